This design comes from an exercise in tuning for small area, a short achievable clock period and few clock cycles on the open sky130 flow, not from production work. Only simulation tests tie the RTL to the original design; equivalence was not proved. Runs are listed by start time; runs that overlapped did not see each other's results, and the first one shown may already differ from the original design. The series may have gaps, and a smaller design here may also do less where the tests do not look.

### flow/design.v
package exec_pkg;
    localparam int XLEN       = 32;
    localparam int REG_ADDR_W = 5;
    localparam int NUM_REGS   = 32;
    localparam logic [6:0] OPC_OP     = 7'b0110011;
    localparam logic [6:0] OPC_OP_IMM = 7'b0010011;
    localparam logic [6:0] FUNCT7_ALT    = 7'b0100000;
    localparam logic [6:0] FUNCT7_MULDIV = 7'b0000001;
    localparam logic [2:0] F3_ADD_SUB = 3'b000;
    localparam logic [2:0] F3_SLL     = 3'b001;
    localparam logic [2:0] F3_SLT     = 3'b010;
    localparam logic [2:0] F3_SLTU    = 3'b011;
    localparam logic [2:0] F3_XOR     = 3'b100;
    localparam logic [2:0] F3_SRL_SRA = 3'b101;
    localparam logic [2:0] F3_OR      = 3'b110;
    localparam logic [2:0] F3_AND     = 3'b111;
    localparam logic [2:0] F3_MUL    = 3'b000;
    localparam logic [2:0] F3_MULH   = 3'b001;
    localparam logic [2:0] F3_MULHSU = 3'b010;
    localparam logic [2:0] F3_MULHU  = 3'b011;
    localparam int MUL_STEPS = 32;
    localparam logic [4:0] OP_NOP    = 5'd0;
    localparam logic [4:0] OP_ADD    = 5'd1;
    localparam logic [4:0] OP_SUB    = 5'd2;
    localparam logic [4:0] OP_AND    = 5'd3;
    localparam logic [4:0] OP_OR     = 5'd4;
    localparam logic [4:0] OP_XOR    = 5'd5;
    localparam logic [4:0] OP_SLL    = 5'd6;
    localparam logic [4:0] OP_SRL    = 5'd7;
    localparam logic [4:0] OP_SRA    = 5'd8;
    localparam logic [4:0] OP_SLT    = 5'd9;
    localparam logic [4:0] OP_SLTU   = 5'd10;
    localparam logic [4:0] OP_MUL    = 5'd11;
    localparam logic [4:0] OP_MULH   = 5'd12;
    localparam logic [4:0] OP_MULHSU = 5'd13;
    localparam logic [4:0] OP_MULHU  = 5'd14;
endpackage
import exec_pkg::*;
module reg_file (
    input  logic                  clk,
    input  logic                  rst,
    input  logic [REG_ADDR_W-1:0] rs1,
    input  logic [REG_ADDR_W-1:0] rs2,
    output logic [XLEN-1:0]       rdata1,
    output logic [XLEN-1:0]       rdata2,
    input  logic                  we,
    input  logic [REG_ADDR_W-1:0] waddr,
    input  logic [XLEN-1:0]       wdata
);
    logic [XLEN-1:0] regs [1:NUM_REGS-1];
    always_ff @(posedge clk) begin
        if (rst) begin
            for (int n = 1; n < NUM_REGS; n++) begin
                regs[n] <= '0;
            end
        end else if (we && waddr != '0) begin
            regs[waddr] <= wdata;
        end
    end
    assign rdata1 = (rs1 == '0) ? '0 : regs[rs1];
    assign rdata2 = (rs2 == '0) ? '0 : regs[rs2];
endmodule
import exec_pkg::*;
module alu_unit (
    input  logic [4:0]      ex_op,
    input  logic [XLEN-1:0] ex_a,
    input  logic [XLEN-1:0] ex_b,
    output logic [XLEN-1:0] alu_result
);
    logic [4:0] shamt;
    assign shamt = ex_b[4:0];
    always_comb begin
        case (ex_op)
            OP_ADD: begin
                alu_result = ex_a + ex_b;
            end
            OP_SUB: begin
                alu_result = ex_a - ex_b;
            end
            OP_AND: begin
                alu_result = ex_a & ex_b;
            end
            OP_OR: begin
                alu_result = ex_a | ex_b;
            end
            OP_XOR: begin
                alu_result = ex_a ^ ex_b;
            end
            OP_SLL: begin
                alu_result = ex_a << shamt;
            end
            OP_SRL: begin
                alu_result = ex_a >> shamt;
            end
            OP_SRA: begin
                alu_result = $signed(ex_a) >>> shamt;
            end
            OP_SLT: begin
                alu_result = {{(XLEN-1){1'b0}}, $signed(ex_a) < $signed(ex_b)};
            end
            OP_SLTU: begin
                alu_result = {{(XLEN-1){1'b0}}, ex_a < ex_b};
            end
            default: begin
                alu_result = '0;
            end
        endcase
    end
endmodule
import exec_pkg::*;
module mul_unit (
    input  logic                  clk,
    input  logic                  rst,
    input  logic                  ex_valid,
    input  logic [4:0]            ex_op,
    input  logic [XLEN-1:0]       ex_a,
    input  logic [XLEN-1:0]       ex_b,
    input  logic [REG_ADDR_W-1:0] ex_rd,
    output logic                  busy,
    output logic                  mul_done,
    output logic [XLEN-1:0]       mul_result,
    output logic [REG_ADDR_W-1:0] mul_rd
);
    logic                         start;
    logic                         running;
    logic [$clog2(MUL_STEPS)-1:0] step_cnt;
    logic                         a_signed;
    logic                         b_signed;
    logic [XLEN-1:0]              a_mag;
    logic [XLEN-1:0]              b_mag;
    logic [2*XLEN-1:0]            mcand;
    logic [XLEN-1:0]              mplier;
    logic [2*XLEN-1:0]            acc;
    logic                         neg;
    logic                         want_low;
    logic [2*XLEN-1:0]            product;
    assign start    = ex_valid && (ex_op == OP_MUL || ex_op == OP_MULH || ex_op == OP_MULHSU || ex_op == OP_MULHU);
    assign a_signed = ex_op != OP_MULHU;
    assign b_signed = ex_op == OP_MUL || ex_op == OP_MULH;
    assign a_mag    = (a_signed && ex_a[XLEN-1]) ? -ex_a : ex_a;
    assign b_mag    = (b_signed && ex_b[XLEN-1]) ? -ex_b : ex_b;
    always_ff @(posedge clk) begin
        if (rst) begin
            running  <= 1'b0;
            step_cnt <= '0;
            mul_done <= 1'b0;
        end else begin
            mul_done <= running && (&step_cnt);
            if (start) begin
                running  <= 1'b1;
                step_cnt <= '0;
            end else if (running) begin
                step_cnt <= step_cnt + 1'b1;
                if (&step_cnt) begin
                    running <= 1'b0;
                end
            end
        end
    end
    always_ff @(posedge clk) begin
        if (start) begin
            mcand    <= {{XLEN{1'b0}}, a_mag};
            mplier   <= b_mag;
            acc      <= '0;
            neg      <= (a_signed && ex_a[XLEN-1]) ^ (b_signed && ex_b[XLEN-1]);
            want_low <= ex_op == OP_MUL;
            mul_rd   <= ex_rd;
        end else if (running) begin
            if (mplier[0]) begin
                acc <= acc + mcand;
            end
            mcand  <= mcand << 1;
            mplier <= mplier >> 1;
        end
    end
    assign product    = neg ? -acc : acc;
    assign mul_result = want_low ? product[XLEN-1:0] : product[2*XLEN-1:XLEN];
    assign busy = start || running || mul_done;
endmodule
import exec_pkg::*;
module writeback_merge (
    input  logic                  clk,
    input  logic                  rst,
    input  logic                  ex_valid,
    input  logic [4:0]            ex_op,
    input  logic [REG_ADDR_W-1:0] ex_rd,
    input  logic [XLEN-1:0]       alu_result,
    input  logic                  mul_done,
    input  logic [REG_ADDR_W-1:0] mul_rd,
    input  logic [XLEN-1:0]       mul_result,
    output logic                  wb_valid,
    output logic [REG_ADDR_W-1:0] wb_rd,
    output logic [XLEN-1:0]       wb_data
);
    logic alu_fin;
    assign alu_fin = ex_valid && !(ex_op == OP_MUL || ex_op == OP_MULH || ex_op == OP_MULHSU || ex_op == OP_MULHU);
    always_ff @(posedge clk) begin
        if (rst) begin
            wb_valid <= 1'b0;
        end else if (alu_fin) begin
            wb_valid <= ex_rd != '0;
        end else if (mul_done) begin
            wb_valid <= mul_rd != '0;
        end else begin
            wb_valid <= 1'b0;
        end
    end
    always_ff @(posedge clk) begin
        if (alu_fin) begin
            wb_rd   <= ex_rd;
            wb_data <= alu_result;
        end else if (mul_done) begin
            wb_rd   <= mul_rd;
            wb_data <= mul_result;
        end
    end
endmodule
import exec_pkg::*;
module issue_stage (
    input  logic                  clk,
    input  logic                  rst,
    input  logic                  insn_valid,
    input  logic [31:0]         insn,
    input  logic [XLEN-1:0]       alu_result,
    input  logic                  wb_valid,
    input  logic [REG_ADDR_W-1:0] wb_rd,
    input  logic [XLEN-1:0]       wb_data,
    output logic                  ex_valid,
    output logic [4:0]            ex_op,
    output logic [XLEN-1:0]       ex_a,
    output logic [XLEN-1:0]       ex_b,
    output logic [REG_ADDR_W-1:0] ex_rd
);
    logic [4:0]      dec_op;
    logic            dec_we;
    logic            use_imm;
    logic            alt;
    logic [XLEN-1:0] imm_sext;
    logic [XLEN-1:0] rf_rdata1;
    logic [XLEN-1:0] rf_rdata2;
    logic            fwd_ex1, fwd_ex2;
    logic            fwd_wb1, fwd_wb2;
    logic [XLEN-1:0] rs1_val;
    logic [XLEN-1:0] rs2_val;
    logic [6:0]      insn_funct7;
    logic [4:0]      insn_rs2;
    logic [4:0]      insn_rs1;
    logic [2:0]      insn_funct3;
    logic [4:0]      insn_rd;
    logic [6:0]      insn_opcode;
    logic [11:0]     insn_imm12;
    assign insn_funct7 = insn[31:25];
    assign insn_rs2    = insn[24:20];
    assign insn_rs1    = insn[19:15];
    assign insn_funct3 = insn[14:12];
    assign insn_rd     = insn[11:7];
    assign insn_opcode = insn[6:0];
    assign insn_imm12  = insn[31:20];
    reg_file reg_file_i (
        .clk    (clk),
        .rst    (rst),
        .rs1    (insn_rs1),
        .rs2    (insn_rs2),
        .rdata1 (rf_rdata1),
        .rdata2 (rf_rdata2),
        .we     (wb_valid),
        .waddr  (wb_rd),
        .wdata  (wb_data)
    );
    assign imm_sext = {{(XLEN-12){insn_imm12[11]}}, insn_imm12};
    always_comb begin
        dec_op  = OP_NOP;
        use_imm = 1'b0;
        alt     = 1'b0;
        if (insn_opcode == OPC_OP && insn_funct7 == FUNCT7_MULDIV) begin
            case (insn_funct3)
                F3_MUL:    dec_op = OP_MUL;
                F3_MULH:   dec_op = OP_MULH;
                F3_MULHSU: dec_op = OP_MULHSU;
                F3_MULHU:  dec_op = OP_MULHU;
                default:   dec_op = OP_NOP;
            endcase
        end else if (insn_opcode == OPC_OP_IMM ||
                     (insn_opcode == OPC_OP &&
                      (insn_funct7 == '0 || insn_funct7 == FUNCT7_ALT))) begin
            use_imm = insn_opcode == OPC_OP_IMM;
            if (use_imm) begin
                alt = insn_funct3 == F3_SRL_SRA && insn_imm12[10];
            end else begin
                alt = insn_funct7 == FUNCT7_ALT;
            end
            case (insn_funct3)
                F3_ADD_SUB: dec_op = alt ? OP_SUB : OP_ADD;
                F3_SLL:     dec_op = OP_SLL;
                F3_SLT:     dec_op = OP_SLT;
                F3_SLTU:    dec_op = OP_SLTU;
                F3_XOR:     dec_op = OP_XOR;
                F3_SRL_SRA: dec_op = alt ? OP_SRA : OP_SRL;
                F3_OR:      dec_op = OP_OR;
                F3_AND:     dec_op = OP_AND;
                default:    dec_op = OP_NOP;
            endcase
        end
    end
    assign dec_we = dec_op != OP_NOP && insn_rd != '0;
    assign fwd_ex1 = ex_valid && insn_rs1 != '0 && ex_rd == insn_rs1;
    assign fwd_ex2 = ex_valid && insn_rs2 != '0 && ex_rd == insn_rs2;
    assign fwd_wb1 = wb_valid && insn_rs1 != '0 && wb_rd == insn_rs1;
    assign fwd_wb2 = wb_valid && insn_rs2 != '0 && wb_rd == insn_rs2;
    assign rs1_val = fwd_ex1 ? alu_result : (fwd_wb1 ? wb_data : rf_rdata1);
    assign rs2_val = fwd_ex2 ? alu_result : (fwd_wb2 ? wb_data : rf_rdata2);
    always_ff @(posedge clk) begin
        if (rst) begin
            ex_valid <= 1'b0;
            ex_op    <= OP_NOP;
            ex_rd    <= '0;
        end else if (insn_valid) begin
            ex_valid <= dec_op != OP_NOP;
            ex_op    <= dec_op;
            ex_rd    <= dec_we ? insn_rd : '0;
        end else begin
            ex_valid <= 1'b0;
            ex_op    <= OP_NOP;
            ex_rd    <= '0;
        end
    end
    always_ff @(posedge clk) begin
        ex_a <= rs1_val;
        ex_b <= use_imm ? imm_sext : rs2_val;
    end
endmodule
import exec_pkg::*;
module int_exec_core (
    input  logic                  clk,
    input  logic                  rst,
    input  logic                  insn_valid,
    input  logic [31:0]         insn,
    output logic                  busy,
    output logic                  wb_valid,
    output logic [REG_ADDR_W-1:0] wb_rd,
    output logic [XLEN-1:0]       wb_data
);
    logic                  ex_valid;
    logic [4:0]            ex_op;
    logic [XLEN-1:0]       ex_a;
    logic [XLEN-1:0]       ex_b;
    logic [REG_ADDR_W-1:0] ex_rd;
    logic [XLEN-1:0]       alu_result;
    logic                  mul_done;
    logic [XLEN-1:0]       mul_result;
    logic [REG_ADDR_W-1:0] mul_rd;
    issue_stage issue_stage_i (
        .clk        (clk),
        .rst        (rst),
        .insn_valid (insn_valid),
        .insn       (insn),
        .alu_result (alu_result),
        .wb_valid   (wb_valid),
        .wb_rd      (wb_rd),
        .wb_data    (wb_data),
        .ex_valid   (ex_valid),
        .ex_op      (ex_op),
        .ex_a       (ex_a),
        .ex_b       (ex_b),
        .ex_rd      (ex_rd)
    );
    alu_unit alu_unit_i (
        .ex_op      (ex_op),
        .ex_a       (ex_a),
        .ex_b       (ex_b),
        .alu_result (alu_result)
    );
    mul_unit mul_unit_i (
        .clk        (clk),
        .rst        (rst),
        .ex_valid   (ex_valid),
        .ex_op      (ex_op),
        .ex_a       (ex_a),
        .ex_b       (ex_b),
        .ex_rd      (ex_rd),
        .busy       (busy),
        .mul_done   (mul_done),
        .mul_result (mul_result),
        .mul_rd     (mul_rd)
    );
    writeback_merge writeback_merge_i (
        .clk        (clk),
        .rst        (rst),
        .ex_valid   (ex_valid),
        .ex_op      (ex_op),
        .ex_rd      (ex_rd),
        .alu_result (alu_result),
        .mul_done   (mul_done),
        .mul_rd     (mul_rd),
        .mul_result (mul_result),
        .wb_valid   (wb_valid),
        .wb_rd      (wb_rd),
        .wb_data    (wb_data)
    );
endmodule
### flow/run.sh
#!/bin/bash
# synth_recipe.tcl (not shown) runs the flow's synth.tcl, then flattens the netlist and writes it again
# the make line also repeats each setting of config.mk as NAME=value (left out here)
make -C /OpenROAD-flow-scripts/flow DESIGN_CONFIG=/design/flow/config.mk WORK_HOME=/design/flow/orfs CLKGATE_MAP_FILE= SYNTH_SCRIPT=/design/flow/synth_recipe.tcl finish
### flow/config.mk
export PLATFORM = sky130hd
export DESIGN_NAME = int_exec_core
export DESIGN_NICKNAME = int_exec_core
export VERILOG_FILES = /design/flow/design.v
export SDC_FILE = /design/flow/constraint.sdc
export NUM_CORES = 4
export LEC_CHECK = 0
export CAP_MARGIN = 20
export CORE_MARGIN = 2
export CORE_UTILIZATION = 40
export SLEW_MARGIN = 20
### flow/constraint.sdc
create_clock -name core_clock -period 5.5 [get_ports {clk}]
set_input_delay 1.1000 -clock core_clock [delete_from_list [all_inputs] [get_ports {clk}]]
set_output_delay 1.1000 -clock core_clock [all_outputs]
set_load 0.01 [all_outputs]
==> impl_summary.log, run 1 <==
[metrics] capturing element type of the critical path: output pin
[metrics] final critical delay including setup and external delays: 4.82 ns
[metrics] kind of path behind the tightest hold check: register to register
[metrics] arrival time reported for the critical path endpoint: 3.72 ns
[metrics] cell count after synthesis: 6,554
[metrics] clock latency of the later-clocked register in the worst-skew pair: 0.83 ns
[metrics] total negative setup slack: 0 ns
[metrics] growth of design area from synthesis to finish: 11.7%
[metrics] FF-to-FF setup slack: 0.81 ns
[metrics] post-synth cell types: 85
[metrics] root buffer cell: clkbuf_16
[metrics] Pins Over Slew Limit: 0
[metrics] clock sink total: 1,310
[metrics] most used standard cell by instance count after synthesis: edfxtp_1
[metrics] Worst Setup Start Kind: register
[metrics] final setup violation count: 0
[metrics] GRT Total Usage: 31.4%
[metrics] DIE AREA: 0.204 mm^2
[metrics] multi-input logic area: 0.0404 mm^2
[metrics] Final Hold Viols: 0
[metrics] mean number of vias per cell: 6.53
[metrics] layout filler cell count: 18,000
[metrics] final design area excluding fillers: 0.0897 mm^2
[metrics] count of buffers added by post-CTS timing repair for setup: 0
[metrics] worst clock skew: 0.0390 ns
[metrics] worst hold slack across all endpoints: 0.501 ns
[metrics] setup repair after global routing missed its margin: no
[metrics] CTS buffer count: 147
[metrics] number of port buffers: 73
[metrics] vias in the first global route: 58,400
[metrics] Worst R2R Path Depth: 12
[metrics] Post-Route WL: 326,000 um
[metrics] Std-Cell Core Area: 0.200 mm^2
[metrics] capturing point of the worst reg2reg path: issue_stage_i.ex_a[0]
[metrics] number of synthesized register bits: 1,310
[metrics] remaining design rule violation count: 0
[metrics] Max-cap violations: 0
[metrics] initial core utilization: 40.2%
[metrics] Endpoint, Worst Hold: mul_unit_i.mplier[0]
[metrics] Row Count: 164
[metrics] met3 usage in global routing: 7.41%
[metrics] most area-hungry cell type in the Yosys netlist: edfxtp_1
[metrics] average footprint of a synthesized cell: 12.2 um^2
[metrics] maximum number of pins on one net before global-route repair: 122
[metrics] post-synthesis sequential area ratio: 46.8%
[metrics] register clock-pin slew on the reported worst setup and hold paths: 0.06 ns
[metrics] critical setup path kind: register to output pin
[metrics] post-route clock period utilization: 87.6%
[metrics] length of the first detailed-routing pass in iterations: 9
[metrics] measured slew at the worst slew-check pin: 1.29 ns
[metrics] Routed Antenna Nets: 0
[metrics] routed via count: 60,500
[metrics] number of antenna violations at the first check in global routing: 39
[metrics] layout cell share with drive strength beyond 1: 20.5%
[metrics] total congestion overflow: 0
[metrics] area taken by flip-flops and latches: 0.0376 mm^2
[metrics] Synth area leaders: edfxtp_1, mux4_2, and2_1
[metrics] # resized after CTS: 0
[metrics] cell area after synthesis: 0.0803 mm^2
[metrics] die height: 452 um
[metrics] ys flop type: edfxtp_1
[metrics] portion of synthesized cell area occupied by the leading cell type: 42.3%
[metrics] Post-Place Cell Area: 0.0850 mm^2
[metrics] post-synthesis async set-or-reset flop share: 0%
[metrics] CP max FO: 16
[metrics] launch point of the worst reg-to-reg path: issue_stage_i.ex_b[0]
[metrics] Hold Crit Depth: 2
[metrics] number of nets in the final layout: 6,697
[metrics] top cell types by occurrence after synthesis: edfxtp_1, and2_1, mux4_2
[metrics] hold buffer count at CTS: 0
[metrics] Min-Delay Startpoint: mul_unit_i.mplier[1]
[metrics] CTS tree: done
[metrics] met2 capacity usage during global routing: 48.9%
[metrics] H-tree level count: 4
[metrics] DR iter-0 viols: 9,779
[metrics] count of warnings emitted by yosys: 5
[metrics] data required time at the worst endpoint: 4.40 ns
[metrics] global-route wire length before repair: 455,000 um
[metrics] Clock Tree Buf Depth: 3
[metrics] Top-Level Pins: 74
[metrics] number of enable-type register cells in the synthesized netlist: 1,132
[metrics] detailed-route wire length per cell: 35.1 um
[metrics] outcome: complete, no violations
[metrics] total half-perimeter wirelength after legalization and detailed placement: 210,000 um
[metrics] fmax: 207 MHz
[metrics] most congested layer reported by global routing: met2
[metrics] Final GP Congestion: 1.04
[metrics] worst slew margin relative to its limit: 13.2%
[metrics] met1 track utilization from global routing: 40.1%
[metrics] Die X: 452 um
-- cell type report --
cell class,instances,share of cell area [%]
diodes,12,0.0335
repair buffers,357,3.60
well taps,2656,3.71
flip-flops and latches,1310,41.9
clock buffers,192,4.42
multi-input cells,4545,45.1
clock inverters,70,0.702
inverters,130,0.546
-- flip-flops by register name (all words and copies together) (netlist names), 32 cells and up --
name and flops:
mul_unit_i.mplier 32, issue_stage_i.ex_a 32, mul_unit_i.acc 64, issue_stage_i.ex_b 32, issue_stage_i.reg_file_i.regs 1024, mul_unit_i.mcand 64
writeback_merge_i.wb_data 32
-- cell usage in the layout (no fill, tap or decap), types with 58 or more instances in the layout --
cell type | synthesis | final
nand2_1 | 412 | 410
clkbuf_16 | 0 | 150
dfxtp_1 | 178 | 173
a21oi_1 | 295 | 294
mux4_2 | 689 | 689
nor3_1 | 80 | 76
xor2_1 | 58 | 58
inv_1 | 126 | 126
buf_4 | 0 | 257
mux2i_1 | 117 | 117
xnor2_1 | 142 | 142
o21ai_0 | 309 | 309
a221oi_1 | 71 | 71
clkdlybuf4s50_1 | 0 | 62
and2_1 | 1007 | 1005
nor2_1 | 341 | 308
ha_1 | 168 | 168
edfxtp_1 | 1132 | 1132
-- worst max-delay path by stage --
stage | endpoint | start | depth (start not counted)
finish | busy | issue_stage_i.ex_op[0] | 6
detailed placement | issue_stage_i.ex_b[3] | insn[20] | 8
floorplan | writeback_merge_i.wb_data[25] | issue_stage_i.ex_b[1] | 15
CTS | busy | issue_stage_i.ex_op[1] | 6
global route | busy | issue_stage_i.ex_op[0] | 6
global placement | issue_stage_i.ex_a[0] | issue_stage_i.ex_b[0] | 12
-- routing by layer --
layer  routed length, um  vias to the layer above
met5                  38                        -
li1                    -                    24700
met2              149000                     4166
met4               21600                        6
met3               37200                      917
met1              118000                    30700
-- logic make-up (layout without fill, tap and decap cells) --
group / after synthesis / in the layout / synth area share (%)
buf+inv: 730 / 749 / 3.43
mux: 850 / 850 / 21.4
flops: 1310 / 1310 / 46.8
fa+ha+maj: 171 / 171 / 2.69
simple gates: 2173 / 2173 / 14.6
xor+xnor: 200 / 200 / 2.18
other cells: 1 / 44 / 0.00467
compound gates: 1119 / 1119 / 8.95
-- critical path, stage by stage, from the launching register on --
cell             delay (ns)
dfxtp_1                0.76
nand2_1                0.38
xnor2_1                0.51
nand3_4                0.35
clkinv_2               0.12
or3_1                  0.21
clkdlybuf4s50_1        0.58
-- per-stage QoR --
step | setup WS (ns) | utilization (%) | cells
final | 0.680 | 44.9 | 9272
after global routing | 0.618 | 44.9 | 9263
after CTS | 0.654 | 44.9 | 9259
after detailed placement | 0.985 | 42.6 | 8997
after global placement | 0.925 | 42.6 | 8995
after floorplan | 1.25 | - | 6585
Testbench counts, summed over its fixed seeds: cycles 128,982.
Power of run 1 is not shown: the default activity estimate is doubtful for this run.
--- run 2: outline of the changes from run 1 ---
flow/design.v: 400 -> 2679 lines; modules unchanged: 0
  reg_file: edited, 24 -> 43 lines
  alu_unit: edited, 46 -> 35 lines
  mul_unit: edited, 69 -> 2385 lines, shown in part
  writeback_merge: edited, 37 -> 10 lines
  issue_stage: edited, 113 -> 24 lines
  int_exec_core: edited, 68 -> 168 lines
  code outside the modules changed too, not shown
==> module reg_file as of run 2 <==
module reg_file (
    input  logic                  clk,
    input  logic                  rst,
    input  logic [REG_ADDR_W-1:0] rs1,
    input  logic [REG_ADDR_W-1:0] rs2,
    output logic [XLEN-1:0]       rdata1,
    output logic [XLEN-1:0]       rdata2,
    input  logic                  we,
    input  logic [REG_ADDR_W-1:0] waddr,
    input  logic [XLEN-1:0]       wdata
);
    logic [XLEN-1:0] regs [0:NUM_REGS-1];
    logic [NUM_REGS-1:1] vld_r;
    logic [NUM_REGS-1:0] vld;
    assign vld = {vld_r, 1'b0};
    always_ff @(posedge clk) begin
        for (int n = 1; n < NUM_REGS; n++) begin
            if (we && waddr == n) begin
                regs[n] <= wdata;
            end
        end
    end
    always_ff @(posedge clk) begin
        if (rst) begin
            vld_r <= '0;
        end else begin
            for (int n = 1; n < NUM_REGS; n++) begin
                if (we && waddr == n) begin
                    vld_r[n] <= 1'b1;
                end
            end
        end
    end
    logic [XLEN-1:0] rv [0:NUM_REGS-1];
    always_comb begin
        rv[0] = '0;
        for (int n = 1; n < NUM_REGS; n++) begin
            rv[n] = regs[n];
        end
    end
    assign rdata1 = vld[rs1] ? rv[rs1] : '0;
    assign rdata2 = vld[rs2] ? rv[rs2] : '0;
endmodule
==> module alu_unit as of run 2 <==
module alu_unit (
    input  logic [XLEN-1:0] a,
    input  logic [XLEN-1:0] b,
    input  logic            sub,      
    input  logic            sra,      
    input  logic            sel_add,
    input  logic            sel_slt,
    input  logic            sel_sltu,
    input  logic            sel_xor,
    input  logic            sel_or,
    input  logic            sel_and,
    input  logic            sel_sll,
    input  logic            sel_sr,
    output logic [XLEN-1:0] y
);
    logic [XLEN+1:0] sum;
    logic            lt;
    logic            ltu;
    logic [XLEN-1:0] sll_r;
    logic [XLEN:0]   sr_r;
    logic [4:0]      sh;
    assign sum = {1'b0, a, 1'b1} + {1'b0, b ^ {XLEN{sub}}, sub};
    assign ltu = !sum[XLEN+1];
    assign lt  = (a[XLEN-1] ^ b[XLEN-1]) ? a[XLEN-1] : sum[XLEN];
    assign sh    = b[4:0];
    assign sll_r = a << sh;
    assign sr_r  = $signed({sra & a[XLEN-1], a}) >>> sh;
    assign y = ({XLEN{sel_add}} & sum[XLEN:1])
             | ({XLEN{sel_xor}} & (a ^ b))
             | ({XLEN{sel_or}}  & (a | b))
             | ({XLEN{sel_and}} & (a & b))
             | ({XLEN{sel_sll}} & sll_r)
             | ({XLEN{sel_sr}}  & sr_r[XLEN-1:0])
             | {{(XLEN-1){1'b0}}, (sel_slt & lt) | (sel_sltu & ltu)};
endmodule
==> module mul_unit, changes in run 2, first 44 of 2452 lines <==
@@ -1,69 +1,2385 @@
 module mul_unit (
-    input  logic                  clk,
-    input  logic                  rst,
-    input  logic                  ex_valid,
-    input  logic [4:0]            ex_op,
-    input  logic [XLEN-1:0]       ex_a,
-    input  logic [XLEN-1:0]       ex_b,
-    input  logic [REG_ADDR_W-1:0] ex_rd,
-    output logic                  busy,
-    output logic                  mul_done,
-    output logic [XLEN-1:0]       mul_result,
-    output logic [REG_ADDR_W-1:0] mul_rd
+    input  logic [31:0] a,
+    input  logic [31:0] b,
+    input  logic        a_signed,
+    input  logic        b_signed,
+    output logic [63:0] ps,
+    output logic [63:0] pc
 );
-    logic                         start;
-    logic                         running;
-    logic [$clog2(MUL_STEPS)-1:0] step_cnt;
-    logic                         a_signed;
-    logic                         b_signed;
-    logic [XLEN-1:0]              a_mag;
-    logic [XLEN-1:0]              b_mag;
-    logic [2*XLEN-1:0]            mcand;
-    logic [XLEN-1:0]              mplier;
-    logic [2*XLEN-1:0]            acc;
-    logic                         neg;
-    logic                         want_low;
-    logic [2*XLEN-1:0]            product;
-    assign start    = ex_valid && (ex_op == OP_MUL || ex_op == OP_MULH || ex_op == OP_MULHSU || ex_op == OP_MULHU);
-    assign a_signed = ex_op != OP_MULHU;
-    assign b_signed = ex_op == OP_MUL || ex_op == OP_MULH;
-    assign a_mag    = (a_signed && ex_a[XLEN-1]) ? -ex_a : ex_a;
-    assign b_mag    = (b_signed && ex_b[XLEN-1]) ? -ex_b : ex_b;
-    always_ff @(posedge clk) begin
-        if (rst) begin
-            running  <= 1'b0;
-            step_cnt <= '0;
-            mul_done <= 1'b0;
-        end else begin
==> module writeback_merge as of run 2 <==
module writeback_merge (
    input  logic [2*XLEN-1:0] s,
    input  logic [2*XLEN-1:0] c,
    input  logic              hi,
    output logic [XLEN-1:0]   y
);
    logic [2*XLEN-1:0] p;
    assign p = s + c;
    assign y = hi ? p[2*XLEN-1:XLEN] : p[XLEN-1:0];
endmodule
==> module issue_stage as of run 2 <==
module issue_stage (
    input  logic [31:0] insn,
    output logic        valid,      
    output logic        is_mul,
    output logic        use_imm,
    output logic        alt,        
    output logic [2:0]  funct3
);
    logic [6:0] opcode;
    logic [6:0] funct7;
    logic       is_op;
    logic       is_imm;
    logic       is_alu;
    assign opcode = insn[6:0];
    assign funct7 = insn[31:25];
    assign funct3 = insn[14:12];
    assign is_op  = opcode == OPC_OP;
    assign is_imm = opcode == OPC_OP_IMM;
    assign is_mul = is_op && funct7 == FUNCT7_MULDIV && !funct3[2];
    assign is_alu = is_imm || (is_op && (funct7 == 7'b0000000 || funct7 == FUNCT7_ALT));
    assign alt    = is_imm ? (funct3 == 3'b101 && insn[30]) : funct7[5];
    assign use_imm = is_imm;
    assign valid  = (is_mul || is_alu) && insn[11:7] != 5'd0;
endmodule
==> module int_exec_core as of run 2 <==
module int_exec_core (
    input  logic                  clk,
    input  logic                  rst,
    input  logic                  insn_valid,
    input  logic [31:0]           insn,
    output logic                  busy,
    output logic                  wb_valid,
    output logic [REG_ADDR_W-1:0] wb_rd,
    output logic [XLEN-1:0]       wb_data
);
    logic       f_valid, f_mul, f_use_imm, f_alt;
    logic [2:0] f_f3;
    issue_stage dec_i (
        .insn    (insn),
        .valid   (f_valid),
        .is_mul  (f_mul),
        .use_imm (f_use_imm),
        .alt     (f_alt),
        .funct3  (f_f3)
    );
    logic        d_valid;
    logic        d_mul;
    logic        d_use_imm;
    logic        d_alt;
    logic [2:0]  d_f3;
    logic [4:0]  d_rd;
    logic [4:0]  d_rs1;
    logic [11:0] d_hi12;    
    logic [4:0]  d_rs2;
    assign d_rs2 = d_hi12[4:0];
    logic        e_valid;
    logic        e_mul;
    logic [4:0]  e_rd;
    logic [XLEN-1:0] e_a, e_b;
    logic        e_sub, e_sra;
    logic        e_sel_add, e_sel_slt, e_sel_sltu, e_sel_xor, e_sel_or, e_sel_and, e_sel_sll, e_sel_sr;
    logic        e_hi, e_sa, e_sb;
    logic        w_valid;
    logic [4:0]  w_rd;
    logic        w_hi;
    logic [2*XLEN-1:0] w_s, w_c;
    logic [XLEN-1:0]   w_res;
    logic haz;
    assign haz  = e_valid && e_mul &&
                  (d_rs1 == e_rd || (!d_use_imm && d_rs2 == e_rd));
    assign busy = d_valid && haz;
    always_ff @(posedge clk) begin
        if (rst) begin
            d_valid <= 1'b0;
        end else if (!busy) begin
            d_valid <= insn_valid && f_valid;
        end
    end
    always_ff @(posedge clk) begin
        if (!busy) begin
            d_mul     <= f_mul;
            d_use_imm <= f_use_imm;
            d_alt     <= f_alt;
            d_f3      <= f_f3;
            d_rd      <= insn[11:7];
            d_rs1     <= insn[19:15];
            d_hi12    <= insn[31:20];
        end
    end
    logic [XLEN-1:0] rf1, rf2;
    logic [XLEN-1:0] alu_y;
    reg_file rf_i (
        .clk    (clk),
        .rst    (rst),
        .rs1    (d_rs1),
        .rs2    (d_rs2),
        .rdata1 (rf1),
        .rdata2 (rf2),
        .we     (w_valid),
        .waddr  (w_rd),
        .wdata  (w_res)
    );
    logic fe1, fe2, fw1, fw2;
    assign fe1 = e_valid && e_rd == d_rs1;
    assign fe2 = e_valid && e_rd == d_rs2;
    assign fw1 = w_valid && w_rd == d_rs1;
    assign fw2 = w_valid && w_rd == d_rs2;
    logic [XLEN-1:0] o1, o2, o1_old, o2_old;
    assign o1_old = fw1 ? w_res : rf1;
    assign o2_old = fw2 ? w_res : rf2;
    assign o1 = fe1 ? alu_y : o1_old;
    assign o2 = d_use_imm ? {{(XLEN-12){d_hi12[11]}}, d_hi12} : (fe2 ? alu_y : o2_old);
    always_ff @(posedge clk) begin
        if (rst) begin
            e_valid <= 1'b0;
        end else begin
            e_valid <= d_valid && !haz;
        end
    end
    always_ff @(posedge clk) begin
        e_a        <= o1;
        e_b        <= o2;
        e_mul      <= d_mul;
        e_rd       <= d_rd;
        e_sub      <= d_f3 == 3'd2 || d_f3 == 3'd3 || (d_f3 == 3'd0 && d_alt);
        e_sra      <= d_alt;
        e_sel_add  <= d_f3 == 3'd0;
        e_sel_sll  <= d_f3 == 3'd1;
        e_sel_slt  <= d_f3 == 3'd2;
        e_sel_sltu <= d_f3 == 3'd3;
        e_sel_xor  <= d_f3 == 3'd4;
        e_sel_sr   <= d_f3 == 3'd5;
        e_sel_or   <= d_f3 == 3'd6;
        e_sel_and  <= d_f3 == 3'd7;
        e_hi       <= d_mul && d_f3[1:0] != 2'd0;
        e_sa       <= d_f3[1:0] != 2'd3;
        e_sb       <= d_f3[1:0] == 2'd0 || d_f3[1:0] == 2'd1;
    end
    alu_unit alu_i (
        .a        (e_a),
        .b        (e_b),
        .sub      (e_sub),
        .sra      (e_sra),
        .sel_add  (e_sel_add),
        .sel_slt  (e_sel_slt),
        .sel_sltu (e_sel_sltu),
        .sel_xor  (e_sel_xor),
        .sel_or   (e_sel_or),
        .sel_and  (e_sel_and),
        .sel_sll  (e_sel_sll),
        .sel_sr   (e_sel_sr),
        .y        (alu_y)
    );
    logic [2*XLEN-1:0] m_s, m_c;
    mul_unit mul_i (
        .a        (e_a),
        .b        (e_b),
        .a_signed (e_sa),
        .b_signed (e_sb),
        .ps       (m_s),
        .pc       (m_c)
    );
    always_ff @(posedge clk) begin
        if (rst) begin
            w_valid <= 1'b0;
        end else begin
            w_valid <= e_valid;
        end
    end
    always_ff @(posedge clk) begin
        w_rd <= e_rd;
        w_hi <= e_hi;
        w_s  <= {m_s[2*XLEN-1:XLEN], e_mul ? m_s[XLEN-1:0] : alu_y};
        w_c  <= {m_c[2*XLEN-1:XLEN], m_c[XLEN-1:0] & {XLEN{e_mul}}};
    end
    writeback_merge wbm_i (
        .s  (w_s),
        .c  (w_c),
        .hi (w_hi),
        .y  (w_res)
    );
    always_ff @(posedge clk) begin
        if (rst) begin
            wb_valid <= 1'b0;
        end else begin
            wb_valid <= w_valid;
        end
    end
    always_ff @(posedge clk) begin
        wb_rd   <= w_rd;
        wb_data <= w_res;
    end
endmodule
==> impl_summary.log, run 2 <==
[metrics] die height: 465 um
[metrics] most area-hungry cell type in the Yosys netlist: edfxtp_1
[metrics] register clock-pin slew on the reported worst setup and hold paths: 0.07 ns
[metrics] CTS buffer count: 141
[metrics] Worst Setup Start Kind: register
[metrics] Top-Level Pins: 74
[metrics] clock sink total: 1,308
[metrics] root buffer cell: clkbuf_16
[metrics] DIE AREA: 0.216 mm^2
[metrics] number of enable-type register cells in the synthesized netlist: 1,020
[metrics] critical setup path kind: register to register
[metrics] count of warnings emitted by yosys: 4
[metrics] Final Hold Viols: 0
[metrics] post-synth cell types: 101
[metrics] total congestion overflow: 0
[metrics] total half-perimeter wirelength after legalization and detailed placement: 303,000 um
[metrics] capturing element type of the critical path: register
[metrics] number of antenna violations at the first check in global routing: 34
[metrics] length of the first detailed-routing pass in iterations: 11
[metrics] average footprint of a synthesized cell: 10.8 um^2
[metrics] Die X: 465 um
[metrics] clock latency of the later-clocked register in the worst-skew pair: 0.86 ns
[metrics] layout cell share with drive strength beyond 1: 13.2%
[metrics] biggest regs: rf_i.regs: 992 flops, w_s: 64 flops, w_c: 63 flops
[metrics] cell area after synthesis: 0.0849 mm^2
[metrics] launch point of the worst reg-to-reg path: e_b[9]
[metrics] final critical delay including setup and external delays: 5.23 ns
[metrics] setup repair after global routing missed its margin: no
[metrics] H-tree level count: 4
[metrics] final setup violation count: 0
[metrics] Endpoint, Worst Hold: w_hi
[metrics] number of nets in the final layout: 8,679
[metrics] DR iter-0 viols: 16,400
[metrics] FF-to-FF setup slack: 0.27 ns
[metrics] GRT Total Usage: 40.3%
[metrics] Pins Over Slew Limit: 0
[metrics] CTS tree: done
[metrics] Worst R2R Path Depth: 13
[metrics] growth of design area from synthesis to finish: 14.5%
[metrics] Std-Cell Core Area: 0.211 mm^2
[metrics] outcome: complete, no violations
[metrics] flip-flop count of the largest register after layout: 992
[metrics] number of port buffers: 73
[metrics] kind of path behind the tightest hold check: register to register
[metrics] count of buffers added by post-CTS timing repair for setup: 0
[metrics] mean number of vias per cell: 7.09
[metrics] ys flop type: edfxtp_1
[metrics] # resized after CTS: 0
[metrics] fmax: 191 MHz
[metrics] worst slew margin relative to its limit: 10.4%
[metrics] measured slew at the worst slew-check pin: 1.34 ns
[metrics] Synth area leaders: edfxtp_1, fa_1, a22oi_1
[metrics] cell count after synthesis: 7,848
[metrics] Final GP Congestion: 1.05
[metrics] post-synthesis sequential area ratio: 42.9%
[metrics] data required time at the worst endpoint: 6.19 ns
[metrics] Post-Route WL: 448,000 um
[metrics] detailed-route wire length per cell: 41.1 um
[metrics] initial core utilization: 40.1%
[metrics] vias in the first global route: 74,500
[metrics] Hold Crit Depth: 0
[metrics] hold buffer count at CTS: 0
[metrics] maximum number of pins on one net before global-route repair: 62
[metrics] capturing point of the worst reg2reg path: w_c[37]
[metrics] worst clock skew: 0.0884 ns
[metrics] global-route wire length before repair: 609,000 um
[metrics] commonest non-fill, non-tap cell in the layout: a22oi_1
[metrics] Routed Antenna Nets: 0
[metrics] post-synthesis async set-or-reset flop share: 0%
[metrics] Max-cap violations: 0
[metrics] number of synthesized register bits: 1,308
[metrics] CP max FO: 14
[metrics] top library cells by usage in the layout, fill and taps aside: a22oi_1, edfxtp_1, inv_1
[metrics] routed via count: 77,300
[metrics] top cell types by occurrence after synthesis: a22oi_1, edfxtp_1, inv_1
[metrics] arrival time reported for the critical path endpoint: 5.92 ns
[metrics] Row Count: 169
[metrics] remaining design rule violation count: 0
[metrics] most used standard cell by instance count after synthesis: a22oi_1
[metrics] Min-Delay Startpoint: e_hi
[metrics] post-route clock period utilization: 95.1%
[metrics] Clock Tree Buf Depth: 3
[metrics] portion of synthesized cell area occupied by the leading cell type: 36.1%
[metrics] total negative setup slack: 0 ns
[metrics] register bank with the most flops: rf_i.regs
[run 2: cell types whose count changed after synthesis, moves of 185 or more]
cell     change
a22oi_1   +1192
and2_1     -959
mux4_2     -638
inv_1      +475
fa_1       +461
xor2_1     +223
xnor2_1    +218
nand2_1    +185
[run 2: per-stage QoR]
stage               instance area (um^2)  setup WS [ns]  hold slack [ns]  util (%)  instances
global placement                   92100          0.300            0.320      43.6      10600
floorplan                          84900         0.0261            0.310         -       7848
global route                       97100          0.150            0.329      45.9      10900
CTS                                97100          0.336            0.325      45.9      10900
detailed placement                 92200          0.354            0.319      43.6      10600
finish                             97200          0.269            0.323      46.0      10900
[run 2: kinds of logic after synthesis]
family | after synthesis | synth area share [%]
compound gates | 2267 | 19.5
xor+xnor | 641 | 6.61
fa+ha+maj | 701 | 14.4
buf+inv | 1266 | 5.71
flops | 1308 | 42.9
mux | 180 | 2.92
other cells | 1 | 0.00442
simple gates | 1484 | 7.93
[run 2: how the worst max path moves through the flow]
stage               startpoint  slack (ns)  depth (start not counted)       to
detailed placement      e_b[2]        0.35                         13  w_c[29]
global placement        e_b[2]        0.30                         15  w_s[36]
finish                  e_b[9]        0.27                         13  w_c[37]
floorplan               e_b[2]        0.03                         20  w_c[29]
global route            e_b[9]        0.15                         15  w_c[37]
CTS                     e_b[9]        0.34                         13  w_c[37]
[run 2: final cells by class]
class / instances / area (um^2)
repair buffers: 610 / 5340
multi-input cells: 5274 / 44700
flip-flops and latches: 1308 / 36500
fillers: 19400 / 114000
well taps: 2821 / 3530
clock buffers: 190 / 3870
inverters: 608 / 2280
clock inverters: 69 / 990
diodes: 20 / 50.0
[run 2: layer usage]
metal | track usage, % | vias up | routed length (um)
met5 | 0.245 | - | 244
met4 | 33.6 | 28 | 49000
met3 | 15.7 | 2491 | 68500
met2 | 57.9 | 7808 | 183000
met1 | 47.3 | 37700 | 147000
li1 | - | 29200 | -
[run 2: critical path: stages (launching register included)]
cell	delay [ns]
dfxtp_1	0.34
nand2_1	0.08
o21ai_2	0.69
buf_4	0.38
a22oi_1	0.12
xnor2_1	0.19
fa_1	0.57
inv_1	0.05
fa_1	0.40
fa_1	0.46
fa_1	0.45
fa_1	0.42
fa_1	0.50
fa_1	0.42
Testbench counts for the RTL of run 2, summed over its fixed seeds: cycles 24,712.
Power of run 2 is not shown: the default activity estimate is doubtful for this run.
## Run 3: large edit since run 2, in outline
flow/design.v: 2679 -> 2952 lines; modules unchanged: 4
  mul_pp: new, 2135 lines, shown in part
  mul_red: new, 497 lines
  int_exec_core: edited, 168 -> 193 lines
  removed: mul_unit
  code outside the modules changed too, not shown
==> module mul_pp as of run 3, first 70 of 2135 lines <==
module mul_pp (
    input  logic [31:0] a,
    input  logic [31:0] b,
    input  logic        a_signed,
    input  logic        b_signed,
    output logic [243:0] cut
);
    logic [33:0] ax;
    logic [33:0] bx;
    assign ax = {{2{a_signed & a[31]}}, a};
    assign bx = {{2{b_signed & b[31]}}, b};
    logic one0, two0, neg0;
    logic one1, two1, neg1;
    logic one2, two2, neg2;
    logic one3, two3, neg3;
    logic one4, two4, neg4;
    logic one5, two5, neg5;
    logic one6, two6, neg6;
    logic one7, two7, neg7;
    logic one8, two8, neg8;
    logic one9, two9, neg9;
    logic one10, two10, neg10;
    logic one11, two11, neg11;
    logic one12, two12, neg12;
    logic one13, two13, neg13;
    logic one14, two14, neg14;
    logic one15, two15, neg15;
    logic one16, two16, neg16;
    logic [33:0] pp0;
    logic [33:0] pp1;
    logic [33:0] pp2;
    logic [33:0] pp3;
    logic [33:0] pp4;
    logic [33:0] pp5;
    logic [33:0] pp6;
    logic [33:0] pp7;
    logic [33:0] pp8;
    logic [33:0] pp9;
    logic [33:0] pp10;
    logic [33:0] pp11;
    logic [33:0] pp12;
    logic [33:0] pp13;
    logic [33:0] pp14;
    logic [33:0] pp15;
    logic [33:0] pp16;
    logic a_hs0, a_hc0;
    logic a_hs1, a_hc1;
    logic a_fs0, a_fc0;
    logic a_hs2, a_hc2;
    logic a_fs1, a_fc1;
    logic a_hs3, a_hc3;
    logic a_fs2, a_fc2;
    logic a_fs3, a_fc3;
    logic a_hs4, a_hc4;
    logic a_fs4, a_fc4;
    logic a_fs5, a_fc5;
    logic a_hs5, a_hc5;
    logic a_fs6, a_fc6;
    logic a_fs7, a_fc7;
    logic a_fs8, a_fc8;
    logic a_hs6, a_hc6;
    logic a_fs9, a_fc9;
    logic a_fs10, a_fc10;
    logic a_fs11, a_fc11;
    logic a_hs7, a_hc7;
    logic a_fs12, a_fc12;
    logic a_fs13, a_fc13;
    logic a_fs14, a_fc14;
    logic a_fs15, a_fc15;
    logic a_hs8, a_hc8;
==> module mul_red as of run 3 <==
module mul_red (
    input  logic [243:0] cut,
    output logic [63:0] ps,
    output logic [63:0] pc
);
    logic b_hs0, b_hc0;
    logic b_hs1, b_hc1;
    logic b_fs0, b_fc0;
    logic b_fs1, b_fc1;
    logic b_fs2, b_fc2;
    logic b_fs3, b_fc3;
    logic b_fs4, b_fc4;
    logic b_fs5, b_fc5;
    logic b_fs6, b_fc6;
    logic b_fs7, b_fc7;
    logic b_fs8, b_fc8;
    logic b_fs9, b_fc9;
    logic b_fs10, b_fc10;
    logic b_fs11, b_fc11;
    logic b_fs12, b_fc12;
    logic b_fs13, b_fc13;
    logic b_fs14, b_fc14;
    logic b_fs15, b_fc15;
    logic b_fs16, b_fc16;
    logic b_fs17, b_fc17;
    logic b_fs18, b_fc18;
    logic b_fs19, b_fc19;
    logic b_fs20, b_fc20;
    logic b_fs21, b_fc21;
    logic b_fs22, b_fc22;
    logic b_fs23, b_fc23;
    logic b_fs24, b_fc24;
    logic b_fs25, b_fc25;
    logic b_fs26, b_fc26;
    logic b_fs27, b_fc27;
    logic b_fs28, b_fc28;
    logic b_fs29, b_fc29;
    logic b_fs30, b_fc30;
    logic b_fs31, b_fc31;
    logic b_fs32, b_fc32;
    logic b_fs33, b_fc33;
    logic b_fs34, b_fc34;
    logic b_fs35, b_fc35;
    logic b_fs36, b_fc36;
    logic b_fs37, b_fc37;
    logic b_fs38, b_fc38;
    logic b_fs39, b_fc39;
    logic b_fs40, b_fc40;
    logic b_fs41, b_fc41;
    logic b_fs42, b_fc42;
    logic b_fs43, b_fc43;
    logic b_fs44, b_fc44;
    logic b_fs45, b_fc45;
    logic b_fs46, b_fc46;
    logic b_fs47, b_fc47;
    logic b_fs48, b_fc48;
    logic b_fs49, b_fc49;
    logic b_fs50, b_fc50;
    logic b_fs51, b_fc51;
    logic b_fs52, b_fc52;
    logic b_fs53, b_fc53;
    logic b_fs54, b_fc54;
    logic b_fs55, b_fc55;
    logic b_hs2, b_hc2;
    logic b_hs3, b_hc3;
    logic b_hs4, b_hc4;
    logic b_fs56, b_fc56;
    logic b_fs57, b_fc57;
    logic b_fs58, b_fc58;
    logic b_fs59, b_fc59;
    logic b_fs60, b_fc60;
    logic b_fs61, b_fc61;
    logic b_fs62, b_fc62;
    logic b_fs63, b_fc63;
    logic b_fs64, b_fc64;
    logic b_fs65, b_fc65;
    logic b_fs66, b_fc66;
    logic b_fs67, b_fc67;
    logic b_fs68, b_fc68;
    logic b_fs69, b_fc69;
    logic b_fs70, b_fc70;
    logic b_fs71, b_fc71;
    logic b_fs72, b_fc72;
    logic b_fs73, b_fc73;
    logic b_fs74, b_fc74;
    logic b_fs75, b_fc75;
    logic b_fs76, b_fc76;
    logic b_fs77, b_fc77;
    logic b_fs78, b_fc78;
    logic b_fs79, b_fc79;
    logic b_fs80, b_fc80;
    logic b_fs81, b_fc81;
    logic b_fs82, b_fc82;
    logic b_fs83, b_fc83;
    logic b_fs84, b_fc84;
    logic b_fs85, b_fc85;
    logic b_fs86, b_fc86;
    logic b_fs87, b_fc87;
    logic b_fs88, b_fc88;
    logic b_fs89, b_fc89;
    logic b_fs90, b_fc90;
    logic b_fs91, b_fc91;
    logic b_fs92, b_fc92;
    logic b_fs93, b_fc93;
    logic b_fs94, b_fc94;
    logic b_fs95, b_fc95;
    logic b_fs96, b_fc96;
    logic b_fs97, b_fc97;
    logic b_fs98, b_fc98;
    logic b_fs99, b_fc99;
    logic b_fs100, b_fc100;
    logic b_fs101, b_fc101;
    logic b_fs102, b_fc102;
    logic b_fs103, b_fc103;
    logic b_fs104, b_fc104;
    logic b_fs105, b_fc105;
    logic b_fs106, b_fc106;
    logic b_fs107, b_fc107;
    logic b_fs108, b_fc108;
    logic b_fs109, b_fc109;
    logic b_fs110, b_fc110;
    logic b_fs111, b_fc111;
    logic b_fs112, b_fc112;
    logic b_fs113, b_fc113;
    logic b_fs114, b_fc114;
    logic b_fs115, b_fc115;
    assign b_hs0 = cut[8] ^ cut[9];
    assign b_hc0 = cut[8] & cut[9];
    assign b_hs1 = cut[12] ^ cut[13];
    assign b_hc1 = cut[12] & cut[13];
    assign b_fs0 = cut[15] ^ cut[16] ^ cut[17];
    assign b_fc0 = (cut[15] & cut[16]) | (cut[15] & cut[17]) | (cut[16] & cut[17]);
    assign b_fs1 = cut[19] ^ cut[20] ^ cut[21];
    assign b_fc1 = (cut[19] & cut[20]) | (cut[19] & cut[21]) | (cut[20] & cut[21]);
    assign b_fs2 = cut[23] ^ cut[24] ^ cut[25];
    assign b_fc2 = (cut[23] & cut[24]) | (cut[23] & cut[25]) | (cut[24] & cut[25]);
    assign b_fs3 = cut[27] ^ cut[28] ^ cut[29];
    assign b_fc3 = (cut[27] & cut[28]) | (cut[27] & cut[29]) | (cut[28] & cut[29]);
    assign b_fs4 = cut[31] ^ cut[32] ^ cut[33];
    assign b_fc4 = (cut[31] & cut[32]) | (cut[31] & cut[33]) | (cut[32] & cut[33]);
    assign b_fs5 = cut[35] ^ cut[36] ^ cut[37];
    assign b_fc5 = (cut[35] & cut[36]) | (cut[35] & cut[37]) | (cut[36] & cut[37]);
    assign b_fs6 = cut[39] ^ cut[40] ^ cut[41];
    assign b_fc6 = (cut[39] & cut[40]) | (cut[39] & cut[41]) | (cut[40] & cut[41]);
    assign b_fs7 = cut[43] ^ cut[44] ^ cut[45];
    assign b_fc7 = (cut[43] & cut[44]) | (cut[43] & cut[45]) | (cut[44] & cut[45]);
    assign b_fs8 = cut[47] ^ cut[48] ^ cut[49];
    assign b_fc8 = (cut[47] & cut[48]) | (cut[47] & cut[49]) | (cut[48] & cut[49]);
    assign b_fs9 = cut[51] ^ cut[52] ^ cut[53];
    assign b_fc9 = (cut[51] & cut[52]) | (cut[51] & cut[53]) | (cut[52] & cut[53]);
    assign b_fs10 = cut[55] ^ cut[56] ^ cut[57];
    assign b_fc10 = (cut[55] & cut[56]) | (cut[55] & cut[57]) | (cut[56] & cut[57]);
    assign b_fs11 = cut[59] ^ cut[60] ^ cut[61];
    assign b_fc11 = (cut[59] & cut[60]) | (cut[59] & cut[61]) | (cut[60] & cut[61]);
    assign b_fs12 = cut[63] ^ cut[64] ^ cut[65];
    assign b_fc12 = (cut[63] & cut[64]) | (cut[63] & cut[65]) | (cut[64] & cut[65]);
    assign b_fs13 = cut[67] ^ cut[68] ^ cut[69];
    assign b_fc13 = (cut[67] & cut[68]) | (cut[67] & cut[69]) | (cut[68] & cut[69]);
    assign b_fs14 = cut[71] ^ cut[72] ^ cut[73];
    assign b_fc14 = (cut[71] & cut[72]) | (cut[71] & cut[73]) | (cut[72] & cut[73]);
    assign b_fs15 = cut[75] ^ cut[76] ^ cut[77];
    assign b_fc15 = (cut[75] & cut[76]) | (cut[75] & cut[77]) | (cut[76] & cut[77]);
    assign b_fs16 = cut[79] ^ cut[80] ^ cut[81];
    assign b_fc16 = (cut[79] & cut[80]) | (cut[79] & cut[81]) | (cut[80] & cut[81]);
    assign b_fs17 = cut[83] ^ cut[84] ^ cut[85];
    assign b_fc17 = (cut[83] & cut[84]) | (cut[83] & cut[85]) | (cut[84] & cut[85]);
    assign b_fs18 = cut[87] ^ cut[88] ^ cut[89];
    assign b_fc18 = (cut[87] & cut[88]) | (cut[87] & cut[89]) | (cut[88] & cut[89]);
    assign b_fs19 = cut[91] ^ cut[92] ^ cut[93];
    assign b_fc19 = (cut[91] & cut[92]) | (cut[91] & cut[93]) | (cut[92] & cut[93]);
    assign b_fs20 = cut[95] ^ cut[96] ^ cut[97];
    assign b_fc20 = (cut[95] & cut[96]) | (cut[95] & cut[97]) | (cut[96] & cut[97]);
    assign b_fs21 = cut[99] ^ cut[100] ^ cut[101];
    assign b_fc21 = (cut[99] & cut[100]) | (cut[99] & cut[101]) | (cut[100] & cut[101]);
    assign b_fs22 = cut[103] ^ cut[104] ^ cut[105];
    assign b_fc22 = (cut[103] & cut[104]) | (cut[103] & cut[105]) | (cut[104] & cut[105]);
    assign b_fs23 = cut[107] ^ cut[108] ^ cut[109];
    assign b_fc23 = (cut[107] & cut[108]) | (cut[107] & cut[109]) | (cut[108] & cut[109]);
    assign b_fs24 = cut[111] ^ cut[112] ^ cut[113];
    assign b_fc24 = (cut[111] & cut[112]) | (cut[111] & cut[113]) | (cut[112] & cut[113]);
    assign b_fs25 = cut[115] ^ cut[116] ^ cut[117];
    assign b_fc25 = (cut[115] & cut[116]) | (cut[115] & cut[117]) | (cut[116] & cut[117]);
    assign b_fs26 = cut[119] ^ cut[120] ^ cut[121];
    assign b_fc26 = (cut[119] & cut[120]) | (cut[119] & cut[121]) | (cut[120] & cut[121]);
    assign b_fs27 = cut[123] ^ cut[124] ^ cut[125];
    assign b_fc27 = (cut[123] & cut[124]) | (cut[123] & cut[125]) | (cut[124] & cut[125]);
    assign b_fs28 = cut[127] ^ cut[128] ^ cut[129];
    assign b_fc28 = (cut[127] & cut[128]) | (cut[127] & cut[129]) | (cut[128] & cut[129]);
    assign b_fs29 = cut[131] ^ cut[132] ^ cut[133];
    assign b_fc29 = (cut[131] & cut[132]) | (cut[131] & cut[133]) | (cut[132] & cut[133]);
    assign b_fs30 = cut[135] ^ cut[136] ^ cut[137];
    assign b_fc30 = (cut[135] & cut[136]) | (cut[135] & cut[137]) | (cut[136] & cut[137]);
    assign b_fs31 = cut[139] ^ cut[140] ^ cut[141];
    assign b_fc31 = (cut[139] & cut[140]) | (cut[139] & cut[141]) | (cut[140] & cut[141]);
    assign b_fs32 = cut[143] ^ cut[144] ^ cut[145];
    assign b_fc32 = (cut[143] & cut[144]) | (cut[143] & cut[145]) | (cut[144] & cut[145]);
    assign b_fs33 = cut[147] ^ cut[148] ^ cut[149];
    assign b_fc33 = (cut[147] & cut[148]) | (cut[147] & cut[149]) | (cut[148] & cut[149]);
    assign b_fs34 = cut[151] ^ cut[152] ^ cut[153];
    assign b_fc34 = (cut[151] & cut[152]) | (cut[151] & cut[153]) | (cut[152] & cut[153]);
    assign b_fs35 = cut[155] ^ cut[156] ^ cut[157];
    assign b_fc35 = (cut[155] & cut[156]) | (cut[155] & cut[157]) | (cut[156] & cut[157]);
    assign b_fs36 = cut[159] ^ cut[160] ^ cut[161];
    assign b_fc36 = (cut[159] & cut[160]) | (cut[159] & cut[161]) | (cut[160] & cut[161]);
    assign b_fs37 = cut[163] ^ cut[164] ^ cut[165];
    assign b_fc37 = (cut[163] & cut[164]) | (cut[163] & cut[165]) | (cut[164] & cut[165]);
    assign b_fs38 = cut[167] ^ cut[168] ^ cut[169];
    assign b_fc38 = (cut[167] & cut[168]) | (cut[167] & cut[169]) | (cut[168] & cut[169]);
    assign b_fs39 = cut[171] ^ cut[172] ^ cut[173];
    assign b_fc39 = (cut[171] & cut[172]) | (cut[171] & cut[173]) | (cut[172] & cut[173]);
    assign b_fs40 = cut[175] ^ cut[176] ^ cut[177];
    assign b_fc40 = (cut[175] & cut[176]) | (cut[175] & cut[177]) | (cut[176] & cut[177]);
    assign b_fs41 = cut[179] ^ cut[180] ^ cut[181];
    assign b_fc41 = (cut[179] & cut[180]) | (cut[179] & cut[181]) | (cut[180] & cut[181]);
    assign b_fs42 = cut[183] ^ cut[184] ^ cut[185];
    assign b_fc42 = (cut[183] & cut[184]) | (cut[183] & cut[185]) | (cut[184] & cut[185]);
    assign b_fs43 = cut[187] ^ cut[188] ^ cut[189];
    assign b_fc43 = (cut[187] & cut[188]) | (cut[187] & cut[189]) | (cut[188] & cut[189]);
    assign b_fs44 = cut[191] ^ cut[192] ^ cut[193];
    assign b_fc44 = (cut[191] & cut[192]) | (cut[191] & cut[193]) | (cut[192] & cut[193]);
    assign b_fs45 = cut[195] ^ cut[196] ^ cut[197];
    assign b_fc45 = (cut[195] & cut[196]) | (cut[195] & cut[197]) | (cut[196] & cut[197]);
    assign b_fs46 = cut[199] ^ cut[200] ^ cut[201];
    assign b_fc46 = (cut[199] & cut[200]) | (cut[199] & cut[201]) | (cut[200] & cut[201]);
    assign b_fs47 = cut[203] ^ cut[204] ^ cut[205];
    assign b_fc47 = (cut[203] & cut[204]) | (cut[203] & cut[205]) | (cut[204] & cut[205]);
    assign b_fs48 = cut[207] ^ cut[208] ^ cut[209];
    assign b_fc48 = (cut[207] & cut[208]) | (cut[207] & cut[209]) | (cut[208] & cut[209]);
    assign b_fs49 = cut[211] ^ cut[212] ^ cut[213];
    assign b_fc49 = (cut[211] & cut[212]) | (cut[211] & cut[213]) | (cut[212] & cut[213]);
    assign b_fs50 = cut[215] ^ cut[216] ^ cut[217];
    assign b_fc50 = (cut[215] & cut[216]) | (cut[215] & cut[217]) | (cut[216] & cut[217]);
    assign b_fs51 = cut[219] ^ cut[220] ^ cut[221];
    assign b_fc51 = (cut[219] & cut[220]) | (cut[219] & cut[221]) | (cut[220] & cut[221]);
    assign b_fs52 = cut[223] ^ cut[224] ^ cut[225];
    assign b_fc52 = (cut[223] & cut[224]) | (cut[223] & cut[225]) | (cut[224] & cut[225]);
    assign b_fs53 = cut[227] ^ cut[228] ^ cut[229];
    assign b_fc53 = (cut[227] & cut[228]) | (cut[227] & cut[229]) | (cut[228] & cut[229]);
    assign b_fs54 = cut[231] ^ 1'b1 ^ cut[233];
    assign b_fc54 = (cut[231] & 1'b1) | (cut[231] & cut[233]) | (1'b1 & cut[233]);
    assign b_fs55 = cut[235] ^ cut[236] ^ cut[237];
    assign b_fc55 = (cut[235] & cut[236]) | (cut[235] & cut[237]) | (cut[236] & cut[237]);
    assign b_hs2 = cut[239] ^ cut[240];
    assign b_hc2 = cut[239] & cut[240];
    assign b_hs3 = cut[3] ^ cut[4];
    assign b_hc3 = cut[3] & cut[4];
    assign b_hs4 = cut[6] ^ cut[7];
    assign b_hc4 = cut[6] & cut[7];
    assign b_fs56 = cut[10] ^ cut[11] ^ b_hs0;
    assign b_fc56 = (cut[10] & cut[11]) | (cut[10] & b_hs0) | (cut[11] & b_hs0);
    assign b_fs57 = cut[14] ^ b_hc0 ^ b_hs1;
    assign b_fc57 = (cut[14] & b_hc0) | (cut[14] & b_hs1) | (b_hc0 & b_hs1);
    assign b_fs58 = cut[18] ^ b_hc1 ^ b_fs0;
    assign b_fc58 = (cut[18] & b_hc1) | (cut[18] & b_fs0) | (b_hc1 & b_fs0);
    assign b_fs59 = cut[22] ^ b_fc0 ^ b_fs1;
    assign b_fc59 = (cut[22] & b_fc0) | (cut[22] & b_fs1) | (b_fc0 & b_fs1);
    assign b_fs60 = cut[26] ^ b_fc1 ^ b_fs2;
    assign b_fc60 = (cut[26] & b_fc1) | (cut[26] & b_fs2) | (b_fc1 & b_fs2);
    assign b_fs61 = cut[30] ^ b_fc2 ^ b_fs3;
    assign b_fc61 = (cut[30] & b_fc2) | (cut[30] & b_fs3) | (b_fc2 & b_fs3);
    assign b_fs62 = cut[34] ^ b_fc3 ^ b_fs4;
    assign b_fc62 = (cut[34] & b_fc3) | (cut[34] & b_fs4) | (b_fc3 & b_fs4);
    assign b_fs63 = cut[38] ^ b_fc4 ^ b_fs5;
    assign b_fc63 = (cut[38] & b_fc4) | (cut[38] & b_fs5) | (b_fc4 & b_fs5);
    assign b_fs64 = cut[42] ^ b_fc5 ^ b_fs6;
    assign b_fc64 = (cut[42] & b_fc5) | (cut[42] & b_fs6) | (b_fc5 & b_fs6);
    assign b_fs65 = cut[46] ^ b_fc6 ^ b_fs7;
    assign b_fc65 = (cut[46] & b_fc6) | (cut[46] & b_fs7) | (b_fc6 & b_fs7);
    assign b_fs66 = cut[50] ^ b_fc7 ^ b_fs8;
    assign b_fc66 = (cut[50] & b_fc7) | (cut[50] & b_fs8) | (b_fc7 & b_fs8);
    assign b_fs67 = cut[54] ^ b_fc8 ^ b_fs9;
    assign b_fc67 = (cut[54] & b_fc8) | (cut[54] & b_fs9) | (b_fc8 & b_fs9);
    assign b_fs68 = cut[58] ^ b_fc9 ^ b_fs10;
    assign b_fc68 = (cut[58] & b_fc9) | (cut[58] & b_fs10) | (b_fc9 & b_fs10);
    assign b_fs69 = cut[62] ^ b_fc10 ^ b_fs11;
    assign b_fc69 = (cut[62] & b_fc10) | (cut[62] & b_fs11) | (b_fc10 & b_fs11);
    assign b_fs70 = cut[66] ^ b_fc11 ^ b_fs12;
    assign b_fc70 = (cut[66] & b_fc11) | (cut[66] & b_fs12) | (b_fc11 & b_fs12);
    assign b_fs71 = cut[70] ^ b_fc12 ^ b_fs13;
    assign b_fc71 = (cut[70] & b_fc12) | (cut[70] & b_fs13) | (b_fc12 & b_fs13);
    assign b_fs72 = cut[74] ^ b_fc13 ^ b_fs14;
    assign b_fc72 = (cut[74] & b_fc13) | (cut[74] & b_fs14) | (b_fc13 & b_fs14);
    assign b_fs73 = cut[78] ^ b_fc14 ^ b_fs15;
    assign b_fc73 = (cut[78] & b_fc14) | (cut[78] & b_fs15) | (b_fc14 & b_fs15);
    assign b_fs74 = cut[82] ^ b_fc15 ^ b_fs16;
    assign b_fc74 = (cut[82] & b_fc15) | (cut[82] & b_fs16) | (b_fc15 & b_fs16);
    assign b_fs75 = cut[86] ^ b_fc16 ^ b_fs17;
    assign b_fc75 = (cut[86] & b_fc16) | (cut[86] & b_fs17) | (b_fc16 & b_fs17);
    assign b_fs76 = cut[90] ^ b_fc17 ^ b_fs18;
    assign b_fc76 = (cut[90] & b_fc17) | (cut[90] & b_fs18) | (b_fc17 & b_fs18);
    assign b_fs77 = cut[94] ^ b_fc18 ^ b_fs19;
    assign b_fc77 = (cut[94] & b_fc18) | (cut[94] & b_fs19) | (b_fc18 & b_fs19);
    assign b_fs78 = cut[98] ^ b_fc19 ^ b_fs20;
    assign b_fc78 = (cut[98] & b_fc19) | (cut[98] & b_fs20) | (b_fc19 & b_fs20);
    assign b_fs79 = cut[102] ^ b_fc20 ^ b_fs21;
    assign b_fc79 = (cut[102] & b_fc20) | (cut[102] & b_fs21) | (b_fc20 & b_fs21);
    assign b_fs80 = cut[106] ^ b_fc21 ^ b_fs22;
    assign b_fc80 = (cut[106] & b_fc21) | (cut[106] & b_fs22) | (b_fc21 & b_fs22);
    assign b_fs81 = cut[110] ^ b_fc22 ^ b_fs23;
    assign b_fc81 = (cut[110] & b_fc22) | (cut[110] & b_fs23) | (b_fc22 & b_fs23);
    assign b_fs82 = cut[114] ^ b_fc23 ^ b_fs24;
    assign b_fc82 = (cut[114] & b_fc23) | (cut[114] & b_fs24) | (b_fc23 & b_fs24);
    assign b_fs83 = cut[118] ^ b_fc24 ^ b_fs25;
    assign b_fc83 = (cut[118] & b_fc24) | (cut[118] & b_fs25) | (b_fc24 & b_fs25);
    assign b_fs84 = cut[122] ^ b_fc25 ^ b_fs26;
    assign b_fc84 = (cut[122] & b_fc25) | (cut[122] & b_fs26) | (b_fc25 & b_fs26);
    assign b_fs85 = cut[126] ^ b_fc26 ^ b_fs27;
    assign b_fc85 = (cut[126] & b_fc26) | (cut[126] & b_fs27) | (b_fc26 & b_fs27);
    assign b_fs86 = cut[130] ^ b_fc27 ^ b_fs28;
    assign b_fc86 = (cut[130] & b_fc27) | (cut[130] & b_fs28) | (b_fc27 & b_fs28);
    assign b_fs87 = cut[134] ^ b_fc28 ^ b_fs29;
    assign b_fc87 = (cut[134] & b_fc28) | (cut[134] & b_fs29) | (b_fc28 & b_fs29);
    assign b_fs88 = cut[138] ^ b_fc29 ^ b_fs30;
    assign b_fc88 = (cut[138] & b_fc29) | (cut[138] & b_fs30) | (b_fc29 & b_fs30);
    assign b_fs89 = cut[142] ^ b_fc30 ^ b_fs31;
    assign b_fc89 = (cut[142] & b_fc30) | (cut[142] & b_fs31) | (b_fc30 & b_fs31);
    assign b_fs90 = cut[146] ^ b_fc31 ^ b_fs32;
    assign b_fc90 = (cut[146] & b_fc31) | (cut[146] & b_fs32) | (b_fc31 & b_fs32);
    assign b_fs91 = cut[150] ^ b_fc32 ^ b_fs33;
    assign b_fc91 = (cut[150] & b_fc32) | (cut[150] & b_fs33) | (b_fc32 & b_fs33);
    assign b_fs92 = cut[154] ^ b_fc33 ^ b_fs34;
    assign b_fc92 = (cut[154] & b_fc33) | (cut[154] & b_fs34) | (b_fc33 & b_fs34);
    assign b_fs93 = cut[158] ^ b_fc34 ^ b_fs35;
    assign b_fc93 = (cut[158] & b_fc34) | (cut[158] & b_fs35) | (b_fc34 & b_fs35);
    assign b_fs94 = cut[162] ^ b_fc35 ^ b_fs36;
    assign b_fc94 = (cut[162] & b_fc35) | (cut[162] & b_fs36) | (b_fc35 & b_fs36);
    assign b_fs95 = cut[166] ^ b_fc36 ^ b_fs37;
    assign b_fc95 = (cut[166] & b_fc36) | (cut[166] & b_fs37) | (b_fc36 & b_fs37);
    assign b_fs96 = cut[170] ^ b_fc37 ^ b_fs38;
    assign b_fc96 = (cut[170] & b_fc37) | (cut[170] & b_fs38) | (b_fc37 & b_fs38);
    assign b_fs97 = cut[174] ^ b_fc38 ^ b_fs39;
    assign b_fc97 = (cut[174] & b_fc38) | (cut[174] & b_fs39) | (b_fc38 & b_fs39);
    assign b_fs98 = cut[178] ^ b_fc39 ^ b_fs40;
    assign b_fc98 = (cut[178] & b_fc39) | (cut[178] & b_fs40) | (b_fc39 & b_fs40);
    assign b_fs99 = cut[182] ^ b_fc40 ^ b_fs41;
    assign b_fc99 = (cut[182] & b_fc40) | (cut[182] & b_fs41) | (b_fc40 & b_fs41);
    assign b_fs100 = cut[186] ^ b_fc41 ^ b_fs42;
    assign b_fc100 = (cut[186] & b_fc41) | (cut[186] & b_fs42) | (b_fc41 & b_fs42);
    assign b_fs101 = cut[190] ^ b_fc42 ^ b_fs43;
    assign b_fc101 = (cut[190] & b_fc42) | (cut[190] & b_fs43) | (b_fc42 & b_fs43);
    assign b_fs102 = cut[194] ^ b_fc43 ^ b_fs44;
    assign b_fc102 = (cut[194] & b_fc43) | (cut[194] & b_fs44) | (b_fc43 & b_fs44);
    assign b_fs103 = cut[198] ^ b_fc44 ^ b_fs45;
    assign b_fc103 = (cut[198] & b_fc44) | (cut[198] & b_fs45) | (b_fc44 & b_fs45);
    assign b_fs104 = cut[202] ^ b_fc45 ^ b_fs46;
    assign b_fc104 = (cut[202] & b_fc45) | (cut[202] & b_fs46) | (b_fc45 & b_fs46);
    assign b_fs105 = cut[206] ^ b_fc46 ^ b_fs47;
    assign b_fc105 = (cut[206] & b_fc46) | (cut[206] & b_fs47) | (b_fc46 & b_fs47);
    assign b_fs106 = cut[210] ^ b_fc47 ^ b_fs48;
    assign b_fc106 = (cut[210] & b_fc47) | (cut[210] & b_fs48) | (b_fc47 & b_fs48);
    assign b_fs107 = cut[214] ^ b_fc48 ^ b_fs49;
    assign b_fc107 = (cut[214] & b_fc48) | (cut[214] & b_fs49) | (b_fc48 & b_fs49);
    assign b_fs108 = cut[218] ^ b_fc49 ^ b_fs50;
    assign b_fc108 = (cut[218] & b_fc49) | (cut[218] & b_fs50) | (b_fc49 & b_fs50);
    assign b_fs109 = cut[222] ^ b_fc50 ^ b_fs51;
    assign b_fc109 = (cut[222] & b_fc50) | (cut[222] & b_fs51) | (b_fc50 & b_fs51);
    assign b_fs110 = cut[226] ^ b_fc51 ^ b_fs52;
    assign b_fc110 = (cut[226] & b_fc51) | (cut[226] & b_fs52) | (b_fc51 & b_fs52);
    assign b_fs111 = cut[230] ^ b_fc52 ^ b_fs53;
    assign b_fc111 = (cut[230] & b_fc52) | (cut[230] & b_fs53) | (b_fc52 & b_fs53);
    assign b_fs112 = cut[234] ^ b_fc53 ^ b_fs54;
    assign b_fc112 = (cut[234] & b_fc53) | (cut[234] & b_fs54) | (b_fc53 & b_fs54);
    assign b_fs113 = cut[238] ^ b_fc54 ^ b_fs55;
    assign b_fc113 = (cut[238] & b_fc54) | (cut[238] & b_fs55) | (b_fc54 & b_fs55);
    assign b_fs114 = 1'b1 ^ b_fc55 ^ b_hs2;
    assign b_fc114 = (1'b1 & b_fc55) | (1'b1 & b_hs2) | (b_fc55 & b_hs2);
    assign b_fs115 = cut[242] ^ cut[243] ^ b_hc2;
    assign b_fc115 = (cut[242] & cut[243]) | (cut[242] & b_hc2) | (cut[243] & b_hc2);
    assign ps[0] = cut[0];
    assign pc[0] = cut[1];
    assign ps[1] = cut[2];
    assign pc[1] = 1'b0;
    assign ps[2] = cut[5];
    assign pc[2] = b_hs3;
    assign ps[3] = b_hc3;
    assign pc[3] = b_hs4;
    assign ps[4] = b_hc4;
    assign pc[4] = b_fs56;
    assign ps[5] = b_fc56;
    assign pc[5] = b_fs57;
    assign ps[6] = b_fc57;
    assign pc[6] = b_fs58;
    assign ps[7] = b_fc58;
    assign pc[7] = b_fs59;
    assign ps[8] = b_fc59;
    assign pc[8] = b_fs60;
    assign ps[9] = b_fc60;
    assign pc[9] = b_fs61;
    assign ps[10] = b_fc61;
    assign pc[10] = b_fs62;
    assign ps[11] = b_fc62;
    assign pc[11] = b_fs63;
    assign ps[12] = b_fc63;
    assign pc[12] = b_fs64;
    assign ps[13] = b_fc64;
    assign pc[13] = b_fs65;
    assign ps[14] = b_fc65;
    assign pc[14] = b_fs66;
    assign ps[15] = b_fc66;
    assign pc[15] = b_fs67;
    assign ps[16] = b_fc67;
    assign pc[16] = b_fs68;
    assign ps[17] = b_fc68;
    assign pc[17] = b_fs69;
    assign ps[18] = b_fc69;
    assign pc[18] = b_fs70;
    assign ps[19] = b_fc70;
    assign pc[19] = b_fs71;
    assign ps[20] = b_fc71;
    assign pc[20] = b_fs72;
    assign ps[21] = b_fc72;
    assign pc[21] = b_fs73;
    assign ps[22] = b_fc73;
    assign pc[22] = b_fs74;
    assign ps[23] = b_fc74;
    assign pc[23] = b_fs75;
    assign ps[24] = b_fc75;
    assign pc[24] = b_fs76;
    assign ps[25] = b_fc76;
    assign pc[25] = b_fs77;
    assign ps[26] = b_fc77;
    assign pc[26] = b_fs78;
    assign ps[27] = b_fc78;
    assign pc[27] = b_fs79;
    assign ps[28] = b_fc79;
    assign pc[28] = b_fs80;
    assign ps[29] = b_fc80;
    assign pc[29] = b_fs81;
    assign ps[30] = b_fc81;
    assign pc[30] = b_fs82;
    assign ps[31] = b_fc82;
    assign pc[31] = b_fs83;
    assign ps[32] = b_fc83;
    assign pc[32] = b_fs84;
    assign ps[33] = b_fc84;
    assign pc[33] = b_fs85;
    assign ps[34] = b_fc85;
    assign pc[34] = b_fs86;
    assign ps[35] = b_fc86;
    assign pc[35] = b_fs87;
    assign ps[36] = b_fc87;
    assign pc[36] = b_fs88;
    assign ps[37] = b_fc88;
    assign pc[37] = b_fs89;
    assign ps[38] = b_fc89;
    assign pc[38] = b_fs90;
    assign ps[39] = b_fc90;
    assign pc[39] = b_fs91;
    assign ps[40] = b_fc91;
    assign pc[40] = b_fs92;
    assign ps[41] = b_fc92;
    assign pc[41] = b_fs93;
    assign ps[42] = b_fc93;
    assign pc[42] = b_fs94;
    assign ps[43] = b_fc94;
    assign pc[43] = b_fs95;
    assign ps[44] = b_fc95;
    assign pc[44] = b_fs96;
    assign ps[45] = b_fc96;
    assign pc[45] = b_fs97;
    assign ps[46] = b_fc97;
    assign pc[46] = b_fs98;
    assign ps[47] = b_fc98;
    assign pc[47] = b_fs99;
    assign ps[48] = b_fc99;
    assign pc[48] = b_fs100;
    assign ps[49] = b_fc100;
    assign pc[49] = b_fs101;
    assign ps[50] = b_fc101;
    assign pc[50] = b_fs102;
    assign ps[51] = b_fc102;
    assign pc[51] = b_fs103;
    assign ps[52] = b_fc103;
    assign pc[52] = b_fs104;
    assign ps[53] = b_fc104;
    assign pc[53] = b_fs105;
    assign ps[54] = b_fc105;
    assign pc[54] = b_fs106;
    assign ps[55] = b_fc106;
    assign pc[55] = b_fs107;
    assign ps[56] = b_fc107;
    assign pc[56] = b_fs108;
    assign ps[57] = b_fc108;
    assign pc[57] = b_fs109;
    assign ps[58] = b_fc109;
    assign pc[58] = b_fs110;
    assign ps[59] = b_fc110;
    assign pc[59] = b_fs111;
    assign ps[60] = b_fc111;
    assign pc[60] = b_fs112;
    assign ps[61] = b_fc112;
    assign pc[61] = b_fs113;
    assign ps[62] = b_fc113;
    assign pc[62] = b_fs114;
    assign ps[63] = b_fc114;
    assign pc[63] = b_fs115;
endmodule
==> module int_exec_core as of run 3 <==
module int_exec_core (
    input  logic                  clk,
    input  logic                  rst,
    input  logic                  insn_valid,
    input  logic [31:0]           insn,
    output logic                  busy,
    output logic                  wb_valid,
    output logic [REG_ADDR_W-1:0] wb_rd,
    output logic [XLEN-1:0]       wb_data
);
    logic       f_valid, f_mul, f_use_imm, f_alt;
    logic [2:0] f_f3;
    logic [4:0] f_rs1, f_rs2;
    issue_stage dec_i (
        .insn    (insn),
        .valid   (f_valid),
        .is_mul  (f_mul),
        .use_imm (f_use_imm),
        .alt     (f_alt),
        .funct3  (f_f3)
    );
    assign f_rs1 = insn[19:15];
    assign f_rs2 = insn[24:20];
    logic        d_valid;
    logic        d_mul;
    logic        d_use_imm;
    logic        d_alt;
    logic [2:0]  d_f3;
    logic [4:0]  d_rd;
    logic [4:0]  d_rs1;
    logic [11:0] d_hi12;    
    logic [4:0]  d_rs2;
    assign d_rs2 = d_hi12[4:0];
    logic        e_valid;
    logic        e_mul;
    logic [4:0]  e_rd;
    logic [XLEN-1:0] e_a, e_b;
    logic        e_sub, e_sra;
    logic        e_sel_add, e_sel_slt, e_sel_sltu, e_sel_xor, e_sel_or, e_sel_and, e_sel_sll, e_sel_sr;
    logic        e_hi, e_sa, e_sb;
    logic        m_valid;
    logic        m_mul;
    logic [4:0]  m_rd;
    logic        m_hi;
    logic [MUL_CUT_W-1:0] m_cut;
    logic [XLEN-1:0]   m_alu;
    logic busy_r;
    logic dep_in_d, dep_in_e, dep_d_e;
    assign dep_in_d = f_rs1 == d_rd || (!f_use_imm && f_rs2 == d_rd);
    assign dep_in_e = f_rs1 == e_rd || (!f_use_imm && f_rs2 == e_rd);
    assign dep_d_e  = d_rs1 == e_rd || (!d_use_imm && d_rs2 == e_rd);
    always_ff @(posedge clk) begin
        if (rst) begin
            busy_r <= 1'b0;
        end else if (busy_r) begin
            busy_r <= d_valid && e_valid && e_mul && dep_d_e;
        end else begin
            busy_r <= insn_valid && f_valid &&
                      ((d_valid && d_mul && dep_in_d) || (e_valid && e_mul && dep_in_e));
        end
    end
    assign busy = busy_r;
    always_ff @(posedge clk) begin
        if (rst) begin
            d_valid <= 1'b0;
        end else if (!busy_r) begin
            d_valid <= insn_valid && f_valid;
        end
    end
    always_ff @(posedge clk) begin
        if (!busy_r) begin
            d_mul     <= f_mul;
            d_use_imm <= f_use_imm;
            d_alt     <= f_alt;
            d_f3      <= f_f3;
            d_rd      <= insn[11:7];
            d_rs1     <= f_rs1;
            d_hi12    <= insn[31:20];
        end
    end
    logic [XLEN-1:0] rf1, rf2;
    logic [XLEN-1:0] alu_y;
    reg_file rf_i (
        .clk    (clk),
        .rst    (rst),
        .rs1    (d_rs1),
        .rs2    (d_rs2),
        .rdata1 (rf1),
        .rdata2 (rf2),
        .we     (wb_valid),
        .waddr  (wb_rd),
        .wdata  (wb_data)
    );
    logic fe1, fe2, fm1, fm2, fw1, fw2;
    assign fe1 = e_valid && e_rd == d_rs1;
    assign fe2 = e_valid && e_rd == d_rs2;
    assign fm1 = m_valid && m_rd == d_rs1;
    assign fm2 = m_valid && m_rd == d_rs2;
    assign fw1 = wb_valid && wb_rd == d_rs1;
    assign fw2 = wb_valid && wb_rd == d_rs2;
    logic [XLEN-1:0] o1, o2, o1_old, o2_old;
    assign o1_old = fm1 ? m_alu : (fw1 ? wb_data : rf1);
    assign o2_old = fm2 ? m_alu : (fw2 ? wb_data : rf2);
    assign o1 = fe1 ? alu_y : o1_old;
    assign o2 = d_use_imm ? {{(XLEN-12){d_hi12[11]}}, d_hi12} : (fe2 ? alu_y : o2_old);
    always_ff @(posedge clk) begin
        if (rst) begin
            e_valid <= 1'b0;
        end else begin
            e_valid <= d_valid && !busy_r;
        end
    end
    always_ff @(posedge clk) begin
        e_a        <= o1;
        e_b        <= o2;
        e_mul      <= d_mul;
        e_rd       <= d_rd;
        e_sub      <= d_f3 == 3'd2 || d_f3 == 3'd3 || (d_f3 == 3'd0 && d_alt);
        e_sra      <= d_alt;
        e_sel_add  <= d_f3 == 3'd0;
        e_sel_sll  <= d_f3 == 3'd1;
        e_sel_slt  <= d_f3 == 3'd2;
        e_sel_sltu <= d_f3 == 3'd3;
        e_sel_xor  <= d_f3 == 3'd4;
        e_sel_sr   <= d_f3 == 3'd5;
        e_sel_or   <= d_f3 == 3'd6;
        e_sel_and  <= d_f3 == 3'd7;
        e_hi       <= d_f3[1:0] != 2'd0;
        e_sa       <= d_f3[1:0] != 2'd3;
        e_sb       <= d_f3[1:0] == 2'd0 || d_f3[1:0] == 2'd1;
    end
    alu_unit alu_i (
        .a        (e_a),
        .b        (e_b),
        .sub      (e_sub),
        .sra      (e_sra),
        .sel_add  (e_sel_add),
        .sel_slt  (e_sel_slt),
        .sel_sltu (e_sel_sltu),
        .sel_xor  (e_sel_xor),
        .sel_or   (e_sel_or),
        .sel_and  (e_sel_and),
        .sel_sll  (e_sel_sll),
        .sel_sr   (e_sel_sr),
        .y        (alu_y)
    );
    logic [MUL_CUT_W-1:0] e_cut;
    mul_pp mul_pp_i (
        .a        (e_a),
        .b        (e_b),
        .a_signed (e_sa),
        .b_signed (e_sb),
        .cut      (e_cut)
    );
    always_ff @(posedge clk) begin
        if (rst) begin
            m_valid <= 1'b0;
        end else begin
            m_valid <= e_valid;
        end
    end
    always_ff @(posedge clk) begin
        m_rd  <= e_rd;
        m_hi  <= e_hi;
        m_mul <= e_mul;
        m_alu <= alu_y;
        m_cut <= e_cut;
    end
    logic [2*XLEN-1:0] m_s, m_c;
    logic [XLEN-1:0]   m_mres;
    mul_red mul_red_i (
        .cut (m_cut),
        .ps  (m_s),
        .pc  (m_c)
    );
    writeback_merge wbm_i (
        .s  (m_s),
        .c  (m_c),
        .hi (m_hi),
        .y  (m_mres)
    );
    always_ff @(posedge clk) begin
        if (rst) begin
            wb_valid <= 1'b0;
        end else begin
            wb_valid <= m_valid;
        end
    end
    always_ff @(posedge clk) begin
        wb_rd   <= m_rd;
        wb_data <= m_mul ? m_mres : m_alu;
    end
endmodule
--- a/flow/config.mk
+++ b/flow/config.mk
@@ -5,7 +5,10 @@
 export SDC_FILE = /design/flow/constraint.sdc
 export NUM_CORES = 4
 export LEC_CHECK = 0
+export ABC_CLOCK_PERIOD_IN_PS = 3500
 export CAP_MARGIN = 20
 export CORE_MARGIN = 2
 export CORE_UTILIZATION = 40
+export SETUP_SLACK_MARGIN = 1.7
 export SLEW_MARGIN = 20
+export TNS_END_PERCENT = 10
==> impl_summary.log, run 3 <==
[metrics] Row Count: 172
[metrics] cell area after synthesis: 0.0882 mm^2
[metrics] number of synthesized register bits: 1,457
[metrics] CTS tree: done
[metrics] total half-perimeter wirelength after legalization and detailed placement: 287,000 um
[metrics] Post-Route WL: 435,000 um
[metrics] top cell types by occurrence after synthesis: a22oi_1, edfxtp_1, inv_1
[metrics] clock latency of the later-clocked register in the worst-skew pair: 0.87 ns
[metrics] die height: 474 um
[metrics] data required time at the worst endpoint: 6.22 ns
[metrics] Final Hold Viols: 0
[metrics] measured slew at the worst slew-check pin: 1.41 ns
[metrics] remaining design rule violation count: 0
[metrics] H-tree level count: 4
[metrics] CP max FO: 10
[metrics] average footprint of a synthesized cell: 10.9 um^2
[metrics] post-route clock period utilization: 76.1%
[metrics] capturing element type of the critical path: register
[metrics] post-synthesis async set-or-reset flop share: 0%
[metrics] fmax: 239 MHz
[metrics] ys flop type: edfxtp_1
[metrics] number of enable-type register cells in the synthesized netlist: 1,020
[metrics] register clock-pin slew on the reported worst setup and hold paths: 0.06 ns
[metrics] CTS buffer count: 158
[metrics] kind of path behind the tightest hold check: register to register
[metrics] GRT Total Usage: 37.6%
[metrics] detailed-route wire length per cell: 38.6 um
[metrics] Post-Place Setup Slack: 0.701 ns
[metrics] Pins Over Slew Limit: 0
[metrics] Max-cap violations: 0
[metrics] Std-Cell Core Area: 0.220 mm^2
[metrics] root buffer cell: clkbuf_16
[metrics] portion of synthesized cell area occupied by the leading cell type: 34.7%
[metrics] Die X: 474 um
[metrics] commonest non-fill, non-tap cell in the layout: a22oi_1
[metrics] flip-flop count of the largest register after layout: 992
[metrics] critical setup path kind: register to register
[metrics] Post-Route Utilization: 47.0%
[metrics] layout filler cell count: 19,900
[metrics] number of port buffers: 73
[metrics] length of the first detailed-routing pass in iterations: 13
[metrics] number of antenna violations at the first check in global routing: 26
[metrics] Routed Antenna Nets: 0
[metrics] DR iter-0 viols: 16,300
[metrics] DIE AREA: 0.224 mm^2
[metrics] Worst Setup Start Kind: register
[metrics] Clock Tree Buf Depth: 3
[metrics] total congestion overflow: 0
[metrics] cell count after synthesis: 8,102
[metrics] growth of design area from synthesis to finish: 17.0%
[metrics] count of warnings emitted by yosys: 4
[metrics] post-synth cell types: 81
[metrics] setup repair after global routing missed its margin: yes
[metrics] post-synthesis sequential area ratio: 44.6%
[metrics] vias in the first global route: 75,000
[metrics] final critical delay including setup and external delays: 4.19 ns
[metrics] clock sink total: 1,457
[metrics] register bank with the most flops: rf_i.regs
[metrics] multi-input logic area: 0.0458 mm^2
[metrics] most used standard cell by instance count after synthesis: a22oi_1
[metrics] area taken by flip-flops and latches: 0.0395 mm^2
[metrics] layout cell share with drive strength beyond 1: 16.1%
[metrics] biggest regs: rf_i.regs: 992 flops, m_cut: 242 flops
[metrics] number of nets in the final layout: 9,000
[metrics] Final GP Congestion: 1.04
[metrics] outcome: complete, no violations
[metrics] maximum number of pins on one net before global-route repair: 53
[metrics] top library cells by usage in the layout, fill and taps aside: a22oi_1, edfxtp_1, inv_1
[metrics] arrival time reported for the critical path endpoint: 4.91 ns
[metrics] routed via count: 78,900
[metrics] mean number of vias per cell: 7.00
[metrics] final setup violation count: 0
[metrics] total negative setup slack: 0 ns
[metrics] crit path setup slack, layout: 1.31 ns
[metrics] Synth area leaders: edfxtp_1, fa_1, dfxtp_1
[metrics] most area-hungry cell type in the Yosys netlist: edfxtp_1
[metrics] worst clock skew: 0.0669 ns
[metrics] Top-Level Pins: 74
[metrics] initial core utilization: 40.2%
[metrics] worst slew margin relative to its limit: 5.34%
[metrics] global-route wire length before repair: 593,000 um
-- run 3: changes by cell type in the layout (fill, tap and decap cells not counted), sizes merged, moves of 39 or more --
cell,delta
a21oi,+52
o211ai,+39
a221oi,+83
buf,+80
nand2,-161
a22o,+156
a22oi,-149
inv,+116
o21ai,+83
nand3,+58
dfxtp,+149
a211oi,-53
-- run 3: path summary, 6_finish.rpt --
| path | startpoint | endpoint | slack, ns | cells after the start |
|---|---|---|---|---|
| setup / recovery | d_hi12[1] | e_b[20] | 1.31 | 14 |
| hold / removal | e_hi | m_hi | 0.33 | 0 |
| setup reg to reg | d_hi12[1] | e_b[20] | 1.31 | 14 |
| hold reg to reg | e_hi | m_hi | 0.33 | 0 |
-- run 3: layout make-up --
class,instances,area share [%]
Multi-Input combinational cell,5242,44.3
Sequential cell,1457,38.2
Timing Repair Buffer,690,6.17
Clock buffer,197,4.20
Tap cell,2871,3.48
Inverter,723,2.63
Clock inverter,89,0.935
Antenna cell,14,0.0339
-- run 3: repair_timing --
| action | 4_1_cts | 5_1_grt |
|---|---|---|
| resized for setup | 222 | 178 |
| endpoints found under the setup margin | 168 | 189 |
| setup buffers | 79 | 64 |
| pin swaps | 72 | 106 |
| gates cloned | 1 | 0 |
| hold endpoints to repair | 0 | 0 |
| hold buffers | 0 | 0 |
-- run 3: per-stage QoR --
stage               cells  hold slack, ns  instance area, um^2
finish              11300           0.330               103000
global route        11300           0.346               103000
CTS                 11200           0.333               102000
detailed placement  10800           0.320                94800
global placement    10800           0.317                94700
floorplan            8102           0.310                88300
-- run 3: logic make-up after synthesis --
| kind of cell | count (synthesis) | synth area share (%) |
|---|---|---|
| adders and majority gates | 693 | 13.7 |
| xor gates and xnor gates | 675 | 6.70 |
| DFF | 1457 | 44.6 |
| buffers and inverters | 1404 | 6.14 |
| other | 1 | 0.00425 |
| and+or+nand+nor | 1352 | 7.02 |
| AOI/OAI and AO/OA | 2362 | 19.3 |
| muxes | 158 | 2.48 |
-- run 3: worst max-delay path: stages (launching register included) --
cell      delay, ns
edfxtp_1       0.35
buf_4          0.20
nor3b_2        0.72
and2_4         0.57
buf_4          0.38
buf_4          0.19
a22oi_1        0.06
nand2_1        0.11
nor3_1         0.06
a21oi_1        0.16
buf_4          0.20
a21oi_1        0.05
nand2_1        0.10
o21ai_0        0.45
a221oi_1       0.47
-- run 3: metal layers --
| metal | wire length, um | GRT usage (%) | vias to the layer above |
|---|---|---|---|
| li1 | - | - | 30100 |
| met1 | 157000 | 49.2 | 39100 |
| met2 | 171000 | 51.1 | 7854 |
| met3 | 73500 | 16.5 | 1911 |
| met4 | 33100 | 21.8 | 30 |
| met5 | 295 | 0.303 | - |
Testbench counts for the RTL of run 3, summed over its fixed seeds: cycles 25,793.
Power of run 3 is not shown: the default activity estimate is doubtful for this run.
==> run 4: too many edits to list; what changed since run 3 <==
flow/design.v: 2952 -> 2910 lines; modules unchanged: 3
  reg_file: edited, 43 -> 43 lines
  mul_booth: new, 61 lines
  mul_pp: edited, 2135 -> 2187 lines, shown in part
  mul_red: edited, 497 -> 320 lines
  int_exec_core: edited, 193 -> 215 lines
  code outside the modules changed too, not shown
==> module reg_file as of run 4 <==
module reg_file (
    input  logic                  clk,
    input  logic                  rst,
    input  logic [NUM_REGS-1:1]   rs1_oh,
    input  logic [NUM_REGS-1:1]   rs2_oh,
    output logic [XLEN-1:0]       rdata1,
    output logic [XLEN-1:0]       rdata2,
    input  logic                  we,
    input  logic [REG_ADDR_W-1:0] waddr,
    input  logic [XLEN-1:0]       wdata
);
    logic [XLEN-1:0] regs [1:NUM_REGS-1];
    logic [NUM_REGS-1:1] vld;
    always_ff @(posedge clk) begin
        for (int n = 1; n < NUM_REGS; n++) begin
            if (we && waddr == n) begin
                regs[n] <= wdata;
            end
        end
    end
    always_ff @(posedge clk) begin
        if (rst) begin
            vld <= '0;
        end else begin
            for (int n = 1; n < NUM_REGS; n++) begin
                if (we && waddr == n) begin
                    vld[n] <= 1'b1;
                end
            end
        end
    end
    logic [NUM_REGS-1:1] sel1, sel2;
    assign sel1 = rs1_oh & vld;
    assign sel2 = rs2_oh & vld;
    always_comb begin
        rdata1 = '0;
        rdata2 = '0;
        for (int n = 1; n < NUM_REGS; n++) begin
            rdata1 = rdata1 | ({XLEN{sel1[n]}} & regs[n]);
            rdata2 = rdata2 | ({XLEN{sel2[n]}} & regs[n]);
        end
    end
endmodule
==> module mul_booth as of run 4 <==
module mul_booth (
    input  logic [31:0] b,
    input  logic        b_signed,
    output logic [16:0] one,
    output logic [16:0] two,
    output logic [16:0] neg
);
    logic [33:0] bx;
    assign bx = {{2{b_signed & b[31]}}, b};
    assign one[0] = bx[0] ^ 1'b0;
    assign two[0] = (bx[1] & ~bx[0] & ~1'b0) | (~bx[1] & bx[0] & 1'b0);
    assign neg[0] = bx[1] & ~(bx[0] & 1'b0);
    assign one[1] = bx[2] ^ bx[1];
    assign two[1] = (bx[3] & ~bx[2] & ~bx[1]) | (~bx[3] & bx[2] & bx[1]);
    assign neg[1] = bx[3] & ~(bx[2] & bx[1]);
    assign one[2] = bx[4] ^ bx[3];
    assign two[2] = (bx[5] & ~bx[4] & ~bx[3]) | (~bx[5] & bx[4] & bx[3]);
    assign neg[2] = bx[5] & ~(bx[4] & bx[3]);
    assign one[3] = bx[6] ^ bx[5];
    assign two[3] = (bx[7] & ~bx[6] & ~bx[5]) | (~bx[7] & bx[6] & bx[5]);
    assign neg[3] = bx[7] & ~(bx[6] & bx[5]);
    assign one[4] = bx[8] ^ bx[7];
    assign two[4] = (bx[9] & ~bx[8] & ~bx[7]) | (~bx[9] & bx[8] & bx[7]);
    assign neg[4] = bx[9] & ~(bx[8] & bx[7]);
    assign one[5] = bx[10] ^ bx[9];
    assign two[5] = (bx[11] & ~bx[10] & ~bx[9]) | (~bx[11] & bx[10] & bx[9]);
    assign neg[5] = bx[11] & ~(bx[10] & bx[9]);
    assign one[6] = bx[12] ^ bx[11];
    assign two[6] = (bx[13] & ~bx[12] & ~bx[11]) | (~bx[13] & bx[12] & bx[11]);
    assign neg[6] = bx[13] & ~(bx[12] & bx[11]);
    assign one[7] = bx[14] ^ bx[13];
    assign two[7] = (bx[15] & ~bx[14] & ~bx[13]) | (~bx[15] & bx[14] & bx[13]);
    assign neg[7] = bx[15] & ~(bx[14] & bx[13]);
    assign one[8] = bx[16] ^ bx[15];
    assign two[8] = (bx[17] & ~bx[16] & ~bx[15]) | (~bx[17] & bx[16] & bx[15]);
    assign neg[8] = bx[17] & ~(bx[16] & bx[15]);
    assign one[9] = bx[18] ^ bx[17];
    assign two[9] = (bx[19] & ~bx[18] & ~bx[17]) | (~bx[19] & bx[18] & bx[17]);
    assign neg[9] = bx[19] & ~(bx[18] & bx[17]);
    assign one[10] = bx[20] ^ bx[19];
    assign two[10] = (bx[21] & ~bx[20] & ~bx[19]) | (~bx[21] & bx[20] & bx[19]);
    assign neg[10] = bx[21] & ~(bx[20] & bx[19]);
    assign one[11] = bx[22] ^ bx[21];
    assign two[11] = (bx[23] & ~bx[22] & ~bx[21]) | (~bx[23] & bx[22] & bx[21]);
    assign neg[11] = bx[23] & ~(bx[22] & bx[21]);
    assign one[12] = bx[24] ^ bx[23];
    assign two[12] = (bx[25] & ~bx[24] & ~bx[23]) | (~bx[25] & bx[24] & bx[23]);
    assign neg[12] = bx[25] & ~(bx[24] & bx[23]);
    assign one[13] = bx[26] ^ bx[25];
    assign two[13] = (bx[27] & ~bx[26] & ~bx[25]) | (~bx[27] & bx[26] & bx[25]);
    assign neg[13] = bx[27] & ~(bx[26] & bx[25]);
    assign one[14] = bx[28] ^ bx[27];
    assign two[14] = (bx[29] & ~bx[28] & ~bx[27]) | (~bx[29] & bx[28] & bx[27]);
    assign neg[14] = bx[29] & ~(bx[28] & bx[27]);
    assign one[15] = bx[30] ^ bx[29];
    assign two[15] = (bx[31] & ~bx[30] & ~bx[29]) | (~bx[31] & bx[30] & bx[29]);
    assign neg[15] = bx[31] & ~(bx[30] & bx[29]);
    assign one[16] = bx[32] ^ bx[31];
    assign two[16] = (bx[33] & ~bx[32] & ~bx[31]) | (~bx[33] & bx[32] & bx[31]);
    assign neg[16] = bx[33] & ~(bx[32] & bx[31]);
endmodule
==> module mul_pp, changes in run 4, first 53 of 1982 lines <==
@@ -1,31 +1,13 @@
 module mul_pp (
     input  logic [31:0] a,
-    input  logic [31:0] b,
     input  logic        a_signed,
-    input  logic        b_signed,
-    output logic [243:0] cut
+    input  logic [16:0] one,
+    input  logic [16:0] two,
+    input  logic [16:0] neg,
+    output logic [187:0] cut
 );
     logic [33:0] ax;
-    logic [33:0] bx;
     assign ax = {{2{a_signed & a[31]}}, a};
-    assign bx = {{2{b_signed & b[31]}}, b};
-    logic one0, two0, neg0;
-    logic one1, two1, neg1;
-    logic one2, two2, neg2;
-    logic one3, two3, neg3;
-    logic one4, two4, neg4;
-    logic one5, two5, neg5;
-    logic one6, two6, neg6;
-    logic one7, two7, neg7;
-    logic one8, two8, neg8;
-    logic one9, two9, neg9;
-    logic one10, two10, neg10;
-    logic one11, two11, neg11;
-    logic one12, two12, neg12;
-    logic one13, two13, neg13;
-    logic one14, two14, neg14;
-    logic one15, two15, neg15;
-    logic one16, two16, neg16;
     logic [33:0] pp0;
     logic [33:0] pp1;
     logic [33:0] pp2;
@@ -449,633 +431,641 @@
     logic a_hs39, a_hc39;
     logic a_fs364, a_fc364;
     logic a_hs40, a_hc40;
-    assign one0 = bx[0] ^ 1'b0;
-    assign two0 = (bx[1] & ~bx[0] & ~1'b0) | (~bx[1] & bx[0] & 1'b0);
-    assign neg0 = bx[1] & ~(bx[0] & 1'b0);
-    assign one1 = bx[2] ^ bx[1];
-    assign two1 = (bx[3] & ~bx[2] & ~bx[1]) | (~bx[3] & bx[2] & bx[1]);
-    assign neg1 = bx[3] & ~(bx[2] & bx[1]);
-    assign one2 = bx[4] ^ bx[3];
-    assign two2 = (bx[5] & ~bx[4] & ~bx[3]) | (~bx[5] & bx[4] & bx[3]);
-    assign neg2 = bx[5] & ~(bx[4] & bx[3]);
-    assign one3 = bx[6] ^ bx[5];
-    assign two3 = (bx[7] & ~bx[6] & ~bx[5]) | (~bx[7] & bx[6] & bx[5]);
-    assign neg3 = bx[7] & ~(bx[6] & bx[5]);
-    assign one4 = bx[8] ^ bx[7];
==> module mul_red as of run 4 <==
module mul_red (
    input  logic [187:0] cut,
    output logic [63:0] ps,
    output logic [63:0] pc
);
    logic b_hs0, b_hc0;
    logic b_hs1, b_hc1;
    logic b_fs0, b_fc0;
    logic b_fs1, b_fc1;
    logic b_fs2, b_fc2;
    logic b_fs3, b_fc3;
    logic b_fs4, b_fc4;
    logic b_fs5, b_fc5;
    logic b_fs6, b_fc6;
    logic b_fs7, b_fc7;
    logic b_fs8, b_fc8;
    logic b_fs9, b_fc9;
    logic b_fs10, b_fc10;
    logic b_fs11, b_fc11;
    logic b_fs12, b_fc12;
    logic b_fs13, b_fc13;
    logic b_fs14, b_fc14;
    logic b_fs15, b_fc15;
    logic b_fs16, b_fc16;
    logic b_fs17, b_fc17;
    logic b_fs18, b_fc18;
    logic b_fs19, b_fc19;
    logic b_fs20, b_fc20;
    logic b_fs21, b_fc21;
    logic b_fs22, b_fc22;
    logic b_fs23, b_fc23;
    logic b_fs24, b_fc24;
    logic b_fs25, b_fc25;
    logic b_fs26, b_fc26;
    logic b_fs27, b_fc27;
    logic b_fs28, b_fc28;
    logic b_fs29, b_fc29;
    logic b_fs30, b_fc30;
    logic b_fs31, b_fc31;
    logic b_fs32, b_fc32;
    logic b_fs33, b_fc33;
    logic b_fs34, b_fc34;
    logic b_fs35, b_fc35;
    logic b_fs36, b_fc36;
    logic b_fs37, b_fc37;
    logic b_fs38, b_fc38;
    logic b_fs39, b_fc39;
    logic b_fs40, b_fc40;
    logic b_fs41, b_fc41;
    logic b_fs42, b_fc42;
    logic b_fs43, b_fc43;
    logic b_fs44, b_fc44;
    logic b_fs45, b_fc45;
    logic b_fs46, b_fc46;
    logic b_fs47, b_fc47;
    logic b_fs48, b_fc48;
    logic b_fs49, b_fc49;
    logic b_fs50, b_fc50;
    logic b_fs51, b_fc51;
    logic b_fs52, b_fc52;
    logic b_fs53, b_fc53;
    logic b_fs54, b_fc54;
    logic b_fs55, b_fc55;
    logic b_fs56, b_fc56;
    logic b_fs57, b_fc57;
    logic b_fs58, b_fc58;
    logic b_fs59, b_fc59;
    assign b_hs0 = cut[3] ^ cut[4];
    assign b_hc0 = cut[3] & cut[4];
    assign b_hs1 = cut[6] ^ cut[7];
    assign b_hc1 = cut[6] & cut[7];
    assign b_fs0 = cut[8] ^ cut[9] ^ cut[10];
    assign b_fc0 = (cut[8] & cut[9]) | (cut[8] & cut[10]) | (cut[9] & cut[10]);
    assign b_fs1 = cut[11] ^ cut[12] ^ cut[13];
    assign b_fc1 = (cut[11] & cut[12]) | (cut[11] & cut[13]) | (cut[12] & cut[13]);
    assign b_fs2 = cut[14] ^ cut[15] ^ cut[16];
    assign b_fc2 = (cut[14] & cut[15]) | (cut[14] & cut[16]) | (cut[15] & cut[16]);
    assign b_fs3 = cut[17] ^ cut[18] ^ cut[19];
    assign b_fc3 = (cut[17] & cut[18]) | (cut[17] & cut[19]) | (cut[18] & cut[19]);
    assign b_fs4 = cut[20] ^ cut[21] ^ cut[22];
    assign b_fc4 = (cut[20] & cut[21]) | (cut[20] & cut[22]) | (cut[21] & cut[22]);
    assign b_fs5 = cut[23] ^ cut[24] ^ cut[25];
    assign b_fc5 = (cut[23] & cut[24]) | (cut[23] & cut[25]) | (cut[24] & cut[25]);
    assign b_fs6 = cut[26] ^ cut[27] ^ cut[28];
    assign b_fc6 = (cut[26] & cut[27]) | (cut[26] & cut[28]) | (cut[27] & cut[28]);
    assign b_fs7 = cut[29] ^ cut[30] ^ cut[31];
    assign b_fc7 = (cut[29] & cut[30]) | (cut[29] & cut[31]) | (cut[30] & cut[31]);
    assign b_fs8 = cut[32] ^ cut[33] ^ cut[34];
    assign b_fc8 = (cut[32] & cut[33]) | (cut[32] & cut[34]) | (cut[33] & cut[34]);
    assign b_fs9 = cut[35] ^ cut[36] ^ cut[37];
    assign b_fc9 = (cut[35] & cut[36]) | (cut[35] & cut[37]) | (cut[36] & cut[37]);
    assign b_fs10 = cut[38] ^ cut[39] ^ cut[40];
    assign b_fc10 = (cut[38] & cut[39]) | (cut[38] & cut[40]) | (cut[39] & cut[40]);
    assign b_fs11 = cut[41] ^ cut[42] ^ cut[43];
    assign b_fc11 = (cut[41] & cut[42]) | (cut[41] & cut[43]) | (cut[42] & cut[43]);
    assign b_fs12 = cut[44] ^ cut[45] ^ cut[46];
    assign b_fc12 = (cut[44] & cut[45]) | (cut[44] & cut[46]) | (cut[45] & cut[46]);
    assign b_fs13 = cut[47] ^ cut[48] ^ cut[49];
    assign b_fc13 = (cut[47] & cut[48]) | (cut[47] & cut[49]) | (cut[48] & cut[49]);
    assign b_fs14 = cut[50] ^ cut[51] ^ cut[52];
    assign b_fc14 = (cut[50] & cut[51]) | (cut[50] & cut[52]) | (cut[51] & cut[52]);
    assign b_fs15 = cut[53] ^ cut[54] ^ cut[55];
    assign b_fc15 = (cut[53] & cut[54]) | (cut[53] & cut[55]) | (cut[54] & cut[55]);
    assign b_fs16 = cut[56] ^ cut[57] ^ cut[58];
    assign b_fc16 = (cut[56] & cut[57]) | (cut[56] & cut[58]) | (cut[57] & cut[58]);
    assign b_fs17 = cut[59] ^ cut[60] ^ cut[61];
    assign b_fc17 = (cut[59] & cut[60]) | (cut[59] & cut[61]) | (cut[60] & cut[61]);
    assign b_fs18 = cut[62] ^ cut[63] ^ cut[64];
    assign b_fc18 = (cut[62] & cut[63]) | (cut[62] & cut[64]) | (cut[63] & cut[64]);
    assign b_fs19 = cut[65] ^ cut[66] ^ cut[67];
    assign b_fc19 = (cut[65] & cut[66]) | (cut[65] & cut[67]) | (cut[66] & cut[67]);
    assign b_fs20 = cut[68] ^ cut[69] ^ cut[70];
    assign b_fc20 = (cut[68] & cut[69]) | (cut[68] & cut[70]) | (cut[69] & cut[70]);
    assign b_fs21 = cut[71] ^ cut[72] ^ cut[73];
    assign b_fc21 = (cut[71] & cut[72]) | (cut[71] & cut[73]) | (cut[72] & cut[73]);
    assign b_fs22 = cut[74] ^ cut[75] ^ cut[76];
    assign b_fc22 = (cut[74] & cut[75]) | (cut[74] & cut[76]) | (cut[75] & cut[76]);
    assign b_fs23 = cut[77] ^ cut[78] ^ cut[79];
    assign b_fc23 = (cut[77] & cut[78]) | (cut[77] & cut[79]) | (cut[78] & cut[79]);
    assign b_fs24 = cut[80] ^ cut[81] ^ cut[82];
    assign b_fc24 = (cut[80] & cut[81]) | (cut[80] & cut[82]) | (cut[81] & cut[82]);
    assign b_fs25 = cut[83] ^ cut[84] ^ cut[85];
    assign b_fc25 = (cut[83] & cut[84]) | (cut[83] & cut[85]) | (cut[84] & cut[85]);
    assign b_fs26 = cut[86] ^ cut[87] ^ cut[88];
    assign b_fc26 = (cut[86] & cut[87]) | (cut[86] & cut[88]) | (cut[87] & cut[88]);
    assign b_fs27 = cut[89] ^ cut[90] ^ cut[91];
    assign b_fc27 = (cut[89] & cut[90]) | (cut[89] & cut[91]) | (cut[90] & cut[91]);
    assign b_fs28 = cut[92] ^ cut[93] ^ cut[94];
    assign b_fc28 = (cut[92] & cut[93]) | (cut[92] & cut[94]) | (cut[93] & cut[94]);
    assign b_fs29 = cut[95] ^ cut[96] ^ cut[97];
    assign b_fc29 = (cut[95] & cut[96]) | (cut[95] & cut[97]) | (cut[96] & cut[97]);
    assign b_fs30 = cut[98] ^ cut[99] ^ cut[100];
    assign b_fc30 = (cut[98] & cut[99]) | (cut[98] & cut[100]) | (cut[99] & cut[100]);
    assign b_fs31 = cut[101] ^ cut[102] ^ cut[103];
    assign b_fc31 = (cut[101] & cut[102]) | (cut[101] & cut[103]) | (cut[102] & cut[103]);
    assign b_fs32 = cut[104] ^ cut[105] ^ cut[106];
    assign b_fc32 = (cut[104] & cut[105]) | (cut[104] & cut[106]) | (cut[105] & cut[106]);
    assign b_fs33 = cut[107] ^ cut[108] ^ cut[109];
    assign b_fc33 = (cut[107] & cut[108]) | (cut[107] & cut[109]) | (cut[108] & cut[109]);
    assign b_fs34 = cut[110] ^ cut[111] ^ cut[112];
    assign b_fc34 = (cut[110] & cut[111]) | (cut[110] & cut[112]) | (cut[111] & cut[112]);
    assign b_fs35 = cut[113] ^ cut[114] ^ cut[115];
    assign b_fc35 = (cut[113] & cut[114]) | (cut[113] & cut[115]) | (cut[114] & cut[115]);
    assign b_fs36 = cut[116] ^ cut[117] ^ cut[118];
    assign b_fc36 = (cut[116] & cut[117]) | (cut[116] & cut[118]) | (cut[117] & cut[118]);
    assign b_fs37 = cut[119] ^ cut[120] ^ cut[121];
    assign b_fc37 = (cut[119] & cut[120]) | (cut[119] & cut[121]) | (cut[120] & cut[121]);
    assign b_fs38 = cut[122] ^ cut[123] ^ cut[124];
    assign b_fc38 = (cut[122] & cut[123]) | (cut[122] & cut[124]) | (cut[123] & cut[124]);
    assign b_fs39 = cut[125] ^ cut[126] ^ cut[127];
    assign b_fc39 = (cut[125] & cut[126]) | (cut[125] & cut[127]) | (cut[126] & cut[127]);
    assign b_fs40 = cut[128] ^ cut[129] ^ cut[130];
    assign b_fc40 = (cut[128] & cut[129]) | (cut[128] & cut[130]) | (cut[129] & cut[130]);
    assign b_fs41 = cut[131] ^ cut[132] ^ cut[133];
    assign b_fc41 = (cut[131] & cut[132]) | (cut[131] & cut[133]) | (cut[132] & cut[133]);
    assign b_fs42 = cut[134] ^ cut[135] ^ cut[136];
    assign b_fc42 = (cut[134] & cut[135]) | (cut[134] & cut[136]) | (cut[135] & cut[136]);
    assign b_fs43 = cut[137] ^ cut[138] ^ cut[139];
    assign b_fc43 = (cut[137] & cut[138]) | (cut[137] & cut[139]) | (cut[138] & cut[139]);
    assign b_fs44 = cut[140] ^ cut[141] ^ cut[142];
    assign b_fc44 = (cut[140] & cut[141]) | (cut[140] & cut[142]) | (cut[141] & cut[142]);
    assign b_fs45 = cut[143] ^ cut[144] ^ cut[145];
    assign b_fc45 = (cut[143] & cut[144]) | (cut[143] & cut[145]) | (cut[144] & cut[145]);
    assign b_fs46 = cut[146] ^ cut[147] ^ cut[148];
    assign b_fc46 = (cut[146] & cut[147]) | (cut[146] & cut[148]) | (cut[147] & cut[148]);
    assign b_fs47 = cut[149] ^ cut[150] ^ cut[151];
    assign b_fc47 = (cut[149] & cut[150]) | (cut[149] & cut[151]) | (cut[150] & cut[151]);
    assign b_fs48 = cut[152] ^ cut[153] ^ cut[154];
    assign b_fc48 = (cut[152] & cut[153]) | (cut[152] & cut[154]) | (cut[153] & cut[154]);
    assign b_fs49 = cut[155] ^ cut[156] ^ cut[157];
    assign b_fc49 = (cut[155] & cut[156]) | (cut[155] & cut[157]) | (cut[156] & cut[157]);
    assign b_fs50 = cut[158] ^ cut[159] ^ cut[160];
    assign b_fc50 = (cut[158] & cut[159]) | (cut[158] & cut[160]) | (cut[159] & cut[160]);
    assign b_fs51 = cut[161] ^ cut[162] ^ cut[163];
    assign b_fc51 = (cut[161] & cut[162]) | (cut[161] & cut[163]) | (cut[162] & cut[163]);
    assign b_fs52 = cut[164] ^ cut[165] ^ cut[166];
    assign b_fc52 = (cut[164] & cut[165]) | (cut[164] & cut[166]) | (cut[165] & cut[166]);
    assign b_fs53 = cut[167] ^ cut[168] ^ cut[169];
    assign b_fc53 = (cut[167] & cut[168]) | (cut[167] & cut[169]) | (cut[168] & cut[169]);
    assign b_fs54 = cut[170] ^ cut[171] ^ cut[172];
    assign b_fc54 = (cut[170] & cut[171]) | (cut[170] & cut[172]) | (cut[171] & cut[172]);
    assign b_fs55 = cut[173] ^ cut[174] ^ cut[175];
    assign b_fc55 = (cut[173] & cut[174]) | (cut[173] & cut[175]) | (cut[174] & cut[175]);
    assign b_fs56 = cut[176] ^ cut[177] ^ cut[178];
    assign b_fc56 = (cut[176] & cut[177]) | (cut[176] & cut[178]) | (cut[177] & cut[178]);
    assign b_fs57 = cut[179] ^ cut[180] ^ cut[181];
    assign b_fc57 = (cut[179] & cut[180]) | (cut[179] & cut[181]) | (cut[180] & cut[181]);
    assign b_fs58 = 1'b1 ^ cut[183] ^ cut[184];
    assign b_fc58 = (1'b1 & cut[183]) | (1'b1 & cut[184]) | (cut[183] & cut[184]);
    assign b_fs59 = cut[185] ^ cut[186] ^ cut[187];
    assign b_fc59 = (cut[185] & cut[186]) | (cut[185] & cut[187]) | (cut[186] & cut[187]);
    assign ps[0] = cut[0];
    assign pc[0] = cut[1];
    assign ps[1] = cut[2];
    assign pc[1] = 1'b0;
    assign ps[2] = cut[5];
    assign pc[2] = b_hs0;
    assign ps[3] = b_hc0;
    assign pc[3] = b_hs1;
    assign ps[4] = b_hc1;
    assign pc[4] = b_fs0;
    assign ps[5] = b_fc0;
    assign pc[5] = b_fs1;
    assign ps[6] = b_fc1;
    assign pc[6] = b_fs2;
    assign ps[7] = b_fc2;
    assign pc[7] = b_fs3;
    assign ps[8] = b_fc3;
    assign pc[8] = b_fs4;
    assign ps[9] = b_fc4;
    assign pc[9] = b_fs5;
    assign ps[10] = b_fc5;
    assign pc[10] = b_fs6;
    assign ps[11] = b_fc6;
    assign pc[11] = b_fs7;
    assign ps[12] = b_fc7;
    assign pc[12] = b_fs8;
    assign ps[13] = b_fc8;
    assign pc[13] = b_fs9;
    assign ps[14] = b_fc9;
    assign pc[14] = b_fs10;
    assign ps[15] = b_fc10;
    assign pc[15] = b_fs11;
    assign ps[16] = b_fc11;
    assign pc[16] = b_fs12;
    assign ps[17] = b_fc12;
    assign pc[17] = b_fs13;
    assign ps[18] = b_fc13;
    assign pc[18] = b_fs14;
    assign ps[19] = b_fc14;
    assign pc[19] = b_fs15;
    assign ps[20] = b_fc15;
    assign pc[20] = b_fs16;
    assign ps[21] = b_fc16;
    assign pc[21] = b_fs17;
    assign ps[22] = b_fc17;
    assign pc[22] = b_fs18;
    assign ps[23] = b_fc18;
    assign pc[23] = b_fs19;
    assign ps[24] = b_fc19;
    assign pc[24] = b_fs20;
    assign ps[25] = b_fc20;
    assign pc[25] = b_fs21;
    assign ps[26] = b_fc21;
    assign pc[26] = b_fs22;
    assign ps[27] = b_fc22;
    assign pc[27] = b_fs23;
    assign ps[28] = b_fc23;
    assign pc[28] = b_fs24;
    assign ps[29] = b_fc24;
    assign pc[29] = b_fs25;
    assign ps[30] = b_fc25;
    assign pc[30] = b_fs26;
    assign ps[31] = b_fc26;
    assign pc[31] = b_fs27;
    assign ps[32] = b_fc27;
    assign pc[32] = b_fs28;
    assign ps[33] = b_fc28;
    assign pc[33] = b_fs29;
    assign ps[34] = b_fc29;
    assign pc[34] = b_fs30;
    assign ps[35] = b_fc30;
    assign pc[35] = b_fs31;
    assign ps[36] = b_fc31;
    assign pc[36] = b_fs32;
    assign ps[37] = b_fc32;
    assign pc[37] = b_fs33;
    assign ps[38] = b_fc33;
    assign pc[38] = b_fs34;
    assign ps[39] = b_fc34;
    assign pc[39] = b_fs35;
    assign ps[40] = b_fc35;
    assign pc[40] = b_fs36;
    assign ps[41] = b_fc36;
    assign pc[41] = b_fs37;
    assign ps[42] = b_fc37;
    assign pc[42] = b_fs38;
    assign ps[43] = b_fc38;
    assign pc[43] = b_fs39;
    assign ps[44] = b_fc39;
    assign pc[44] = b_fs40;
    assign ps[45] = b_fc40;
    assign pc[45] = b_fs41;
    assign ps[46] = b_fc41;
    assign pc[46] = b_fs42;
    assign ps[47] = b_fc42;
    assign pc[47] = b_fs43;
    assign ps[48] = b_fc43;
    assign pc[48] = b_fs44;
    assign ps[49] = b_fc44;
    assign pc[49] = b_fs45;
    assign ps[50] = b_fc45;
    assign pc[50] = b_fs46;
    assign ps[51] = b_fc46;
    assign pc[51] = b_fs47;
    assign ps[52] = b_fc47;
    assign pc[52] = b_fs48;
    assign ps[53] = b_fc48;
    assign pc[53] = b_fs49;
    assign ps[54] = b_fc49;
    assign pc[54] = b_fs50;
    assign ps[55] = b_fc50;
    assign pc[55] = b_fs51;
    assign ps[56] = b_fc51;
    assign pc[56] = b_fs52;
    assign ps[57] = b_fc52;
    assign pc[57] = b_fs53;
    assign ps[58] = b_fc53;
    assign pc[58] = b_fs54;
    assign ps[59] = b_fc54;
    assign pc[59] = b_fs55;
    assign ps[60] = b_fc55;
    assign pc[60] = b_fs56;
    assign ps[61] = b_fc56;
    assign pc[61] = b_fs57;
    assign ps[62] = b_fc57;
    assign pc[62] = b_fs58;
    assign ps[63] = b_fc58;
    assign pc[63] = b_fs59;
endmodule
==> module int_exec_core, changes in run 4 <==
@@ -31,13 +31,21 @@
     logic [11:0] d_hi12;    
     logic [4:0]  d_rs2;
     assign d_rs2 = d_hi12[4:0];
+    logic [NUM_REGS-1:1] f_oh1, f_oh2, d_oh1, d_oh2;
+    always_comb begin
+        for (int n = 1; n < NUM_REGS; n++) begin
+            f_oh1[n] = f_rs1 == n;
+            f_oh2[n] = f_rs2 == n;
+        end
+    end
     logic        e_valid;
     logic        e_mul;
     logic [4:0]  e_rd;
     logic [XLEN-1:0] e_a, e_b;
     logic        e_sub, e_sra;
     logic        e_sel_add, e_sel_slt, e_sel_sltu, e_sel_xor, e_sel_or, e_sel_and, e_sel_sll, e_sel_sr;
-    logic        e_hi, e_sa, e_sb;
+    logic        e_hi, e_sa;
+    logic [16:0] e_one, e_two, e_neg;
     logic        m_valid;
     logic        m_mul;
     logic [4:0]  m_rd;
@@ -56,7 +64,8 @@
             busy_r <= d_valid && e_valid && e_mul && dep_d_e;
         end else begin
             busy_r <= insn_valid && f_valid &&
-                      ((d_valid && d_mul && dep_in_d) || (e_valid && e_mul && dep_in_e));
+                      ((d_valid && d_mul && dep_in_d) || (e_valid && e_mul && dep_in_e) ||
+                       (f_mul && d_valid && !d_mul && f_rs2 == d_rd));
         end
     end
     assign busy = busy_r;
@@ -76,6 +85,8 @@
             d_rd      <= insn[11:7];
             d_rs1     <= f_rs1;
             d_hi12    <= insn[31:20];
+            d_oh1     <= f_oh1;
+            d_oh2     <= f_oh2;
         end
     end
     logic [XLEN-1:0] rf1, rf2;
@@ -83,8 +94,8 @@
     reg_file rf_i (
         .clk    (clk),
         .rst    (rst),
-        .rs1    (d_rs1),
-        .rs2    (d_rs2),
+        .rs1_oh (d_oh1),
+        .rs2_oh (d_oh2),
         .rdata1 (rf1),
         .rdata2 (rf2),
         .we     (wb_valid),
@@ -103,6 +114,14 @@
     assign o2_old = fm2 ? m_alu : (fw2 ? wb_data : rf2);
     assign o1 = fe1 ? alu_y : o1_old;
     assign o2 = d_use_imm ? {{(XLEN-12){d_hi12[11]}}, d_hi12} : (fe2 ? alu_y : o2_old);
+    logic [16:0] b_one, b_two, b_neg;
+    mul_booth mul_booth_i (
+        .b        (o2_old),
+        .b_signed (!d_f3[1]),
+        .one      (b_one),
+        .two      (b_two),
+        .neg      (b_neg)
+    );
     always_ff @(posedge clk) begin
         if (rst) begin
             e_valid <= 1'b0;
@@ -127,7 +146,9 @@
         e_sel_and  <= d_f3 == 3'd7;
         e_hi       <= d_f3[1:0] != 2'd0;
         e_sa       <= d_f3[1:0] != 2'd3;
-        e_sb       <= d_f3[1:0] == 2'd0 || d_f3[1:0] == 2'd1;
+        e_one      <= b_one;
+        e_two      <= b_two;
+        e_neg      <= b_neg;
     end
     alu_unit alu_i (
         .a        (e_a),
@@ -147,9 +168,10 @@
     logic [MUL_CUT_W-1:0] e_cut;
     mul_pp mul_pp_i (
         .a        (e_a),
-        .b        (e_b),
         .a_signed (e_sa),
-        .b_signed (e_sb),
+        .one      (e_one),
+        .two      (e_two),
+        .neg      (e_neg),
         .cut      (e_cut)
     );
     always_ff @(posedge clk) begin
--- a/flow/config.mk
+++ b/flow/config.mk
@@ -5,10 +5,10 @@
 export SDC_FILE = /design/flow/constraint.sdc
 export NUM_CORES = 4
 export LEC_CHECK = 0
-export ABC_CLOCK_PERIOD_IN_PS = 3500
+export ABC_CLOCK_PERIOD_IN_PS = 3400
 export CAP_MARGIN = 20
 export CORE_MARGIN = 2
 export CORE_UTILIZATION = 40
-export SETUP_SLACK_MARGIN = 1.7
+export SETUP_SLACK_MARGIN = 2.1
 export SLEW_MARGIN = 20
 export TNS_END_PERCENT = 10
==> impl_summary.log, run 4 <==
[metrics] Post-Route Utilization: 47.1%
[metrics] ys flop type: edfxtp_1
[metrics] post-route clock period utilization: 71.7%
[metrics] maximum number of pins on one net before global-route repair: 64
[metrics] area taken by flip-flops and latches: 0.0414 mm^2
[metrics] FF-to-FF setup slack: 1.55 ns
[metrics] count of warnings emitted by yosys: 3
[metrics] capturing element type of the critical path: register
[metrics] DIE AREA: 0.228 mm^2
[metrics] setup repair after global routing missed its margin: yes
[metrics] total congestion overflow: 0
[metrics] root buffer cell: clkbuf_16
[metrics] vias in the first global route: 74,900
[metrics] number of synthesized register bits: 1,513
[metrics] DR iter-0 viols: 17,700
[metrics] post-synthesis sequential area ratio: 45.8%
[metrics] mean number of vias per cell: 7.05
[metrics] Row Count: 173
[metrics] Worst Setup Start Kind: register
[metrics] measured slew at the worst slew-check pin: 1.32 ns
[metrics] total stage count of the critical path: 11
[metrics] layout cell share with drive strength beyond 1: 16.9%
[metrics] initial core utilization: 40.3%
[metrics] Pins Over Slew Limit: 0
[metrics] critical setup path kind: register to register
[metrics] worst clock skew: 0.0905 ns
[metrics] Post-Route WL: 431,000 um
[metrics] worst slew margin relative to its limit: 11.7%
[metrics] register bank with the most flops: rf_i.regs
[metrics] multi-input logic area: 0.0454 mm^2
[metrics] H-tree level count: 4
[metrics] final critical delay including setup and external delays: 3.95 ns
[metrics] cells along the critical path: and2_2, buf_4, a22oi_1, nand4_1, nor3_1, nand4_1, o21ai_0, buf_4, o21ai_0, nand2_1, o21ai_0
[metrics] Worst R2R Path Depth: 11
[metrics] Std-Cell Core Area: 0.223 mm^2
[metrics] commonest non-fill, non-tap cell in the layout: edfxtp_1
[metrics] post-synthesis async set-or-reset flop share: 0%
[metrics] hold buffer count at CTS: 0
[metrics] data required time at the worst endpoint: 6.24 ns
[metrics] cell family with the largest share of critical-path delay: simple AND/OR/NAND/NOR gates
[metrics] number of port buffers: 73
[metrics] Max-cap violations: 0
[metrics] cell area after synthesis: 0.0897 mm^2
[metrics] buffers plus inverters on the worst setup path: 2
[metrics] register clock-pin slew on the reported worst setup and hold paths: 0.06 ns
[metrics] worst hold slack across all endpoints: 0.340 ns
[metrics] Synth area leaders: edfxtp_1, fa_1, dfxtp_1
[metrics] CTS tree: done
[metrics] clock sink total: 1,513
[metrics] most area-hungry cell type in the Yosys netlist: edfxtp_1
[metrics] Post-Place Cell Area: 0.0952 mm^2
[metrics] master of the slowest instance on the critical path: and2_2
[metrics] total half-perimeter wirelength after legalization and detailed placement: 271,000 um
[metrics] top cell types by occurrence after synthesis: edfxtp_1, a22oi_1, clkbuf_1
[metrics] flip-flop count of the largest register after layout: 992
[metrics] Clock Tree Buf Depth: 3
[metrics] final setup violation count: 0
[metrics] clock latency of the later-clocked register in the worst-skew pair: 0.91 ns
[metrics] total negative setup slack: 0 ns
[metrics] Routed Antenna Nets: 0
[metrics] average footprint of a synthesized cell: 11.3 um^2
[metrics] Hold Crit Depth: 0
[metrics] arrival time reported for the critical path endpoint: 4.68 ns
[metrics] Top-Level Pins: 74
[metrics] Die X: 478 um
[metrics] post-synth cell types: 89
[metrics] growth of design area from synthesis to finish: 17.0%
[metrics] Critical Path Max Stage Delay: 1.03 ns
[metrics] length of the first detailed-routing pass in iterations: 11
[metrics] Final Hold Viols: 0
[metrics] GRT Total Usage: 36.6%
[metrics] number of enable-type register cells in the synthesized netlist: 1,082
[metrics] kind of path behind the tightest hold check: register to register
[metrics] global-route wire length before repair: 591,000 um
[metrics] CTS buffer count: 161
[metrics] final design area excluding fillers: 0.105 mm^2
[metrics] die height: 478 um
[metrics] top library cells by usage in the layout, fill and taps aside: edfxtp_1, a22oi_1, inv_1
[metrics] number of nets in the final layout: 8,749
[metrics] routed via count: 78,800
[metrics] cell count after synthesis: 7,950
[metrics] Top cell by count, worst path: o21ai_0
[metrics] portion of synthesized cell area occupied by the leading cell type: 36.2%
[metrics] number of antenna violations at the first check in global routing: 41
[metrics] remaining design rule violation count: 0
[metrics] biggest regs: rf_i.regs: 992 flops, m_cut: 187 flops
[metrics] most used standard cell by instance count after synthesis: edfxtp_1
[metrics] Final GP Congestion: 1.01
[metrics] layout filler cell count: 19,900
[metrics] CP max FO: 17
[metrics] detailed-route wire length per cell: 38.6 um
[metrics] fmax: 253 MHz
[metrics] outcome: complete, no violations
==> run 4: cell type report <==
class                           instances  share of cell area (%)
Antenna cell                           28                  0.0668
Clock buffer                          207                    4.20
Clock inverter                         90                    1.07
Inverter                              503                    1.82
Multi-Input combinational cell       5181                    43.3
Sequential cell                      1513                    39.4
Tap cell                             2975                    3.55
Timing Repair Buffer                  679                    6.55
==> run 4: per-stage QoR <==
| stage | std cells | setup WS [ns] |
|---|---|---|
| floorplan | 7950 | 1.92 |
| global placement | 10700 | 1.30 |
| detailed placement | 10700 | 1.12 |
| CTS | 11100 | 1.77 |
| global route | 11100 | 1.68 |
| finish | 11200 | 1.55 |
==> run 4: kinds of logic after synthesis <==
family / share of synthesized area [%]
AND/OR/NAND/NOR: 7.21
flip-flops: 45.8
adder cells (fa/ha/maj): 13.2
multiplexers: 2.54
AO/OA/AOI/OAI: 18.6
other: 0.00418
buffers and inverters: 5.29
XOR/XNOR: 7.26
==> run 4: worst paths after layout <==
path | start | end
max | rf_i.vld[12] | e_a[24]
min | e_mul | m_mul
max reg2reg | rf_i.vld[12] | e_a[24]
min reg2reg | e_mul | m_mul
==> run 4: what timing repair did <==
action	4_1_cts	5_1_grt
resized for setup	345	102
pin swaps	86	35
setup buffers	163	16
endpoints found under the setup margin	249	206
gates cloned	13	0
==> run 4: per-layer routing <==
layer	share of wire, %	GRT usage [%]	vias up
met5	0.038	0.0840	-
met4	8.5	23.6	24
met3	17	15.7	2177
met2	40	50.4	8207
met1	35	46.7	38600
li1	-	-	29800
Testbench counts for the RTL of run 4, summed over its fixed seeds: cycles 26,233.
Power of run 4 is not shown: the default activity estimate is doubtful for this run.
==> run 5, diff against run 4 <==
--- a/flow/design.v
+++ b/flow/design.v
@@ -12,16 +12,18 @@
 module reg_file (
     input  logic                  clk,
     input  logic                  rst,
-    input  logic [NUM_REGS-1:1]   rs1_oh,
-    input  logic [NUM_REGS-1:1]   rs2_oh,
+    input  logic [REG_ADDR_W-1:0] rs1,
+    input  logic [REG_ADDR_W-1:0] rs2,
     output logic [XLEN-1:0]       rdata1,
     output logic [XLEN-1:0]       rdata2,
     input  logic                  we,
     input  logic [REG_ADDR_W-1:0] waddr,
     input  logic [XLEN-1:0]       wdata
 );
-    logic [XLEN-1:0] regs [1:NUM_REGS-1];
-    logic [NUM_REGS-1:1] vld;
+    logic [XLEN-1:0] regs [0:NUM_REGS-1];
+    logic [NUM_REGS-1:1] vld_r;
+    logic [NUM_REGS-1:0] vld;
+    assign vld = {vld_r, 1'b0};
     always_ff @(posedge clk) begin
         for (int n = 1; n < NUM_REGS; n++) begin
             if (we && waddr == n) begin
@@ -31,26 +33,24 @@
     end
     always_ff @(posedge clk) begin
         if (rst) begin
-            vld <= '0;
+            vld_r <= '0;
         end else begin
             for (int n = 1; n < NUM_REGS; n++) begin
                 if (we && waddr == n) begin
-                    vld[n] <= 1'b1;
+                    vld_r[n] <= 1'b1;
                 end
             end
         end
     end
-    logic [NUM_REGS-1:1] sel1, sel2;
-    assign sel1 = rs1_oh & vld;
-    assign sel2 = rs2_oh & vld;
+    logic [XLEN-1:0] rv [0:NUM_REGS-1];
     always_comb begin
-        rdata1 = '0;
-        rdata2 = '0;
+        rv[0] = '0;
         for (int n = 1; n < NUM_REGS; n++) begin
-            rdata1 = rdata1 | ({XLEN{sel1[n]}} & regs[n]);
-            rdata2 = rdata2 | ({XLEN{sel2[n]}} & regs[n]);
+            rv[n] = regs[n];
         end
     end
+    assign rdata1 = vld[rs1] ? rv[rs1] : '0;
+    assign rdata2 = vld[rs2] ? rv[rs2] : '0;
 endmodule
 import exec_pkg::*;
 module alu_unit (
@@ -2726,13 +2726,6 @@
     logic [11:0] d_hi12;    
     logic [4:0]  d_rs2;
     assign d_rs2 = d_hi12[4:0];
-    logic [NUM_REGS-1:1] f_oh1, f_oh2, d_oh1, d_oh2;
-    always_comb begin
-        for (int n = 1; n < NUM_REGS; n++) begin
-            f_oh1[n] = f_rs1 == n;
-            f_oh2[n] = f_rs2 == n;
-        end
-    end
     logic        e_valid;
     logic        e_mul;
     logic [4:0]  e_rd;
@@ -2780,8 +2773,6 @@
             d_rd      <= insn[11:7];
             d_rs1     <= f_rs1;
             d_hi12    <= insn[31:20];
-            d_oh1     <= f_oh1;
-            d_oh2     <= f_oh2;
         end
     end
     logic [XLEN-1:0] rf1, rf2;
@@ -2789,8 +2780,8 @@
     reg_file rf_i (
         .clk    (clk),
         .rst    (rst),
-        .rs1_oh (d_oh1),
-        .rs2_oh (d_oh2),
+        .rs1    (d_rs1),
+        .rs2    (d_rs2),
         .rdata1 (rf1),
         .rdata2 (rf2),
         .we     (wb_valid),
==> impl_summary.log, run 5 <==
[metrics] setup repair after global routing missed its margin: yes
[metrics] cell count after synthesis: 7,910
[metrics] CP max FO: 10
[metrics] portion of synthesized cell area occupied by the leading cell type: 34.8%
[metrics] post-synthesis async set-or-reset flop share: 0%
[metrics] layout filler cell count: 19,400
[metrics] DR iter-0 viols: 17,300
[metrics] Top cell by count, worst path: fa_1
[metrics] critical setup path kind: register to register
[metrics] outcome: complete, no violations
[metrics] hold buffer count at CTS: 0
[metrics] post-synthesis sequential area ratio: 44.6%
[metrics] combinational family with the most area after synthesis: compound AO/OA/AOI/OAI gates
[metrics] multi-input logic area: 0.0469 mm^2
[metrics] total congestion overflow: 0
[metrics] DIE AREA: 0.224 mm^2
[metrics] ys flop type: edfxtp_1
[metrics] capturing element type of the critical path: register
[metrics] adder and majority gate portion of the synthesized area: 13.8%
[metrics] most used standard cell by instance count after synthesis: a22oi_1
[metrics] post-synth cell types: 79
[metrics] simple logic cell fraction of the synthesized area: 6.77%
[metrics] fmax: 264 MHz
[metrics] GRT Total Usage: 38.3%
[metrics] multiplexer share of the synthesized area: 2.95%
[metrics] sum of met2 wire segment lengths after detailed routing: 173,000 um
[metrics] FF-to-FF setup slack: 1.71 ns
[metrics] area taken by flip-flops and latches: 0.0395 mm^2
[metrics] Clock Tree Buf Depth: 3
[metrics] Post-Route WL: 443,000 um
[metrics] biggest regs: rf_i.regs: 992 flops, m_cut: 187 flops
[metrics] mean number of vias per cell: 7.03
[metrics] Die X: 473 um
[metrics] worst clock skew: 0.0995 ns
[metrics] master of the slowest instance on the critical path: dfxtp_1
[metrics] final setup violation count: 0
[metrics] Final Hold Viols: 0
[metrics] total negative setup slack: 0 ns
[metrics] register clock-pin slew on the reported worst setup and hold paths: 0.06 ns
[metrics] kind of path behind the tightest hold check: register to register
[metrics] flip-flop count of the largest register after layout: 992
[metrics] cells along the critical path: buf_4, a22oi_1, xor2_1, fa_1, fa_1, fa_1, fa_1, inv_1, fa_1
[metrics] initial core utilization: 40.2%
[metrics] average footprint of a synthesized cell: 11.1 um^2
[metrics] post-route clock period utilization: 69.0%
[metrics] length of the first detailed-routing pass in iterations: 14
[metrics] cell area after synthesis: 0.0881 mm^2
[metrics] Routed Antenna Nets: 0
[metrics] Pins Over Slew Limit: 0
[metrics] Max-cap violations: 0
[metrics] register bank with the most flops: rf_i.regs
[metrics] Critical Path Max Stage Delay: 0.60 ns
[metrics] synthesized-area fraction occupied by ao, oa, aoi and oai cells: 19.3%
[metrics] capturing point of the worst reg2reg path: m_cut[106]
[metrics] Worst Setup Start Kind: register
[metrics] launch point of the worst reg-to-reg path: e_two[12]
[metrics] most area-hungry cell type in the Yosys netlist: edfxtp_1
[metrics] Final GP Congestion: 1.03
[metrics] worst setup path startpoint: e_two[12]
[metrics] die height: 473 um
[metrics] vias in the first global route: 76,200
[metrics] detailed-route wire length per cell: 39.2 um
[metrics] clock latency of the later-clocked register in the worst-skew pair: 0.89 ns
[metrics] data required time at the worst endpoint: 6.21 ns
[metrics] Detail Route met3 WL: 77,200 um
[metrics] commonest non-fill, non-tap cell in the layout: a22oi_1
[metrics] Top-Level Pins: 74
[metrics] synthesized-area fraction occupied by xor and xnor cells: 7.31%
[metrics] top library cells by usage in the layout, fill and taps aside: a22oi_1, edfxtp_1, buf_4
[metrics] growth of design area from synthesis to finish: 20.6%
[metrics] number of nets in the final layout: 9,002
[metrics] wire length on met1: 154,000 um
[metrics] endpoint of the worst setup timing path: m_cut[106]
[metrics] number of antenna violations at the first check in global routing: 28
[metrics] top cell types by occurrence after synthesis: a22oi_1, edfxtp_1, clkbuf_1, inv_1, nand2_1
[metrics] worst slew margin relative to its limit: 17.7%
[metrics] final critical delay including setup and external delays: 3.79 ns
[metrics] root buffer cell: clkbuf_16
[metrics] total half-perimeter wirelength after legalization and detailed placement: 279,000 um
[metrics] maximum number of pins on one net before global-route repair: 67
[metrics] count of warnings emitted by yosys: 4
[metrics] Synth area leaders: edfxtp_1, fa_1, dfxtp_1
[metrics] CTS tree: done
[metrics] arrival time reported for the critical path endpoint: 4.50 ns
[metrics] topmost layer with routed signal wires: met5
[metrics] H-tree level count: 4
[metrics] Worst R2R Path Depth: 9
[metrics] Std-Cell Core Area: 0.219 mm^2
[metrics] clock sink total: 1,451
[metrics] global-route wire length before repair: 602,000 um
[metrics] routed via count: 79,400
[metrics] number of port buffers: 73
[metrics] Row Count: 172
[metrics] CTS buffer count: 160
[metrics] measured slew at the worst slew-check pin: 1.24 ns
[metrics] number of enable-type register cells in the synthesized netlist: 1,020
[metrics] remaining design rule violation count: 0
[metrics] layout cell share with drive strength beyond 1: 20.2%
[metrics] number of synthesized register bits: 1,451
## run 5: cell type report
class / instances / share of cell area, %
clock buffers: 195 / 3.96
repair inverters: 1 / 0.00707
repair buffers: 894 / 8.17
clock inverters: 101 / 1.27
multi-input cells: 5236 / 44.1
inverters: 524 / 1.88
flip-flops and latches: 1451 / 37.2
well taps: 2871 / 3.38
diodes: 14 / 0.0330
## run 5: how the worst min path moves through the flow
stage                     startpoint  endpoint  slack (ns)  cells past startpoint
after CTS                       e_hi      m_hi        0.33                      0
after detailed placement        e_hi      m_hi        0.32                      0
after global routing            e_hi      m_hi        0.34                      0
after global placement          e_hi      m_hi        0.32                      0
after floorplan                 e_hi      m_hi        0.31                      0
final                        m_rd[1]  wb_rd[1]        0.33                      0
## run 5: metrics by stage
step	util, %	hold slack (ns)	worst slack [ns]	cell area, um^2	std cells
after floorplan	-	0.310	1.64	89100	7910
after CTS	47.5	0.331	1.84	104000	11100
after global routing	48.4	0.335	1.68	106000	11300
final	48.5	0.325	1.71	106000	11300
after detailed placement	43.0	0.322	0.900	94400	10600
after global placement	43.0	0.316	0.722	94300	10600
## run 5: critical path: cells and delay by family, from the launching register on
| family | cells | cell delay, ns |
|---|---|---|
| DFF | 1 | 0.60 |
| adders and majority gates | 5 | 2.35 |
| xor gates and xnor gates | 1 | 0.20 |
| AOI/OAI and AO/OA | 1 | 0.12 |
| buffers and inverters | 2 | 0.41 |
## run 5: kinds of logic after synthesis
family	Yosys count
muxes	160
DFF	1451
buffers and inverters	1224
AOI/OAI and AO/OA	2310
other	1
adders and majority gates	699
and+or+nand+nor	1330
xor gates and xnor gates	735
## run 5: repair_timing
| item | CTS | global route |
|---|---|---|
| gates resized for setup | 334 | 181 |
| gates cloned | 5 | 2 |
| setup buffers | 268 | 129 |
| setup endpoints to repair | 305 | 270 |
| pin swaps | 97 | 98 |
## run 5: per-layer routing
metal,GRT usage [%],vias to the layer above
li1,-,30100
met3,17.8,2293
met4,25.5,21
met2,52.0,8165
met5,0.519,-
met1,48.3,38800
Testbench counts for the RTL of run 5, summed over its fixed seeds: cycles 26,233.
Power of run 5 is not shown: the default activity estimate is doubtful for this run.
==> run 6, diff against run 5 <==
==> flow/design.v: back to that of run 4 <==
--- a/flow/config.mk
+++ b/flow/config.mk
@@ -9,6 +9,6 @@
 export CAP_MARGIN = 20
 export CORE_MARGIN = 2
 export CORE_UTILIZATION = 40
-export SETUP_SLACK_MARGIN = 2.1
+export SETUP_SLACK_MARGIN = 1.9
 export SLEW_MARGIN = 20
 export TNS_END_PERCENT = 10
==> impl_summary.log, run 6 <==
[metrics] critical setup path kind: register to output pin
[metrics] flip-flop count of the largest register after layout: 992
[metrics] capturing element type of the critical path: output pin
[metrics] count of warnings emitted by yosys: 3
[metrics] multi-input logic area: 0.0450 mm^2
[metrics] total congestion overflow: 0
[metrics] global-route wire length before repair: 590,000 um
[metrics] clock sink total: 1,513
[metrics] register clock-pin slew on the reported worst setup and hold paths: 0.06 ns
[metrics] routed via count: 78,400
[metrics] CP max FO: 18
[metrics] Die X: 478 um
[metrics] number of enable-type register cells in the synthesized netlist: 1,082
[metrics] multiplexer share of the synthesized area: 2.54%
[metrics] master of the slowest instance on the critical path: dfxtp_1
[metrics] Pins Over Slew Limit: 0
[metrics] Std-Cell Core Area: 0.223 mm^2
[metrics] total negative setup slack: 0 ns
[metrics] length of the first detailed-routing pass in iterations: 13
[metrics] cells along the critical path: buf_4, clkdlybuf4s50_1
[metrics] layout cell share with drive strength beyond 1: 14.7%
[metrics] number of antenna violations at the first check in global routing: 46
[metrics] post-synthesis sequential area ratio: 45.8%
[metrics] kind of path behind the tightest hold check: register to register
[metrics] CTS buffer count: 161
[metrics] initial core utilization: 40.3%
[metrics] remaining design rule violation count: 0
[metrics] Routed Antenna Nets: 0
[metrics] average footprint of a synthesized cell: 11.3 um^2
[metrics] Row Count: 173
[metrics] most used standard cell by instance count after synthesis: edfxtp_1
[metrics] Synth area leaders: edfxtp_1, fa_1, dfxtp_1
[metrics] area taken by flip-flops and latches: 0.0414 mm^2
[metrics] synthesized-area fraction occupied by ao, oa, aoi and oai cells: 18.6%
[metrics] register bank with the most flops: rf_i.regs
[metrics] number of nets in the final layout: 8,680
[metrics] layout filler cell count: 20,100
[metrics] Worst Setup Start Kind: register
[metrics] adder and majority gate portion of the synthesized area: 13.2%
[metrics] vias in the first global route: 74,600
[metrics] maximum number of pins on one net before global-route repair: 66
[metrics] post-synthesis async set-or-reset flop share: 0%
[metrics] worst hold slack across all endpoints: 0.335 ns
[metrics] ys flop type: edfxtp_1
[metrics] total half-perimeter wirelength after legalization and detailed placement: 278,000 um
[metrics] combinational family with the most area after synthesis: compound AO/OA/AOI/OAI gates
[metrics] post-route clock period utilization: 71.3%
[metrics] worst clock skew: 0.0768 ns
[metrics] arrival time reported for the critical path endpoint: 2.82 ns
[metrics] detailed-route wire length per cell: 39.1 um
[metrics] fmax: 255 MHz
[metrics] most area-hungry cell type in the Yosys netlist: edfxtp_1
[metrics] die height: 478 um
[metrics] cell area after synthesis: 0.0897 mm^2
[metrics] mean number of vias per cell: 7.06
[metrics] hold buffer count at CTS: 0
[metrics] Post-Route Utilization: 46.4%
[metrics] CTS tree: done
[metrics] cell count after synthesis: 7,950
[metrics] outcome: complete, no violations
[metrics] Post-Route WL: 434,000 um
[metrics] setup repair after global routing missed its margin: yes
[metrics] clock latency of the later-clocked register in the worst-skew pair: 0.89 ns
[metrics] measured slew at the worst slew-check pin: 1.25 ns
[metrics] simple logic cell fraction of the synthesized area: 7.21%
[metrics] Final Hold Viols: 0
[metrics] worst slew margin relative to its limit: 16.8%
[metrics] final critical delay including setup and external delays: 3.92 ns
[metrics] H-tree level count: 4
[metrics] number of synthesized register bits: 1,513
[metrics] Final GP Congestion: 1.04
[metrics] top library cells by usage in the layout, fill and taps aside: edfxtp_1, a22oi_1, inv_1
[metrics] post-synth cell types: 89
[metrics] growth of design area from synthesis to finish: 15.1%
[metrics] root buffer cell: clkbuf_16
[metrics] data required time at the worst endpoint: 4.40 ns
[metrics] Critical Path Max Stage Delay: 0.98 ns
[metrics] Top-Level Pins: 74
[metrics] DIE AREA: 0.228 mm^2
[metrics] Clock Tree Buf Depth: 3
[metrics] final setup violation count: 0
[metrics] top cell types by occurrence after synthesis: edfxtp_1, a22oi_1, clkbuf_1
[metrics] biggest regs: rf_i.regs: 992 flops, m_cut: 187 flops
[metrics] synthesized-area fraction occupied by xor and xnor cells: 7.26%
[metrics] GRT Total Usage: 36.7%
[metrics] number of port buffers: 73
[metrics] commonest non-fill, non-tap cell in the layout: edfxtp_1
[metrics] DR iter-0 viols: 17,400
[metrics] Max-cap violations: 0
[metrics] portion of synthesized cell area occupied by the leading cell type: 36.2%
-- run 6: layout make-up --
class | instances | area share (%)
Multi-Input combinational cell | 5182 | 43.5
Sequential cell | 1513 | 40.0
Timing Repair Buffer | 609 | 5.51
Clock buffer | 204 | 4.17
Tap cell | 2975 | 3.60
Inverter | 503 | 1.84
Clock inverter | 92 | 1.25
Antenna cell | 23 | 0.0557
-- run 6: worst paths after layout --
kind                       to  slack [ns]  startpoint  depth (start not counted)
setup / recovery   wb_data[1]        1.58  wb_data[1]                          2
hold / removal           m_hi        0.34        e_hi                          0
setup reg to reg  wb_data[11]        1.61   m_cut[56]                         13
hold reg to reg          m_hi        0.34        e_hi                          0
-- run 6: kinds of logic (layout without fill, tap and decap cells) --
family | count (synthesis) | after routing
adder cells (fa/ha/maj) | 675 | 675
buffers and inverters | 1256 | 1408
multiplexers | 144 | 144
flip-flops | 1513 | 1513
AO/OA/AOI/OAI | 2256 | 2256
AND/OR/NAND/NOR | 1361 | 1362
XOR/XNOR | 744 | 744
other | 1 | 24
-- run 6: per-layer routing --
layer  GRT usage [%]  vias up  part of all wire [%]
met2            49.7     8130                    39
met3            16.8     2273                    17
met1            45.9    38300                    35
met5           0.252        -                  0.13
li1                -    29600                     -
met4            25.5       56                   9.2
-- run 6: per-stage QoR --
stage / std cells / worst slack (ns) / instance area [um^2]
after detailed placement: 10700 / 1.12 / 95300
after global routing: 11100 / 1.56 / 103000
after global placement: 10700 / 1.17 / 95200
after CTS: 11000 / 1.59 / 102000
final: 11100 / 1.58 / 103000
after floorplan: 7950 / 1.88 / 89900
-- run 6: critical path, delay by kind of cell, from the launching register on --
family | cells | cell delay, ns
buffers and inverters | 2 | 0.96
flip-flops | 1 | 0.98
-- run 6: timing repair --
item                                    4_1_cts  5_1_grt
hold endpoints to repair                      0        0
cloned                                        4        1
setup buffers                                63       31
gates resized for setup                     179      102
pin swaps                                     8       40
endpoints found under the setup margin      200      194
Testbench counts for the RTL of run 6, summed over its fixed seeds: cycles 26,233.
Power of run 6 is not shown: the default activity estimate is doubtful for this run.

afterwards: timing with drivers on the ports:
The results above use ideal ports. As a check the final layouts listed here were re-extracted and re-timed, cells and wires unchanged. Step 1, drivers: a clkbuf_16 drives clk and a buf_2 each remaining input, both assumed. Step 2 times the ports against the registers' clock, not the clock port: input delays grow and output delays shrink by t, the midpoint of the rising clock arrivals with the driver on. Slacks: no drivers / after step 1 / after step 2; pairs: no drivers / after step 1.
| run | shift t [ns] | setup WS [ns] | worst hold slack (ns) |
|---|---|---|---|
| run 1 | 0.893 | 0.680 / 0.594 / 0.808 | 0.501 / 0.501 / 0.501 |
| run 2 | 0.907 | 0.269 / 0.269 / 0.269 | 0.323 / 0.323 / 0.323 |
| run 3 | 0.941 | 1.314 / 1.314 / 1.314 | 0.330 / 0.330 / 0.330 |
| run 4 | 0.968 | 1.555 / 1.555 / 1.555 | 0.340 / 0.340 / 0.340 |
| run 5 | 0.940 | 1.705 / 1.705 / 1.705 | 0.325 / 0.325 / 0.325 |
| run 6 | 0.960 | 1.579 / 1.474 / 1.611 | 0.335 / 0.335 / 0.335 |
After both steps every run listed still meets setup and hold.
